Background: an optimization exercise with open tools, aiming at small area and a short achievable clock period. Do not read the settings as production practice. Where RTL was checked, it was by simulation tests only, not by an equivalence proof against the original. Order is by start time. A run may have started before the one above it ended, and the first run may already hold edits. Not every run is shown, and edits may drop behaviour that the tests do not exercise. Function not checked in run 7: the RTL went through the layout flow alone. No driver is modelled on the clock port, so clocking that relies on it looks cheaper here than on a real chip. Power is estimated from default activity; no workload was simulated.

**flow/run.sh**
```bash
#!/bin/bash
# synth_recipe.tcl (not shown) runs the flow's synth.tcl, then flattens the netlist and writes it again
# the make line also repeats each setting of config.mk as NAME=value (left out here)
make -C /OpenROAD-flow-scripts/flow DESIGN_CONFIG=/design/flow/config.mk WORK_HOME=/design/flow/orfs CLKGATE_MAP_FILE= SYNTH_SCRIPT=/design/flow/synth_recipe.tcl finish
```
**flow/config.mk**
```make
export PLATFORM = sky130hd
export DESIGN_NAME = exec_core
export DESIGN_NICKNAME = exec_core
export VERILOG_FILES = /design/flow/design.v
export SDC_FILE = /design/flow/constraint.sdc
export NUM_CORES = 4
export LEC_CHECK = 0
export CAP_MARGIN = 20
export CORE_MARGIN = 2
export CORE_UTILIZATION = 40
export PLACE_DENSITY = 0.6
export SLEW_MARGIN = 20
```
**flow/constraint.sdc**
```tcl
create_clock -name core_clock -period 12.0 [get_ports {clk}]
set_input_delay 2.4000 -clock core_clock [delete_from_list [all_inputs] [get_ports {clk}]]
set_output_delay 2.4000 -clock core_clock [all_outputs]
set_load 0.01 [all_outputs]
```
**flow/design.v**
```verilog
package core_pkg;
    localparam int data_width     = 32;                  
    localparam int reg_addr_width = 3;                   
    localparam int imm_width      = 16;                  
    localparam int op7_width      = 7;                   
    localparam int cond_width     = 4;                   
    localparam int alu_op_width   = 3;                   
    localparam int br_kind_width  = 2;
    localparam int flag_count     = 4;                   
    localparam logic [op7_width-1:0] op_mov   = 7'b0000000;
    localparam logic [op7_width-1:0] op_movt  = 7'b0000001;
    localparam logic [op7_width-1:0] op_clr   = 7'b0000010;
    localparam logic [op7_width-1:0] op_set   = 7'b0000011;
    localparam logic [op7_width-1:0] op_lsl   = 7'b0000100;
    localparam logic [op7_width-1:0] op_lsr   = 7'b0000101;
    localparam logic [op7_width-1:0] op_add   = 7'b0010001;
    localparam logic [op7_width-1:0] op_sub   = 7'b0010010;
    localparam logic [op7_width-1:0] op_and   = 7'b0010011;
    localparam logic [op7_width-1:0] op_or    = 7'b0010100;
    localparam logic [op7_width-1:0] op_xor   = 7'b0010101;
    localparam logic [op7_width-1:0] op_adds  = 7'b0011001;
    localparam logic [op7_width-1:0] op_subs  = 7'b0011010;
    localparam logic [op7_width-1:0] op_ands  = 7'b0011011;
    localparam logic [op7_width-1:0] op_ors   = 7'b0011100;
    localparam logic [op7_width-1:0] op_xors  = 7'b0011101;
    localparam logic [op7_width-1:0] op_add2  = 7'b0110001;
    localparam logic [op7_width-1:0] op_sub2  = 7'b0110010;
    localparam logic [op7_width-1:0] op_and2  = 7'b0110011;
    localparam logic [op7_width-1:0] op_or2   = 7'b0110100;
    localparam logic [op7_width-1:0] op_xor2  = 7'b0110101;
    localparam logic [op7_width-1:0] op_not   = 7'b0110110;
    localparam logic [op7_width-1:0] op_adds2 = 7'b0111001;
    localparam logic [op7_width-1:0] op_subs2 = 7'b0111010;
    localparam logic [op7_width-1:0] op_ands2 = 7'b0111011;
    localparam logic [op7_width-1:0] op_ors2  = 7'b0111100;
    localparam logic [op7_width-1:0] op_xors2 = 7'b0111101;
    localparam logic [op7_width-1:0] op_b     = 7'b1100000;
    localparam logic [op7_width-1:0] op_bcond = 7'b1100001;
    localparam logic [op7_width-1:0] op_br    = 7'b1100010;
    localparam logic [op7_width-1:0] op_nop   = 7'b1100100;
    localparam logic [op7_width-1:0] op_halt  = 7'b1101000;
    localparam logic [alu_op_width-1:0] alu_add = 3'b001;
    localparam logic [alu_op_width-1:0] alu_sub = 3'b010;
    localparam logic [alu_op_width-1:0] alu_and = 3'b011;
    localparam logic [alu_op_width-1:0] alu_or  = 3'b100;
    localparam logic [alu_op_width-1:0] alu_xor = 3'b101;
    localparam logic [alu_op_width-1:0] alu_not = 3'b110;
    localparam logic [cond_width-1:0] cond_eq = 4'b0000;
    localparam logic [cond_width-1:0] cond_ne = 4'b0001;
    localparam logic [cond_width-1:0] cond_cs = 4'b0010;
    localparam logic [cond_width-1:0] cond_cc = 4'b0011;
    localparam logic [cond_width-1:0] cond_mi = 4'b0100;
    localparam logic [cond_width-1:0] cond_pl = 4'b0101;
    localparam logic [cond_width-1:0] cond_vs = 4'b0110;
    localparam logic [cond_width-1:0] cond_vc = 4'b0111;
    localparam logic [cond_width-1:0] cond_hi = 4'b1000;
    localparam logic [cond_width-1:0] cond_ls = 4'b1001;
    localparam logic [cond_width-1:0] cond_ge = 4'b1010;
    localparam logic [cond_width-1:0] cond_lt = 4'b1011;
    localparam int flag_n = 31;                          
    localparam int flag_z = 30;
    localparam int flag_c = 29;
    localparam int flag_v = 28;
    localparam logic [br_kind_width-1:0] br_none   = 2'b00;
    localparam logic [br_kind_width-1:0] br_always = 2'b01;
    localparam logic [br_kind_width-1:0] br_cond   = 2'b10;
    localparam logic [br_kind_width-1:0] br_reg    = 2'b11;
    typedef struct packed {
        logic [op7_width-1:0]      op7;
        logic [reg_addr_width-1:0] dest;                
        logic [reg_addr_width-1:0] op1;                 
        logic [reg_addr_width-1:0] op2;                 
        logic [imm_width-1:0]      imm;
    } data_fmt_t;
    typedef struct packed {
        logic [op7_width-1:0]  op7;
        logic [cond_width-1:0] cond;                    
        logic [data_width-op7_width-cond_width-imm_width-1:0] unused;
        logic [imm_width-1:0]  offset;                  
    } branch_fmt_t;
    typedef union packed {
        data_fmt_t   data;
        branch_fmt_t branch;
    } instr_word_t;
endpackage
`timescale 1ns/1ps
import core_pkg::*;
module instr_decoder (
    input  logic                                instr_valid,
    input  core_pkg::instr_word_t               instr,
    input  logic [core_pkg::data_width-1:0]     rd_data1,
    input  logic [core_pkg::data_width-1:0]     rd_data2,
    input  logic [core_pkg::data_width-1:0]     result,
    output logic [core_pkg::reg_addr_width-1:0] rd_addr1,
    output logic [core_pkg::reg_addr_width-1:0] rd_addr2,
    output logic [core_pkg::reg_addr_width-1:0] wr_addr,
    output logic                                wr_en,
    output logic [core_pkg::data_width-1:0]     wr_data,
    output logic [core_pkg::alu_op_width-1:0]   alu_op,
    output logic [core_pkg::data_width-1:0]     alu_b,
    output logic                                flags_we,
    output logic [core_pkg::br_kind_width-1:0]  br_kind
);
    core_pkg::data_fmt_t           d;                            
    logic [data_width-1:0] imm_ext;
    assign d       = instr.data;
    assign imm_ext = {{(data_width-imm_width){1'b0}}, d.imm};    
    always_comb begin
        rd_addr1 = d.op1;                                
        rd_addr2 = d.op2;
        wr_addr  = d.dest;
        wr_en    = 1'b0;                                 
        wr_data  = result;
        alu_op   = d.op7[alu_op_width-1:0];              
        alu_b    = imm_ext;
        flags_we = 1'b0;
        br_kind  = br_none;
        if (instr_valid) begin
            case (d.op7)
                op_mov: begin
                    rd_addr1 = d.dest;                   
                    wr_data  = {rd_data1[data_width-1:imm_width], d.imm};
                    wr_en    = 1'b1;
                end
                op_movt: begin
                    rd_addr1 = d.dest;                   
                    wr_data  = {d.imm, rd_data1[imm_width-1:0]};
                    wr_en    = 1'b1;
                end
                op_add, op_sub, op_and, op_or, op_xor, op_not: begin
                    wr_en = 1'b1;                        
                end
                op_adds, op_subs, op_ands, op_ors, op_xors: begin
                    wr_en    = 1'b1;
                    flags_we = 1'b1;
                end
                op_add2, op_sub2, op_and2, op_or2, op_xor2: begin
                    alu_b = rd_data2;                    
                    wr_en = 1'b1;
                end
                op_adds2, op_subs2, op_ands2, op_ors2, op_xors2: begin
                    alu_b    = rd_data2;
                    wr_en    = 1'b1;
                    flags_we = 1'b1;
                end
                op_lsl: begin
                    wr_data = rd_data1 << d.imm;         
                    wr_en   = 1'b1;
                end
                op_lsr: begin
                    wr_data = rd_data1 >> d.imm;
                    wr_en   = 1'b1;
                end
                op_clr: begin
                    wr_data = '0;
                    wr_en   = 1'b1;
                end
                op_set: begin
                    wr_data = '1;
                    wr_en   = 1'b1;
                end
                op_b:     br_kind = br_always;
                op_bcond: br_kind = br_cond;             
                op_br: begin
                    rd_addr1 = instr.branch.cond[cond_width-1 -: reg_addr_width];    
                    br_kind  = br_reg;
                end
                op_nop, op_halt: begin
                end
                default: begin
                end
            endcase
        end
    end
endmodule
`timescale 1ns/1ps
import core_pkg::*;
module alu (
    input  logic [core_pkg::alu_op_width-1:0] alu_op,
    input  logic [core_pkg::data_width-1:0]   a,
    input  logic [core_pkg::data_width-1:0]   b,
    input  logic [core_pkg::flag_count-1:0]   flags_in,
    output logic [core_pkg::data_width-1:0]   result,
    output logic [core_pkg::flag_count-1:0]   flags_next
);
    logic [data_width:0]   sum;                          
    logic [data_width:0]   diff;                         
    logic [data_width-1:0] cpsr_in;
    logic [data_width-1:0] cpsr_next;
    assign sum        = {1'b0, a} + {1'b0, b};
    assign diff       = {1'b0, a} - {1'b0, b};
    assign cpsr_in    = {flags_in, {(data_width-flag_count){1'b0}}};    
    assign flags_next = cpsr_next[data_width-1 -: flag_count];
    always_comb begin
        cpsr_next = cpsr_in;                             
        case (alu_op)
            alu_add: begin
                result            = sum[data_width-1:0];
                cpsr_next[flag_c] = sum[data_width];
                cpsr_next[flag_v] = (a[data_width-1] == b[data_width-1]) &&
                                    (result[data_width-1] != a[data_width-1]);
            end
            alu_sub: begin
                result            = diff[data_width-1:0];
                cpsr_next[flag_c] = ~diff[data_width];   
                cpsr_next[flag_v] = (a[data_width-1] != b[data_width-1]) &&
                                    (result[data_width-1] != a[data_width-1]);
            end
            alu_and: result = a & b;
            alu_or:  result = a | b;
            alu_xor: result = a ^ b;
            alu_not: result = ~a;                        
            default: result = '0;
        endcase
        cpsr_next[flag_n] = result[data_width-1];
        cpsr_next[flag_z] = (result == '0);
    end
endmodule
`timescale 1ns/1ps
import core_pkg::*;
module reg_file (
    input  logic                                clk,
    input  logic                                reset,
    input  logic [core_pkg::reg_addr_width-1:0] rd_addr1,
    input  logic [core_pkg::reg_addr_width-1:0] rd_addr2,
    input  logic                                wr_en,
    input  logic [core_pkg::reg_addr_width-1:0] wr_addr,
    input  logic [core_pkg::data_width-1:0]     wr_data,
    output logic [core_pkg::data_width-1:0]     rd_data1,
    output logic [core_pkg::data_width-1:0]     rd_data2,
    output logic                                wb_valid,
    output logic [core_pkg::reg_addr_width-1:0] wb_addr,
    output logic [core_pkg::data_width-1:0]     wb_data
);
    logic [data_width-1:0] regs [2**reg_addr_width];
    assign rd_data1 = regs[rd_addr1];                    
    assign rd_data2 = regs[rd_addr2];
    always_ff @(posedge clk) begin
        if (reset) begin
            for (int i = 0; i < 2**reg_addr_width; i++) begin
                regs[i] <= '0;
            end
            wb_valid <= 1'b0;
        end else begin
            if (wr_en) begin
                regs[wr_addr] <= wr_data;
            end
            wb_valid <= wr_en;                           
        end
    end
    always_ff @(posedge clk) begin
        if (wr_en) begin
            wb_addr <= wr_addr;
            wb_data <= wr_data;
        end
    end
endmodule
`timescale 1ns/1ps
import core_pkg::*;
module branch_unit (
    input  logic                               clk,
    input  logic                               reset,
    input  core_pkg::instr_word_t              instr,
    input  logic [core_pkg::data_width-1:0]    instr_pc,
    input  logic [core_pkg::data_width-1:0]    rd_data1,
    input  logic [core_pkg::br_kind_width-1:0] br_kind,
    input  logic                               flags_we,
    input  logic [core_pkg::flag_count-1:0]    flags_next,
    output logic [core_pkg::flag_count-1:0]    flags,
    output logic                               branch_taken,
    output logic [core_pkg::data_width-1:0]    branch_target
);
    core_pkg::branch_fmt_t         br;                           
    logic [data_width-1:0] cpsr;
    logic [data_width-1:0] offset_ext;
    logic [data_width-1:0] base;
    logic                  cond_ok;
    logic                  taken;
    assign br         = instr.branch;
    assign cpsr       = {flags, {(data_width-flag_count){1'b0}}};
    assign offset_ext = {{(data_width-imm_width-2){br.offset[imm_width-1]}}, br.offset, 2'b00};
    assign base       = (br_kind == br_reg) ? rd_data1 : instr_pc;    
    always_comb begin
        case (br.cond)                                   
            cond_eq: cond_ok = cpsr[flag_z];
            cond_ne: cond_ok = ~cpsr[flag_z];
            cond_cs: cond_ok = cpsr[flag_c];
            cond_cc: cond_ok = ~cpsr[flag_c];
            cond_mi: cond_ok = cpsr[flag_n];
            cond_pl: cond_ok = ~cpsr[flag_n];
            cond_vs: cond_ok = cpsr[flag_v];
            cond_vc: cond_ok = ~cpsr[flag_v];
            cond_hi: cond_ok = ~cpsr[flag_z] & cpsr[flag_c];
            cond_ls: cond_ok = ~(~cpsr[flag_z] & cpsr[flag_c]);
            cond_ge: cond_ok = (cpsr[flag_n] == cpsr[flag_v]);    
            cond_lt: cond_ok = (cpsr[flag_n] != cpsr[flag_v]);
            default: cond_ok = 1'b0;                     
        endcase
    end
    always_comb begin
        case (br_kind)
            br_always, br_reg: taken = 1'b1;
            br_cond:           taken = cond_ok;
            default:           taken = 1'b0;
        endcase
    end
    always_ff @(posedge clk) begin
        if (reset) begin
            flags        <= '0;
            branch_taken <= 1'b0;
        end else begin
            if (flags_we) begin
                flags <= flags_next;                     
            end
            branch_taken <= taken;
        end
    end
    always_ff @(posedge clk) begin
        if (taken) begin
            branch_target <= base + offset_ext;          
        end
    end
endmodule
`timescale 1ns/1ps
import core_pkg::*;
module exec_core (
    input  logic                                clk,
    input  logic                                reset,
    input  logic                                instr_valid,
    input  logic [core_pkg::data_width-1:0]     instr,         
    input  logic [core_pkg::data_width-1:0]     instr_pc,
    output logic                                wb_valid,
    output logic [core_pkg::reg_addr_width-1:0] wb_addr,
    output logic [core_pkg::data_width-1:0]     wb_data,
    output logic                                branch_taken,
    output logic [core_pkg::data_width-1:0]     branch_target
);
    logic [reg_addr_width-1:0] rd_addr1;
    logic [reg_addr_width-1:0] rd_addr2;
    logic [reg_addr_width-1:0] wr_addr;
    logic [data_width-1:0]     rd_data1;
    logic [data_width-1:0]     rd_data2;
    logic [data_width-1:0]     wr_data;
    logic                      wr_en;
    logic [alu_op_width-1:0]   alu_op;
    logic [data_width-1:0]     alu_b;
    logic [data_width-1:0]     result;
    logic [flag_count-1:0]     flags;                    
    logic [flag_count-1:0]     flags_next;
    logic                      flags_we;
    logic [br_kind_width-1:0]  br_kind;
    instr_decoder u_decoder (
        .instr_valid (instr_valid),
        .instr       (instr),
        .rd_data1    (rd_data1),
        .rd_data2    (rd_data2),
        .result      (result),
        .rd_addr1    (rd_addr1),
        .rd_addr2    (rd_addr2),
        .wr_addr     (wr_addr),
        .wr_en       (wr_en),
        .wr_data     (wr_data),
        .alu_op      (alu_op),
        .alu_b       (alu_b),
        .flags_we    (flags_we),
        .br_kind     (br_kind)
    );
    alu u_alu (
        .alu_op     (alu_op),
        .a          (rd_data1),                          
        .b          (alu_b),
        .flags_in   (flags),
        .result     (result),
        .flags_next (flags_next)
    );
    reg_file u_reg_file (
        .clk      (clk),
        .reset    (reset),
        .rd_addr1 (rd_addr1),
        .rd_addr2 (rd_addr2),
        .wr_en    (wr_en),
        .wr_addr  (wr_addr),
        .wr_data  (wr_data),
        .rd_data1 (rd_data1),
        .rd_data2 (rd_data2),
        .wb_valid (wb_valid),
        .wb_addr  (wb_addr),
        .wb_data  (wb_data)
    );
    branch_unit u_branch_unit (
        .clk           (clk),
        .reset         (reset),
        .instr         (instr),
        .instr_pc      (instr_pc),
        .rd_data1      (rd_data1),                       
        .br_kind       (br_kind),
        .flags_we      (flags_we),
        .flags_next    (flags_next),
        .flags         (flags),
        .branch_taken  (branch_taken),
        .branch_target (branch_target)
    );
endmodule
```
==> results of run 1 <==
[synth_stat cells (43+ instances only)]
cell type and instances:
nor2_1 388, edfxtp_1 323, nand2_1 266, clkbuf_1 186, a21oi_1 185, o21ai_0 155
mux4_2 132, ha_1 127, inv_1 113, nand3_1 90, nor3_1 61, a211oi_1 60
and2_1 46, nand2b_1 45, mux2i_1 43
[kinds of logic (layout without fill, tap and decap cells)]
family	after synthesis	after routing	synth area share (%)
compound gates	867	867	21.3
xor+xnor	41	41	1.28
fa+ha+maj	129	129	5.79
buf+inv	387	441	5.52
flops	329	329	34.9
mux	215	215	13.7
other cells	0	1	0
simple gates	1055	1055	17.4
[layer usage]
metal  vias to the layer above  track usage (%)  share of wire, %
met3                       356             6.14                11
met5                         -                0             0.026
met1                     13238             45.9                40
li1                      11453                -                 -
met2                      1827             50.5                43
met4                         4             18.1               6.1
[cell type report]
class | instances | share of cell area [%]
Clock buffer | 43 | 3.07
Timing Repair Buffer | 232 | 6.47
Sequential cell | 329 | 31.1
Clock inverter | 26 | 0.859
Inverter | 140 | 1.66
Tap cell | 940 | 3.72
Multi-Input combinational cell | 2307 | 53.2
Antenna cell | 1 | 0.00791
[worst max-delay path: stages]
cell and delay, ns:
clkdlybuf4s50_1 0.52, or3b_4 0.48, nor4b_4 0.96, o21ai_1 0.39
nand2_2 0.51, mux4_2 0.38, mux2i_1 0.74, inv_1 0.21
ha_1 0.55, nor3_1 0.33, nand3_1 0.11, o21a_1 0.21
a21oi_1 0.31, a221oi_1 0.22, o21ai_0 0.50, o21ai_0 0.28
o21ai_0 0.42, o41a_1 0.19, o311ai_0 0.14, o32a_1 0.35
o2bb2ai_1 0.61, nor2_1 0.12
[path summary, 6_finish.rpt]
path | start | end | cells after the start
max reg2reg | u_reg_file.regs[5][1]$_SDFFCE_PN0P_ | u_reg_file.regs[7][30]$_SDFFCE_PN0P_ | 21
min | u_branch_unit.flags[2]$_SDFFE_PP0P_ | u_branch_unit.flags[2]$_SDFFE_PP0P_ | 2
min reg2reg | u_branch_unit.flags[2]$_SDFFE_PP0P_ | u_branch_unit.flags[2]$_SDFFE_PP0P_ | 2
max | instr[28] | u_reg_file.regs[7][30]$_SDFFCE_PN0P_ | 22
[cell usage in the layout, fill, tap and decap left out, types with 26 or more instances in the layout]
master | synthesis | routed
a211oi_1 | 60 | 60
a21o_1 | 38 | 38
a21oi_1 | 185 | 185
a221oi_1 | 36 | 36
a31oi_1 | 29 | 29
and2_1 | 46 | 46
buf_4 | 4 | 98
clkbuf_16 | 0 | 38
clkdlybuf4s50_1 | 0 | 128
edfxtp_1 | 323 | 323
ha_1 | 127 | 127
inv_1 | 113 | 111
inv_2 | 26 | 28
mux2_2 | 36 | 36
mux2i_1 | 43 | 41
mux4_2 | 132 | 132
nand2_1 | 266 | 265
nand2b_1 | 45 | 37
nand3_1 | 90 | 90
nor2_1 | 388 | 387
nor3_1 | 61 | 59
o21a_1 | 26 | 26
o21ai_0 | 155 | 155
o21ai_1 | 29 | 28
xnor2_1 | 32 | 32
[per-stage QoR]
step,cell area (um^2),setup WS [ns],util (%)
after floorplan,28100,3.33,-
after global placement,30400,1.27,43.5
after detailed placement,30400,1.13,43.5
after CTS,31600,1.69,45.3
after global routing,31600,1.06,45.3
final,31600,1.32,45.3
[power breakdown]
part	total (mW)	internal, mW	leakage [nW]	switching [mW]
Sequential	1.34	1.31	3.30	0.0256
Combinational	1.10	0.362	7.87	0.739
Clock	1.18	0.674	0.600	0.511
[registers in the layout, indices dropped and copies added (netlist names)]
signal                       flops
u_branch_unit.branch_taken       1
u_reg_file.wb_valid              1
u_reg_file.regs                256
u_branch_unit.branch_target     32
u_reg_file.wb_addr               3
u_branch_unit.flags              4
u_reg_file.wb_data              32
==> summary.txt, run 1 <==
Outcome
  – Outcome: complete, no violations

Yosys
  – Mapped Cells: 3,023
  – Ys Warns: 4
  – Netlist cell types: 110
  – Synth Cell Area: between 0.02 and 0.03 mm^2
  – Post-synth EDFFs: 323
  – Mapped Avg Cell Area: approximately 9.3 um^2
  – Top-area cell type share of the netlist area: 34.5%
  – Synth top area cells: edfxtp_1 (34%), mux4_2 (11%), ha_1 (5.7%)
  – Syn_nets: 3,219
  – Most used DFF post-synth: edfxtp_1
  – Post-synthesis sequential area ratio: 34.9%
  – Synth area leader: edfxtp_1
  – Post-synth ARST share: 0%
  – Synth Register Bits: 329

Critical path
  – Crit. End Element: flip-flop
  – CP Launch Type: primary input
  – R2R Setup Slk: 4.81 ns
  – Crit-path max FO: 20
  – Arr. time, crit path: 10.97 ns
  – CP Class: primary input to flip-flop
  – Critical path data required time: 12.29 ns

Timing
  – Clock Skews: 0.0223 ns
  – Setup TNS: 0 ns
  – Worst slew margin: 19.3%
  – Hold WS: roughly 0.57 ns
  – Worst-Margin Slew: 1.21 ns
  – Setup violators final: 0
  – Fin crit share: 89.0%
  – Crit path time final: 10.68 ns
  – RSZ-0062 raised after global routing: false
  – Final Max Slew Viols: 0
  – FMAX: about 94 MHz
  – Final Hold Vio Count: 0

GRT
  – Largest net degree at the start of global routing: 64
  – GR Overflow Total: 0
  – Total global routing track utilization: between 30% and 40%
  – Global-route wire length before repair: 180,000 um
  – Vias in the first global route: approximately 26,000
  – Initial antenna violation count: 8

Die
  – Initial Utilization: 40.3%
  – Core Footprint: 0.0698 mm^2
  – Die area: around 0.072 mm^2
  – Die width: 269 um
  – Num rows: 97
  – # IOs: about 140
  – Die Y: about 270 um

Layout
  – Sequential Area: around 0.01 mm^2
  – Area Growth Syn to Fin: 12.5%
  – Final Non-Filler Cells: ~4,000
  – Final net count: approximately 3,200
  – Multi-input logic area: about 0.017 mm^2
  – Ratio of cells with drive above 1 in the final layout: 14.8%
  – Fillers: 6,704

Power and ir drop
  – Total Power: about 3.6 mW
  – Leak: 11.8 nW
  – Power per cell area: 115 mW/mm^2
  – Maximum VDD drop: 113 uV

Clocking
  – Resized cells post-CTS: 0
  – CTS H-tree depth: 2
  – Num CTS Buffers: 38
  – Clock root buffer: clkbuf_16
  – Worst-path clk slew: 0.06 ns
  – Postcts setup bufs: 0
  – Clock latency (worst-skew pair): approximately 0.59 ns
  – Deepest clock path buffer count: 3
  – Clock sink total: 329
  – Hold buffers post-CTS: 0
  – CTS tree: built

Drt
  – DR vias: about 27,000
  – Drt wl/cell: 31.2 um
  – Total Wirelength: around 130,000 um
  – Residual DRC: 0
  – Antenna Nets Post-Route: 0
  – 1st-pass router iterations: 9
  – Iteration-0 DRC Markers: 3,805
  – Vias per cell: 6.69

Placed design
  – I/O Buffers: 135
  – RePlAce Congestion: ~1.0
  – Hpwl dp: 91,100 um
  – Number of cells after detailed placement: 3,948

Job
  – MaxCap Viol Count: 0

Min path
  – Hold Crit Class: flip-flop to flip-flop
==> run 2, diff against run 1 <==
==> flow/design.v (replaced) <==
`timescale 1ns/1ps
module exec_core (
    input  logic        clk,
    input  logic        reset,
    input  logic        instr_valid,
    input  logic [31:0] instr,
    input  logic [31:0] instr_pc,
    output logic        wb_valid,
    output logic [2:0]  wb_addr,
    output logic [31:0] wb_data,
    output logic        branch_taken,
    output logic [31:0] branch_target
);
    logic [31:0] regs [8];
    logic [3:0]  flags;                                  
    logic [31:0] out_q;                                  
    logic [6:0]  op;
    logic [15:0] imm;
    logic [2:0]  dest, op1, op2;
    logic [3:0]  cond;
    assign op   = instr[31:25];
    assign dest = instr[24:22];
    assign op1  = instr[21:19];
    assign op2  = instr[18:16];
    assign imm  = instr[15:0];
    assign cond = instr[24:21];
    logic is_mov, is_movt, is_clr, is_set, is_lsl, is_lsr, is_not;
    logic is_b, is_bcond, is_br;
    logic alu_fn, is_arith, is_sub, is_logic;
    assign is_mov   = op == 7'b0000000;
    assign is_movt  = op == 7'b0000001;
    assign is_clr   = op == 7'b0000010;
    assign is_set   = op == 7'b0000011;
    assign is_lsl   = op == 7'b0000100;
    assign is_lsr   = op == 7'b0000101;
    assign is_not   = op == 7'b0110110;
    assign is_b     = op == 7'b1100000;
    assign is_bcond = op == 7'b1100001;
    assign is_br    = op == 7'b1100010;
    assign alu_fn   = ~op[6] & op[4] & (op[2:0] != 3'd0) & (op[2:0] <= 3'd5);
    assign is_arith = alu_fn & ~op[2] & (op[1:0] != 2'b11);    
    assign is_sub   = ~op[0];                                  
    assign is_logic = alu_fn & ~is_arith;                      
    logic wr_en, flags_we, taken, cond_ok;
    assign wr_en    = instr_valid & (alu_fn | is_not | (op[6:3] == 4'b0000 & op[2:0] <= 3'd5));
    assign flags_we = instr_valid & alu_fn & op[3];
    always_comb begin
        case (cond)
            4'd0:  cond_ok = flags[2];
            4'd1:  cond_ok = ~flags[2];
            4'd2:  cond_ok = flags[1];
            4'd3:  cond_ok = ~flags[1];
            4'd4:  cond_ok = flags[3];
            4'd5:  cond_ok = ~flags[3];
            4'd6:  cond_ok = flags[0];
            4'd7:  cond_ok = ~flags[0];
            4'd8:  cond_ok = flags[1] & ~flags[2];
            4'd9:  cond_ok = ~flags[1] | flags[2];
            4'd10: cond_ok = flags[3] == flags[0];
            4'd11: cond_ok = flags[3] != flags[0];
            default: cond_ok = 1'b0;
        endcase
    end
    assign taken = instr_valid & (is_b | is_br | (is_bcond & cond_ok));
    logic [2:0]  ra1;
    logic [31:0] rd1, rd2;
    assign ra1 = (is_mov | is_movt | is_br) ? dest : op1;     
    assign rd1 = regs[ra1];
    assign rd2 = regs[op2];
    logic        br_pc;
    logic [31:0] a_add, b_opnd, b_add;
    logic [32:0] sum;
    assign br_pc  = is_b | is_bcond;
    assign a_add  = br_pc ? instr_pc : rd1;
    assign b_opnd = op[5] ? rd2 : {16'd0, imm};
    assign b_add  = (op[6]) ? {{14{imm[15]}}, imm, 2'b00} : (b_opnd ^ {32{is_sub}});
    assign sum    = {1'b0, a_add} + {1'b0, b_add} + {32'd0, ~op[6] & is_sub};
    logic [31:0] b_log, lg;
    logic [3:0]  tt_hi, tt_lo;                           
    always_comb begin
        b_log = b_opnd;
        if (is_movt) b_log[31:16] = imm;
        tt_hi = 4'b0000;
        tt_lo = 4'b0000;
        if (is_logic) begin
            case (op[2:0])
                3'd3:    tt_hi = 4'b1000;                
                3'd4:    tt_hi = 4'b1110;                
                default: tt_hi = 4'b0110;                
            endcase
            tt_lo = tt_hi;
        end
        if (is_not)  begin tt_hi = 4'b0011; tt_lo = 4'b0011; end
        if (is_set)  begin tt_hi = 4'b1111; tt_lo = 4'b1111; end
        if (is_mov)  begin tt_hi = 4'b1100; tt_lo = 4'b1010; end
        if (is_movt) begin tt_hi = 4'b1010; tt_lo = 4'b1100; end
    end
    always_comb begin
        for (int i = 0; i < 32; i++)
            lg[i] = (i >= 16) ? tt_hi[{rd1[i], b_log[i]}] : tt_lo[{rd1[i], b_log[i]}];
    end
    logic [31:0] sh_in, sh_out, sh_rev;
    logic        sh_big;
    assign sh_big = |imm[15:5];
    always_comb begin
        for (int i = 0; i < 32; i++) sh_in[i] = is_lsl ? rd1[31-i] : rd1[i];
    end
    assign sh_out = sh_in >> imm[4:0];
    always_comb begin
        for (int i = 0; i < 32; i++) sh_rev[i] = sh_out[31-i];
    end
    logic        s_sum, s_lg, s_lsr, s_lsl;
    logic [31:0] res, wd;
    assign s_sum = is_arith | op[6];                     
    assign s_lg  = ~(is_arith | op[6] | is_lsl | is_lsr);
    assign s_lsr = is_lsr & ~sh_big;
    assign s_lsl = is_lsl & ~sh_big;
    assign res   = ({32{s_sum}} & sum[31:0]) | ({32{s_lg}} & lg) |
                   ({32{s_lsr}} & sh_out)    | ({32{s_lsl}} & sh_rev);
    assign wd    = res & {32{~reset}};
    logic [3:0] flags_next;
    assign flags_next[3] = res[31];
    assign flags_next[2] = res == 32'd0;
    assign flags_next[1] = is_arith ? sum[32] : flags[1];
    assign flags_next[0] = is_arith ? ((a_add[31] == b_add[31]) & (sum[31] != a_add[31])) : flags[0];
    always_ff @(posedge clk) begin
        for (int i = 0; i < 8; i++)
            if (reset | (wr_en & dest == i[2:0])) regs[i] <= wd;
    end
    always_ff @(posedge clk) begin
        if (reset) begin
            flags        <= 4'd0;
            wb_valid     <= 1'b0;
            branch_taken <= 1'b0;
        end else begin
            if (flags_we) flags <= flags_next;
            wb_valid     <= wr_en;
            branch_taken <= taken;
        end
    end
    always_ff @(posedge clk) begin
        wb_addr <= dest;
        out_q   <= res;
    end
    assign wb_data       = out_q;
    assign branch_target = out_q;
endmodule
==> run 2 against run 1 <==
  * First-iteration DRC count is 28% lower
  * Maximum frequency grew 4.9%
  * Worst hold slack gained 0.035 ns
  * Sequential share of layout area rose by 4.0 points
  * Highest routed layer unchanged
  * Critical path type unchanged
  * Critical endpoint is now regs[5][31]$_DFFE_PP_
  * Final cell count decreased by 26%
  * Die area shrank 24%
  * Synthesized area is 25% lower
==> summary.txt, run 2 <==
Timing
  – Worst-Margin Slew: 1.26 ns (+0.0507 ns)
  – Setup violators final: 0 (unchanged)
  – Fin crit share: 84.9% (-4.1 points)
  – Clock Skews: 0.0196 ns (-0.00269 ns)
  – Final Max Slew Viols: 0 (unchanged)
  – Final Hold Vio Count: 0 (unchanged)
  – Hold WS: 0.601 ns (+0.0346 ns)
  – Final worst setup slack: 1.81 ns (+0.497 ns)
  – RSZ-0062 raised after global routing: false
  – Crit path time final: 10.19 ns (-0.497 ns)
  – Setup TNS: 0 ns (unchanged)
  – Worst slew margin: 15.7% (-3.6 points)
  – FMAX: 98.2 MHz (+4.9%)

Yosys
  – Synth Cell Area: 0.0212 mm^2 (-25%)
  – Top-area cell type share of the netlist area: 36.3% (+1.8 points)
  – Post-synthesis sequential area ratio: 40.1% (+5.2 points)
  – Most common cell in the netlist: edfxtp_1
  – Synth top area cells: edfxtp_1 (36%), o21ai_0 (4.8%), mux4_2 (4.6%)
  – Mapped Avg Cell Area: 9.60 um^2 (+3.2%)
  – Most used DFF post-synth: edfxtp_1
  – Syn_nets: 2,308 (-28%)
  – Netlist cell types: 86 (-22%)
  – Post-synth EDFFs: 256 (-21%)
  – Synth area leader: edfxtp_1
  – Ys Warns: 2 (-2)
  – Synth top cells by count: edfxtp_1 (256), nand2_1 (222), o21ai_0 (202)
  – Mapped Cells: 2,208 (-27%)
  – Synth Register Bits: 297 (-9.7%)
  – Post-synth ARST share: 0% (unchanged)

Power and ir drop
  – Total Power: 4.12 mW (+14%)
  – Maximum VDD drop: 131 uV (+17%)
  – Leak: 8.51 nW (-28%)
  – Power per cell area: 170 mW/mm^2 (+48%)

Drt
  – 1st-pass router iterations: 9 (unchanged)
  – Total Wirelength: 105,000 um (-16%)
  – Vias per cell: 7.00 (+4.6%)
  – Antenna Nets Post-Route: 0 (unchanged)
  – DR vias: 20,863 (-22%)
  – Iteration-0 DRC Markers: 2,745 (-28%)
  – Residual DRC: 0 (unchanged)
  – Drt wl/cell: 35.2 um (+13%)

Layout
  – Post-Layout Inst Area: 0.0243 mm^2 (-23%)
  – Largest register by flop count: regs
  – Final Non-Filler Cells: 2,981 (-26%)
  – Final net count: 2,365 (-27%)
  – Most frequent cells in the layout: edfxtp_1 (256), nand2_1 (222), o21ai_0 (196), nor2_1 (158), clkdlybuf4s50_1 (130)
  – Sequential Area: 0.00851 mm^2 (-13%)
  – Multi-input logic area: 0.0118 mm^2 (-30%)
  – Top flop regs: regs: 256 flops, out_q: 32 flops, flags: 4 flops
  – Max reg flops: 256 (unchanged)
  – Utilization after layout: 46.3% (+0.94 points)
  – Fillers: 4,944 (-26%)
  – Commonest non-fill, non-tap cell in the layout: edfxtp_1
  – Area Growth Syn to Fin: 14.4%
  – Ratio of cells with drive above 1 in the final layout: 11.9% (-2.8 points)

Critical path
  – Crit Reg-Reg Endpoint: regs[0][30]$_DFFE_PP_
  – Arr. time, crit path: 10.38 ns (-0.59 ns)
  – Worst-path cell chain: clkdlybuf4s50_1, and4b_1, o21a_1, buf_4, mux2_4, a221oi_1, o21ai_0, o211ai_1, o21ai_0, ha_1, and3_1, a22oi_1, o2111ai_1, a31o_2, a31o_2, a211oi_1, o31ai_1, o21ai_0, inv_1, nand4_1, nand2_1, o32ai_1, a21oi_1, nor2_1
  – Crit. End Element: flip-flop
  – R2R Setup Slk: 5.55 ns (+0.74 ns)
  – Critical path data required time: 12.20 ns (-0.09 ns)
  – CP Launch Type: primary input
  – CP Buf/Inv Count: 3 (+1)
  – Cell family with most CP delay: compound AO/OA/AOI/OAI gates
  – CP max stage delay: 0.92 ns (-0.04 ns)
  – Worst R2R Start: regs[6][0]$_DFFE_PP_
  – Critical path origin: instr[26]
  – Most used cell, CP: o21ai_0
  – CP Class: primary input to flip-flop
  – Critical Path Stages: 24 (+9.1%)
  – Crit-path max FO: 27 (+35%)
  – Reg2reg path depth: 24 (+14%)
  – Critical path's slowest cell: clkdlybuf4s50_1
  – CP Capture Point: regs[5][31]$_DFFE_PP_

Clocking
  – Worst-path clk slew: 0.06 ns (about the same)
  – CTS H-tree depth: 2 (unchanged)
  – CTS tree: built
  – Resized cells post-CTS: 0 (unchanged)
  – Clock latency (worst-skew pair): 0.56 ns (-0.03 ns)
  – Postcts setup bufs: 0 (unchanged)
  – Deepest clock path buffer count: 3 (unchanged)
  – Clock root buffer: clkbuf_16
  – Hold buffers post-CTS: 0 (unchanged)
  – Clock sink total: 297 (-9.7%)
  – Num CTS Buffers: 35 (-7.9%)

Die
  – Die area: 0.0549 mm^2 (-24%)
  – Die Y: 234 um (-13%)
  – # IOs: 136 (unchanged)
  – Initial Utilization: 40.4% (+0.14 points)
  – Die width: 234 um (-13%)
  – Num rows: 84 (-13%)
  – Core Footprint: 0.0524 mm^2 (-25%)

Placed design
  – RePlAce Congestion: 1.04 (-0.13%)
  – Hpwl dp: 76,800 um (-16%)
  – Placement Cell Area: 0.0231 mm^2 (-24%)
  – Number of cells after detailed placement: 2,916 (-26%)
  – Setup WS pre-CTS: 1.41 ns (+0.281 ns)
  – I/O Buffers: 135 (unchanged)

Job
  – MaxCap Viol Count: 0 (unchanged)

GRT
  – GR Overflow Total: 0 (unchanged)
  – Global-route wire length before repair: 147,000 um (-18%)
  – Initial antenna violation count: 6 (-2)
  – Vias in the first global route: 19,558 (-24%)
  – Total global routing track utilization: 37.7% (+4.1 points)
  – Largest net degree at the start of global routing: 59 (-7.8%)

Outcome
  – Outcome: complete, no violations

Min path
  – Hold Crit Class: flip-flop to flip-flop
[run 2: changes by cell type after synthesis, moves of 47 or more]
cell,delta
nor2_1,-228
ha_1,-96
mux4_2,-89
inv_1,-87
clkbuf_1,-76
a21oi_1,-72
edfxtp_1,-67
o211ai_1,+51
a221oi_1,+49
o21ai_0,+47
[run 2: area by class of cell]
class                      instances  area share (%)
antenna                            4          0.0413
clock buffer                      42            3.81
clock inverter                    19           0.707
inverter                          31           0.480
multi-input combinational       1688            48.5
sequential                       297            35.1
tap                              688            3.55
timing repair buffer             212            7.86
[run 2: worst min-delay path by stage]
stage	startpoint	end	slack, ns	depth (start not counted)
3_3_place_gp	flags[1]$_SDFFE_PP0P_	flags[1]$_SDFFE_PP0P_	0.58	2
4_1_cts	flags[1]$_SDFFE_PP0P_	flags[1]$_SDFFE_PP0P_	0.60	2
2_1_floorplan	flags[3]$_SDFFE_PP0P_	flags[3]$_SDFFE_PP0P_	0.50	2
3_5_place_dp	flags[1]$_SDFFE_PP0P_	flags[1]$_SDFFE_PP0P_	0.58	2
5_1_grt	flags[3]$_SDFFE_PP0P_	flags[3]$_SDFFE_PP0P_	0.65	2
6_report	flags[1]$_SDFFE_PP0P_	flags[1]$_SDFFE_PP0P_	0.60	2
[run 2: logic make-up after synthesis]
logic type	Yosys count	synth area share, %
AOI/OAI and AO/OA	815	26.5
xor gates and xnor gates	57	2.35
adders and majority gates	33	2.02
buffers and inverters	223	5.03
DFF	297	40.1
muxes	164	10.6
and+or+nand+nor	619	13.4
[run 2: worst reg2reg max path, cell delays in order, from the launching register on]
cell and delay, ns:
edfxtp_1 0.45, a221oi_1 0.12, o22a_1 0.30, o31ai_1 0.65, xnor2_1 0.20, nor2_1 0.08
fa_1 0.45, inv_1 0.09, fa_1 0.22, nor2b_1 0.07, o31a_1 0.30, o211ai_1 0.25
nand3_1 0.17, nand3_1 0.15, nand3_1 0.15, nand3_1 0.13, nand3_1 0.14, o21bai_1 0.28
o21ai_0 0.25, o21a_1 0.26, a31o_2 0.25, or4_1 0.39, o311ai_0 0.11, buf_4 0.23
nor2b_1 0.50
[run 2: routing by layer]
metal / wire length (um) / share of wire, % / up-vias / track usage (%)
li1: - / - / 8762 / -
met1: 40800 / 39 / 10289 / 50.2
met5: 13 / 0.012 / - / 0
met2: 45400 / 43 / 1506 / 56.6
met3: 11800 / 11 / 304 / 8.71
met4: 6890 / 6.6 / 2 / 21.0
[run 2: report_power, final]
part           switching (mW)  internal (mW)
Combinational            1.02          0.582
Clock                   0.441          0.596
Sequential              0.118           1.36
Total                    1.58           2.54
==> run 3, diff against run 2 <==
==> flow/design.v (replaced) <==
`timescale 1ns/1ps
module exec_core (
    input  logic        clk,
    input  logic        reset,
    input  logic        instr_valid,
    input  logic [31:0] instr,
    input  logic [31:0] instr_pc,
    output logic        wb_valid,
    output logic [2:0]  wb_addr,
    output logic [31:0] wb_data,
    output logic        branch_taken,
    output logic [31:0] branch_target
);
    logic [31:0] regs [8];
    logic [3:0]  flags;                                  
    logic [31:0] p_q, g_q;                               
    logic        cin_q;
    logic        wr_q, fl_q, ar_q, br_q, bc_q;           
    logic        sr_q, sl_q;                             
    logic [4:0]  amt_q;
    logic [2:0]  dest_q;
    logic [3:0]  cond_q;
    logic [32:0] c;                                      
    logic [31:0] sum, sh, res;
    always_comb begin
        logic [31:0] gg, pp;
        gg = g_q;
        pp = p_q;
        gg[0] = g_q[0] | (p_q[0] & cin_q);
        for (int d = 1; d < 32; d = d * 2) begin
            logic [31:0] ng, np;
            ng = gg; np = pp;
            for (int i = d; i < 32; i++) begin
                ng[i] = gg[i] | (pp[i] & gg[i-d]);
                np[i] = pp[i] & pp[i-d];
            end
            gg = ng; pp = np;
        end
        c = {gg, cin_q};
    end
    assign sum = p_q ^ c[31:0];
    assign sh  = p_q >> amt_q;
    always_comb begin
        res = sum & {32{~(sr_q | sl_q)}};
        for (int i = 0; i < 32; i++)
            res[i] = res[i] | (sr_q & sh[i]) | (sl_q & sh[31-i]);
    end
    logic cond_ok;
    always_comb begin
        case (cond_q)
            4'd0:  cond_ok = flags[2];
            4'd1:  cond_ok = ~flags[2];
            4'd2:  cond_ok = flags[1];
            4'd3:  cond_ok = ~flags[1];
            4'd4:  cond_ok = flags[3];
            4'd5:  cond_ok = ~flags[3];
            4'd6:  cond_ok = flags[0];
            4'd7:  cond_ok = ~flags[0];
            4'd8:  cond_ok = flags[1] & ~flags[2];
            4'd9:  cond_ok = ~flags[1] | flags[2];
            4'd10: cond_ok = flags[3] == flags[0];
            4'd11: cond_ok = flags[3] != flags[0];
            default: cond_ok = 1'b0;
        endcase
    end
    assign wb_valid      = wr_q;
    assign wb_addr       = dest_q;
    assign wb_data       = res;
    assign branch_taken  = br_q & (~bc_q | cond_ok);
    assign branch_target = res;
    logic [6:0]  op;
    logic [15:0] imm;
    logic [2:0]  dest, op1, op2;
    assign op   = instr[31:25];
    assign dest = instr[24:22];
    assign op1  = instr[21:19];
    assign op2  = instr[18:16];
    assign imm  = instr[15:0];
    logic is_mov, is_movt, is_clr, is_set, is_lsl, is_lsr, is_not;
    logic is_b, is_bcond, is_br, is_bra;
    logic alu_fn, is_arith, is_sub, sh_big;
    assign is_mov   = op == 7'b0000000;
    assign is_movt  = op == 7'b0000001;
    assign is_clr   = op == 7'b0000010;
    assign is_set   = op == 7'b0000011;
    assign is_lsl   = op == 7'b0000100;
    assign is_lsr   = op == 7'b0000101;
    assign is_not   = op == 7'b0110110;
    assign is_b     = op == 7'b1100000;
    assign is_bcond = op == 7'b1100001;
    assign is_br    = op == 7'b1100010;
    assign is_bra   = is_b | is_bcond | is_br;
    assign alu_fn   = ~op[6] & op[4] & (op[2:0] != 3'd0) & (op[2:0] <= 3'd5);
    assign is_arith = alu_fn & ~op[2] & (op[1:0] != 2'b11);    
    assign is_sub   = is_arith & ~op[0];
    assign sh_big   = |imm[15:5];
    logic wr_en;
    assign wr_en = alu_fn | is_not | (op[6:3] == 4'b0000 & op[2:0] <= 3'd5);
    logic [2:0]  ra1;
    logic        fwd1, fwd2;
    logic [31:0] rd1, rd2, a, b;
    assign ra1  = (is_mov | is_movt | is_br) ? dest : op1;     
    assign fwd1 = wr_q & (dest_q == ra1);
    assign fwd2 = wr_q & (dest_q == op2);
    assign rd1  = fwd1 ? res : regs[ra1];
    assign rd2  = fwd2 ? res : regs[op2];
    assign a    = (is_b | is_bcond) ? instr_pc : rd1;
    always_comb begin
        if (op[5] & ~op[6]) b = rd2;
        else if (op[6])     b = {{14{imm[15]}}, imm, 2'b00};     
        else if (is_movt)   b = {imm, imm};
        else                b = {16'd0, imm};
    end
    logic [3:0] tp_hi, tp_lo, tg;
    always_comb begin
        tp_hi = 4'b0000;                                 
        tg    = 4'b0000;
        if (is_arith | is_bra) begin
            tp_hi = is_sub ? 4'b1001 : 4'b0110;          
            tg    = is_sub ? 4'b0100 : 4'b1000;          
        end else if (alu_fn) begin
            case (op[2:0])
                3'd3:    tp_hi = 4'b1000;                
                3'd4:    tp_hi = 4'b1110;                
                default: tp_hi = 4'b0110;                
            endcase
        end
        if (is_not) tp_hi = 4'b0011;
        if (is_set) tp_hi = 4'b1111;
        if (is_lsr & ~sh_big) tp_hi = 4'b1100;           
        tp_lo = tp_hi;
        if (is_mov)  begin tp_hi = 4'b1100; tp_lo = 4'b1010; end
        if (is_movt) begin tp_hi = 4'b1010; tp_lo = 4'b1100; end
    end
    logic [31:0] p_d, g_d;
    always_comb begin
        for (int i = 0; i < 32; i++) begin
            p_d[i] = ((i >= 16) ? tp_hi[{a[i], b[i]}] : tp_lo[{a[i], b[i]}]) |
                     (is_lsl & ~sh_big & a[31-i]);                 
            g_d[i] = tg[{a[i], b[i]}];
        end
    end
    logic [31:0] wd;
    assign wd = res & {32{~reset}};
    always_ff @(posedge clk) begin
        for (int i = 0; i < 8; i++)
            if (reset | (wr_q & dest_q == i[2:0])) regs[i] <= wd;
    end
    always_ff @(posedge clk) begin
        if (reset) begin
            flags <= 4'd0;
            wr_q  <= 1'b0;
            br_q  <= 1'b0;
            fl_q  <= 1'b0;
        end else begin
            if (fl_q) begin
                flags[3] <= res[31];
                flags[2] <= res == 32'd0;
                if (ar_q) begin
                    flags[1] <= c[32];
                    flags[0] <= c[32] ^ c[31];
                end
            end
            wr_q <= instr_valid & wr_en;
            br_q <= instr_valid & is_bra;
            fl_q <= instr_valid & alu_fn & op[3];
        end
    end
    always_ff @(posedge clk) begin
        p_q    <= p_d;
        g_q    <= g_d;
        cin_q  <= is_sub;
        ar_q   <= is_arith;
        bc_q   <= is_bcond;
        sr_q   <= is_lsr & ~sh_big;
        sl_q   <= is_lsl & ~sh_big;
        amt_q  <= imm[4:0];
        dest_q <= dest;
        cond_q <= instr[24:21];
    end
endmodule
==> run 3 against run 2 <==
  * First-iteration DRC count is 26% higher
  * Sequential share of layout area is 0.65 points higher
  * Setup slack better by 2.6 ns
  * Combinational power is 37% lower
  * Synthesized cell count is 8.6% higher
  * Total power is 5.9% lower
  * Sequential power is 3% higher
  * Count of clock-buffer cells in the layout is 6 higher
  * Critical path type unchanged
  * Largest power group is now registers
  * Highest routed layer unchanged
==> summary.txt, run 3 <==
Outcome
  – Outcome: complete, no violations

Timing
  – Fin crit share: 63.2% (-22 points)
  – Clock Skews: 0.0317 ns (+0.0121 ns)
  – Final Max Slew Viols: 0 (unchanged)
  – FMAX: 132 MHz (+34%)
  – Worst slew margin: 18.5% (+2.7 points)
  – Setup TNS: 0 ns (unchanged)
  – Crit path time final: 7.58 ns (-2.61 ns)
  – Worst-Margin Slew: 1.19 ns (-0.0693 ns)
  – Setup violators final: 0 (unchanged)
  – RSZ-0062 raised after global routing: false
  – Final Hold Vio Count: 0 (unchanged)

Placed design
  – Hpwl dp: 72,900 um (-5.1%)
  – Placement Cell Area: 0.0249 mm^2 (+7.4%)
  – RePlAce Congestion: 1.03 (-1.2%)
  – I/O Buffers: 135 (unchanged)

Yosys
  – Synth top area cells: edfxtp_1 (33%), mux2i_1 (7.5%), dfxtp_1 (7.4%)
  – Ys Warns: 2 (unchanged)
  – Synth area leader: edfxtp_1
  – Post-synthesis sequential area ratio: 40.7% (+0.59 points)
  – Mapped Avg Cell Area: 9.62 um^2 (+0.15%)
  – Post-synth ARST share: 0% (unchanged)
  – Synth Register Bits: 341 (+15%)
  – Most common cell in the netlist: edfxtp_1
  – Netlist cell types: 89 (+3.5%)
  – Mapped Cells: 2,398 (+8.6%)
  – Synth top cells by count: edfxtp_1 (256), nand2_1 (190), nor2_1 (185)
  – Top-area cell type share of the netlist area: 33.3% (-2.9 points)
  – Syn_nets: 2,467 (+6.9%)
  – Post-synth EDFFs: 256 (unchanged)
  – Synth Cell Area: 0.0231 mm^2 (+8.8%)
  – Most used DFF post-synth: edfxtp_1

Die
  – Die Y: 244 um (+4.2%)
  – Core Footprint: 0.0574 mm^2 (+9.4%)
  – # IOs: 136 (unchanged)
  – Initial Utilization: 40.2% (-0.23 points)
  – Die width: 244 um (+4.2%)
  – Num rows: 88 (+4.8%)
  – Die area: 0.0596 mm^2 (+8.6%)

Clocking
  – Postcts setup bufs: 0 (unchanged)
  – Clock root buffer: clkbuf_16
  – Hold buffers post-CTS: 0 (unchanged)
  – CTS H-tree depth: 2 (unchanged)
  – Clock sink total: 341 (+15%)
  – Clock latency (worst-skew pair): 0.60 ns (+0.04 ns)
  – CTS tree: built
  – Deepest clock path buffer count: 3 (unchanged)
  – Num CTS Buffers: 40 (+14%)
  – Worst-path clk slew: 0.06 ns (about the same)
  – Resized cells post-CTS: 0 (unchanged)

Layout
  – Largest register by flop count: regs
  – Max reg flops: 256 (unchanged)
  – Most frequent cells in the layout: edfxtp_1 (256), nand2_1 (190), o21ai_0 (182), nor2_1 (182), a21oi_1 (169)
  – Top flop regs: regs: 256 flops, g_q: 32 flops, p_q: 32 flops
  – Area Growth Syn to Fin: 14.0%
  – Commonest non-fill, non-tap cell in the layout: edfxtp_1
  – Final net count: 2,474 (+4.6%)
  – Ratio of cells with drive above 1 in the final layout: 11.2% (-0.68 points)
  – Post-Layout Inst Area: 0.0263 mm^2 (+8.4%)

GRT
  – Largest net degree at the start of global routing: 64 (+8.5%)
  – Initial antenna violation count: 2 (-4)
  – GR Overflow Total: 0 (unchanged)
  – Total global routing track utilization: 34.2% (-3.5 points)
  – Global-route wire length before repair: 149,000 um (+1.5%)
  – Vias in the first global route: 21,019 (+7.5%)

Min path
  – Min-Delay Path Depth: 1 (-1)
  – Hold Crit Class: flip-flop to flip-flop
  – Hold Crit Start: ar_q$_DFF_P_
  – Hold endpoint: flags[1]$_SDFFE_PP0P_

Power and ir drop
  – Power share of the combinational group: 26.3% (-13 points)
  – Psw: 1.29 mW (-18%)
  – Internal power: 2.59 mW (+1.7%)
  – Sequential share of power: 39.3% (+3.4 points)
  – Power per cell area: 148 mW/mm^2 (-13%)
  – Maximum VDD drop: 113 uV (-14%)
  – Clock power share: 34.4% (+9.3 points)
  – Leak: 9.38 nW (+10%)
  – Switching Share: 33.4% (-5.0 points)

Job
  – MaxCap Viol Count: 0 (unchanged)

Drt
  – Residual DRC: 0 (unchanged)
  – Total Wirelength: 105,000 um (-0.39%)
  – Iteration-0 DRC Markers: 3,451 (+26%)
  – 1st-pass router iterations: 6 (-3)
  – Antenna Nets Post-Route: 0 (unchanged)
  – Drt wl/cell: 32.6 um (-7.3%)
  – Vias per cell: 6.93 (-1.0%)
  – DR vias: 22,186 (+6.3%)

Critical path
  – Arr. time, crit path: 8.00 ns (-2.38 ns)
  – CP Class: primary input to flip-flop
  – Critical path data required time: 12.42 ns (+0.22 ns)
  – Crit. End Element: flip-flop
  – Crit Reg-Reg Endpoint: flags[2]$_SDFFE_PP0P_
  – Reg2reg path depth: 10 (-58%)
  – R2R Setup Slk: 6.63 ns (+1.08 ns)
  – Worst R2R Start: amt_q[2]$_DFF_P_
  – CP Launch Type: primary input
  – Crit-path max FO: 39 (+44%)
run 3: cell count changes in the layout (fill, tap and decap cells not counted), moves of 21 or more:
cell / delta
a221oi_1: -37
a21oi_1: +58
mux4_2: +21
dfxtp_1: +40
xnor2_1: -37
o22ai_1: +39
mux2i_1: +94
ha_1: -29
nand2_1: -32
o211ai_1: -44
nor2_1: +24
run 3: area by class of cell:
class,count,area (um^2)
diodes,1,2.50
clock buffers,48,1050
clock inverters,25,389
fillers,5294,31100
inverters,50,188
multi-input cells,1764,12400
flip-flops and latches,341,9390
well taps,765,957
repair buffers,208,1880
run 3: worst max path at each step:
stage / end / startpoint / depth (start not counted) / slack, ns
floorplan: p_q[20]$_DFF_P_ / instr[26] / 13 / 6.41
global placement: p_q[3]$_DFF_P_ / instr[31] / 13 / 4.05
detailed placement: p_q[15]$_DFF_P_ / instr[31] / 13 / 3.98
CTS: p_q[15]$_DFF_P_ / instr[31] / 13 / 4.57
global route: p_q[15]$_DFF_P_ / instr[31] / 13 / 4.04
finish: p_q[3]$_DFF_P_ / instr[31] / 13 / 4.42
run 3: logic make-up after synthesis:
| logic type | Yosys count | share of synthesized area (%) |
|---|---|---|
| buffers and inverters | 293 | 5.62 |
| AO/OA/AOI/OAI | 813 | 23.6 |
| multiplexers | 267 | 15.5 |
| AND/OR/NAND/NOR | 663 | 13.7 |
| adder cells (fa/ha/maj) | 2 | 0.109 |
| flip-flops | 341 | 40.7 |
| XOR/XNOR | 19 | 0.722 |
run 3: critical path, stage by stage:
cell and delay [ns]:
clkdlybuf4s50_1 0.90, or3_1 0.64, a21oi_4 0.42, mux2i_4 0.29, buf_4 0.37, buf_4 0.53, xnor2_1 0.14, and3_1 0.32
nor2_1 0.88, o21ai_0 0.18, o21ai_0 0.57, or3_1 0.21, o211ai_1 0.09
run 3: power groups by stage:
stage / Combinational (mW) / Sequential, mW / Clock (mW)
6_report: 1.02 / 1.53 / 1.33
5_1_grt: 1.06 / 1.53 / 1.39
4_1_cts: 0.986 / 1.52 / 1.34
3_5_place_dp: 0.981 / 1.54 / 0
3_3_place_gp: 0.975 / 1.54 / 0
2_1_floorplan: 0.620 / 1.46 / 0
run 3: stage by stage:
stage	worst slack (ns)	power [mW]	std cells	hold WS [ns]	util, %
floorplan	6.41	2.08	2398	0.476	-
global placement	4.05	2.51	3128	0.494	43.3
detailed placement	3.98	2.52	3128	0.519	43.3
CTS	4.57	3.84	3201	0.518	45.8
global route	4.04	3.98	3201	0.535	45.8
finish	4.42	3.88	3202	0.525	45.8
run 3: metal layers:
metal | vias to the layer above | part of all wire [%] | wire (um) | GRT usage (%)
li1 | 9321 | - | - | -
met1 | 10764 | 37 | 38400 | 43.3
met2 | 1695 | 44 | 46000 | 53.0
met3 | 402 | 12 | 12300 | 8.10
met4 | 4 | 7.5 | 7790 | 20.9
met5 | - | 0.029 | 30 | 0
==> run 4, diff against run 3 <==
--- a/flow/config.mk
+++ b/flow/config.mk
@@ -11,2 +11,3 @@
 export PLACE_DENSITY = 0.6
+export SETUP_SLACK_MARGIN = 5
 export SLEW_MARGIN = 20
==> run 4 against run 3 <==
  * Combinational power about the same
  * Setup slack better by 0.60 ns
  * Final cell count unchanged
  * Worst hold slack lost 0.0045 ns
==> summary.txt, run 4 <==
Outcome
  – Outcome: complete, no violations

Critical path
  – CP Buf/Inv Count: 2 (-1)
  – CP Class: flip-flop to output pin
  – Arr. time, crit path: 4.58 ns (-3.42 ns)
  – CP Launch Type: flip-flop
  – Crit. End Element: output pin
  – Cell family with most CP delay: compound AO/OA/AOI/OAI gates
  – CP max stage delay: 0.68 ns (-0.22 ns)
  – Worst-path cell chain: o211ai_1, a211oi_2, o21ai_0, buf_4, a2111oi_1, nor3_1, o41a_1, nand2_1, clkdlybuf4s50_1
  – Crit-path max FO: 8 (-79%)
  – Critical path data required time: 9.60 ns (-2.82 ns)
  – Critical path's slowest cell: dfxtp_1

Timing
  – Setup TNS: 0 ns (unchanged)
  – FMAX: 143 MHz (+8.5%)
  – Setup violators final: 0 (unchanged)
  – Clock Skews: 0.0335 ns (+0.00178 ns)
  – Worst slew margin: 13.0% (-5.4 points)
  – Crit path time final: 6.98 ns (-0.597 ns)
  – Worst-Margin Slew: 1.27 ns (+0.0797 ns)
  – Final Max Slew Viols: 0 (unchanged)
  – RSZ-0062 raised after global routing: false
  – Fin crit share: 58.2% (-5.0 points)
  – Hold WS: 0.521 ns (-0.00445 ns)
  – Final Hold Vio Count: 0 (unchanged)
  – Final worst setup slack: 5.02 ns (+0.597 ns)

Die
  – Initial Utilization: 40.2% (unchanged)
  – Core Footprint: 0.0574 mm^2 (unchanged)
  – # IOs: 136 (unchanged)
  – Die Y: 244 um (unchanged)
  – Die area: 0.0596 mm^2 (unchanged)
  – Die width: 244 um (unchanged)
  – Num rows: 88 (unchanged)

GRT
  – Vias in the first global route: 21,074 (+0.26%)
  – Largest net degree at the start of global routing: 64 (unchanged)
  – Initial antenna violation count: 2 (unchanged)
  – Total global routing track utilization: 34.2% (about the same)
  – GR Overflow Total: 0 (unchanged)
  – Global-route wire length before repair: 149,000 um (about the same)

Yosys
  – Syn_nets: 2,467 (unchanged)
  – Synth top cells by count: edfxtp_1 (256), nand2_1 (190), nor2_1 (185)
  – Synth area leader: edfxtp_1
  – Synth top area cells: edfxtp_1 (33%), mux2i_1 (7.5%), dfxtp_1 (7.4%)
  – Synth Cell Area: 0.0231 mm^2 (unchanged)
  – Ys Warns: 2 (unchanged)
  – Mapped Avg Cell Area: 9.62 um^2 (unchanged)
  – Post-synthesis sequential area ratio: 40.7% (unchanged)
  – Top-area cell type share of the netlist area: 33.3% (unchanged)
  – Most common cell in the netlist: edfxtp_1
  – Synth Register Bits: 341 (unchanged)
  – Mapped Cells: 2,398 (unchanged)
  – Most used DFF post-synth: edfxtp_1
  – Netlist cell types: 89 (unchanged)
  – Post-synth EDFFs: 256 (unchanged)
  – Post-synth ARST share: 0% (unchanged)

Layout
  – Ratio of cells with drive above 1 in the final layout: 11.7% (+0.49 points)
  – Post-Layout Inst Area: 0.0264 mm^2 (+0.23%)
  – Utilization after layout: 45.9% (+0.10 points)
  – Commonest non-fill, non-tap cell in the layout: edfxtp_1
  – Top flop regs: regs: 256 flops, g_q: 32 flops, p_q: 32 flops
  – Final Non-Filler Cells: 3,202 (unchanged)
  – Most frequent cells in the layout: edfxtp_1 (256), nand2_1 (189), o21ai_0 (182), nor2_1 (181), a21oi_1 (169)
  – Sequential Area: 0.00940 mm^2 (about the same)
  – Final net count: 2,474 (unchanged)
  – Max reg flops: 256 (unchanged)
  – Area Growth Syn to Fin: 14.3%
  – Largest register by flop count: regs
  – Multi-input logic area: 0.0125 mm^2 (+0.39%)
  – Fillers: 5,305 (+0.21%)

Placed design
  – RePlAce Congestion: 1.03 (unchanged)
  – Setup WS pre-CTS: 3.98 ns (unchanged)
  – Number of cells after detailed placement: 3,128 (unchanged)
  – I/O Buffers: 135 (unchanged)
  – Placement Cell Area: 0.0249 mm^2 (unchanged)
  – Hpwl dp: 72,900 um (unchanged)

Power and ir drop
  – Maximum VDD drop: 114 uV (+0.77%)
  – Power per cell area: 147 mW/mm^2 (about the same)
  – Leak: 9.42 nW (+0.36%)
  – Total Power: 3.89 mW (+0.14%)

Drt
  – Drt wl/cell: 32.7 um (+0.30%)
  – Total Wirelength: 105,000 um (+0.30%)
  – Iteration-0 DRC Markers: 3,450 (-0.029%)
  – DR vias: 22,241 (+0.25%)
  – Residual DRC: 0 (unchanged)
  – Antenna Nets Post-Route: 0 (unchanged)
  – Vias per cell: 6.95 (+0.25%)
  – 1st-pass router iterations: 7 (+1)

Clocking
  – Num CTS Buffers: 40 (unchanged)
  – CTS tree: built
  – Clock sink total: 341 (unchanged)
  – Clock latency (worst-skew pair): 0.60 ns (about the same)
  – Worst-path clk slew: 0.06 ns (about the same)
  – CTS H-tree depth: 2 (unchanged)
  – Clock root buffer: clkbuf_16
  – Deepest clock path buffer count: 3 (unchanged)

Job
  – MaxCap Viol Count: 0 (unchanged)

Min path
  – Hold Crit Class: flip-flop to flip-flop
==> run 4: layout make-up <==
| class | count | area share (%) |
|---|---|---|
| antenna | 1 | 0.00949 |
| clock buffer | 48 | 3.99 |
| clock inverter | 25 | 1.48 |
| inverter | 50 | 0.712 |
| multi-input combinational | 1764 | 47.4 |
| sequential | 341 | 35.6 |
| tap | 765 | 3.63 |
| timing repair buffer | 208 | 7.17 |
==> run 4: metal layers <==
| layer | track usage (%) | wire [um] | vias up |
|---|---|---|---|
| li1 | - | - | 9330 |
| met1 | 43.4 | 38000 | 10768 |
| met2 | 52.8 | 46400 | 1768 |
| met3 | 7.82 | 12900 | 371 |
| met4 | 21.4 | 7500 | 4 |
| met5 | 0 | 23 | - |
==> run 4: what timing repair did <==
item                                    in CTS  in global routing
endpoints found under the setup margin      41                 49
setup buffers                                0                  0
hold buffers                                 0                  0
gates resized for setup                      8                 12
pin swaps                                    0                  0
==> run 4: logic make-up (layout without fill, tap and decap cells) <==
| family | Yosys count | in the layout | share of synthesized area (%) |
|---|---|---|---|
| AO/OA/AOI/OAI | 813 | 813 | 23.6 |
| adder cells (fa/ha/maj) | 2 | 2 | 0.109 |
| other | 0 | 1 | 0 |
| AND/OR/NAND/NOR | 663 | 663 | 13.7 |
| multiplexers | 267 | 267 | 15.5 |
| flip-flops | 341 | 341 | 40.7 |
| buffers and inverters | 293 | 331 | 5.62 |
| XOR/XNOR | 19 | 19 | 0.722 |
==> run 4: where the power goes <==
| part | switching [mW] | internal, mW | total [mW] | leakage [nW] |
|---|---|---|---|---|
| Combinational | 0.645 | 0.380 | 1.03 | 5.39 |
| Clock | 0.527 | 0.806 | 1.33 | 0.695 |
| Sequential | 0.126 | 1.40 | 1.53 | 3.33 |
| Total | 1.30 | 2.59 | 3.89 | 9.42 |
==> run 4: worst paths after layout <==
check / start / slack (ns) / cells after the start / end
worst min register to register: ar_q$_DFF_P_ / 0.52 / 1 / flags[1]$_SDFFE_PP0P_
worst max register to register: amt_q[2]$_DFF_P_ / 7.13 / 12 / flags[2]$_SDFFE_PP0P_
worst max-delay path: p_q[2]$_DFF_P_ / 5.02 / 9 / branch_target[27]
worst min-delay path: ar_q$_DFF_P_ / 0.52 / 1 / flags[1]$_SDFFE_PP0P_
==> run 5, diff against run 4 <==
--- a/flow/config.mk
+++ b/flow/config.mk
@@ -10,4 +10,4 @@
 export CORE_UTILIZATION = 40
+export CTS_BUF_LIST = sky130_fd_sc_hd__clkbuf_4 sky130_fd_sc_hd__clkbuf_8
 export PLACE_DENSITY = 0.6
-export SETUP_SLACK_MARGIN = 5
 export SLEW_MARGIN = 20
==> run 5 against run 4 <==
  * Count of clock-buffer cells in the layout up 28
  * Die area unchanged
  * Critical path depth up 4
  * Highest routed layer unchanged
  * Largest power group unchanged
==> summary.txt, run 5 <==
Layout
  – Post-Layout Inst Area: 0.0260 mm^2 (-1.2%)
  – Final Non-Filler Cells: 3,234 (+1.0%)
  – Fillers: 5,345 (+0.75%)
  – Utilization after layout: 45.4% (-0.56 points)
  – Area Growth Syn to Fin: 12.9%
  – Largest register by flop count: regs
  – Final net count: 2,494 (+0.81%)
  – Most frequent cells in the layout: edfxtp_1 (256), nand2_1 (190), o21ai_0 (182), nor2_1 (182), a21oi_1 (169)
  – Top flop regs: regs: 256 flops, g_q: 32 flops, p_q: 32 flops
  – Max reg flops: 256 (unchanged)
  – Ratio of cells with drive above 1 in the final layout: 12.3% (+0.58 points)
  – Commonest non-fill, non-tap cell in the layout: edfxtp_1

Clocking
  – Postcts setup bufs: 0 (unchanged)
  – Deepest clock path buffer count: 3 (unchanged)
  – Num CTS Buffers: 59 (+48%)
  – CTS H-tree depth: 2 (unchanged)
  – Clock root buffer: clkbuf_8
  – Resized cells post-CTS: 0 (-8)
  – Worst-path clk slew: 0.06 ns (about the same)
  – Clock sink total: 341 (unchanged)
  – Clock latency (worst-skew pair): 0.71 ns (+0.11 ns)
  – CTS tree: built
  – Hold buffers post-CTS: 0 (unchanged)

Min path
  – Hold Crit Start: ar_q$_DFF_P_
  – Hold endpoint: flags[1]$_SDFFE_PP0P_
  – Hold Crit Class: flip-flop to flip-flop
  – Min-Delay Path Depth: 1 (unchanged)

Job
  – MaxCap Viol Count: 0 (unchanged)

GRT
  – Largest net degree at the start of global routing: 64 (unchanged)
  – Initial antenna violation count: 2 (unchanged)
  – Total global routing track utilization: 34.2% (about the same)
  – Vias in the first global route: 21,079 (+0.024%)
  – Global-route wire length before repair: 149,000 um (about the same)
  – GR Overflow Total: 0 (unchanged)

Placed design
  – Placement Cell Area: 0.0249 mm^2 (unchanged)
  – Setup WS pre-CTS: 3.98 ns (unchanged)
  – RePlAce Congestion: 1.03 (unchanged)
  – Number of cells after detailed placement: 3,128 (unchanged)
  – I/O Buffers: 135 (unchanged)
  – Hpwl dp: 72,900 um (unchanged)

Timing
  – Worst-Margin Slew: 1.19 ns (-0.0851 ns)
  – Clock Skews: 0.0642 ns (+0.0307 ns)
  – Crit path time final: 7.67 ns (+0.682 ns)
  – Final Hold Vio Count: 0 (unchanged)
  – FMAX: 130 MHz (-8.9%)
  – Final Max Slew Viols: 0 (unchanged)
  – Setup TNS: 0 ns (unchanged)
  – Setup violators final: 0 (unchanged)
  – Fin crit share: 63.9% (+5.7 points)
  – Worst slew margin: 20.6% (+7.6 points)
  – Final worst setup slack: 4.33 ns (-0.682 ns)
  – Hold WS: 0.516 ns (-0.00482 ns)
  – RSZ-0062 raised after global routing: false

Yosys
  – Ys Warns: 2 (unchanged)
  – Synth area leader: edfxtp_1
  – Netlist cell types: 89 (unchanged)
  – Synth Cell Area: 0.0231 mm^2 (unchanged)
  – Most common cell in the netlist: edfxtp_1
  – Mapped Cells: 2,398 (unchanged)
  – Most used DFF post-synth: edfxtp_1
  – Post-synthesis sequential area ratio: 40.7% (unchanged)
  – Syn_nets: 2,467 (unchanged)
  – Top-area cell type share of the netlist area: 33.3% (unchanged)
  – Synth Register Bits: 341 (unchanged)
  – Mapped Avg Cell Area: 9.62 um^2 (unchanged)
  – Synth top area cells: edfxtp_1 (33%), mux2i_1 (7.5%), dfxtp_1 (7.4%)
  – Post-synth EDFFs: 256 (unchanged)
  – Synth top cells by count: edfxtp_1 (256), nand2_1 (190), nor2_1 (185)
  – Post-synth ARST share: 0% (unchanged)

Critical path
  – Crit. End Element: flip-flop
  – Critical path data required time: 12.50 ns (+2.90 ns)
  – CP Class: primary input to flip-flop
  – Crit-path max FO: 39 (+31)
  – R2R Setup Slk: 6.95 ns (-0.18 ns)
  – Worst R2R Start: amt_q[2]$_DFF_P_
  – Arr. time, crit path: 8.16 ns (+3.58 ns)
  – Reg2reg path depth: 12 (unchanged)
  – CP Launch Type: primary input
  – Crit Reg-Reg Endpoint: flags[2]$_SDFFE_PP0P_
  – Critical path origin: instr[31]

Power and ir drop
  – Total Power: 3.64 mW (-6.3%)
  – Leak: 9.31 nW (-1.1%)
  – Power per cell area: 140 mW/mm^2 (-5.2%)
  – Maximum VDD drop: 90.9 uV (-20%)

Die
  – Initial Utilization: 40.2% (unchanged)
  – Die width: 244 um (unchanged)
  – Num rows: 88 (unchanged)
  – Die Y: 244 um (unchanged)
  – Die area: 0.0596 mm^2 (unchanged)
  – Core Footprint: 0.0574 mm^2 (unchanged)
  – # IOs: 136 (unchanged)

Drt
  – Residual DRC: 0 (unchanged)
  – Total Wirelength: 105,000 um (-0.12%)
  – DR vias: 22,276 (+0.16%)
  – Antenna Nets Post-Route: 0 (unchanged)
  – Drt wl/cell: 32.4 um (-1.1%)
  – Vias per cell: 6.89 (-0.83%)
  – Iteration-0 DRC Markers: 3,403 (-1.4%)
  – 1st-pass router iterations: 9 (+2)

Outcome
  – Outcome: complete, no violations
[run 5: cell types whose count changed in the layout (fill, tap and decap cells not counted), moves of 5 or more]
cell | previous run | this run
clkbuf_16 | 40 | 0
clkbuf_4 | 0 | 18
clkinv_1 | 10 | 18
clkbuf_8 | 2 | 59
clkbuf_1 | 6 | 0
bufinv_16 | 8 | 3
[run 5: final cells by class]
class / instances / area (um^2) / area share [%]
multi-input combinational: 1764 / 12400 / 47.8
sequential: 341 / 9390 / 36.1
timing repair buffer: 209 / 1890 / 7.26
tap: 765 / 957 / 3.68
clock buffer: 76 / 940 / 3.61
clock inverter: 28 / 233 / 0.894
inverter: 50 / 188 / 0.721
antenna: 1 / 2.50 / 0.00961
[run 5: worst max-delay path by stage]
stage / to / cells past startpoint / slack, ns
final: p_q[3]$_DFF_P_ / 13 / 4.33
after global routing: p_q[15]$_DFF_P_ / 13 / 4.14
after CTS: p_q[3]$_DFF_P_ / 13 / 4.67
after detailed placement: p_q[15]$_DFF_P_ / 13 / 3.98
after global placement: p_q[3]$_DFF_P_ / 13 / 4.05
after floorplan: p_q[20]$_DFF_P_ / 13 / 6.41
[run 5: kinds of logic (layout without fill, tap and decap cells)]
logic type	count (synthesis)	in the layout	synth area share [%]
other	0	1	0
XOR/XNOR	19	19	0.722
AO/OA/AOI/OAI	813	813	23.6
flip-flops	341	341	40.7
AND/OR/NAND/NOR	663	663	13.7
multiplexers	267	267	15.5
buffers and inverters	293	363	5.62
adder cells (fa/ha/maj)	2	2	0.109
[run 5: critical path: stages]
cell             delay [ns]
clkdlybuf4s50_1        0.93
or3_1                  0.65
a21oi_4                0.42
mux2i_4                0.29
buf_4                  0.37
buf_4                  0.53
xnor2_1                0.14
and3_1                 0.32
nor2_1                 0.96
o21ai_0                0.19
o21ai_0                0.58
or3_1                  0.21
o211ai_1               0.09
[run 5: power by group]
part	switching [mW]	internal [mW]	total [mW]
Clock	0.512	0.579	1.09
Combinational	0.643	0.380	1.02
Sequential	0.125	1.40	1.53
Total	1.28	2.36	3.64
[run 5: per-layer routing]
metal	vias to the layer above	track usage, %	wire length [um]
li1	9357	-	-
met1	10721	42.6	38200
met2	1764	51.9	45300
met3	432	8.69	12500
met4	2	23.9	8600
met5	-	0	13
==> run 6, diff against run 5 <==
==> flow/flow/run.sh (new file) <==
#!/bin/bash
# Standard layout, with plain buffers on the ports and setup repair aimed below the clock period.
set -euo pipefail
bash standard.sh "BUFFER_PORTS_ARGS=-buffer_cell sky130_fd_sc_hd__buf_2" "SETUP_SLACK_MARGIN=7" finish > standard_flow.log 2>&1
==> flow/standard.sh (new file) <==
#!/bin/bash
# synth_recipe.tcl (not shown) runs the flow's synth.tcl, then flattens the netlist and writes it again
# the make line also repeats each setting of config.mk as NAME=value (left out here)
make -C /OpenROAD-flow-scripts/flow DESIGN_CONFIG=/design/flow/config.mk WORK_HOME=/design/flow/orfs CLKGATE_MAP_FILE= SYNTH_SCRIPT=/design/flow/synth_recipe.tcl "${@:-finish}"
--- a/flow/config.mk
+++ b/flow/config.mk
@@ -10,3 +10,2 @@
 export CORE_UTILIZATION = 40
-export CTS_BUF_LIST = sky130_fd_sc_hd__clkbuf_4 sky130_fd_sc_hd__clkbuf_8
 export PLACE_DENSITY = 0.6
removed: flow/run.sh
==> run 6 against run 5 <==
  * Maximum frequency is 37% higher
  * Synthesized area stayed put
  * Utilization is 9.1 points higher
  * Non-clock buffer count is 263 higher
  * Count of clock-buffer cells in the layout is 27 lower
  * Critical endpoint is now branch_target[17]
  * Final cell count is 7.2% higher
  * Global-route usage is 4.8 points higher
  * Clock power is 11% higher
  * Register-to-register slack better by 0.48 ns
  * Critical path type is now flip-flop to output pin
==> summary.txt, run 6 <==
Drt
  – 1st-pass router iterations: 9 (unchanged)
  – Drt wl/cell: 34.8 um (+7.4%)
  – Total Wirelength: 121,000 um (+15%)
  – Antenna Nets Post-Route: 0 (unchanged)
  – Vias per cell: 7.00 (+1.7%)
  – Residual DRC: 0 (unchanged)
  – DR vias: 24,288 (+9.0%)
  – Iteration-0 DRC Markers: 3,823 (+12%)

Timing
  – Setup TNS: 0 ns (unchanged)
  – Worst slew margin: 16.8% (-3.9 points)
  – Fin crit share: 46.8% (-17 points)
  – Worst-Margin Slew: 1.24 ns (+0.0564 ns)
  – Hold WS: 0.522 ns (+0.00657 ns)
  – Clock Skews: 0.0265 ns (-0.0376 ns)
  – Final worst setup slack: 6.38 ns (+2.05 ns)
  – Crit path time final: 5.62 ns (-2.05 ns)
  – RSZ-0062 raised after global routing: true
  – Final Max Slew Viols: 0 (unchanged)
  – Final Hold Vio Count: 0 (unchanged)
  – FMAX: 178 MHz (+37%)
  – Setup violators final: 0 (unchanged)

Yosys
  – Post-synth ARST share: 0% (unchanged)
  – Most used DFF post-synth: edfxtp_1
  – Mapped Avg Cell Area: 9.62 um^2 (unchanged)
  – Synth Cell Area: 0.0231 mm^2 (unchanged)
  – Synth top cells by count: edfxtp_1 (256), nand2_1 (190), nor2_1 (185)
  – Mapped Cells: 2,398 (unchanged)
  – Post-synth EDFFs: 256 (unchanged)
  – Syn_nets: 2,467 (unchanged)
  – Netlist cell types: 89 (unchanged)
  – Synth Register Bits: 341 (unchanged)
  – Top-area cell type share of the netlist area: 33.3% (unchanged)
  – Most common cell in the netlist: edfxtp_1
  – Ys Warns: 2 (unchanged)
  – Post-synthesis sequential area ratio: 40.7% (unchanged)
  – Synth area leader: edfxtp_1
  – Synth top area cells: edfxtp_1 (33%), mux2i_1 (7.5%), dfxtp_1 (7.4%)

Die
  – Core Footprint: 0.0574 mm^2 (unchanged)
  – Die width: 244 um (unchanged)
  – Die area: 0.0596 mm^2 (unchanged)
  – Die Y: 244 um (unchanged)
  – Num rows: 88 (unchanged)
  – # IOs: 136 (unchanged)
  – Initial Utilization: 40.2% (unchanged)

GRT
  – Global-route wire length before repair: 168,000 um (+13%)
  – Largest net degree at the start of global routing: 46 (-28%)
  – Vias in the first global route: 22,872 (+8.5%)
  – GR Overflow Total: 0 (unchanged)
  – Initial antenna violation count: 4 (+2)
  – Total global routing track utilization: 38.9% (+4.8 points)

Layout
  – Final net count: 2,741 (+9.9%)
  – Area Growth Syn to Fin: 35.4%
  – Commonest non-fill, non-tap cell in the layout: edfxtp_1
  – Largest register by flop count: regs
  – Fillers: 4,957 (-7.3%)
  – Utilization after layout: 54.4% (+9.1 points)
  – Max reg flops: 256 (unchanged)
  – Ratio of cells with drive above 1 in the final layout: 36.7% (+24 points)
  – Multi-input logic area: 0.0146 mm^2 (+18%)
  – Most frequent cells in the layout: edfxtp_1 (256), buf_4 (222), nand2_1 (173), nor2_1 (165), mux2i_1 (153)
  – Top flop regs: regs: 256 flops, g_q: 32 flops, p_q: 32 flops
  – Ant diodes: 0 (-1)
  – Sequential Area: 0.00948 mm^2 (+0.88%)

Critical path
  – CP Launch Type: flip-flop
  – Crit. End Element: output pin
  – Critical path data required time: 9.60 ns (-2.90 ns)
  – Crit-path max FO: 8 (-79%)
  – CP Class: flip-flop to output pin
  – Arr. time, crit path: 3.22 ns (-4.94 ns)

Clocking
  – Clock latency (worst-skew pair): 0.59 ns (-0.12 ns)
  – Clock root buffer: clkbuf_16
  – CTS tree: built
  – Num CTS Buffers: 40 (-32%)
  – Deepest clock path buffer count: 3 (unchanged)
  – Hold buffers post-CTS: 0 (unchanged)
  – CTS H-tree depth: 2 (unchanged)
  – Clock sink total: 341 (unchanged)
  – Worst-path clk slew: 0.06 ns (about the same)

Placed design
  – Hpwl dp: 75,400 um (+3.3%)
  – I/O Buffers: 135 (unchanged)
  – RePlAce Congestion: 1.04 (+0.58%)
  – Setup WS pre-CTS: 4.78 ns (+0.801 ns)

Min path
  – Hold Crit Class: flip-flop to flip-flop

Power and ir drop
  – Maximum VDD drop: 136 uV (+49%)
  – Total Power: 4.15 mW (+14%)
  – Leak: 11.5 nW (+24%)
  – Power per cell area: 133 mW/mm^2 (-4.8%)

Job
  – MaxCap Viol Count: 0 (unchanged)

Outcome
  – Outcome: complete, no violations
## run 6: cell counts after synthesis
No cell type changed its count.
## run 6: timing repair
item	4_1_cts	5_1_grt
resized for setup	416	265
cloned	19	2
pin swaps	85	114
endpoints found under the hold margin	0	0
setup buffers	160	91
setup endpoints to repair	129	109
## run 6: cell families after synthesis
kind of cell             Yosys count  share of synthesized area (%)
AO/OA/AOI/OAI                    813                           23.6
AND/OR/NAND/NOR                  663                           13.7
flip-flops                       341                           40.7
buffers and inverters            293                           5.62
multiplexers                     267                           15.5
XOR/XNOR                          19                          0.722
adder cells (fa/ha/maj)            2                          0.109
## run 6: final timing paths
check	cells past startpoint	startpoint	slack [ns]	endpoint
worst max register to register	15	amt_q[1]$_DFF_P_	7.43	flags[2]$_SDFFE_PP0P_
worst min register to register	1	ar_q$_DFF_P_	0.52	flags[0]$_SDFFE_PP0P_
worst min-delay path	1	ar_q$_DFF_P_	0.52	flags[0]$_SDFFE_PP0P_
worst max-delay path	9	p_q[2]$_DFF_P_	6.38	branch_target[17]
## run 6: routing by layer
metal  vias to the layer above  GRT usage [%]  share of wire (%)
met5                         -              0              0.023
met4                         4           28.2                9.1
met3                       589           11.1                 13
met2                      2091           58.8                 43
met1                     11744           47.6                 35
li1                       9860              -                  -
## run 6: stage by stage
step	instance area (um^2)	std cells
final	31200	3468
after global routing	31200	3468
after CTS	29200	3375
after detailed placement	24400	3123
after global placement	24400	3123
after floorplan	23500	2398
## run 6: final cells by class
cell class                      count  area share [%]
Clock buffer                       49            3.45
Timing Repair Buffer              472            14.9
Tap cell                          765            3.06
Inverter                           50           0.761
Multi-Input combinational cell   1767            46.8
Clock inverter                     24           0.677
Sequential cell                   341            30.3
## run 6: power breakdown
| group | internal (mW) | total (mW) | switching [mW] | leakage, nW |
|---|---|---|---|---|
| registers | 1.40 | 1.53 | 0.125 | 3.34 |
| clock network | 0.687 | 1.21 | 0.525 | 0.626 |
| logic | 0.586 | 1.41 | 0.828 | 7.57 |
## run 6: critical path, cell delays in order (launching register included)
cell	delay, ns
dfxtp_4	0.41
a21oi_2	0.38
a211oi_4	0.15
or4_4	0.52
a41oi_4	0.24
xnor2_2	0.12
a2111oi_4	0.32
buf_6	0.19
clkinvlp_4	0.14
buf_6	0.15
==> run 7, diff against run 6 <==
--- a/flow/design.v
+++ b/flow/design.v
@@ -98,16 +98,35 @@
     assign wr_en = alu_fn | is_not | (op[6:3] == 4'b0000 & op[2:0] <= 3'd5);
-    logic [2:0]  ra1;
+    logic        use_dest, use_pc, use_rd2;
+    logic [7:0]  dec_d, dec_1, dec_2, stale, sel1, sel2;
     logic        fwd1, fwd2;
-    logic [31:0] rd1, rd2, a, b;
-    assign ra1  = (is_mov | is_movt | is_br) ? dest : op1;     
-    assign fwd1 = wr_q & (dest_q == ra1);
-    assign fwd2 = wr_q & (dest_q == op2);
-    assign rd1  = fwd1 ? res : regs[ra1];
-    assign rd2  = fwd2 ? res : regs[op2];
-    assign a    = (is_b | is_bcond) ? instr_pc : rd1;
-    always_comb begin
-        if (op[5] & ~op[6]) b = rd2;
-        else if (op[6])     b = {{14{imm[15]}}, imm, 2'b00};     
-        else if (is_movt)   b = {imm, imm};
-        else                b = {16'd0, imm};
+    logic [31:0] a, b, bimm;
+    assign use_dest = is_mov | is_movt | is_br;          
+    assign use_pc   = is_b | is_bcond;
+    assign use_rd2  = op[5] & ~op[6];
+    always_comb begin
+        for (int i = 0; i < 8; i++) begin
+            dec_d[i] = dest == i[2:0];
+            dec_1[i] = op1 == i[2:0];
+            dec_2[i] = op2 == i[2:0];
+            stale[i] = wr_q & (dest_q == i[2:0]);
+        end
+        for (int i = 0; i < 8; i++) begin
+            sel1[i] = ~use_pc & (use_dest ? dec_d[i] : dec_1[i]) & ~stale[i];
+            sel2[i] = use_rd2 & dec_2[i] & ~stale[i];
+        end
+        fwd1 = ~use_pc & |((use_dest ? dec_d : dec_1) & stale);
+        fwd2 = use_rd2 & |(dec_2 & stale);
+    end
+    always_comb begin
+        a = ({32{fwd1}} & res) | ({32{use_pc}} & instr_pc);
+        b = ({32{fwd2}} & res) | ({32{~use_rd2}} & bimm);
+        for (int i = 0; i < 8; i++) begin
+            a = a | ({32{sel1[i]}} & regs[i]);
+            b = b | ({32{sel2[i]}} & regs[i]);
+        end
+    end
+    always_comb begin
+        if (op[6])        bimm = {{14{imm[15]}}, imm, 2'b00};   
+        else if (is_movt) bimm = {imm, imm};
+        else              bimm = {16'd0, imm};
     end
--- a/flow/config.mk
+++ b/flow/config.mk
@@ -10,2 +10,3 @@
 export CORE_UTILIZATION = 40
+export CTS_BUF_LIST = sky130_fd_sc_hd__clkbuf_4 sky130_fd_sc_hd__clkbuf_8
 export PLACE_DENSITY = 0.6
==> run 7 against run 6 <==
  * Final cell count decreased by 17%
  * Utilization decreased by 3.0 points
  * Count of clock-buffer cells in the layout increased by 29
  * Critical path depth increased by 4
  * Register-to-register slack improved by 0.37 ns
  * Synthesized cell count decreased by 19%
  * Largest cell class unchanged
  * Via count decreased by 15%
  * Total power decreased by 19%
  * Clock power decreased by 14%
  * Combinational power decreased by about 40%
  * Still clean on timing, DRC and antenna
  * Setup slack got worse by 0.24 ns
==> summary.txt, run 7 <==
Power and ir drop
  – Power share of the combinational group: 25.1% (-8.9 points)
  – Power per cell area: 128 mW/mm^2 (-3.9%)
  – Psw: 1.09 mW (-26%)
  – Internal power: 2.27 mW (-15%)
  – Leak: 9.47 nW (-18%)
  – Clock power share: 30.9% (+1.7 points)
  – Switching Share: 32.4% (-3.2 points)
  – Sequential share of power: 44.0% (+7.2 points)
  – Maximum VDD drop: 106 uV (-22%)

Drt
  – Antenna Nets Post-Route: 0 (unchanged)
  – DR vias: 20,609 (-15%)
  – Top Metal Used: met5
  – Vias per cell: 7.19 (+2.6%)
  – Iteration-0 DRC Markers: 4,060 (+6.2%)
  – Metal3 WL: 14,000 um (-11%)
  – Drt wl/cell: 34.4 um (-0.99%)
  – WL met1: 35,800 um (-15%)
  – 1st-pass router iterations: 7 (-2)
  – Metal2 WL: 41,700 um (-20%)
  – Residual DRC: 0 (unchanged)
  – Total Wirelength: 98,700 um (-18%)

Layout
  – Fillers: 4,524 (-8.7%)
  – Final net count: 2,213 (-19%)
  – Multi-input logic area: 0.0115 mm^2 (-21%)
  – Commonest non-fill, non-tap cell in the layout: edfxtp_1
  – Top flop regs: regs: 256 flops, g_q: 32 flops, p_q: 32 flops
  – Area Growth Syn to Fin: 28.0%
  – Largest register by flop count: regs
  – Ratio of cells with drive above 1 in the final layout: 35.7% (-1.1 points)
  – Most frequent cells in the layout: edfxtp_1 (256), buf_4 (161), nand2_1 (124), nor2_1 (120), buf_2 (89)
  – Final Non-Filler Cells: 2,868 (-17%)
  – Max reg flops: 256 (unchanged)
  – Sequential Area: 0.00947 mm^2 (-0.11%)

Job
  – MaxCap Viol Count: 0 (unchanged)

Yosys
  – Mapped Avg Cell Area: 10.6 um^2 (+10%)
  – Syn_nets: 2,006 (-19%)
  – Synth Cell Area: 0.0205 mm^2 (-11%)
  – Post-synth EDFFs: 256 (unchanged)
  – Mapped Cells: 1,937 (-19%)
  – Netlist cell types: 94 (+5.6%)
  – Most common cell in the netlist: edfxtp_1
  – Synth area leader: edfxtp_1
  – Post-synth ARST share: 0% (unchanged)
  – Post-synthesis sequential area ratio: 45.7% (+5.0 points)
  – Synth top cells by count: edfxtp_1 (256), clkbuf_1 (135), nand2_1 (133)
  – Ys Warns: 2 (unchanged)
  – Most used DFF post-synth: edfxtp_1
  – Synth top area cells: edfxtp_1 (37%), dfxtp_1 (8.3%), mux2i_1 (4.9%)
  – Synth Register Bits: 341 (unchanged)
  – Top-area cell type share of the netlist area: 37.4% (+4.1 points)

Clocking
  – Clock sink total: 341 (unchanged)
  – Clock root buffer: clkbuf_8
  – CTS H-tree depth: 2 (unchanged)
  – Num CTS Buffers: 56 (+40%)
  – CTS tree: built
  – Hold buffers post-CTS: 0 (unchanged)
  – Deepest clock path buffer count: 3 (unchanged)
  – Clock latency (worst-skew pair): 0.66 ns (+0.07 ns)
  – Worst-path clk slew: 0.06 ns (about the same)

Timing
  – Worst slew margin: 22.9% (+6.2 points)
  – Fin crit share: 48.8% (+2.0 points)
  – Clock Skews: 0.0406 ns (+0.0141 ns)
  – Final Max Slew Viols: 0 (unchanged)
  – FMAX: 171 MHz (-4.0%)
  – Final Hold Vio Count: 0 (unchanged)
  – Setup violators final: 0 (unchanged)
  – Worst-Margin Slew: 1.15 ns (-0.0891 ns)
  – RSZ-0062 raised after global routing: true
  – Crit path time final: 5.85 ns (+0.236 ns)
  – Setup TNS: 0 ns (unchanged)

Die
  – Num rows: 83 (-5.7%)
  – Core Footprint: 0.0511 mm^2 (-11%)
  – Die area: 0.0532 mm^2 (-11%)
  – Initial Utilization: 40.2% (about the same)
  – # IOs: 136 (unchanged)
  – Die Y: 231 um (-5.5%)
  – Die width: 231 um (-5.5%)

GRT
  – Largest net degree at the start of global routing: 47 (+2.2%)
  – Global-route wire length before repair: 138,000 um (-18%)
  – Total global routing track utilization: 35.8% (-3.1 points)
  – Vias in the first global route: 19,490 (-15%)
  – GR Overflow Total: 0 (unchanged)
  – Initial antenna violation count: 4 (unchanged)

Critical path
  – Critical path origin: p_q[0]$_DFF_P_
  – Critical path data required time: 9.60 ns (about the same)
  – Worst R2R Start: amt_q[1]$_DFF_P_
  – CP Launch Type: flip-flop
  – Crit-path max FO: 3 (-5)
  – Crit. End Element: output pin
  – Arr. time, crit path: 3.45 ns (+0.23 ns)
  – CP Class: flip-flop to output pin

Placed design
  – Hpwl dp: 59,800 um (-21%)
  – Number of cells after detailed placement: 2,611 (-16%)
  – I/O Buffers: 135 (unchanged)
  – RePlAce Congestion: 0.954 (-7.8%)

Min path
  – Hold Crit Class: flip-flop to flip-flop
  – Hold Crit Start: ar_q$_DFF_P_

Outcome
  – Outcome: complete, no violations
## run 7: changes by cell type in the layout (fill, tap and decap cells not counted), moves of 35 or more
cell / previous run / this run
a21oi_1: 141 / 59
o21ai_0: 111 / 42
mux2i_1: 153 / 88
clkbuf_8: 3 / 66
buf_4: 222 / 161
a222oi_1: 3 / 63
a22o_1: 9 / 64
nand2_1: 173 / 124
buf_6: 119 / 73
nor2_1: 165 / 120
o22ai_1: 52 / 7
clkbuf_16: 43 / 1
a22oi_1: 42 / 81
a221oi_1: 26 / 61
## run 7: power groups by stage
stage / clock network, mW / registers (mW) / logic, mW
final: 1.04 / 1.48 / 0.843
after global routing: 1.10 / 1.48 / 0.866
after CTS: 1.05 / 1.47 / 0.756
after detailed placement: 0 / 1.49 / 0.605
after global placement: 0 / 1.49 / 0.602
after floorplan: 0 / 1.43 / 0.392
## run 7: layout make-up
| cell class | count | share of cell area, % |
|---|---|---|
| inverter | 46 | 0.871 |
| tap | 680 | 3.24 |
| timing repair buffer | 350 | 11.8 |
| clock inverter | 22 | 0.542 |
| antenna | 2 | 0.0190 |
| sequential | 341 | 36.0 |
| clock buffer | 78 | 3.80 |
| multi-input combinational | 1349 | 43.7 |
## run 7: layer usage
| layer | vias to the layer above | GRT usage, % |
|---|---|---|
| li1 | 8224 | - |
| met5 | - | 0 |
| met1 | 10028 | 47.4 |
| met4 | 6 | 20.2 |
| met2 | 1893 | 52.9 |
| met3 | 458 | 9.54 |
## run 7: cell families after synthesis
kind of cell    after synthesis  synth area share [%]
mux                         177                  11.3
buf+inv                     249                  5.55
simple gates                501                  12.0
compound gates              643                  24.4
xor+xnor                     24                  1.02
flops                       341                  45.7
fa+ha+maj                     2                 0.122
## run 7: critical path, stage by stage, from the launching register on
cell	delay (ns)
dfxtp_4	0.39
ha_4	0.13
or2_4	0.11
ha_4	0.12
o211ai_1	0.11
buf_4	0.18
a211oi_4	0.44
nor2_4	0.09
o2111ai_4	0.26
nand2_2	0.11
xor2_1	0.18
o221a_4	0.30
clkinvlp_4	0.20
buf_6	0.17
## run 7: per-stage QoR
| step | power [mW] | cell area, um^2 | util [%] | hold WS [ns] | setup slack [ns] |
|---|---|---|---|---|---|
| 3_3_place_gp | 2.09 | 21800 | 42.7 | 0.495 | 5.55 |
| 5_1_grt | 3.45 | 26300 | 51.5 | 0.554 | 6.13 |
| 2_1_floorplan | 1.83 | 20700 | - | 0.476 | 6.93 |
| 4_1_cts | 3.27 | 25400 | 49.6 | 0.519 | 6.24 |
| 3_5_place_dp | 2.09 | 21800 | 42.7 | 0.509 | 5.49 |
| 6_report | 3.36 | 26300 | 51.5 | 0.524 | 6.15 |
## run 7: worst paths after layout
path / endpoint / cells after the start / slack (ns)
worst min-delay path: flags[1]$_SDFFE_PP0P_ / 1 / 0.52
worst max register to register: flags[2]$_SDFFE_PP0P_ / 15 / 7.80
worst min register to register: flags[1]$_SDFFE_PP0P_ / 1 / 0.52
worst max-delay path: branch_target[30] / 13 / 6.15
## run 7: timing repair
item	CTS	global route
setup buffers	106	34
cloned	13	2
pin swaps	67	58
hold endpoints to repair	0	0
resized for setup	284	135
endpoints found under the setup margin	129	111
==> run 8, diff against run 7 <==
--- a/flow/design.v
+++ b/flow/design.v
@@ -102,4 +102,4 @@
     logic [31:0] a, b, bimm;
-    assign use_dest = is_mov | is_movt | is_br;          
-    assign use_pc   = is_b | is_bcond;
+    assign use_dest = ~op[4] & ~op[2];                   
+    assign use_pc   = op[6] & ~op[1];
     assign use_rd2  = op[5] & ~op[6];
@@ -128,5 +128,5 @@
     always_comb begin
-        if (op[6])        bimm = {{14{imm[15]}}, imm, 2'b00};   
-        else if (is_movt) bimm = {imm, imm};
-        else              bimm = {16'd0, imm};
+        if (op[6])       bimm = {{14{imm[15]}}, imm, 2'b00};    
+        else if (~op[4]) bimm = {imm, imm};                      
+        else             bimm = {16'd0, imm};
     end
==> flow/flow/run.sh (replaced) <==
#!/bin/bash
# Standard layout, with plain buffers on the ports, a clock tree of fewer, larger leaf clusters
# and setup repair aimed below the clock period.
set -euo pipefail
bash standard.sh "BUFFER_PORTS_ARGS=-buffer_cell sky130_fd_sc_hd__buf_2" "SETUP_SLACK_MARGIN=7" \
  "CTS_ARGS=-sink_clustering_enable -repair_clock_nets -sink_clustering_size 30 -sink_clustering_max_diameter 80 -buf_list {sky130_fd_sc_hd__clkbuf_4 sky130_fd_sc_hd__clkbuf_8 sky130_fd_sc_hd__clkbuf_16} -dont_use_dummy_load" \
  finish > standard_flow.log 2>&1
--- a/flow/config.mk
+++ b/flow/config.mk
@@ -10,3 +10,2 @@
 export CORE_UTILIZATION = 40
-export CTS_BUF_LIST = sky130_fd_sc_hd__clkbuf_4 sky130_fd_sc_hd__clkbuf_8
 export PLACE_DENSITY = 0.6
==> run 8 against run 7 <==
  * Still clean
  * First-iteration DRC count grew 4.5%
  * Combinational power up 11%
  * Wire length is 1.4% lower
  * Synthesized area increased by 1.7%
  * Non-clock buffer count shrank 3
  * Global-route usage fell by 0.94 points
  * Critical path depth shrank 3
  * Die area rose by 1.7%
  * Register-to-register slack worse by 0.12 ns
  * Final area down 2.4%
  * Critical endpoint is now branch_target[31]
  * Largest cell class unchanged
  * Highest routed layer unchanged
==> summary.txt, run 8 <==
Layout
  – Sequential Area: 0.00945 mm^2 (-0.15%)
  – Area Growth Syn to Fin: 22.8%
  – Max reg flops: 256 (unchanged)
  – Multi-input logic area: 0.0116 mm^2 (+0.91%)
  – Final net count: 2,205 (-0.36%)
  – Largest register by flop count: regs
  – Commonest non-fill, non-tap cell in the layout: edfxtp_1
  – Most frequent cells in the layout: edfxtp_1 (256), buf_4 (160), mux2i_1 (117), nor2_1 (112), nand2_1 (99)
  – Top flop regs: regs: 256 flops, g_q: 32 flops, p_q: 32 flops
  – Fillers: 4,676 (+3.4%)
  – Ratio of cells with drive above 1 in the final layout: 31.7% (-4.0 points)

GRT
  – Initial antenna violation count: 8 (+4)
  – Vias in the first global route: 19,407 (-0.43%)
  – Largest net degree at the start of global routing: 50 (+6.4%)
  – GR Overflow Total: 0 (unchanged)
  – Global-route wire length before repair: 138,000 um (-0.34%)
  – Total global routing track utilization: 34.8% (-0.94 points)

Outcome
  – Outcome: complete, no violations

Yosys
  – Syn_nets: 2,051 (+2.2%)
  – Synth Cell Area: 0.0209 mm^2 (+1.7%)
  – Largest family of logic cells by synthesized area: compound AO/OA/AOI/OAI gates
  – Synth top area cells: edfxtp_1 (37%), dfxtp_1 (8.1%), mux2i_1 (6.4%)
  – Post-synth ARST share: 0% (unchanged)
  – Adder-Cell Fraction of Synth Area: 0.120% (-0.0021 points)
  – Netlist cell types: 85 (-9.6%)
  – Top-area cell type share of the netlist area: 36.8% (-0.63 points)
  – Synth Register Bits: 341 (unchanged)
  – Mapped Cells: 1,982 (+2.3%)
  – Ys Warns: 2 (unchanged)
  – Most used DFF post-synth: edfxtp_1
  – Synth area leader: edfxtp_1
  – Post-synth EDFFs: 256 (unchanged)
  – Simple logic cell fraction of the synthesized area: 11.7% (-0.24 points)
  – Mapped Avg Cell Area: 10.5 um^2 (-0.59%)
  – Post-synthesis mux area share: 13.3% (+2.0 points)
  – Compound-gate portion of the synthesized area: 23.8% (-0.57 points)
  – Post-synthesis sequential area ratio: 44.9% (-0.77 points)
  – Synth top cells by count: edfxtp_1 (256), clkbuf_1 (151), mux2i_1 (133)
  – Post-synthesis xor/xnor area fraction: 0.712% (-0.31 points)
  – Most common cell in the netlist: edfxtp_1

Placed design
  – Hpwl dp: 59,600 um (-0.30%)
  – I/O Buffers: 135 (unchanged)
  – Setup WS pre-CTS: 5.77 ns (+0.288 ns)
  – RePlAce Congestion: 1.04 (+9.4%)

Timing
  – Hold WS: 0.538 ns (+0.0145 ns)
  – Setup TNS: 0 ns (unchanged)
  – Clock Skews: 0.0638 ns (+0.0232 ns)
  – Final Max Slew Viols: 0 (unchanged)
  – Final Hold Vio Count: 0 (unchanged)
  – Worst slew margin: 22.3% (-0.60 points)
  – Final worst setup slack: 6.43 ns (+0.279 ns)
  – Setup violators final: 0 (unchanged)
  – Fin crit share: 46.4% (-2.3 points)
  – Crit path time final: 5.57 ns (-0.279 ns)
  – Worst-Margin Slew: 1.15 ns (+0.000776 ns)
  – RSZ-0062 raised after global routing: true
  – FMAX: 179 MHz (+5.0%)

Die
  – Core Footprint: 0.0515 mm^2 (+0.81%)
  – Initial Utilization: 40.6% (+0.36 points)
  – # IOs: 136 (unchanged)
  – Die area: 0.0541 mm^2 (+1.7%)
  – Die width: 233 um (+0.84%)
  – Num rows: 83 (unchanged)
  – Die Y: 233 um (+0.84%)

Drt
  – Residual DRC: 0 (unchanged)
  – Total Wirelength: 97,300 um (-1.4%)
  – Antenna Nets Post-Route: 0 (unchanged)
  – 1st-pass router iterations: 10 (+3)
  – Iteration-0 DRC Markers: 4,241 (+4.5%)
  – DR vias: 20,562 (-0.23%)
  – Drt wl/cell: 34.6 um (+0.43%)
  – Vias per cell: 7.30 (+1.7%)

Critical path
  – CP Buf/Inv Count: 4 (+1)
  – CP Class: flip-flop to output pin
  – CP max stage delay: 0.54 ns (+0.10 ns)
  – Critical path data required time: 9.60 ns (about the same)
  – Critical Path Stages: 10 (-3)
  – Crit-path max FO: 9 (+6)
  – Arr. time, crit path: 3.17 ns (-0.28 ns)
  – CP Launch Type: flip-flop
  – Cell family with most CP delay: compound AO/OA/AOI/OAI gates
  – Crit. End Element: output pin
  – Critical path origin: p_q[4]$_DFF_P_
  – Worst R2R Start: amt_q[1]$_DFF_P_
  – Reg2reg path depth: 13 (-2)
  – Critical path's slowest cell: dfxtp_2
  – R2R Setup Slk: 7.68 ns (-0.12 ns)
  – Worst-path cell chain: nand2_1, a2111oi_4, a2111oi_4, o211ai_1, a31oi_2, buf_4, a211oi_2, buf_4, inv_4, buf_6
  – CP Capture Point: branch_target[31]
  – Crit Reg-Reg Endpoint: flags[2]$_SDFFE_PP0P_

Min path
  – Hold Crit Start: flags[3]$_SDFFE_PP0P_
  – Hold Crit Class: flip-flop to flip-flop

Clocking
  – Deepest clock path buffer count: 3 (unchanged)
  – Clock root buffer: clkbuf_16
  – CTS H-tree depth: 1 (-1)
  – Num CTS Buffers: 16 (-71%)
  – CTS tree: built
  – Hold buffers post-CTS: 0 (unchanged)
  – Worst-path clk slew: 0.10 ns (+0.04 ns)
  – Clock sink total: 341 (unchanged)
  – Clock latency (worst-skew pair): 0.56 ns (-0.10 ns)

Power and ir drop
  – Maximum VDD drop: 112 uV (+5.8%)
  – Power per cell area: 117 mW/mm^2 (-8.3%)
  – Leak: 9.16 nW (-3.2%)
  – Total Power: 3.01 mW (-10%)

Job
  – MaxCap Viol Count: 0 (unchanged)
-- run 8: changes by cell type after synthesis, moves of 13 or more --
cell / previous run / this run
mux4_2: 37 / 53
a222oi_1: 63 / 80
clkbuf_1: 135 / 151
a21oi_1: 77 / 102
mux2_2: 34 / 19
mux2i_1: 100 / 133
o221ai_1: 26 / 2
o21ai_0: 53 / 87
nand2_1: 133 / 100
a22o_1: 65 / 47
nand2b_1: 17 / 30
a22oi_1: 90 / 67
-- run 8: logic make-up after synthesis --
group	after synthesis
buf+inv	262
compound gates	664
fa+ha+maj	2
xor+xnor	17
simple gates	488
flops	341
mux	208
-- run 8: final cells by class --
class | instances | share of cell area, %
antenna | 1 | 0.00975
clock buffer | 16 | 1.56
inverter | 50 | 0.877
multi-input combinational | 1379 | 45.2
sequential | 341 | 36.8
tap | 680 | 3.31
timing repair buffer | 347 | 12.2
timing repair inverter | 1 | 0.0292
-- run 8: how the worst min path moves through the flow --
stage,depth (start not counted),to,slack (ns)
after detailed placement,2,flags[3]$_SDFFE_PP0P_,0.54
after global routing,2,flags[1]$_SDFFE_PP0P_,0.59
final,2,flags[3]$_SDFFE_PP0P_,0.54
after CTS,2,flags[3]$_SDFFE_PP0P_,0.55
after floorplan,1,flags[3]$_SDFFE_PP0P_,0.50
after global placement,2,flags[3]$_SDFFE_PP0P_,0.51
-- run 8: per-layer routing --
metal | up-vias | global-route usage (%) | wire length, um
li1 | 8266 | - | -
met1 | 10001 | 45.4 | 34800
met2 | 1884 | 53.0 | 42400
met3 | 407 | 8.92 | 13700
met4 | 4 | 18.8 | 6390
met5 | - | 0 | 27
-- run 8: power breakdown --
group | switching (mW) | internal [mW] | total, mW | leakage, nW
Clock | 0.363 | 0.242 | 0.605 | 0.197
Combinational | 0.557 | 0.376 | 0.933 | 5.62
Sequential | 0.0918 | 1.38 | 1.47 | 3.34
Total | 1.01 | 2.00 | 3.01 | 9.16
-- run 8: timing repair --
| item | in CTS | in global routing |
|---|---|---|
| setup buffers | 120 | 13 |
| setup endpoints to repair | 101 | 82 |
| gates cloned | 9 | 2 |
| gates resized for setup | 323 | 70 |
| pin swaps | 73 | 39 |
-- run 8: metrics by stage --
step / utilization [%] / cells / instance area [um^2]
final: 49.8 / 2815 / 25700
after global routing: 49.8 / 2815 / 25700
after CTS: 48.9 / 2799 / 25200
after detailed placement: 43.0 / 2654 / 22200
after global placement: 43.0 / 2654 / 22200
after floorplan: - / 1982 / 20900
-- run 8: worst reg2reg max path: cells and delay by family (launching register included) --
family                 cells  cell delay, ns
buffers and inverters      3            0.48
multiplexers               1            0.58
AND/OR/NAND/NOR            6            1.77
AO/OA/AOI/OAI              3            0.98
flip-flops                 1            0.39
==> run 9, diff against run 8 <==
--- a/flow/design.v
+++ b/flow/design.v
@@ -19,3 +19,3 @@
     logic        sr_q, sl_q;                             
-    logic [4:0]  amt_q;
+    logic [3:0]  amt_q;                                  
     logic [2:0]  dest_q;
@@ -41,3 +41,3 @@
     assign sum = p_q ^ c[31:0];
-    assign sh  = p_q >> amt_q;
+    assign sh  = p_q >> amt_q;                           
     always_comb begin
@@ -148,3 +148,3 @@
         if (is_set) tp_hi = 4'b1111;
-        if (is_lsr & ~sh_big) tp_hi = 4'b1100;           
+        if (is_lsr & ~sh_big & ~imm[4]) tp_hi = 4'b1100;  
         tp_lo = tp_hi;
@@ -157,3 +157,6 @@
             p_d[i] = ((i >= 16) ? tp_hi[{a[i], b[i]}] : tp_lo[{a[i], b[i]}]) |
-                     (is_lsl & ~sh_big & a[31-i]);                 
+                     (is_lsl & ~sh_big & ~imm[4] & a[31-i]);
+            if (i < 16)
+                p_d[i] = p_d[i] | (is_lsr & ~sh_big & imm[4] & a[i+16]) |
+                                  (is_lsl & ~sh_big & imm[4] & a[15-i]);
             g_d[i] = tg[{a[i], b[i]}];
@@ -195,3 +198,3 @@
         sl_q   <= is_lsl & ~sh_big;
-        amt_q  <= imm[4:0];
+        amt_q  <= imm[3:0];
         dest_q <= dest;
==> flow/flow/run.sh (replaced) <==
#!/bin/bash
# Standard layout, with plain buffers on the ports and setup repair aimed below the clock period.
set -euo pipefail
bash standard.sh "BUFFER_PORTS_ARGS=-buffer_cell sky130_fd_sc_hd__buf_2" "SETUP_SLACK_MARGIN=7" finish > standard_flow.log 2>&1
--- a/flow/config.mk
+++ b/flow/config.mk
@@ -10,3 +10,5 @@
 export CORE_UTILIZATION = 40
+export CTS_BUF_LIST = sky130_fd_sc_hd__clkbuf_4 sky130_fd_sc_hd__clkbuf_8
 export PLACE_DENSITY = 0.6
 export SLEW_MARGIN = 20
+export TNS_END_PERCENT = 0
==> run 9 against run 8 <==
  * Setup slack got worse by 0.25 ns
  * Final cell count fell by 3.6%
  * Final area down 11%
  * Synthesized area is 3.9% lower
  * Wire length is 9.1% lower
  * Total power increased by 12%
  * Sequential share of layout area grew 4.1 points
  * Flip-flop and latch count fell by 1
  * Utilization decreased by 3.8 points
  * Synthesized cell count is 3.0% lower
  * Critical path type unchanged
==> summary.txt, run 9 <==
Clocking
  – Clock root buffer: clkbuf_8
  – Deepest clock path buffer count: 3 (unchanged)
  – CTS tree: built
  – Num CTS Buffers: 55 (+39)
  – Clock sink total: 340 (-0.29%)
  – Worst-path clk slew: 0.07 ns (-0.03 ns)
  – CTS H-tree depth: 2 (+1)
  – Clock latency (worst-skew pair): 0.67 ns (+0.11 ns)
  – Hold buffers post-CTS: 0 (unchanged)

Power and ir drop
  – Psw: 1.10 mW (+8.7%)
  – Maximum VDD drop: 115 uV (+2.7%)
  – Clock power share: 32.8% (+13 points)
  – Power share of the combinational group: 22.2% (-8.8 points)
  – Leak: 8.55 nW (-6.7%)
  – Sequential share of power: 45.0% (-3.9 points)
  – Internal power: 2.28 mW (+14%)
  – Power per cell area: 147 mW/mm^2 (+25%)
  – Switching Share: 32.6% (-1.1 points)
  – Total Power: 3.38 mW (+12%)

Drt
  – 1st-pass router iterations: 9 (-1)
  – DR vias: 19,096 (-7.1%)
  – Residual DRC: 0 (unchanged)
  – Drt wl/cell: 32.6 um (-5.7%)
  – Iteration-0 DRC Markers: 3,326 (-22%)
  – Antenna Nets Post-Route: 0 (unchanged)
  – Vias per cell: 7.03 (-3.7%)
  – Total Wirelength: 88,500 um (-9.1%)

Timing
  – Setup violators final: 0 (unchanged)
  – Setup TNS: 0 ns (unchanged)
  – Final Max Slew Viols: 0 (unchanged)
  – FMAX: 172 MHz (-4.3%)
  – Worst-Margin Slew: 1.04 ns (-0.116 ns)
  – Fin crit share: 48.5% (+2.1 points)
  – Final worst setup slack: 6.18 ns (-0.250 ns)
  – RSZ-0062 raised after global routing: true
  – Crit path time final: 5.82 ns (+0.250 ns)
  – Clock Skews: 0.0429 ns (-0.0209 ns)
  – Worst slew margin: 30.0% (+7.7 points)
  – Final Hold Vio Count: 0 (unchanged)

GRT
  – Global-route wire length before repair: 126,000 um (-8.4%)
  – Met2 Use GR: 50.0% (-3.1 points)
  – Total global routing track utilization: 32.8% (-2.0 points)
  – Met1 GRT Util: 42.0% (-3.4 points)
  – GR Overflow Total: 0 (unchanged)
  – Vias in the first global route: 18,369 (-5.3%)
  – Grt met3 use: 9.11% (+0.19 points)
  – Top Usage Layer GRT: met2
  – Largest net degree at the start of global routing: 47 (-6.0%)
  – Initial antenna violation count: 4 (-4)

Critical path
  – Crit-path max FO: 16 (+7)
  – Arr. time, crit path: 3.42 ns (+0.25 ns)
  – CP Class: flip-flop to output pin
  – Crit. End Element: output pin
  – Critical path data required time: 9.60 ns (about the same)
  – CP Launch Type: flip-flop

Layout
  – Ratio of cells with drive above 1 in the final layout: 22.7% (-9.0 points)
  – Area Growth Syn to Fin: 14.4%
  – Most frequent cells in the layout: edfxtp_1 (256), buf_2 (134), nand2_1 (124), nor2_1 (107), a21oi_1 (104)
  – Commonest non-fill, non-tap cell in the layout: edfxtp_1
  – Top flop regs: regs: 256 flops, g_q: 32 flops, p_q: 32 flops
  – Post-Layout Inst Area: 0.0230 mm^2 (-11%)
  – Final net count: 2,062 (-6.5%)
  – Largest register by flop count: regs
  – Max reg flops: 256 (unchanged)

Yosys
  – Synth Register Bits: 340 (-0.29%)
  – Top-area cell type share of the netlist area: 38.3% (+1.5 points)
  – Post-synth ARST share: 0% (unchanged)
  – Mapped Avg Cell Area: 10.4 um^2 (-0.96%)
  – Synth area leader: edfxtp_1
  – Synth top cells by count: edfxtp_1 (256), nand2_1 (125), clkbuf_1 (119)
  – Netlist cell types: 96 (+13%)
  – Ys Warns: 2 (unchanged)
  – Most used DFF post-synth: edfxtp_1
  – Mapped Cells: 1,923 (-3.0%)
  – Most common cell in the netlist: edfxtp_1
  – Synth top area cells: edfxtp_1 (38%), dfxtp_1 (8.4%), mux2i_1 (4.7%)
  – Post-synthesis sequential area ratio: 46.6% (+1.7 points)
  – Post-synth EDFFs: 256 (unchanged)
  – Syn_nets: 1,992 (-2.9%)
  – Synth Cell Area: 0.0201 mm^2 (-3.9%)

Placed design
  – I/O Buffers: 135 (unchanged)
  – Setup WS pre-CTS: 6.03 ns (+0.256 ns)
  – RePlAce Congestion: 0.969 (-7.2%)
  – Placement Cell Area: 0.0212 mm^2 (-4.3%)
  – Hpwl dp: 58,000 um (-2.7%)

Die
  – Die area: 0.0520 mm^2 (-3.8%)
  – Num rows: 82 (-1.2%)
  – Die width: 228 um (-1.9%)
  – Initial Utilization: 40.3% (-0.30 points)
  – # IOs: 136 (unchanged)
  – Die Y: 228 um (-1.9%)
  – Core Footprint: 0.0499 mm^2 (-3.2%)

Job
  – MaxCap Viol Count: 0 (unchanged)

Outcome
  – Outcome: complete, no violations

Min path
  – Hold Crit Class: flip-flop to flip-flop
## run 9: changes by cell type after synthesis, moves of 17 or more
cell / delta
clkbuf_1: -32
mux2i_1: -39
nand3_1: +21
a22oi_1: +24
mux4_2: -24
o21ai_0: -19
nor3_1: +17
nand2_1: +25
## run 9: repair_timing
action                     4_1_cts  5_1_grt
setup buffers                   14        2
gates cloned                     1        0
resized for setup               80        8
pin swaps                       20        7
setup endpoints to repair       85      103
## run 9: cell families (layout without fill, tap and decap cells)
family          after synthesis  after routing  share of synthesized area [%]
flops                       340            340                           46.6
simple gates                507            507                           12.5
compound gates              640            640                           24.1
other cells                   0              3                              0
xor+xnor                     27             27                           1.18
fa+ha+maj                     2              2                          0.125
buf+inv                     255            372                           5.73
mux                         152            152                           9.81
## run 9: cell type report
type / instances / area [um^2]
fillers: 4741 / 26900
repair buffers: 209 / 1320
flip-flops and latches: 340 / 9400
clock inverters: 34 / 315
clock buffers: 70 / 895
inverters: 59 / 230
diodes: 3 / 7.51
multi-input cells: 1328 / 9950
well taps: 672 / 841
## run 9: layer usage
metal	share of wire [%]	vias to the layer above
met3	13	360
met4	6.2	6
met2	44	1631
met1	37	9291
met5	0.049	-
li1	-	7808
## run 9: worst max-delay path, stage by stage (launching register included)
cell and delay, ns:
dfxtp_2 0.42, a211oi_1 0.40, o211ai_1 0.21, a32oi_1 0.44, o311ai_4 0.21, buf_4 0.18, o21ai_0 0.13, and3b_1 0.42
inv_1 0.17, buf_2 0.18
## run 9: final timing paths
path / from / to / slack (ns) / cells past startpoint
setup / recovery: p_q[16]$_DFF_P_ / wb_data[27] / 6.18 / 9
hold / removal: flags[2]$_SDFFE_PP0P_ / flags[2]$_SDFFE_PP0P_ / 0.50 / 2
setup reg to reg: amt_q[1]$_DFF_P_ / p_q[28]$_DFF_P_ / 7.91 / 10
hold reg to reg: flags[2]$_SDFFE_PP0P_ / flags[2]$_SDFFE_PP0P_ / 0.50 / 2
## run 9: power groups by stage
| stage | clock network (mW) | registers, mW | logic (mW) |
|---|---|---|---|
| after floorplan | 0 | 1.46 | 0.461 |
| after global placement | 0 | 1.53 | 0.678 |
| after detailed placement | 0 | 1.53 | 0.683 |
| after CTS | 1.11 | 1.51 | 0.719 |
| after global routing | 1.16 | 1.53 | 0.777 |
| final | 1.11 | 1.52 | 0.750 |
## run 9: stage by stage
step	instances	utilization (%)	hold slack [ns]
after floorplan	1923	-	0.436
after global placement	2589	42.5	0.491
after detailed placement	2591	42.6	0.492
after CTS	2710	46.0	0.501
after global routing	2712	46.1	0.548
final	2715	46.1	0.502
==> run 10, diff against run 9 <==
--- a/flow/design.v
+++ b/flow/design.v
@@ -19,3 +19,3 @@
     logic        sr_q, sl_q;                             
-    logic [3:0]  amt_q;                                  
+    logic [4:0]  amt_q;
     logic [2:0]  dest_q;
@@ -41,3 +41,3 @@
     assign sum = p_q ^ c[31:0];
-    assign sh  = p_q >> amt_q;                           
+    assign sh  = p_q >> amt_q;
     always_comb begin
@@ -148,3 +148,3 @@
         if (is_set) tp_hi = 4'b1111;
-        if (is_lsr & ~sh_big & ~imm[4]) tp_hi = 4'b1100;  
+        if (is_lsr & ~sh_big) tp_hi = 4'b1100;           
         tp_lo = tp_hi;
@@ -157,6 +157,3 @@
             p_d[i] = ((i >= 16) ? tp_hi[{a[i], b[i]}] : tp_lo[{a[i], b[i]}]) |
-                     (is_lsl & ~sh_big & ~imm[4] & a[31-i]);
-            if (i < 16)
-                p_d[i] = p_d[i] | (is_lsr & ~sh_big & imm[4] & a[i+16]) |
-                                  (is_lsl & ~sh_big & imm[4] & a[15-i]);
+                     (is_lsl & ~sh_big & a[31-i]);                 
             g_d[i] = tg[{a[i], b[i]}];
@@ -198,3 +195,3 @@
         sl_q   <= is_lsl & ~sh_big;
-        amt_q  <= imm[3:0];
+        amt_q  <= imm[4:0];
         dest_q <= dest;
==> run 10 against run 9 <==
  * Sequential power decreased by 3%
  * Via count increased by 5.7%
  * Largest cell class unchanged
  * Synthesized area increased by 4.1%
  * Maximum frequency grew 3.4%
  * Critical path type unchanged
  * Final cell count grew 3.7%
==> summary.txt, run 10 <==
Drt
  – Iteration-0 DRC Markers: 3,924 (+18%)
  – Drt wl/cell: 33.4 um (+2.3%)
  – DR vias: 20,192 (+5.7%)
  – Vias per cell: 7.17 (+1.9%)
  – Total Wirelength: 93,900 um (+6.1%)
  – 1st-pass router iterations: 11 (+2)
  – Residual DRC: 0 (unchanged)
  – Antenna Nets Post-Route: 0 (unchanged)

GRT
  – Largest net degree at the start of global routing: 50 (+6.4%)
  – Vias in the first global route: 19,191 (+4.5%)
  – Initial antenna violation count: 6 (+2)
  – Global-route wire length before repair: 134,000 um (+6.0%)
  – Total global routing track utilization: 33.7% (+0.94 points)
  – GR Overflow Total: 0 (unchanged)

Layout
  – Most frequent cells in the layout: edfxtp_1 (256), buf_2 (129), mux2i_1 (128), nor2_1 (121), buf_4 (112)
  – Area Growth Syn to Fin: 17.4%
  – Largest register by flop count: regs
  – Final net count: 2,160 (+4.8%)
  – Top flop regs: regs: 256 flops, g_q: 32 flops, p_q: 32 flops
  – Commonest non-fill, non-tap cell in the layout: edfxtp_1
  – Ratio of cells with drive above 1 in the final layout: 26.5% (+3.8 points)
  – Max reg flops: 256 (unchanged)

Yosys
  – Syn_nets: 2,051 (+3.0%)
  – Mapped Avg Cell Area: 10.5 um^2 (+0.97%)
  – Post-synthesis sequential area ratio: 44.9% (-1.7 points)
  – Most common cell in the netlist: edfxtp_1
  – Synth top cells by count: edfxtp_1 (256), clkbuf_1 (151), mux2i_1 (133)
  – Mapped Cells: 1,982 (+3.1%)
  – Post-synth ARST share: 0% (unchanged)
  – Top-area cell type share of the netlist area: 36.8% (-1.5 points)
  – Most used DFF post-synth: edfxtp_1
  – Synth Register Bits: 341 (+0.29%)
  – Synth top area cells: edfxtp_1 (37%), dfxtp_1 (8.1%), mux2i_1 (6.4%)
  – Netlist cell types: 85 (-11%)
  – Synth Cell Area: 0.0209 mm^2 (+4.1%)
  – Ys Warns: 2 (unchanged)
  – Synth area leader: edfxtp_1
  – Post-synth EDFFs: 256 (unchanged)

Timing
  – FMAX: 178 MHz (+3.4%)
  – Final Max Slew Viols: 0 (unchanged)
  – Fin crit share: 46.9% (-1.6 points)
  – Final worst setup slack: 6.37 ns (+0.189 ns)
  – Worst slew margin: 18.4% (-12 points)
  – Worst-Margin Slew: 1.21 ns (+0.174 ns)
  – Final Hold Vio Count: 0 (unchanged)
  – RSZ-0062 raised after global routing: true
  – Setup TNS: 0 ns (unchanged)
  – Clock Skews: 0.0443 ns (+0.00140 ns)
  – Crit path time final: 5.63 ns (-0.189 ns)
  – Setup violators final: 0 (unchanged)

Power and ir drop
  – Leak: 8.90 nW (+4.2%)
  – Power per cell area: 134 mW/mm^2 (-9.0%)
  – Maximum VDD drop: 91.3 uV (-21%)

Clocking
  – Clock latency (worst-skew pair): 0.63 ns (-0.04 ns)
  – CTS tree: built
  – Num CTS Buffers: 51 (-7.3%)
  – CTS H-tree depth: 2 (unchanged)
  – Deepest clock path buffer count: 3 (unchanged)
  – Clock sink total: 341 (+0.29%)
  – Worst-path clk slew: 0.06 ns (about the same)
  – Clock root buffer: clkbuf_8

Die
  – Die area: 0.0541 mm^2 (+4.0%)
  – Core Footprint: 0.0515 mm^2 (+3.3%)
  – Die width: 233 um (+2.0%)
  – Initial Utilization: 40.6% (+0.30 points)
  – Num rows: 83 (+1.2%)
  – # IOs: 136 (unchanged)
  – Die Y: 233 um (+2.0%)

Critical path
  – Arr. time, crit path: 3.23 ns (-0.19 ns)
  – CP Class: flip-flop to output pin
  – Crit. End Element: output pin
  – Critical path data required time: 9.60 ns (about the same)
  – Crit-path max FO: 19 (+3)
  – CP Launch Type: flip-flop

Outcome
  – Outcome: complete, no violations

Min path
  – Hold Crit Class: flip-flop to flip-flop

Placed design
  – Hpwl dp: 59,600 um (+2.7%)
  – RePlAce Congestion: 1.04 (+7.7%)
  – I/O Buffers: 135 (unchanged)
  – Setup WS pre-CTS: 5.77 ns (-0.256 ns)

Job
  – MaxCap Viol Count: 0 (unchanged)
-- run 10: worst max-delay path: stages (launching register included) --
cell	delay (ns)
dfxtp_4	0.43
buf_12	0.13
buf_16	0.17
mux2i_1	0.34
o22ai_1	0.25
o31a_1	0.47
a2111oi_2	0.43
buf_4	0.21
inv_1	0.07
buf_2	0.14
-- run 10: final timing paths --
kind / startpoint / endpoint / slack, ns / depth (start not counted)
worst max-delay path: amt_q[1]$_DFF_P_ / wb_data[15] / 6.37 / 9
worst min-delay path: flags[3]$_SDFFE_PP0P_ / flags[3]$_SDFFE_PP0P_ / 0.54 / 2
worst max register to register: amt_q[1]$_DFF_P_ / flags[2]$_SDFFE_PP0P_ / 7.72 / 12
worst min register to register: flags[3]$_SDFFE_PP0P_ / flags[3]$_SDFFE_PP0P_ / 0.54 / 2
-- run 10: metrics by stage --
| step | util [%] | hold WS, ns | instance area (um^2) | total power, mW | instances |
|---|---|---|---|---|---|
| after global routing | 47.6 | 0.590 | 24500 | 3.37 | 2814 |
| final | 47.6 | 0.538 | 24500 | 3.28 | 2816 |
| after global placement | 43.0 | 0.510 | 22200 | 2.16 | 2654 |
| after detailed placement | 43.0 | 0.541 | 22200 | 2.17 | 2654 |
| after floorplan | - | 0.496 | 20900 | 1.88 | 1982 |
| after CTS | 47.0 | 0.551 | 24200 | 3.23 | 2797 |
-- run 10: what timing repair did --
| action | CTS | global route |
|---|---|---|
| pin swaps | 29 | 12 |
| gates cloned | 4 | 2 |
| endpoints found under the setup margin | 94 | 119 |
| setup buffers | 43 | 15 |
| gates resized for setup | 117 | 37 |
| hold buffers | 0 | 0 |
-- run 10: routing by layer --
layer  GRT usage (%)  part of all wire (%)
met4            18.1                   6.6
met2            51.9                    44
met5               0                 0.029
met3            8.70                    13
met1            43.5                    37
-- run 10: cell families (layout without fill, tap and decap cells) --
group | after synthesis | after routing | share of synthesized area, %
AO/OA/AOI/OAI | 664 | 664 | 23.8
XOR/XNOR | 17 | 17 | 0.712
adder cells (fa/ha/maj) | 2 | 2 | 0.120
buffers and inverters | 262 | 414 | 5.47
flip-flops | 341 | 341 | 44.9
multiplexers | 208 | 208 | 13.3
other | 0 | 2 | 0
AND/OR/NAND/NOR | 488 | 488 | 11.7
-- run 10: power breakdown --
group / switching [mW] / internal, mW / leakage, nW / total, mW
registers: 0.0954 / 1.38 / 3.34 / 1.48
clock network: 0.467 / 0.554 / 0.590 / 1.02
logic: 0.500 / 0.285 / 4.97 / 0.785
-- run 10: final cells by class --
type,instances,area [um^2]
Timing Repair inverter,1,7.51
Inverter,50,201
Sequential cell,341,9450
Multi-Input combinational cell,1379,11000
Clock buffer,66,852
Timing Repair Buffer,267,1960
Antenna cell,2,5.00
Clock inverter,30,245
Tap cell,680,851
Fill cell,4839,27000
==> run 11, diff against run 10 <==
--- a/flow/design.v
+++ b/flow/design.v
@@ -19,3 +19,3 @@
     logic        sr_q, sl_q;                             
-    logic [4:0]  amt_q;
+    logic [3:0]  amt_q;                                  
     logic [2:0]  dest_q;
@@ -41,3 +41,3 @@
     assign sum = p_q ^ c[31:0];
-    assign sh  = p_q >> amt_q;
+    assign sh  = p_q >> amt_q;                           
     always_comb begin
@@ -148,3 +148,3 @@
         if (is_set) tp_hi = 4'b1111;
-        if (is_lsr & ~sh_big) tp_hi = 4'b1100;           
+        if (is_lsr & ~sh_big & ~imm[4]) tp_hi = 4'b1100;  
         tp_lo = tp_hi;
@@ -157,3 +157,6 @@
             p_d[i] = ((i >= 16) ? tp_hi[{a[i], b[i]}] : tp_lo[{a[i], b[i]}]) |
-                     (is_lsl & ~sh_big & a[31-i]);                 
+                     (is_lsl & ~sh_big & ~imm[4] & a[31-i]);
+            if (i < 16)
+                p_d[i] = p_d[i] | (is_lsr & ~sh_big & imm[4] & a[i+16]) |
+                                  (is_lsl & ~sh_big & imm[4] & a[15-i]);
             g_d[i] = tg[{a[i], b[i]}];
@@ -195,3 +198,3 @@
         sl_q   <= is_lsl & ~sh_big;
-        amt_q  <= imm[4:0];
+        amt_q  <= imm[3:0];
         dest_q <= dest;
==> flow/flow/run.sh (replaced) <==
#!/bin/bash
# Standard layout, with plain buffers on the ports, a clock tree of fewer, larger leaf clusters
# and setup repair aimed below the clock period.
set -euo pipefail
bash standard.sh "BUFFER_PORTS_ARGS=-buffer_cell sky130_fd_sc_hd__buf_2" "SETUP_SLACK_MARGIN=7" \
  "CTS_ARGS=-sink_clustering_enable -repair_clock_nets -sink_clustering_size 20 -sink_clustering_max_diameter 60 -buf_list {sky130_fd_sc_hd__clkbuf_4 sky130_fd_sc_hd__clkbuf_8 sky130_fd_sc_hd__clkbuf_16} -dont_use_dummy_load" \
  finish > standard_flow.log 2>&1
--- a/flow/config.mk
+++ b/flow/config.mk
@@ -10,3 +10,2 @@
 export CORE_UTILIZATION = 40
-export CTS_BUF_LIST = sky130_fd_sc_hd__clkbuf_4 sky130_fd_sc_hd__clkbuf_8
 export PLACE_DENSITY = 0.6
==> run 11 against run 10 <==
  * Total power shrank 6.3%
  * Via count is 7.0% lower
  * Worst hold slack worse by 0.034 ns
  * Clock skew decreased by 0.0067 ns
  * Sequential share of layout area up 3.4 points
  * Maximum frequency shrank 3.2%
  * Sequential power is 3% higher
  * Critical path type unchanged
  * Largest power group unchanged
==> summary.txt, run 11 <==
Outcome
  – Outcome: complete, no violations

Yosys
  – Post-synth EDFFs: 256 (unchanged)
  – Synth top cells by count: edfxtp_1 (256), nand2_1 (125), clkbuf_1 (119)
  – Post-synth ARST share: 0% (unchanged)
  – Syn_nets: 1,992 (-2.9%)
  – Most used DFF post-synth: edfxtp_1
  – Ys Warns: 2 (unchanged)
  – Most common cell in the netlist: edfxtp_1
  – Top-area cell type share of the netlist area: 38.3% (+1.5 points)
  – Synth area leader: edfxtp_1
  – Mapped Avg Cell Area: 10.4 um^2 (-0.96%)
  – Synth Cell Area: 0.0201 mm^2 (-3.9%)
  – Synth top area cells: edfxtp_1 (38%), dfxtp_1 (8.4%), mux2i_1 (4.7%)
  – Netlist cell types: 96 (+13%)
  – Mapped Cells: 1,923 (-3.0%)
  – Synth Register Bits: 340 (-0.29%)
  – Post-synthesis sequential area ratio: 46.6% (+1.7 points)

Critical path
  – Crit Reg-Reg Endpoint: p_q[28]$_DFF_P_
  – Crit. End Element: output pin
  – Worst R2R Start: amt_q[3]$_DFF_P_
  – Arr. time, crit path: 3.42 ns (+0.19 ns)
  – Reg2reg path depth: 9 (-3)
  – R2R Setup Slk: 7.94 ns (+0.22 ns)
  – CP Class: flip-flop to output pin
  – Worst-path cell chain: buf_12, mux4_2, mux2i_1, nand2_1, o21ai_0, o22ai_1, a21oi_2, inv_1, buf_2
  – Crit-path max FO: 20 (+1)
  – CP Buf/Inv Count: 3 (-2)
  – Critical path data required time: 9.60 ns (about the same)
  – CP Launch Type: flip-flop
  – CP max stage delay: 0.54 ns (+0.07 ns)
  – Critical path's slowest cell: mux4_2
  – Cell family with most CP delay: multiplexers

GRT
  – Initial antenna violation count: 2 (-4)
  – Global-route wire length before repair: 125,000 um (-6.4%)
  – Largest net degree at the start of global routing: 47 (-6.0%)
  – GR Overflow Total: 0 (unchanged)
  – Vias in the first global route: 17,890 (-6.8%)
  – Total global routing track utilization: 32.4% (-1.3 points)

Die
  – Num rows: 82 (-1.2%)
  – Die Y: 228 um (-1.9%)
  – Core Footprint: 0.0499 mm^2 (-3.2%)
  – Initial Utilization: 40.3% (-0.30 points)
  – Die area: 0.0520 mm^2 (-3.8%)
  – # IOs: 136 (unchanged)
  – Die width: 228 um (-1.9%)

Layout
  – Ant diodes: 0 (-2)
  – Most frequent cells in the layout: edfxtp_1 (256), buf_2 (134), nand2_1 (124), nor2_1 (107), a21oi_1 (105)
  – Sequential Area: 0.00940 mm^2 (-0.45%)
  – Ratio of cells with drive above 1 in the final layout: 20.5% (-6.0 points)
  – Top flop regs: regs: 256 flops, g_q: 32 flops, p_q: 32 flops
  – Max reg flops: 256 (unchanged)
  – Final net count: 2,035 (-5.8%)
  – Multi-input logic area: 0.00994 mm^2 (-9.4%)
  – Area Growth Syn to Fin: 11.7%
  – Largest register by flop count: regs
  – Commonest non-fill, non-tap cell in the layout: edfxtp_1
  – Fillers: 4,745 (-1.9%)

Power and ir drop
  – Total Power: 3.08 mW (-6.3%)
  – Power share of the combinational group: 24.3% (+0.4 points)
  – Switching Share: 33.0% (+0.60 points)
  – Sequential share of power: 49.4% (+4.4 points)
  – Maximum VDD drop: 91.9 uV (+0.70%)
  – Psw: 1.01 mW (-4.5%)
  – Internal power: 2.06 mW (-7.1%)
  – Leak: 8.26 nW (-7.2%)
  – Clock power share: 26.3% (-4.8 points)
  – Power per cell area: 137 mW/mm^2 (+2.5%)

Min path
  – Min-Delay Path Depth: 2 (unchanged)
  – Hold Crit Start: flags[2]$_SDFFE_PP0P_
  – Hold endpoint: flags[2]$_SDFFE_PP0P_
  – Hold Crit Class: flip-flop to flip-flop

Clocking
  – Clock root buffer: clkbuf_16
  – Clock sink total: 340 (-0.29%)
  – Worst-path clk slew: 0.08 ns (+0.02 ns)
  – Deepest clock path buffer count: 3 (unchanged)
  – Num CTS Buffers: 28 (-45%)
  – CTS H-tree depth: 1 (-1)
  – Hold buffers post-CTS: 0 (unchanged)
  – CTS tree: built
  – Clock latency (worst-skew pair): 0.59 ns (-0.04 ns)

Timing
  – RSZ-0062 raised after global routing: true
  – Fin crit share: 48.5% (+1.5 points)
  – Worst-Margin Slew: 1.06 ns (-0.155 ns)
  – FMAX: 172 MHz (-3.2%)
  – Final worst setup slack: 6.18 ns (-0.186 ns)
  – Final Max Slew Viols: 0 (unchanged)
  – Clock Skews: 0.0376 ns (-0.00672 ns)
  – Setup violators final: 0 (unchanged)
  – Setup TNS: 0 ns (unchanged)
  – Worst slew margin: 28.4% (+10 points)
  – Hold WS: 0.504 ns (-0.0342 ns)
  – Final Hold Vio Count: 0 (unchanged)
  – Crit path time final: 5.82 ns (+0.186 ns)

Drt
  – Vias per cell: 7.12 (-0.64%)
  – Iteration-0 DRC Markers: 3,442 (-12%)
  – Antenna Nets Post-Route: 0 (unchanged)
  – DR vias: 18,781 (-7.0%)
  – Residual DRC: 0 (unchanged)
  – 1st-pass router iterations: 9 (-2)
  – Total Wirelength: 87,900 um (-6.4%)
  – Drt wl/cell: 33.4 um (about the same)

Placed design
  – Setup WS pre-CTS: 6.03 ns (+0.256 ns)
  – RePlAce Congestion: 0.969 (-7.2%)
  – I/O Buffers: 135 (unchanged)
  – Hpwl dp: 58,000 um (-2.7%)

Job
  – MaxCap Viol Count: 0 (unchanged)
-- run 11: changes by cell type after synthesis, moves of 21 or more --
cell	delta
a22oi_1	+24
mux4_2	-24
nand2_1	+25
mux2i_1	-39
nand3_1	+21
clkbuf_1	-32
-- run 11: final cells by class --
cell class | count | area share [%]
multi-input combinational | 1328 | 44.3
sequential | 340 | 41.9
timing repair buffer | 209 | 5.90
tap | 672 | 3.75
clock buffer | 28 | 3.12
inverter | 59 | 1.03
-- run 11: power groups by stage --
stage	Combinational, mW	Clock (mW)	Sequential, mW
after floorplan	0.461	0	1.46
after global placement	0.678	0	1.53
after detailed placement	0.683	0	1.53
after CTS	0.719	0.810	1.51
after global routing	0.777	0.852	1.53
final	0.749	0.808	1.52
-- run 11: how the worst max path moves through the flow --
stage | endpoint | cells past startpoint | start | slack, ns
6_report | wb_data[11] | 9 | amt_q[1]$_DFF_P_ | 6.18
2_1_floorplan | wb_data[30] | 12 | p_q[0]$_DFF_P_ | 7.02
3_5_place_dp | p_q[6]$_DFF_P_ | 11 | instr[31] | 6.03
3_3_place_gp | p_q[9]$_DFF_P_ | 11 | instr[31] | 5.96
5_1_grt | branch_target[18] | 14 | p_q[0]$_DFF_P_ | 6.21
4_1_cts | branch_target[18] | 14 | cin_q$_DFF_P_ | 6.29
-- run 11: cells by family after synthesis --
family	share of synthesized area [%]
muxes	9.81
and+or+nand+nor	12.5
xor gates and xnor gates	1.18
adders and majority gates	0.125
AOI/OAI and AO/OA	24.1
DFF	46.6
buffers and inverters	5.73
-- run 11: per-stage QoR --
stage | instances | area (um^2) | utilization (%)
after floorplan | 1923 | 20100 | -
after global placement | 2589 | 21200 | 42.5
after detailed placement | 2591 | 21200 | 42.6
after CTS | 2634 | 22400 | 44.9
after global routing | 2636 | 22400 | 45.0
final | 2636 | 22400 | 45.0
-- run 11: what timing repair did --
item / 4_1_cts / 5_1_grt
setup endpoints to repair: 94 / 111
resized for setup: 79 / 9
pin swaps: 19 / 6
cloned: 1 / 0
setup buffers: 14 / 2
-- run 11: routing by layer --
layer  vias to the layer above  global-route usage (%)  wire length (um)
li1                       7704                       -                 -
met1                      9184                    42.8             32800
met2                      1577                    50.3             38800
met3                       314                    7.44             11500
met4                         2                    15.9              4850
met5                         -                       0                 9
-- run 11: worst min-delay path, stage by stage, from the launching register on --
cell and delay (ns):
dfxtp_1 0.34, nand2_1 0.06, o21ai_1 0.05
==> run 12, diff against run 11 <==
==> flow/flow/run.sh (replaced) <==
#!/bin/bash
# Standard layout, with plain buffers on the ports, a clock tree of fewer, larger leaf clusters
# and setup repair aimed below the clock period.
set -euo pipefail
bash standard.sh "BUFFER_PORTS_ARGS=-buffer_cell sky130_fd_sc_hd__buf_2" "SETUP_SLACK_MARGIN=7" \
  "CTS_ARGS=-sink_clustering_enable -repair_clock_nets -sink_clustering_size 20 -sink_clustering_max_diameter 60 -buf_list {sky130_fd_sc_hd__clkbuf_8} -dont_use_dummy_load" \
  finish > standard_flow.log 2>&1
==> run 12 against run 11 <==
  * Wire length up 0.22%
  * Largest cell class unchanged
  * Die area unchanged
  * Combinational power barely moved
  * Register-to-register slack worse by 0.08 ns
==> summary.txt, run 12 <==
Yosys
  – Post-synth EDFFs: 256 (unchanged)
  – Largest family of logic cells by synthesized area: compound AO/OA/AOI/OAI gates
  – Mapped Avg Cell Area: 10.4 um^2 (unchanged)
  – Netlist cell types: 96 (unchanged)
  – Adder-Cell Fraction of Synth Area: 0.125% (unchanged)
  – Synth area leader: edfxtp_1
  – Compound-gate portion of the synthesized area: 24.1% (unchanged)
  – Synth Register Bits: 340 (unchanged)
  – Synth top cells by count: edfxtp_1 (256), nand2_1 (125), clkbuf_1 (119)
  – Mapped Cells: 1,923 (unchanged)
  – Synth Cell Area: 0.0201 mm^2 (unchanged)
  – Most used DFF post-synth: edfxtp_1
  – Simple logic cell fraction of the synthesized area: 12.5% (unchanged)
  – Post-synth ARST share: 0% (unchanged)
  – Post-synthesis xor/xnor area fraction: 1.18% (unchanged)
  – Post-synthesis sequential area ratio: 46.6% (unchanged)
  – Ys Warns: 2 (unchanged)
  – Synth top area cells: edfxtp_1 (38%), dfxtp_1 (8.4%), mux2i_1 (4.7%)
  – Most common cell in the netlist: edfxtp_1
  – Top-area cell type share of the netlist area: 38.3% (unchanged)
  – Syn_nets: 1,992 (unchanged)
  – Post-synthesis mux area share: 9.81% (unchanged)

Min path
  – Hold Crit Class: flip-flop to flip-flop

Layout
  – Max reg flops: 256 (unchanged)
  – Largest register by flop count: regs
  – Ratio of cells with drive above 1 in the final layout: 20.6% (+0.051 points)
  – Most frequent cells in the layout: edfxtp_1 (256), buf_2 (134), nand2_1 (124), nor2_1 (107), a21oi_1 (105)
  – Final net count: 2,035 (unchanged)
  – Area Growth Syn to Fin: 10.2%
  – Commonest non-fill, non-tap cell in the layout: edfxtp_1
  – Top flop regs: regs: 256 flops, g_q: 32 flops, p_q: 32 flops
  – Final Non-Filler Cells: 2,637 (+0.038%)
  – Utilization after layout: 44.4% (-0.63 points)

Clocking
  – CTS H-tree depth: 1 (unchanged)
  – Num CTS Buffers: 28 (unchanged)
  – Clock sink total: 340 (unchanged)
  – CTS tree: built
  – Deepest clock path buffer count: 3 (unchanged)
  – Clock latency (worst-skew pair): 0.67 ns (+0.08 ns)
  – Worst-path clk slew: 0.11 ns (+0.03 ns)
  – Clock root buffer: clkbuf_8
  – Hold buffers post-CTS: 0 (unchanged)

GRT
  – Initial antenna violation count: 5 (+3)
  – Total global routing track utilization: 32.4% (-0.051 points)
  – GR Overflow Total: 0 (unchanged)
  – Largest net degree at the start of global routing: 47 (unchanged)
  – Global-route wire length before repair: 125,000 um (-0.13%)
  – Vias in the first global route: 17,997 (+0.60%)

Critical path
  – Critical path data required time: 9.60 ns (about the same)
  – Arr. time, crit path: 3.42 ns (about the same)
  – CP Launch Type: flip-flop
  – Crit. End Element: output pin
  – Crit-path max FO: 20 (unchanged)
  – CP Class: flip-flop to output pin

Drt
  – Vias per cell: 7.14 (+0.16%)
  – 1st-pass router iterations: 9 (unchanged)
  – Drt wl/cell: 33.4 um (+0.18%)
  – Antenna Nets Post-Route: 0 (unchanged)
  – Residual DRC: 0 (unchanged)
  – DR vias: 18,819 (+0.20%)
  – Iteration-0 DRC Markers: 3,396 (-1.3%)
  – Total Wirelength: 88,100 um (+0.22%)

Timing
  – Setup TNS: 0 ns (unchanged)
  – Crit path time final: 5.82 ns (-0.00178 ns)
  – Setup violators final: 0 (unchanged)
  – FMAX: 172 MHz (about the same)
  – Final Max Slew Viols: 0 (unchanged)
  – Fin crit share: 48.5% (about the same)
  – Worst-Margin Slew: 1.09 ns (+0.0316 ns)
  – RSZ-0062 raised after global routing: true
  – Worst slew margin: 26.5% (-1.9 points)
  – Final worst setup slack: 6.18 ns (+0.00178 ns)
  – Clock Skews: 0.0553 ns (+0.0177 ns)
  – Final Hold Vio Count: 0 (unchanged)

Power and ir drop
  – Clock power share: 20.3% (-6.0 points)
  – Switching Share: 34.7% (+1.7 points)
  – Psw: 0.988 mW (-2.6%)
  – Power share of the combinational group: 26.3% (+2.0 points)
  – Leak: 8.11 nW (-1.8%)
  – Maximum VDD drop: 90.9 uV (-1.1%)
  – Sequential share of power: 53.4% (+4.0 points)
  – Internal power: 1.86 mW (-9.8%)
  – Power per cell area: 129 mW/mm^2 (-6.1%)

Die
  – Initial Utilization: 40.3% (unchanged)
  – Die Y: 228 um (unchanged)
  – Num rows: 82 (unchanged)
  – Die area: 0.0520 mm^2 (unchanged)
  – Core Footprint: 0.0499 mm^2 (unchanged)
  – Die width: 228 um (unchanged)
  – # IOs: 136 (unchanged)

Job
  – MaxCap Viol Count: 0 (unchanged)

Placed design
  – RePlAce Congestion: 0.969 (unchanged)
  – Hpwl dp: 58,000 um (unchanged)
  – Number of cells after detailed placement: 2,591 (unchanged)
  – Setup WS pre-CTS: 6.03 ns (unchanged)
  – I/O Buffers: 135 (unchanged)

Outcome
  – Outcome: complete, no violations
-- run 12: worst max-delay path, cell delays in order (launching register included) --
cell and delay [ns]:
dfxtp_2 0.39, buf_12 0.21, mux4_2 0.54, mux2i_1 0.33
nand2_1 0.08, o21ai_0 0.15, o22ai_1 0.13, a21oi_2 0.49
inv_1 0.21, buf_2 0.19
-- run 12: metrics by stage --
step	hold WS (ns)	total power [mW]	cell area [um^2]
after detailed placement	0.492	2.22	21200
after floorplan	0.436	1.92	20100
after global placement	0.491	2.21	21200
final	0.507	2.85	22100
after CTS	0.507	2.81	22100
after global routing	0.555	2.92	22100
-- run 12: timing repair --
action,in CTS,in global routing
pin swaps,19,6
gates cloned,1,0
resized for setup,78,10
setup buffers,14,2
endpoints found under the hold margin,0,0
endpoints found under the setup margin,88,105
-- run 12: layer usage --
metal	GRT usage, %	vias to the layer above	share of wire, %
li1	-	7703	-
met1	42.2	9191	37
met2	50.2	1606	44
met3	8.04	317	13
met4	16.1	2	5.4
met5	0	-	0.0091
-- run 12: logic make-up (layout without fill, tap and decap cells) --
kind of cell | count (synthesis) | in the layout
mux | 152 | 152
simple gates | 507 | 507
other cells | 0 | 1
xor+xnor | 27 | 27
fa+ha+maj | 2 | 2
buf+inv | 255 | 296
flops | 340 | 340
compound gates | 640 | 640
-- run 12: final cells by class --
type	instances	area, um^2
Multi-Input combinational cell	1328	9940
Timing Repair Buffer	209	1320
Clock buffer	28	385
Inverter	59	230
Tap cell	672	841
Fill cell	4779	27700
Antenna cell	1	2.50
Sequential cell	340	9400
-- run 12: final timing paths --
path              slack, ns  cells after the start             startpoint                     to
setup reg to reg       7.86                     10       amt_q[1]$_DFF_P_        p_q[28]$_DFF_P_
setup / recovery       6.18                      9       amt_q[1]$_DFF_P_            wb_data[11]
hold / removal         0.51                      2  flags[2]$_SDFFE_PP0P_  flags[2]$_SDFFE_PP0P_
hold reg to reg        0.51                      2  flags[2]$_SDFFE_PP0P_  flags[2]$_SDFFE_PP0P_
-- run 12: power by group through the flow --
stage	logic, mW	registers [mW]	clock network [mW]
3_5_place_dp	0.683	1.53	0
5_1_grt	0.776	1.53	0.620
2_1_floorplan	0.461	1.46	0
6_report	0.750	1.52	0.580
4_1_cts	0.719	1.51	0.578
3_3_place_gp	0.678	1.53	0
==> run 13, diff against run 12 <==
==> flow/flow/run.sh (replaced) <==
#!/bin/bash
# Standard layout, with plain buffers on the ports, a clock tree of fewer, larger leaf clusters,
# setup repair aimed below the clock period and extra repair passes after the clock tree.
set -euo pipefail
bash standard.sh "BUFFER_PORTS_ARGS=-buffer_cell sky130_fd_sc_hd__buf_2" "SETUP_SLACK_MARGIN=7" \
  "CTS_ARGS=-sink_clustering_enable -repair_clock_nets -sink_clustering_size 20 -sink_clustering_max_diameter 60 -buf_list {sky130_fd_sc_hd__clkbuf_8} -dont_use_dummy_load" \
  "POST_CTS_TCL=$(pwd)/flow/post_cts.tcl" \
  finish > standard_flow.log 2>&1
==> flow/flow/post_cts.tcl (new file) <==
# More setup repair passes after the clock tree: each repair_timing call with repair_tns 0
# works the worst endpoint until it stalls, so later calls can pick up from there.
repair_timing_helper
repair_timing_helper
detailed_placement
check_placement -verbose
==> run 13 against run 12 <==
  * Final cell count rose by 0.30%
  * Still clean on timing, DRC and antenna
  * Non-clock buffer count up 6
  * Largest cell class unchanged
  * Wire length increased by 0.22%
  * Highest routed layer unchanged
  * Utilization increased by 0.28 points
  * First-iteration DRC count decreased by 4.1%
==> summary.txt, run 13 <==
Outcome
  – Outcome: complete, no violations

Power and ir drop
  – Internal power: 1.87 mW (+0.23%)
  – Maximum VDD drop: 90.8 uV (about the same)
  – Switching Share: 34.7% (about the same)
  – Leak: 8.17 nW (+0.70%)
  – Psw: 0.992 mW (+0.38%)
  – Power share of the combinational group: 26.4% (about the same)
  – Sequential share of power: 53.2% (-0.2 points)
  – Power per cell area: 128 mW/mm^2 (-0.34%)
  – Clock power share: 20.3% (about the same)

GRT
  – Vias in the first global route: 18,021 (+0.13%)
  – Largest net degree at the start of global routing: 47 (unchanged)
  – Global-route wire length before repair: 126,000 um (+0.47%)
  – GR Overflow Total: 0 (unchanged)
  – Initial antenna violation count: 4 (-1)
  – Total global routing track utilization: 32.5% (+0.16 points)

Timing
  – Final worst setup slack: 6.20 ns (+0.0205 ns)
  – RSZ-0062 raised after global routing: true
  – Final Max Slew Viols: 0 (unchanged)
  – Worst slew margin: 28.1% (+1.6 points)
  – Crit path time final: 5.80 ns (-0.0205 ns)
  – Clock Skews: 0.0551 ns (-0.000240 ns)
  – Hold WS: 0.508 ns (+0.00143 ns)
  – Setup TNS: 0 ns (unchanged)
  – Fin crit share: 48.3% (-0.17 points)
  – Worst-Margin Slew: 1.07 ns (-0.0234 ns)
  – Final Hold Vio Count: 0 (unchanged)
  – FMAX: 173 MHz (+0.35%)
  – Setup violators final: 0 (unchanged)

Yosys
  – Post-synth EDFFs: 256 (unchanged)
  – Synth Register Bits: 340 (unchanged)
  – Most used DFF post-synth: edfxtp_1
  – Mapped Cells: 1,923 (unchanged)
  – Post-synth ARST share: 0% (unchanged)
  – Netlist cell types: 96 (unchanged)
  – Mapped Avg Cell Area: 10.4 um^2 (unchanged)
  – Post-synthesis sequential area ratio: 46.6% (unchanged)
  – Synth top area cells: edfxtp_1 (38%), dfxtp_1 (8.4%), mux2i_1 (4.7%)
  – Most common cell in the netlist: edfxtp_1
  – Top-area cell type share of the netlist area: 38.3% (unchanged)
  – Synth area leader: edfxtp_1
  – Synth Cell Area: 0.0201 mm^2 (unchanged)
  – Ys Warns: 2 (unchanged)
  – Syn_nets: 1,992 (unchanged)
  – Synth top cells by count: edfxtp_1 (256), nand2_1 (125), clkbuf_1 (119)

Critical path
  – Worst-path cell chain: a211oi_1, o211ai_1, a32oi_1, o311ai_4, buf_4, o21ai_0, and3b_1, inv_1, buf_2
  – Cell family with most CP delay: compound AO/OA/AOI/OAI gates
  – Critical path data required time: 9.60 ns (about the same)
  – Crit-path max FO: 16 (-20%)
  – Critical path's slowest cell: a32oi_1
  – CP max stage delay: 0.45 ns (-0.09 ns)
  – Arr. time, crit path: 3.40 ns (-0.02 ns)
  – CP Class: flip-flop to output pin
  – CP Buf/Inv Count: 3 (unchanged)
  – CP Launch Type: flip-flop
  – Crit. End Element: output pin

Clocking
  – Clock latency (worst-skew pair): 0.66 ns (about the same)
  – Worst-path clk slew: 0.11 ns (about the same)
  – Clock sink total: 340 (unchanged)
  – CTS tree: built

Drt
  – Vias per cell: 7.12 (-0.18%)
  – Drt wl/cell: 33.4 um (about the same)
  – Iteration-0 DRC Markers: 3,258 (-4.1%)
  – DR vias: 18,843 (+0.13%)
  – 1st-pass router iterations: 7 (-2)
  – Antenna Nets Post-Route: 0 (unchanged)
  – Total Wirelength: 88,300 um (+0.22%)
  – Residual DRC: 0 (unchanged)

Die
  – Num rows: 82 (unchanged)
  – # IOs: 136 (unchanged)
  – Die width: 228 um (unchanged)
  – Initial Utilization: 40.3% (unchanged)
  – Core Footprint: 0.0499 mm^2 (unchanged)
  – Die Y: 228 um (unchanged)
  – Die area: 0.0520 mm^2 (unchanged)

Layout
  – Top flop regs: regs: 256 flops, g_q: 32 flops, p_q: 32 flops
  – Most frequent cells in the layout: edfxtp_1 (256), buf_2 (134), nand2_1 (124), nor2_1 (107), a21oi_1 (102)
  – Commonest non-fill, non-tap cell in the layout: edfxtp_1
  – Final net count: 2,041 (+0.29%)
  – Ratio of cells with drive above 1 in the final layout: 21.1% (+0.55 points)
  – Largest register by flop count: regs
  – Max reg flops: 256 (unchanged)
  – Area Growth Syn to Fin: 10.9%

Job
  – MaxCap Viol Count: 0 (unchanged)

Placed design
  – RePlAce Congestion: 0.969 (unchanged)
  – I/O Buffers: 135 (unchanged)
  – Hpwl dp: 58,000 um (unchanged)
  – Setup WS pre-CTS: 6.03 ns (unchanged)

Min path
  – Hold Crit Class: flip-flop to flip-flop
run 13: cell counts after synthesis:
No cell type changed its count.
run 13: worst paths after layout:
check,startpoint,endpoint,slack (ns),cells after the start
min,flags[2]$_SDFFE_PP0P_,flags[2]$_SDFFE_PP0P_,0.51,2
min reg2reg,flags[2]$_SDFFE_PP0P_,flags[2]$_SDFFE_PP0P_,0.51,2
max,p_q[16]$_DFF_P_,wb_data[27],6.20,9
max reg2reg,amt_q[1]$_DFF_P_,p_q[28]$_DFF_P_,7.81,10
run 13: cell families (layout without fill, tap and decap cells):
| group | count (synthesis) | in the layout | synth area share [%] |
|---|---|---|---|
| AOI/OAI and AO/OA | 640 | 640 | 24.1 |
| and+or+nand+nor | 507 | 507 | 12.5 |
| DFF | 340 | 340 | 46.6 |
| buffers and inverters | 255 | 302 | 5.73 |
| muxes | 152 | 152 | 9.81 |
| xor gates and xnor gates | 27 | 27 | 1.18 |
| adders and majority gates | 2 | 2 | 0.125 |
| other | 0 | 3 | 0 |
run 13: metal layers:
layer,track usage [%],vias up,wire (um)
li1,-,7726,-
met4,16.4,2,4710
met1,42.5,9235,33100
met2,50.1,1572,39200
met5,0,-,13
met3,8.19,308,11300
run 13: power groups by stage:
| stage | clock (mW) | combinational, mW | sequential (mW) |
|---|---|---|---|
| finish | 0.581 | 0.756 | 1.52 |
| global route | 0.620 | 0.784 | 1.53 |
| detailed placement | 0 | 0.683 | 1.53 |
| global placement | 0 | 0.678 | 1.53 |
| floorplan | 0 | 0.461 | 1.46 |
run 13: layout make-up:
| type | count | area, um^2 |
|---|---|---|
| multi-input combinational | 1328 | 10000 |
| inverter | 59 | 230 |
| sequential | 340 | 9410 |
| fill | 4762 | 27600 |
| clock buffer | 28 | 385 |
| timing repair buffer | 215 | 1390 |
| tap | 672 | 841 |
| antenna | 3 | 7.51 |
run 13: worst min-delay path: stages (launching register included):
cell and delay [ns]:
dfxtp_1 0.35, nand2_1 0.06, o21ai_1 0.05
run 13: per-stage QoR:
step / std cells / power (mW) / area (um^2) / utilization [%]
after floorplan: 1923 / 1.92 / 20100 / -
after global placement: 2589 / 2.21 / 21200 / 42.5
after detailed placement: 2591 / 2.22 / 21200 / 42.6
after global routing: 2642 / 2.93 / 22300 / 44.6
final: 2645 / 2.86 / 22300 / 44.7
==> run 14, diff against run 13 <==
--- a/flow/design.v
+++ b/flow/design.v
@@ -19,3 +19,3 @@
     logic        sr_q, sl_q;                             
-    logic [3:0]  amt_q;                                  
+    logic [3:0]  sa_q, sb_q;                             
     logic [2:0]  dest_q;
@@ -41,3 +41,9 @@
     assign sum = p_q ^ c[31:0];
-    assign sh  = p_q >> amt_q;                           
+    logic [31:0] sh1;
+    always_comb begin
+        sh1 = '0;
+        sh  = '0;
+        for (int k = 0; k < 4; k++) sh1 = sh1 | ({32{sa_q[k]}} & (p_q >> k));
+        for (int k = 0; k < 4; k++) sh  = sh  | ({32{sb_q[k]}} & (sh1 >> (4 * k)));
+    end
     always_comb begin
@@ -198,3 +204,6 @@
         sl_q   <= is_lsl & ~sh_big;
-        amt_q  <= imm[3:0];
+        for (int k = 0; k < 4; k++) begin
+            sa_q[k] <= imm[1:0] == k[1:0];
+            sb_q[k] <= imm[3:2] == k[1:0];
+        end
         dest_q <= dest;
==> flow/flow/run.sh (replaced) <==
#!/bin/bash
# Standard layout, with plain buffers on the ports, a clock tree of fewer, larger leaf clusters
# and setup repair aimed below the clock period.
set -euo pipefail
bash standard.sh "BUFFER_PORTS_ARGS=-buffer_cell sky130_fd_sc_hd__buf_2" "SETUP_SLACK_MARGIN=7" \
  "CTS_ARGS=-sink_clustering_enable -repair_clock_nets -sink_clustering_size 20 -sink_clustering_max_diameter 60 -buf_list {sky130_fd_sc_hd__clkbuf_8} -dont_use_dummy_load" \
  finish > standard_flow.log 2>&1
removed: flow/flow/post_cts.tcl
==> run 14 against run 13 <==
  * Wire length fell by 1.5%
  * Final area fell by 0.64%
  * Clock power rose by 0.9%
  * Combinational power fell by 16%
  * Maximum frequency rose by 1.4%
  * Synthesized area rose by 1.0%
==> summary.txt, run 14 <==
Outcome
  – Outcome: complete, no violations

Power and ir drop
  – Power share of the combinational group: 23.2% (-3.2 points)
  – Power per cell area: 124 mW/mm^2 (-3.6%)
  – Internal power: 1.82 mW (-2.6%)
  – Sequential share of power: 55.4% (+2.2 points)
  – Total Power: 2.74 mW (-4.2%)
  – Maximum VDD drop: 83.4 uV (-8.1%)
  – Switching Share: 33.6% (-1.1 points)
  – Psw: 0.921 mW (-7.1%)
  – Leak: 7.97 nW (-2.4%)
  – Clock power share: 21.4% (+1.1 points)

Yosys
  – Post-synth ARST share: 0% (unchanged)
  – Compound-gate portion of the synthesized area: 28.7% (+4.6 points)
  – Syn_nets: 2,070 (+3.9%)
  – Post-synthesis sequential area ratio: 46.6% (-0.083 points)
  – Most used DFF post-synth: edfxtp_1
  – Most common cell in the netlist: edfxtp_1
  – Netlist cell types: 98 (+2.1%)
  – Simple logic cell fraction of the synthesized area: 13.0% (+0.54 points)
  – Synth area leader: edfxtp_1
  – Post-synthesis xor/xnor area fraction: 0.647% (-0.53 points)
  – Synth Register Bits: 344 (+1.2%)
  – Post-synth EDFFs: 256 (unchanged)
  – Largest family of logic cells by synthesized area: compound AO/OA/AOI/OAI gates
  – Post-synthesis mux area share: 4.93% (-4.9 points)
  – Synth top cells by count: edfxtp_1 (256), a22oi_1 (148), nand2_1 (127)
  – Mapped Avg Cell Area: 10.1 um^2 (-2.9%)
  – Mapped Cells: 2,001 (+4.1%)
  – Top-area cell type share of the netlist area: 37.9% (-0.39 points)
  – Synth Cell Area: 0.0203 mm^2 (+1.0%)
  – Synth top area cells: edfxtp_1 (38%), dfxtp_1 (8.7%), a22oi_1 (5.5%)
  – Adder-Cell Fraction of Synth Area: 0.123% (-0.0013 points)
  – Ys Warns: 2 (unchanged)

Timing
  – Setup TNS: 0 ns (unchanged)
  – Worst slew margin: 25.0% (-3.1 points)
  – Setup violators final: 0 (unchanged)
  – Final Max Slew Viols: 0 (unchanged)
  – Crit path time final: 5.71 ns (-0.0816 ns)
  – Final Hold Vio Count: 0 (unchanged)
  – Fin crit share: 47.6% (-0.68 points)
  – RSZ-0062 raised after global routing: true
  – FMAX: 175 MHz (+1.4%)
  – Worst-Margin Slew: 1.12 ns (+0.0524 ns)
  – Clock Skews: 0.0764 ns (+0.0213 ns)

Placed design
  – RePlAce Congestion: 0.949 (-2.0%)
  – I/O Buffers: 135 (unchanged)
  – Hpwl dp: 57,200 um (-1.4%)

Die
  – Initial Utilization: 40.5% (+0.25 points)
  – Core Footprint: 0.0501 mm^2 (+0.41%)
  – Die width: 229 um (+0.51%)
  – # IOs: 136 (unchanged)
  – Die area: 0.0525 mm^2 (+1.0%)
  – Num rows: 82 (unchanged)
  – Die Y: 229 um (+0.51%)

Layout
  – Ratio of cells with drive above 1 in the final layout: 17.7% (-3.5 points)
  – Largest register by flop count: regs
  – Max reg flops: 256 (unchanged)
  – Top flop regs: regs: 256 flops, g_q: 32 flops, p_q: 32 flops
  – Commonest non-fill, non-tap cell in the layout: edfxtp_1
  – Area Growth Syn to Fin: 9.03%
  – Fillers: 4,866 (+2.2%)
  – Most frequent cells in the layout: edfxtp_1 (256), a22oi_1 (147), buf_2 (131), nand2_1 (127), a21oi_1 (107)
  – Final net count: 2,092 (+2.5%)

Clocking
  – Num CTS Buffers: 29
  – CTS H-tree depth: 1
  – Clock latency (worst-skew pair): 0.67 ns (about the same)
  – Clock root buffer: clkbuf_8
  – Worst-path clk slew: 0.08 ns (-0.03 ns)
  – Clock sink total: 344 (+1.2%)
  – CTS tree: built
  – Deepest clock path buffer count: 3
  – Hold buffers post-CTS: 0

Critical path
  – Cell family with most CP delay: compound AO/OA/AOI/OAI gates
  – CP Launch Type: flip-flop
  – Most used cell, CP: a22o_1
  – Worst R2R Start: dest_q[2]$_DFF_P_
  – Worst-path cell chain: a22o_1, o21ai_0, nand4_1, a22o_1, a31oi_2, inv_1, buf_2
  – Crit-path max FO: 12 (-4)
  – Arr. time, crit path: 3.31 ns (-0.09 ns)
  – Critical path's slowest cell: dfxtp_1
  – CP max stage delay: 0.57 ns (+0.12 ns)
  – Crit. End Element: output pin
  – Critical path data required time: 9.60 ns (about the same)
  – CP Buf/Inv Count: 2 (-1)
  – CP Class: flip-flop to output pin
  – Critical path origin: p_q[28]$_DFF_P_

GRT
  – Vias in the first global route: 18,020 (-0.0055%)
  – Global-route wire length before repair: 124,000 um (-1.3%)
  – Largest net degree at the start of global routing: 47 (unchanged)
  – Initial antenna violation count: 7 (+3)
  – Total global routing track utilization: 31.8% (-0.69 points)
  – GR Overflow Total: 0 (unchanged)

Drt
  – Vias per cell: 7.18 (+0.85%)
  – Drt wl/cell: 32.3 um (-3.3%)
  – Iteration-0 DRC Markers: 3,690 (+13%)
  – Antenna Nets Post-Route: 0 (unchanged)
  – DR vias: 19,362 (+2.8%)
  – Total Wirelength: 87,000 um (-1.5%)
  – 1st-pass router iterations: 10 (+3)
  – Residual DRC: 0 (unchanged)

Min path
  – Hold Crit Start: flags[1]$_SDFFE_PP0P_
  – Hold Crit Class: flip-flop to flip-flop

Job
  – MaxCap Viol Count: 0 (unchanged)
-- run 14: cell count changes in the layout (fill, tap and decap cells not counted), sizes merged, moves of 17 or more --
cell,delta
mux4,-29
nor3,-29
a22oi,+56
o21ai,+31
a22o,+20
mux2,-17
-- run 14: worst reg2reg max path, cell delays in order (launching register included) --
cell	delay, ns
dfxtp_1	0.74
or4bb_1	0.54
a211oi_1	0.19
o21ai_0	0.22
a31o_2	0.57
o2111ai_1	0.83
mux2_2	0.42
o221ai_1	0.17
a31o_1	0.13
-- run 14: final timing paths --
check,endpoint,slack (ns),cells after the start
setup / recovery,branch_target[15],6.29,7
hold / removal,flags[1]$_SDFFE_PP0P_,0.53,2
setup reg to reg,p_q[9]$_DFF_P_,8.13,8
hold reg to reg,flags[1]$_SDFFE_PP0P_,0.53,2
-- run 14: power groups by stage --
stage | logic, mW | clock network [mW] | registers [mW]
3_5_place_dp | 0.585 | 0 | 1.53
5_1_grt | 0.664 | 0.631 | 1.52
4_1_cts | 0.612 | 0.590 | 1.51
6_report | 0.636 | 0.586 | 1.52
2_1_floorplan | 0.405 | 0 | 1.45
3_3_place_gp | 0.579 | 0 | 1.53
-- run 14: cells by family (layout without fill, tap and decap cells) --
group,after synthesis,after routing
buf+inv,262,282
simple gates,512,512
fa+ha+maj,2,2
xor+xnor,15,15
mux,95,95
compound gates,771,771
other cells,0,2
flops,344,344
-- run 14: layout make-up --
class,instances,area [um^2],share of cell area (%)
Multi-Input combinational cell,1395,9970,45.1
Sequential cell,344,9500,42.9
Timing Repair Buffer,205,1230,5.54
Tap cell,672,841,3.80
Clock buffer,29,399,1.80
Inverter,48,186,0.843
Antenna cell,2,5.00,0.0226
-- run 14: timing repair --
item | in CTS | in global routing
resized for setup | 75 | 11
pin swaps | 20 | 9
setup buffers | 19 | 2
cloned | 0 | 0
endpoints found under the setup margin | 106 | 124
-- run 14: layer usage --
metal | track usage, % | vias to the layer above | routed length (um)
met3 | 6.72 | 292 | 11300
met1 | 42.9 | 9404 | 33100
met5 | 0 | - | 23
met4 | 15.0 | 2 | 4310
met2 | 48.9 | 1632 | 38200
li1 | - | 8032 | -
-- run 14: metrics by stage --
step           worst slack [ns]  util, %  std cells  hold WS [ns]  cell area (um^2)
6_report                   6.29     44.2       2695         0.529             22100
5_1_grt                    6.26     44.2       2695         0.572             22100
4_1_cts                    6.37     44.1       2691         0.535             22100
3_5_place_dp               5.73     42.5       2643         0.517             21300
3_3_place_gp               5.71     42.5       2642         0.491             21300
2_1_floorplan              7.04        -       2001         0.476             20300
==> run 15, diff against run 14 <==
==> flow/flow/run.sh (replaced) <==
#!/bin/bash
# Standard layout, with plain buffers on the ports, a clock tree of fewer, larger leaf clusters
# and setup repair aimed below the clock period.
set -euo pipefail
bash standard.sh "BUFFER_PORTS_ARGS=-buffer_cell sky130_fd_sc_hd__buf_2" "SETUP_SLACK_MARGIN=7" \
  "CTS_ARGS=-sink_clustering_enable -repair_clock_nets -sink_clustering_size 20 -sink_clustering_max_diameter 60 -buf_list {sky130_fd_sc_hd__clkbuf_4 sky130_fd_sc_hd__clkbuf_8 sky130_fd_sc_hd__clkbuf_16} -dont_use_dummy_load" \
  finish > standard_flow.log 2>&1
==> run 15 against run 14 <==
  * Setup slack gained 0.083 ns
  * Combinational power is essentially flat
  * Non-clock buffer count shrank 1
  * Utilization grew 0.64 points
  * Register-to-register slack lost 0.04 ns
  * Worst hold slack lost 0.0012 ns
  * Final cell count is essentially flat
  * Clock power grew 41%
  * Still clean on timing, DRC and antenna
  * Highest routed layer unchanged
  * Die area is the same
==> summary.txt, run 15 <==
Drt
  – Total Wirelength: 87,100 um (about the same)
  – DR vias: 19,346 (-0.083%)
  – Antenna Nets Post-Route: 0 (unchanged)
  – Residual DRC: 0 (unchanged)
  – Vias per cell: 7.18 (about the same)
  – Drt wl/cell: 32.3 um (+0.11%)
  – 1st-pass router iterations: 10 (unchanged)
  – Iteration-0 DRC Markers: 3,835 (+3.9%)

Timing
  – Setup TNS: 0 ns (unchanged)
  – Final Max Slew Viols: 0 (unchanged)
  – RSZ-0062 raised after global routing: true
  – Clock Skews: 0.0486 ns (-0.0278 ns)
  – Setup violators final: 0 (unchanged)
  – Worst-Margin Slew: 1.17 ns (+0.0496 ns)
  – Crit path time final: 5.63 ns (-0.0828 ns)
  – Final Hold Vio Count: 0 (unchanged)
  – Worst slew margin: 21.7% (-3.3 points)
  – FMAX: 178 MHz (+1.5%)
  – Hold WS: 0.528 ns (-0.00122 ns)
  – Fin crit share: 46.9% (-0.69 points)

Clocking
  – CTS tree: built
  – Hold buffers post-CTS: 0 (unchanged)
  – Num CTS Buffers: 29 (unchanged)
  – Worst-path clk slew: 0.06 ns (-0.02 ns)
  – Clock root buffer: clkbuf_16
  – Deepest clock path buffer count: 3 (unchanged)
  – Clock latency (worst-skew pair): 0.59 ns (-0.08 ns)
  – CTS H-tree depth: 1 (unchanged)
  – Clock sink total: 344 (unchanged)

Layout
  – Top flop regs: regs: 256 flops, g_q: 32 flops, p_q: 32 flops
  – Largest register by flop count: regs
  – Ratio of cells with drive above 1 in the final layout: 17.6% (-0.090 points)
  – Max reg flops: 256 (unchanged)
  – Commonest non-fill, non-tap cell in the layout: edfxtp_1
  – Post-Layout Inst Area: 0.0224 mm^2 (+1.4%)
  – Most frequent cells in the layout: edfxtp_1 (256), a22oi_1 (147), buf_2 (131), nand2_1 (127), a21oi_1 (107)
  – Area Growth Syn to Fin: 10.6%
  – Final net count: 2,091 (-0.048%)

GRT
  – Global-route wire length before repair: 124,000 um (about the same)
  – GR Overflow Total: 0 (unchanged)
  – Initial antenna violation count: 4 (-3)
  – Total global routing track utilization: 31.9% (about the same)
  – Vias in the first global route: 17,994 (-0.14%)
  – Largest net degree at the start of global routing: 47 (unchanged)

Placed design
  – Hpwl dp: 57,200 um (unchanged)
  – I/O Buffers: 135 (unchanged)
  – RePlAce Congestion: 0.949 (unchanged)
  – Placement Cell Area: 0.0213 mm^2 (unchanged)

Critical path
  – CP Class: flip-flop to output pin
  – Most used cell, CP: a22o_1
  – Worst-path cell chain: a22o_1, o21ai_0, nand4_1, a22o_1, a31oi_2, inv_1, buf_2
  – Critical path data required time: 9.60 ns (about the same)
  – CP Buf/Inv Count: 2 (unchanged)
  – Arr. time, crit path: 3.23 ns (-0.08 ns)
  – CP Launch Type: flip-flop
  – Critical path's slowest cell: dfxtp_1
  – Crit-path max FO: 12 (unchanged)
  – Crit. End Element: output pin
  – CP max stage delay: 0.56 ns (about the same)
  – Cell family with most CP delay: compound AO/OA/AOI/OAI gates

Die
  – Num rows: 82 (unchanged)
  – Die area: 0.0525 mm^2 (unchanged)
  – # IOs: 136 (unchanged)
  – Initial Utilization: 40.5% (unchanged)
  – Core Footprint: 0.0501 mm^2 (unchanged)
  – Die width: 229 um (unchanged)
  – Die Y: 229 um (unchanged)

Yosys
  – Top-area cell type share of the netlist area: 37.9% (unchanged)
  – Most common cell in the netlist: edfxtp_1
  – Post-synth ARST share: 0% (unchanged)
  – Mapped Cells: 2,001 (unchanged)
  – Synth area leader: edfxtp_1
  – Synth Cell Area: 0.0203 mm^2 (unchanged)
  – Syn_nets: 2,070 (unchanged)
  – Synth top cells by count: edfxtp_1 (256), a22oi_1 (148), nand2_1 (127)
  – Netlist cell types: 98 (unchanged)
  – Ys Warns: 2 (unchanged)
  – Synth Register Bits: 344 (unchanged)
  – Post-synthesis sequential area ratio: 46.6% (unchanged)
  – Mapped Avg Cell Area: 10.1 um^2 (unchanged)
  – Synth top area cells: edfxtp_1 (38%), dfxtp_1 (8.7%), a22oi_1 (5.5%)
  – Most used DFF post-synth: edfxtp_1
  – Post-synth EDFFs: 256 (unchanged)

Power and ir drop
  – Leak: 8.12 nW (+1.8%)
  – Maximum VDD drop: 141 uV (+69%)
  – Power per cell area: 133 mW/mm^2 (+7.2%)

Job
  – MaxCap Viol Count: 0 (unchanged)

Outcome
  – Outcome: complete, no violations

Min path
  – Hold Crit Class: flip-flop to flip-flop
==> run 15: cell types whose count changed in the layout (fill, tap and decap cells not counted), sizes merged <==
| cell | delta |
|---|---|
| diode | -1 |
| buf | -1 |
==> run 15: worst reg2reg max path, delay by kind of cell, from the launching register on <==
kind / cells / cell delay, ns
AO/OA/AOI/OAI: 6 / 2.15
AND/OR/NAND/NOR: 1 / 0.53
multiplexers: 1 / 0.42
flip-flops: 1 / 0.72
==> run 15: worst paths after layout <==
path                         startpoint                     to  slack, ns  cells past startpoint
setup / recovery        p_q[28]$_DFF_P_      branch_target[15]       6.37                      7
hold / removal    flags[1]$_SDFFE_PP0P_  flags[1]$_SDFFE_PP0P_       0.53                      2
setup reg to reg      dest_q[2]$_DFF_P_         p_q[9]$_DFF_P_       8.09                      8
hold reg to reg   flags[1]$_SDFFE_PP0P_  flags[1]$_SDFFE_PP0P_       0.53                      2
==> run 15: per-stage QoR <==
step / total power, mW / cells / util [%] / setup WS [ns]
6_report: 2.98 / 2693 / 44.8 / 6.37
2_1_floorplan: 1.86 / 2001 / - / 7.04
5_1_grt: 3.06 / 2693 / 44.8 / 6.33
3_5_place_dp: 2.12 / 2643 / 42.5 / 5.73
4_1_cts: 2.95 / 2690 / 44.7 / 6.44
3_3_place_gp: 2.11 / 2642 / 42.5 / 5.71
==> run 15: kinds of logic (layout without fill, tap and decap cells) <==
family | after synthesis | count (layout) | synth area share (%)
AO/OA/AOI/OAI | 771 | 771 | 28.7
XOR/XNOR | 15 | 15 | 0.647
adder cells (fa/ha/maj) | 2 | 2 | 0.123
buffers and inverters | 262 | 281 | 6.03
flip-flops | 344 | 344 | 46.6
multiplexers | 95 | 95 | 4.93
other | 0 | 1 | 0
AND/OR/NAND/NOR | 512 | 512 | 13.0
==> run 15: what timing repair did <==
action / CTS / global route
cloned: 0 / 0
endpoints found under the setup margin: 115 / 126
gates resized for setup: 76 / 11
setup buffers: 18 / 2
pin swaps: 20 / 9
==> run 15: layer usage <==
metal  share of wire, %  track usage (%)  vias up
met1                 38             43.0     9349
li1                   -                -     8025
met4                5.3             14.8        2
met2                 43             48.9     1658
met5              0.026                0        -
met3                 13             6.81      312
==> run 15: layout make-up <==
class | count | area (um^2)
multi-input cells | 1395 | 9970
repair buffers | 204 | 1220
clock buffers | 29 | 726
inverters | 48 | 186
well taps | 672 | 841
fillers | 4841 | 27600
diodes | 1 | 2.50
flip-flops and latches | 344 | 9500
==> run 15: power by group <==
part           total, mW  internal, mW  switching (mW)
combinational      0.634         0.208           0.425
clock              0.826         0.421           0.405
sequential          1.52          1.40           0.123
total               2.98          2.02           0.953
==> run 16, diff against run 15 <==
==> flow/flow/run.sh (replaced) <==
#!/bin/bash
# Standard layout, with plain buffers on the ports, a clock tree of fewer, larger leaf clusters
# and setup repair aimed below the clock period.
set -euo pipefail
bash standard.sh "BUFFER_PORTS_ARGS=-buffer_cell sky130_fd_sc_hd__buf_2" "SETUP_SLACK_MARGIN=7" \
  "CTS_ARGS=-sink_clustering_enable -repair_clock_nets -sink_clustering_size 20 -sink_clustering_max_diameter 60 -buf_list {sky130_fd_sc_hd__clkbuf_8} -dont_use_dummy_load" \
  finish > standard_flow.log 2>&1
--- a/flow/config.mk
+++ b/flow/config.mk
@@ -9,4 +9,4 @@
 export CORE_MARGIN = 2
-export CORE_UTILIZATION = 40
-export PLACE_DENSITY = 0.6
+export CORE_UTILIZATION = 55
+export PLACE_DENSITY = 0.72
 export SLEW_MARGIN = 20
==> run 16 against run 15 <==
  * Still clean on timing, DRC and antenna
  * Synthesized cell count unchanged
  * Die area decreased by 27%
  * Worst hold slack got worse by 0.0016 ns
  * Setup slack got worse by 0.012 ns
  * Count of clock-buffer cells in the layout unchanged
  * Critical path type unchanged
  * Largest cell class unchanged
  * Largest power group unchanged
  * Highest routed layer is now met4
==> summary.txt, run 16 <==
Die
  – Die Y: 196 um (-14%)
  – Initial Utilization: 55.7% (+15 points)
  – # IOs: 136 (unchanged)
  – Core Footprint: 0.0364 mm^2 (-27%)
  – Num rows: 70 (-15%)
  – Die area: 0.0384 mm^2 (-27%)
  – Die width: 196 um (-14%)

Layout
  – Most frequent cells in the layout: edfxtp_1 (256), a22oi_1 (145), buf_2 (131), nand2_1 (127), a21oi_1 (108)
  – Area Growth Syn to Fin: 7.59%
  – Final net count: 2,087 (-0.19%)
  – Commonest non-fill, non-tap cell in the layout: edfxtp_1
  – Max reg flops: 256 (unchanged)
  – Utilization after layout: 59.9% (+15 points)
  – Top flop regs: regs: 256 flops, g_q: 32 flops, p_q: 32 flops
  – Post-Layout Inst Area: 0.0218 mm^2 (-2.7%)
  – Largest register by flop count: regs
  – Ratio of cells with drive above 1 in the final layout: 17.4% (-0.21 points)
  – Final Non-Filler Cells: 2,485 (-7.7%)

Yosys
  – Top-area cell type share of the netlist area: 37.9% (unchanged)
  – Synth top area cells: edfxtp_1 (38%), dfxtp_1 (8.7%), a22oi_1 (5.5%)
  – Post-synth ARST share: 0% (unchanged)
  – Mapped Avg Cell Area: 10.1 um^2 (unchanged)
  – Post-synthesis sequential area ratio: 46.6% (unchanged)
  – Most common cell in the netlist: edfxtp_1
  – Ys Warns: 2 (unchanged)
  – Synth top cells by count: edfxtp_1 (256), a22oi_1 (148), nand2_1 (127)
  – Post-synth EDFFs: 256 (unchanged)
  – Synth area leader: edfxtp_1
  – Mapped Cells: 2,001 (unchanged)
  – Synth Cell Area: 0.0203 mm^2 (unchanged)
  – Most used DFF post-synth: edfxtp_1
  – Synth Register Bits: 344 (unchanged)
  – Netlist cell types: 98 (unchanged)
  – Syn_nets: 2,070 (unchanged)

Timing
  – FMAX: 177 MHz (-0.21%)
  – Crit path time final: 5.64 ns (+0.0119 ns)
  – Final Max Slew Viols: 0 (unchanged)
  – Hold WS: 0.527 ns (-0.00159 ns)
  – Setup TNS: 0 ns (unchanged)
  – Clock Skews: 0.102 ns (+0.0531 ns)
  – RSZ-0062 raised after global routing: true
  – Fin crit share: 47.0% (+0.099 points)
  – Final Hold Vio Count: 0 (unchanged)
  – Final worst setup slack: 6.36 ns (-0.0119 ns)
  – Worst-Margin Slew: 1.14 ns (-0.0251 ns)
  – Worst slew margin: 23.7% (+2.0 points)
  – Setup violators final: 0 (unchanged)

Power and ir drop
  – Leak: 7.97 nW (-1.8%)
  – Power per cell area: 124 mW/mm^2 (-6.2%)
  – Total Power: 2.72 mW (-8.8%)
  – Maximum VDD drop: 132 uV (-6.6%)

Placed design
  – Placement Cell Area: 0.0210 mm^2 (-1.4%)
  – Number of cells after detailed placement: 2,436 (-7.8%)
  – Setup WS pre-CTS: 5.85 ns (+0.122 ns)
  – I/O Buffers: 135 (unchanged)
  – RePlAce Congestion: 1.02 (+7.2%)
  – Hpwl dp: 54,400 um (-4.9%)

Critical path
  – CP Class: flip-flop to output pin
  – Crit-path max FO: 4 (-8)
  – Arr. time, crit path: 3.24 ns (about the same)
  – CP Launch Type: flip-flop
  – Crit. End Element: output pin
  – Critical path data required time: 9.60 ns (about the same)

Clocking
  – Clock root buffer: clkbuf_8
  – Worst-path clk slew: 0.07 ns (about the same)
  – Clock sink total: 344 (unchanged)
  – CTS H-tree depth: 1 (unchanged)
  – Num CTS Buffers: 29 (unchanged)
  – Deepest clock path buffer count: 3 (unchanged)
  – CTS tree: built
  – Clock latency (worst-skew pair): 0.68 ns (+0.09 ns)
  – Hold buffers post-CTS: 0 (unchanged)

GRT
  – Initial antenna violation count: 2 (-2)
  – Vias in the first global route: 18,479 (+2.7%)
  – GR Overflow Total: 0 (unchanged)
  – Largest net degree at the start of global routing: 47 (unchanged)
  – Total global routing track utilization: 41.9% (+10 points)
  – Global-route wire length before repair: 120,000 um (-3.2%)

Drt
  – Iteration-0 DRC Markers: 3,809 (-0.68%)
  – 1st-pass router iterations: 12 (+2)
  – Residual DRC: 0 (unchanged)
  – Total Wirelength: 82,600 um (-5.1%)
  – Vias per cell: 7.88 (+9.6%)
  – Antenna Nets Post-Route: 0 (unchanged)
  – Drt wl/cell: 33.3 um (+2.9%)
  – DR vias: 19,572 (+1.2%)

Min path
  – Hold Crit Class: flip-flop to flip-flop

Job
  – MaxCap Viol Count: 0 (unchanged)

Outcome
  – Outcome: complete, no violations
## run 16: routing by layer
layer / up-vias / wire [um] / track usage, %
li1: 8033 / - / -
met2: 1837 / 35700 / 64.0
met5: - / 0 / 0
met4: 0 / 5560 / 22.8
met3: 399 / 12200 / 11.4
met1: 9303 / 29200 / 54.4
## run 16: final timing paths
kind	from	to	slack (ns)	cells past startpoint
max reg2reg	p_q[0]$_DFF_P_	flags[2]$_SDFFE_PP0P_	8.13	15
max	g_q[5]$_DFF_P_	branch_target[31]	6.36	10
min	ar_q$_DFF_P_	flags[0]$_SDFFE_PP0P_	0.53	1
min reg2reg	ar_q$_DFF_P_	flags[0]$_SDFFE_PP0P_	0.53	1
## run 16: critical path: stages, from the launching register on
cell	delay [ns]
dfxtp_1	0.44
a21oi_1	0.17
o21a_1	0.23
a31oi_2	0.22
o21ai_2	0.14
a2111oi_4	0.51
nor2_1	0.13
a41o_2	0.33
nor2_2	0.19
inv_2	0.10
buf_6	0.13
## run 16: kinds of logic (layout without fill, tap and decap cells)
family,after synthesis,in the layout,share of synthesized area [%]
other cells,0,1,0
fa+ha+maj,2,2,0.123
buf+inv,262,277,6.03
xor+xnor,15,15,0.647
mux,95,95,4.93
simple gates,512,512,13.0
compound gates,771,771,28.7
flops,344,344,46.6
## run 16: repair_timing
action,CTS,global route
gates cloned,0,0
endpoints found under the setup margin,101,118
resized for setup,61,23
pin swaps,14,13
setup buffers,11,8
## run 16: cell type report
type / instances / area [um^2]
Multi-Input combinational cell: 1395 / 9970
Timing Repair Buffer: 200 / 1190
Sequential cell: 344 / 9500
Inverter: 48 / 184
Tap cell: 468 / 586
Antenna cell: 1 / 2.50
Fill cell: 3058 / 14600
Clock buffer: 29 / 399
## run 16: report_power, final
group          switching [mW]  total (mW)  internal [mW]  leakage [nW]
sequential              0.120        1.51           1.39          3.37
clock                   0.369       0.583          0.214         0.209
combinational           0.415       0.620          0.205          4.40
total                   0.904        2.72           1.81          7.97

==> afterwards: timing with drivers on the ports <==
The flow's constraints put no driver on any port. The routed layouts listed below were extracted and timed again, unchanged, in two steps.
Step 1 assumes that a clkbuf_16 drives the clock port and a buf_2 every other input.
Step 2 moves the port delays by t, midway between the first and last clock arrival at a register: inputs arrive t later, outputs are due t later. That takes back most of the time a late clock gives input paths.
a / b / c = ideal ports / drivers / drivers and shift; a / b = the first two.
run	t (ns)	setup slack, ns	latest minus earliest clock arrival (ns)
run 1	0.646	1.317 / 1.361 / 0.715	0.022 / 0.022
run 2	0.614	1.814 / 1.848 / 1.234	0.020 / 0.020
run 3	0.643	4.419 / 4.451 / 3.808	0.033 / 0.032
run 4	0.641	5.016 / 4.957 / 4.626	0.034 / 0.033
run 5	0.737	4.334 / 4.370 / 3.633	0.064 / 0.064
run 6	0.633	6.385 / 6.326 / 6.231	0.027 / 0.027
run 7	0.698	6.149 / 6.095 / 6.376	0.041 / 0.040
run 8	0.582	6.428 / 6.373 / 6.449	0.064 / 0.064
run 9	0.704	6.178 / 6.125 / 5.793	0.044 / 0.044
run 10	0.654	6.368 / 6.317 / 5.805	0.044 / 0.044
run 11	0.627	6.182 / 6.128 / 5.827	0.038 / 0.037
run 12	0.690	6.183 / 6.133 / 5.815	0.055 / 0.055
run 13	0.684	6.204 / 6.153 / 5.743	0.055 / 0.055
run 14	0.688	6.285 / 6.230 / 5.729	0.078 / 0.078
run 15	0.635	6.368 / 6.306 / 5.927	0.067 / 0.067
run 16	0.683	6.356 / 6.306 / 5.746	0.102 / 0.102
After both steps every run listed still meets setup and hold. The setup slack of run 5, which loses most, moves by +0.036 ns with the drivers and by -0.701 ns with both steps.
